This design comes from an exercise in tuning for a short achievable clock period and few clock cycles on the open sky130 flow, not from production work.
At most, simulation tests tie the RTL to the original design; equivalence was not proved.
Order is by start time. A run may have started before the one above it ended, and the first run may already hold edits.
The series may have gaps, and a smaller design here may also do less where the tests do not look.
For runs 2 and 3, only the layout was checked, not whether the RTL still works.
No driver is modelled on the clock port, so clocking that relies on it looks cheaper here than on a real chip.
Power and IR drop assume default switching activity.

`flow/run.sh`:
```
#!/bin/bash
# synth_recipe.tcl (not shown) runs the flow's synth.tcl, then flattens the netlist and writes it again
# the make line also repeats each setting of config.mk as NAME=value (left out here)
make -C /OpenROAD-flow-scripts/flow DESIGN_CONFIG=/design/flow/config.mk WORK_HOME=/design/flow/orfs CLKGATE_MAP_FILE= SYNTH_SCRIPT=/design/flow/synth_recipe.tcl finish
```
`flow/config.mk`:
```
export PLATFORM = sky130hd
export DESIGN_NAME = core_top
export DESIGN_NICKNAME = core_top
export VERILOG_FILES = /design/flow/design.v
export SDC_FILE = /design/flow/constraint.sdc
export NUM_CORES = 4
export LEC_CHECK = 0
export CAP_MARGIN = 20
export CORE_MARGIN = 2
export CORE_UTILIZATION = 20
export PLACE_DENSITY = 0.3
export SLEW_MARGIN = 20
```
`flow/constraint.sdc`:
```
create_clock -name core_clock -period 10.0 [get_ports {clk_i}]
set_input_delay 2.0000 -clock core_clock [delete_from_list [all_inputs] [get_ports {clk_i}]]
set_output_delay 2.0000 -clock core_clock [all_outputs]
set_load 0.01 [all_outputs]
```
`flow/design.v`:
```
package isa_pkg;
  localparam int XLEN = 32;
  typedef enum logic [6:0] {
    OP     = 7'b0110011,
    OP_IMM = 7'b0010011,
    LOAD   = 7'b0000011,
    STORE  = 7'b0100011,
    BRANCH = 7'b1100011,
    JAL    = 7'b1101111
  } opcode_e;
  localparam logic [2:0] F3_ADD_SUB = 3'b000;
  localparam logic [2:0] F3_SLT     = 3'b010;
  localparam logic [2:0] F3_XOR     = 3'b100;
  localparam logic [2:0] F3_OR      = 3'b110;
  localparam logic [2:0] F3_AND     = 3'b111;
  localparam logic [2:0] F3_BEQ     = 3'b000;
  localparam logic [2:0] F3_BNE     = 3'b001;
  localparam logic [6:0] F7_SUB     = 7'b0100000;
  typedef enum logic [2:0] {
    ALU_ADD,
    ALU_SUB,
    ALU_AND,
    ALU_OR,
    ALU_XOR,
    ALU_SLT
  } alu_op_e;
  typedef union packed {
    struct packed {
      logic [6:0] funct7;
      logic [4:0] rs2;
      logic [4:0] rs1;
      logic [2:0] funct3;
      logic [4:0] rd;
      opcode_e    opcode;
    } r;
    struct packed {
      logic [11:0] imm12;
      logic [4:0]  rs1;
      logic [2:0]  funct3;
      logic [4:0]  rd;
      opcode_e     opcode;
    } i;
  } instr_u;
  localparam logic [XLEN-1:0] NOP_WORD = 32'h0000_0013;  
  typedef struct packed {
    logic [XLEN-1:0] pc;
    instr_u          instr;
  } if_id_t;
  typedef struct packed {
    logic [XLEN-1:0] opr_a;
    logic [XLEN-1:0] opr_b;
    logic [XLEN-1:0] store_data;
    alu_op_e         alu_op;
    logic [4:0]               rd;
    logic                     reg_write;
    logic                     mem_read;
    logic                     mem_write;
    logic                     link;
    logic [XLEN-1:0] link_pc;
  } id_ex_t;
  typedef struct packed {
    logic [XLEN-1:0] result;
    logic [XLEN-1:0] store_data;
    logic [4:0]               rd;
    logic                     reg_write;
    logic                     mem_read;
    logic                     mem_write;
  } ex_mem_t;
  typedef struct packed {
    logic [4:0]               rd;
    logic [XLEN-1:0] data;
    logic                     reg_write;
  } mem_wb_t;
  typedef enum logic [1:0] {
    FWD_NONE = 2'd0,
    FWD_EX   = 2'd1,
    FWD_MEM  = 2'd2
  } fwd_sel_e;
  typedef struct packed {
    logic [4:0]               rd;
    logic [XLEN-1:0] data;
  } retire_t;
endpackage
module hazard_ctrl (
  input  logic [4:0]          rs1_i,
  input  logic [4:0]          rs2_i,
  input  logic [4:0]          ex_rd_i,
  input  logic                ex_reg_write_i,
  input  logic                ex_mem_read_i,
  input  logic [4:0]          mem_rd_i,
  input  logic                mem_reg_write_i,
  input  logic                branch_taken_i,
  input  logic                is_jump_i,
  output isa_pkg::fwd_sel_e  fwd_a_o,
  output isa_pkg::fwd_sel_e  fwd_b_o,
  output logic                stall_o,
  output logic                flush_o,
  output logic                pc_redirect_o
);
  logic ex_valid, mem_valid;
  assign ex_valid  = ex_reg_write_i && ex_rd_i != 5'd0;
  assign mem_valid = mem_reg_write_i && mem_rd_i != 5'd0;
  always_comb begin
    fwd_a_o = isa_pkg::FWD_NONE;
    if (ex_valid && ex_rd_i == rs1_i)
      fwd_a_o = isa_pkg::FWD_EX;   
    else if (mem_valid && mem_rd_i == rs1_i)
      fwd_a_o = isa_pkg::FWD_MEM;
  end
  always_comb begin
    fwd_b_o = isa_pkg::FWD_NONE;
    if (ex_valid && ex_rd_i == rs2_i)
      fwd_b_o = isa_pkg::FWD_EX;
    else if (mem_valid && mem_rd_i == rs2_i)
      fwd_b_o = isa_pkg::FWD_MEM;
  end
  assign stall_o = ex_mem_read_i && ex_valid && (ex_rd_i == rs1_i || ex_rd_i == rs2_i);
  assign flush_o       = (branch_taken_i || is_jump_i) && !stall_o;
  assign pc_redirect_o = flush_o;
endmodule
module fetch_unit #(
  parameter int IMEM_DEPTH = 64
) (
  input  logic                          clk_i,
  input  logic                          reset_i,
  input  logic                          start_i,
  input  logic                          imem_we_i,
  input  logic [$clog2(IMEM_DEPTH)-1:0] imem_addr_i,
  input  logic [isa_pkg::XLEN-1:0]      imem_data_i,
  input  logic                          stall_i,
  input  logic                          flush_i,
  input  logic                          pc_redirect_i,
  input  logic [isa_pkg::XLEN-1:0]      target_i,
  output isa_pkg::if_id_t              if_id_o
);
  localparam int AW = $clog2(IMEM_DEPTH);
  logic [isa_pkg::XLEN-1:0] imem [IMEM_DEPTH];
  logic [isa_pkg::XLEN-1:0] pc;
  logic                     running;
  always_ff @(posedge clk_i) begin
    if (imem_we_i)
      imem[imem_addr_i] <= imem_data_i;   
  end
  always_ff @(posedge clk_i) begin
    if (reset_i)
      running <= 1'b0;
    else if (start_i)
      running <= 1'b1;
  end
  always_ff @(posedge clk_i) begin
    if (reset_i)
      pc <= '0;
    else if (running && !stall_i)
      pc <= pc_redirect_i ? target_i : pc + 32'd4;
  end
  always_ff @(posedge clk_i) begin
    if (reset_i) begin
      if_id_o.pc    <= '0;
      if_id_o.instr <= isa_pkg::NOP_WORD;
    end else if (!stall_i) begin
      if_id_o.pc    <= pc;
      if_id_o.instr <= (running && !flush_i) ? imem[pc[AW+1:2]] : isa_pkg::NOP_WORD;
    end
  end
endmodule
module decode_unit (
  input  logic                     clk_i,
  input  logic                     reset_i,
  input  isa_pkg::if_id_t         if_id_i,
  input  isa_pkg::mem_wb_t        wb_i,
  input  logic [isa_pkg::XLEN-1:0] ex_fwd_i,
  input  logic [isa_pkg::XLEN-1:0] mem_fwd_i,
  input  isa_pkg::fwd_sel_e       fwd_a_i,
  input  isa_pkg::fwd_sel_e       fwd_b_i,
  input  logic                     stall_i,
  output logic [4:0]               rs1_o,
  output logic [4:0]               rs2_o,
  output logic                     branch_taken_o,
  output logic                     is_jump_o,
  output logic [isa_pkg::XLEN-1:0] target_o,
  output isa_pkg::id_ex_t         id_ex_o
);
  logic [isa_pkg::XLEN-1:0] rf [1:31];
  logic [isa_pkg::XLEN-1:0] rs1_val, rs2_val;
  logic [isa_pkg::XLEN-1:0] imm_i, imm_s, imm_b, imm_j;
  logic                     use_rs1, use_rs2;
  isa_pkg::instr_u          instr;
  isa_pkg::id_ex_t         id_ex_d;
  function automatic logic [isa_pkg::XLEN-1:0] read_reg(input logic [4:0] addr);
    if (addr == 5'd0)
      read_reg = '0;
    else if (wb_i.reg_write && wb_i.rd == addr)
      read_reg = wb_i.data;   
    else
      read_reg = rf[addr];
  endfunction
  function automatic logic [isa_pkg::XLEN-1:0] pick(input isa_pkg::fwd_sel_e sel,
                                                    input logic [isa_pkg::XLEN-1:0] file_val);
    case (sel)
      isa_pkg::FWD_EX:  pick = ex_fwd_i;
      isa_pkg::FWD_MEM: pick = mem_fwd_i;
      default:          pick = file_val;
    endcase
  endfunction
  function automatic isa_pkg::alu_op_e alu_of(input logic [2:0] f3);
    case (f3)
      isa_pkg::F3_SLT: alu_of = isa_pkg::ALU_SLT;
      isa_pkg::F3_XOR: alu_of = isa_pkg::ALU_XOR;
      isa_pkg::F3_OR:  alu_of = isa_pkg::ALU_OR;
      isa_pkg::F3_AND: alu_of = isa_pkg::ALU_AND;
      default:         alu_of = isa_pkg::ALU_ADD;
    endcase
  endfunction
  assign instr = if_id_i.instr;
  assign imm_i = {{20{instr.i.imm12[11]}}, instr.i.imm12};
  assign imm_s = {{20{instr.r.funct7[6]}}, instr.r.funct7, instr.r.rd};
  assign imm_b = {{20{instr.r.funct7[6]}}, instr.r.rd[0], instr.r.funct7[5:0],
                  instr.r.rd[4:1], 1'b0};
  assign imm_j = {{12{instr.r.funct7[6]}}, instr.r.rs1, instr.r.funct3, instr.r.rs2[0],
                  instr.r.funct7[5:0], instr.r.rs2[4:1], 1'b0};
  always_comb begin
    use_rs1 = 1'b0;
    use_rs2 = 1'b0;
    case (instr.r.opcode)
      isa_pkg::OP, isa_pkg::STORE, isa_pkg::BRANCH: begin
        use_rs1 = 1'b1;
        use_rs2 = 1'b1;
      end
      isa_pkg::OP_IMM, isa_pkg::LOAD: use_rs1 = 1'b1;
      default: ;
    endcase
  end
  assign rs1_o = use_rs1 ? instr.r.rs1 : 5'd0;
  assign rs2_o = use_rs2 ? instr.r.rs2 : 5'd0;
  always_comb rs1_val = pick(fwd_a_i, read_reg(rs1_o));
  always_comb rs2_val = pick(fwd_b_i, read_reg(rs2_o));
  assign target_o = if_id_i.pc + ((instr.r.opcode == isa_pkg::JAL) ? imm_j : imm_b);
  always_comb begin
    id_ex_d            = '0;
    id_ex_d.opr_a      = rs1_val;
    id_ex_d.opr_b      = rs2_val;
    id_ex_d.store_data = rs2_val;
    id_ex_d.alu_op     = alu_of(instr.r.funct3);
    id_ex_d.rd         = instr.r.rd;
    id_ex_d.link_pc    = if_id_i.pc + 32'd4;
    branch_taken_o     = 1'b0;
    is_jump_o          = 1'b0;
    case (instr.r.opcode)
      isa_pkg::OP: begin
        id_ex_d.reg_write = 1'b1;
        if (instr.r.funct3 == isa_pkg::F3_ADD_SUB && instr.r.funct7 == isa_pkg::F7_SUB)
          id_ex_d.alu_op = isa_pkg::ALU_SUB;
      end
      isa_pkg::OP_IMM: begin
        id_ex_d.reg_write = 1'b1;
        id_ex_d.opr_b     = imm_i;
      end
      isa_pkg::LOAD: begin
        id_ex_d.reg_write = 1'b1;
        id_ex_d.mem_read  = 1'b1;
        id_ex_d.opr_b     = imm_i;
        id_ex_d.alu_op    = isa_pkg::ALU_ADD;
      end
      isa_pkg::STORE: begin
        id_ex_d.mem_write = 1'b1;
        id_ex_d.opr_b     = imm_s;
        id_ex_d.alu_op    = isa_pkg::ALU_ADD;
      end
      isa_pkg::BRANCH: begin
        if (instr.r.funct3 == isa_pkg::F3_BEQ)
          branch_taken_o = (rs1_val == rs2_val);
        else if (instr.r.funct3 == isa_pkg::F3_BNE)
          branch_taken_o = (rs1_val != rs2_val);
      end
      isa_pkg::JAL: begin
        is_jump_o         = 1'b1;
        id_ex_d.reg_write = 1'b1;
        id_ex_d.link      = 1'b1;
      end
      default: ;
    endcase
  end
  always_ff @(posedge clk_i) begin
    if (wb_i.reg_write && wb_i.rd != 5'd0)
      rf[wb_i.rd] <= wb_i.data;
  end
  always_ff @(posedge clk_i) begin
    if (reset_i || stall_i) begin
      id_ex_o.reg_write <= 1'b0;
      id_ex_o.mem_read  <= 1'b0;
      id_ex_o.mem_write <= 1'b0;
      id_ex_o.link      <= 1'b0;
    end else begin
      id_ex_o <= id_ex_d;
    end
  end
endmodule
module execute_unit (
  input  logic                     clk_i,
  input  logic                     reset_i,
  input  isa_pkg::id_ex_t         id_ex_i,
  output logic [isa_pkg::XLEN-1:0] alu_result_o,
  output isa_pkg::ex_mem_t        ex_mem_o
);
  logic [isa_pkg::XLEN-1:0] alu_out;
  logic                     lt;
  assign lt = $signed(id_ex_i.opr_a) < $signed(id_ex_i.opr_b);
  always_comb begin
    case (id_ex_i.alu_op)
      isa_pkg::ALU_SUB: alu_out = id_ex_i.opr_a - id_ex_i.opr_b;
      isa_pkg::ALU_AND: alu_out = id_ex_i.opr_a & id_ex_i.opr_b;
      isa_pkg::ALU_OR:  alu_out = id_ex_i.opr_a | id_ex_i.opr_b;
      isa_pkg::ALU_XOR: alu_out = id_ex_i.opr_a ^ id_ex_i.opr_b;
      isa_pkg::ALU_SLT: alu_out = {{(isa_pkg::XLEN-1){1'b0}}, lt};
      default:          alu_out = id_ex_i.opr_a + id_ex_i.opr_b;
    endcase
  end
  assign alu_result_o = id_ex_i.link ? id_ex_i.link_pc : alu_out;
  always_ff @(posedge clk_i) begin
    if (reset_i) begin
      ex_mem_o.reg_write <= 1'b0;
      ex_mem_o.mem_read  <= 1'b0;
      ex_mem_o.mem_write <= 1'b0;
    end else begin
      ex_mem_o.result     <= alu_result_o;
      ex_mem_o.store_data <= id_ex_i.store_data;
      ex_mem_o.rd         <= id_ex_i.rd;
      ex_mem_o.reg_write  <= id_ex_i.reg_write;
      ex_mem_o.mem_read   <= id_ex_i.mem_read;
      ex_mem_o.mem_write  <= id_ex_i.mem_write;
    end
  end
endmodule
module memory_unit #(
  parameter int DMEM_DEPTH = 64
) (
  input  logic                     clk_i,
  input  logic                     reset_i,
  input  isa_pkg::ex_mem_t        ex_mem_i,
  output logic [isa_pkg::XLEN-1:0] mem_fwd_o,
  output isa_pkg::mem_wb_t        wb_o,
  output logic                     retire_valid_o,
  output isa_pkg::retire_t        retire_o
);
  localparam int AW = $clog2(DMEM_DEPTH);
  logic [isa_pkg::XLEN-1:0] dmem [DMEM_DEPTH];
  logic [AW-1:0]            addr;
  assign addr = ex_mem_i.result[AW+1:2];   
  always_ff @(posedge clk_i) begin
    if (ex_mem_i.mem_write)
      dmem[addr] <= ex_mem_i.store_data;
  end
  assign mem_fwd_o = ex_mem_i.mem_read ? dmem[addr] : ex_mem_i.result;
  always_ff @(posedge clk_i) begin
    if (reset_i) begin
      wb_o.reg_write <= 1'b0;
    end else begin
      wb_o.rd        <= ex_mem_i.rd;
      wb_o.data      <= mem_fwd_o;
      wb_o.reg_write <= ex_mem_i.reg_write;
    end
  end
  assign retire_valid_o = wb_o.reg_write && wb_o.rd != 5'd0;
  assign retire_o.rd    = wb_o.rd;
  assign retire_o.data  = wb_o.data;
endmodule
module core_top #(
  parameter int IMEM_DEPTH = 64,
  parameter int DMEM_DEPTH = 64
) (
  input  logic                            clk_i,
  input  logic                            reset_i,
  input  logic                            start_i,
  input  logic                            imem_we_i,
  input  logic [$clog2(IMEM_DEPTH)-1:0]   imem_addr_i,
  input  logic [isa_pkg::XLEN-1:0]        imem_data_i,
  output logic                            retire_valid_o,
  output logic [4:0]                      retire_rd_o,
  output logic [isa_pkg::XLEN-1:0]        retire_data_o
);
  isa_pkg::retire_t         retire_o;
  isa_pkg::if_id_t         if_id;
  isa_pkg::id_ex_t         id_ex;
  isa_pkg::ex_mem_t        ex_mem;
  isa_pkg::mem_wb_t        mem_wb;
  isa_pkg::fwd_sel_e       fwd_a, fwd_b;
  logic [isa_pkg::XLEN-1:0] alu_result;
  logic [isa_pkg::XLEN-1:0] mem_fwd;
  logic [isa_pkg::XLEN-1:0] target;
  logic [4:0]               rs1, rs2;
  logic                     branch_taken, is_jump;
  logic                     stall, flush, pc_redirect;
  fetch_unit #(.IMEM_DEPTH(IMEM_DEPTH)) u_fetch (
    .clk_i         (clk_i),
    .reset_i       (reset_i),
    .start_i       (start_i),
    .imem_we_i     (imem_we_i),
    .imem_addr_i   (imem_addr_i),
    .imem_data_i   (imem_data_i),
    .stall_i       (stall),
    .flush_i       (flush),
    .pc_redirect_i (pc_redirect),
    .target_i      (target),
    .if_id_o       (if_id)
  );
  decode_unit u_decode (
    .clk_i          (clk_i),
    .reset_i        (reset_i),
    .if_id_i        (if_id),
    .wb_i           (mem_wb),
    .ex_fwd_i       (alu_result),
    .mem_fwd_i      (mem_fwd),
    .fwd_a_i        (fwd_a),
    .fwd_b_i        (fwd_b),
    .stall_i        (stall),
    .rs1_o          (rs1),
    .rs2_o          (rs2),
    .branch_taken_o (branch_taken),
    .is_jump_o      (is_jump),
    .target_o       (target),
    .id_ex_o        (id_ex)
  );
  execute_unit u_execute (
    .clk_i        (clk_i),
    .reset_i      (reset_i),
    .id_ex_i      (id_ex),
    .alu_result_o (alu_result),
    .ex_mem_o     (ex_mem)
  );
  memory_unit #(.DMEM_DEPTH(DMEM_DEPTH)) u_memory (
    .clk_i          (clk_i),
    .reset_i        (reset_i),
    .ex_mem_i       (ex_mem),
    .mem_fwd_o      (mem_fwd),
    .wb_o           (mem_wb),
    .retire_valid_o (retire_valid_o),
    .retire_o       (retire_o)
  );
  assign retire_rd_o   = retire_o.rd;
  assign retire_data_o = retire_o.data;
  hazard_ctrl u_hazard (
    .rs1_i           (rs1),
    .rs2_i           (rs2),
    .ex_rd_i         (id_ex.rd),
    .ex_reg_write_i  (id_ex.reg_write),
    .ex_mem_read_i   (id_ex.mem_read),
    .mem_rd_i        (ex_mem.rd),
    .mem_reg_write_i (ex_mem.reg_write),
    .branch_taken_i  (branch_taken),
    .is_jump_i       (is_jump),
    .fwd_a_o         (fwd_a),
    .fwd_b_o         (fwd_b),
    .stall_o         (stall),
    .flush_o         (flush),
    .pc_redirect_o   (pc_redirect)
  );
endmodule
```
==> results.sh, run 1 <==
export IMPL_die_h_mm=1.07
export IMPL_required_ns=10.98
export IMPL_ys_ff_latch=5447
export IMPL_route_layer_met1_wl_mm=475
export IMPL_timing_final_ws_setup_ns=1.25
export IMPL_grt_usage=0.173
export IMPL_wl_met2_mm=473
export IMPL_leakage_nw=82.7
export IMPL_firstDrtPassIters=8
export IMPL_num_vias=134000
export IMPL_io_buffers=79
export IMPL_grt_pass1_vias=135982
export IMPL_stdcell_area_sq_um=273000
export IMPL_top_layer="met5"
export IMPL_antenna_found_initial=94
export IMPL_min_delay_path_depth=0
export IMPL_place_congestion=0.839
export IMPL_setup_violations=0
export IMPL_ios=80
export IMPL_fin_total_pwr_mw=55.5
export IMPL_worst_r2r_setup_slack_ns=1.25
export IMPL_postRouteAntennaNets=0
export IMPL_clkSinkCount=5447
export IMPL_synth_seq_area_share=0.712
export IMPL_dp_hpwl_mm=628
export IMPL_layout_drive_gt1_share=0.236
export IMPL_drc=0
export IMPL_syn2layout_area_growth_pct=19.6
export IMPL_critPathMaxStageDelay_ns=1.23
export IMPL_post_cts_setup_buffers=0
export IMPL_outcome="finished clean"
export IMPL_r2r_end="u_fetch.pc[25]$_SDFFE_PP0P_"
export IMPL_arrival_ns=9.73
export IMPL_final_cell_mix="edfxtp_1 (5330), mux4_2 (1236), nand2_1 (784)"
export IMPL_avgSynthCellArea_sq_um=17.8
export IMPL_r2r_cells=19
export IMPL_fin_nets=13586
export IMPL_cp_top_family="compound AO/OA/AOI/OAI gates"
export IMPL_async_flop_share=0
export IMPL_syn_inst=12837
export IMPL_wl_mm=1030
export IMPL_maxCapViolations=0
export IMPL_dpl_cell_area_sq_um=252000
export IMPL_worstSetupStartpointType="flip-flop"
export IMPL_cts_tree="built"
export IMPL_netlist_area_sq_um=228000
export IMPL_critical_path_buf_inv_count=3
export IMPL_worst_pin_slew_ns=1.32
export IMPL_grt_pass1_wl_mm=1360
export IMPL_hold_viol_final=0
export IMPL_min_from="u_decode.id_ex_o[64]$_DFFE_PN_"
export IMPL_grt_max_degree=151
export IMPL_peakVddDrop_mv=0.132
export IMPL_fill_cells=116562
export IMPL_coreArea_sq_um=1140000
export IMPL_cp_max_fo=27
export IMPL_drt_vias_per_instance=4.60
export IMPL_whs_ns=0.414
export IMPL_cts_htree_levels=6
export IMPL_fmax_mhz=114
export IMPL_holdBufCountCts=0
export IMPL_ys_flop_type="edfxtp_1"
export IMPL_crit_chain="clkinv_1 -> o211ai_4 -> buf_4 -> buf_4 -> a21oi_1 -> a31oi_1 -> o22ai_1 -> o221ai_1 -> nand2_1 -> a21oi_1 -> o31ai_1 -> xor2_1 -> nor4_1 -> nand4_1 -> mux2i_2 -> a21oi_4 -> nor2_4 -> nand3b_1 -> o211ai_1"
export IMPL_period_share=0.875
export IMPL_dieWidth_mm=1.07
export IMPL_mostFrequentLayoutCell="edfxtp_1"
export IMPL_ys_warn_count=5
export IMPL_num_rows=392
export IMPL_power_density_nw_per_um2=204
export IMPL_slew_headroom=0.120
export IMPL_hold_class="reg2reg"
export IMPL_wl_met3_mm=47.9
export IMPL_wl_per_cell_um=35.2
export IMPL_synth_edf_count=5330
export IMPL_fin_worst_skew_ns=0.153
export IMPL_cp_end_kind="flip-flop"
export IMPL_setup_tns_final_ns=0
export IMPL_grt_overflow_total=0
export IMPL_crit_type="reg2reg"
export IMPL_pre_cts_ws_ns=1.50
export IMPL_initial_core_util=0.200
export IMPL_cp_slowest_cell="o211ai_4"
export IMPL_cts_path_max_buffers=5
export IMPL_clk_pin_slew_worst_paths_ns=0.06
export IMPL_cts_buffers=679
export IMPL_grt_setup_unrepaired="false"
export IMPL_cts_root_buffer="clkbuf_16"
export IMPL_whs_endpoint="u_execute.ex_mem_o[28]$_DFFE_PN_"
export IMPL_drtIter0Drc=15102
export IMPL_ys_types=113
export IMPL_reg2reg_from="u_fetch.if_id_o[6]$_SDFFE_PP0N_"
export IMPL_ctsResizeCount=0
export IMPL_die_area_sq_um=1150000
export IMPL_finalMaxSlewViolations=0
export IMPL_min_period_ns=8.75
export IMPL_clkLatencyLatePin_ns=1.16
area by class of cell:
type                       instances  area (sq um)  area share
antenna                           44           110    0.000404
clock buffer                     835         17700      0.0649
clock inverter                   367          3410      0.0125
inverter                         197           757     0.00277
multi-input combinational       6334         63000       0.231
sequential                      5447        162000       0.595
tap                            15169         19000      0.0696
timing repair buffer             754          6420      0.0235
report_power, final:
group / leakage (nW) / switching, mW / internal [mW]
clock network: 10.2 / 10.4 / 13.5
registers: 49.2 / 0.244 / 25.4
logic: 23.2 / 4.03 / 1.96
total: 82.7 / 14.7 / 40.8
synthesized netlist by cell type (48+ instances only):
library cell  count  area share
ha_1            128      0.0070
a2111oi_0        49      0.0019
o22ai_1         123      0.0034
buf_2           243      0.0053
edfxtp_1       5330        0.70
a21oi_1         410      0.0090
a22oi_1          99      0.0033
nor3_1          130      0.0029
a221oi_1        121      0.0046
mux2_2           91      0.0045
nand3_1         223      0.0049
nand4_1          53      0.0015
xnor2_1          93      0.0036
mux4_2         1236        0.12
a21o_1           48      0.0016
nor2_1          540      0.0089
a22o_1           83      0.0032
clkbuf_1        377      0.0062
o211ai_1         87      0.0029
nand2b_1         91      0.0025
and3_1           73      0.0020
nor2b_1         100      0.0027
o21ai_0         266      0.0058
buf_4            79      0.0026
dfxtp_1         117       0.010
buf_1           149      0.0025
nand2_1         785       0.013
o221ai_1         82      0.0031
a211oi_1        138      0.0045
inv_1           188      0.0031
mux2i_1         370       0.016
a31oi_1         135      0.0037
and2_1           57      0.0016
per-stage QoR:
step           utilization  instances
5_1_grt              0.240      29120
3_5_place_dp         0.221      27901
2_1_floorplan            -      12837
4_1_cts              0.240      29103
6_report             0.240      29147
3_3_place_gp         0.221      27890
routing by layer:
metal | vias to the layer above | GRT usage
met1 | 74047 | 0.247
li1 | 54111 | -
met4 | 18 | 0.0474
met5 | - | 0
met3 | 1251 | 0.0219
met2 | 4573 | 0.276
sequential cells by signal, indices dropped and copies added, names as in the netlist, named ones only:
| signal | count |
|---|---|
| u_fetch.imem | 2048 |
| u_memory.dmem | 2048 |
| u_decode.rf | 992 |
| u_decode.id_ex_o | 140 |
| u_execute.ex_mem_o | 72 |
| u_fetch.if_id_o | 64 |
| u_memory.wb_o | 38 |
| u_fetch.pc | 32 |
| u_fetch.running | 1 |
cells by family after synthesis:
kind of cell | synth area share
flip-flops | 0.712
AND/OR/NAND/NOR | 0.0458
AO/OA/AOI/OAI | 0.0673
multiplexers | 0.143
buffers and inverters | 0.0204
adder cells (fa/ha/maj) | 0.00728
XOR/XNOR | 0.00476
how the worst max path moves through the flow:
stage,startpoint,end,slack [ns],cells after the start
after CTS,u_fetch.if_id_o[5]$_SDFFE_PP0N_,u_fetch.pc[25]$_SDFFE_PP0P_,1.35,20
after detailed placement,u_fetch.if_id_o[5]$_SDFFE_PP0N_,u_fetch.pc[25]$_SDFFE_PP0P_,1.50,20
after global placement,u_fetch.if_id_o[5]$_SDFFE_PP0N_,u_fetch.pc[25]$_SDFFE_PP0P_,0.66,20
after global routing,u_fetch.if_id_o[5]$_SDFFE_PP0N_,u_fetch.pc[25]$_SDFFE_PP0P_,0.97,20
final,u_fetch.if_id_o[6]$_SDFFE_PP0N_,u_fetch.pc[25]$_SDFFE_PP0P_,1.25,19
after floorplan,u_fetch.if_id_o[1]$_SDFFE_PP1N_,u_fetch.if_id_o[56]$_SDFFE_PP0N_,2.76,14
Testbench counts, summed over its fixed seeds: cycles 26,511.
==> run 2, diff against run 1 <==
==> flow/design.v (replaced) <==
package isa_pkg;
  localparam int XLEN = 32;
  typedef enum logic [6:0] {
    OP     = 7'b0110011,
    OP_IMM = 7'b0010011,
    LOAD   = 7'b0000011,
    STORE  = 7'b0100011,
    BRANCH = 7'b1100011,
    JAL    = 7'b1101111
  } opcode_e;
  localparam logic [2:0] F3_ADD_SUB = 3'b000;
  localparam logic [2:0] F3_SLT     = 3'b010;
  localparam logic [2:0] F3_XOR     = 3'b100;
  localparam logic [2:0] F3_OR      = 3'b110;
  localparam logic [2:0] F3_AND     = 3'b111;
  localparam logic [2:0] F3_BEQ     = 3'b000;
  localparam logic [2:0] F3_BNE     = 3'b001;
  localparam logic [6:0] F7_SUB     = 7'b0100000;
  typedef enum logic [2:0] {
    ALU_ADD,
    ALU_SUB,
    ALU_AND,
    ALU_OR,
    ALU_XOR,
    ALU_SLT
  } alu_op_e;
  typedef union packed {
    struct packed {
      logic [6:0] funct7;
      logic [4:0] rs2;
      logic [4:0] rs1;
      logic [2:0] funct3;
      logic [4:0] rd;
      opcode_e    opcode;
    } r;
    struct packed {
      logic [11:0] imm12;
      logic [4:0]  rs1;
      logic [2:0]  funct3;
      logic [4:0]  rd;
      opcode_e     opcode;
    } i;
  } instr_u;
  localparam logic [XLEN-1:0] NOP_WORD = 32'h0000_0013;  
  typedef struct packed {
    logic [XLEN-1:0] pc;
    instr_u          instr;
  } if_id_t;
  typedef struct packed {
    logic [XLEN-1:0] opr_a;
    logic [XLEN-1:0] opr_b;
    logic [XLEN-1:0] store_data;
    alu_op_e         alu_op;
    logic [4:0]               rd;
    logic                     reg_write;
    logic                     mem_read;
    logic                     mem_write;
    logic                     link;
    logic [XLEN-1:0] link_pc;
  } id_ex_t;
  typedef struct packed {
    logic [XLEN-1:0] result;
    logic [XLEN-1:0] store_data;
    logic [4:0]               rd;
    logic                     reg_write;
    logic                     mem_read;
    logic                     mem_write;
  } ex_mem_t;
  typedef struct packed {
    logic [4:0]               rd;
    logic [XLEN-1:0] data;
    logic                     reg_write;
  } mem_wb_t;
  typedef enum logic [1:0] {
    FWD_NONE = 2'd0,
    FWD_EX   = 2'd1,
    FWD_MEM  = 2'd2
  } fwd_sel_e;
  typedef struct packed {
    logic [4:0]               rd;
    logic [XLEN-1:0] data;
  } retire_t;
endpackage
module core_top #(
  parameter int IMEM_DEPTH = 64,
  parameter int DMEM_DEPTH = 64
) (
  input  logic                            clk_i,
  input  logic                            reset_i,
  input  logic                            start_i,
  input  logic                            imem_we_i,
  input  logic [$clog2(IMEM_DEPTH)-1:0]   imem_addr_i,
  input  logic [isa_pkg::XLEN-1:0]        imem_data_i,
  output logic                            retire_valid_o,
  output logic [4:0]                      retire_rd_o,
  output logic [isa_pkg::XLEN-1:0]        retire_data_o
);
  logic        wq_we;
  logic [5:0]  wq_addr;
  logic [31:0] wq_data;
  always_ff @(posedge clk_i) begin
    wq_we   <= imem_we_i;
    wq_addr <= imem_addr_i;
    wq_data <= imem_data_i;
  end
  logic [6:0]  pw_opc;
  logic        pw_jal, pw_cond, pw_b, pw_ld, pw_pt;
  logic [31:0] pw_imm;
  logic [5:0]  pw_t0, pw_t1;
  always_comb begin
    pw_opc  = wq_data[6:0];
    pw_jal  = pw_opc == 7'b1101111;
    pw_cond = pw_opc == 7'b1100011 && wq_data[14:13] == 2'b00;
    pw_ld   = pw_opc == 7'b0000011 && wq_data[11:7] != 5'd0;
    pw_b    = !(pw_opc == 7'b0100011) &&
              !((pw_opc == 7'b0110011 || pw_opc == 7'b0010011 || pw_opc == 7'b0000011 ||
                 pw_jal) && wq_data[11:7] != 5'd0);
    pw_imm  = pw_jal ? {{12{wq_data[31]}}, wq_data[19:12], wq_data[20], wq_data[30:21], 1'b0}
                     : {{20{wq_data[31]}}, wq_data[7], wq_data[30:25], wq_data[11:8], 1'b0};
    pw_pt   = pw_jal || (pw_cond && wq_data[31]);
    pw_t0   = wq_addr + pw_imm[7:2];
    pw_t1   = wq_addr + pw_imm[7:2] + {5'd0, pw_imm[1]};
  end
  logic [31:0] imem  [IMEM_DEPTH];
  logic        pb  [IMEM_DEPTH], pp  [IMEM_DEPTH], pl [IMEM_DEPTH], pi1 [IMEM_DEPTH];
  logic [5:0]  pt0 [IMEM_DEPTH], pt1 [IMEM_DEPTH];
  logic        nb  [IMEM_DEPTH], np  [IMEM_DEPTH], ni1 [IMEM_DEPTH];
  logic [5:0]  nt0 [IMEM_DEPTH], nt1 [IMEM_DEPTH];
  always_ff @(posedge clk_i) begin
    if (wq_we) begin
      imem[wq_addr] <= wq_data;
      pb[wq_addr]   <= pw_b;
      pp[wq_addr]   <= pw_pt;
      pl[wq_addr]   <= pw_ld;
      pi1[wq_addr]  <= pw_imm[1];
      pt0[wq_addr]  <= pw_t0;
      pt1[wq_addr]  <= pw_t1;
      nb[wq_addr - 6'd1]  <= pw_b;
      np[wq_addr - 6'd1]  <= pw_pt;
      ni1[wq_addr - 6'd1] <= pw_imm[1];
      nt0[wq_addr - 6'd1] <= pw_t0;
      nt1[wq_addr - 6'd1] <= pw_t1;
    end
  end
  logic        running;
  logic        stall;       
  logic        misp;        
  logic [31:0] m_alt;       
  always_ff @(posedge clk_i) begin
    if (reset_i)
      running <= 1'b0;
    else if (start_i)
      running <= 1'b1;
  end
  logic [5:0]  fidx, fidx1;
  logic        fpc1;
  logic        f_b0, f_p0, f_l0, f_b1, f_p1, f_fold, f_pt;
  logic [5:0]  f_tg0, f_tg1;
  logic [5:0]  fidx_n;
  logic        fpc1_n;
  always_comb begin
    f_b0   = pb[fidx];
    f_p0   = pp[fidx];
    f_l0   = pl[fidx];
    f_b1   = nb[fidx];
    f_p1   = np[fidx];
    f_tg0  = fpc1 ? pt1[fidx] : pt0[fidx];
    f_tg1  = fpc1 ? nt1[fidx] : nt0[fidx];
    f_fold = !f_b0 && !f_p0 && !f_l0 && f_b1;
    f_pt   = f_fold ? f_p1 : f_p0;
    if (f_fold) begin
      fidx_n = f_p1 ? f_tg1 : fidx + 6'd2;
      fpc1_n = f_p1 ? fpc1 ^ ni1[fidx] : fpc1;
    end else begin
      fidx_n = f_p0 ? f_tg0 : fidx + 6'd1;
      fpc1_n = f_p0 ? fpc1 ^ pi1[fidx] : fpc1;
    end
  end
  always_ff @(posedge clk_i) begin
    if (!running) begin
      fidx  <= 6'd0;
      fidx1 <= 6'd1;
      fpc1  <= 1'b0;
    end else if (misp) begin
      fidx  <= m_alt[7:2];
      fidx1 <= m_alt[7:2] + 6'd1;
      fpc1  <= m_alt[1];
    end else if (!stall) begin
      fidx  <= fidx_n;
      fidx1 <= fidx_n + 6'd1;
      fpc1  <= fpc1_n;
    end
  end
  logic        d_valid;
  logic        d_xv, d_bv, d_pt;
  logic [31:0] d_xir, d_bir;
  always_ff @(posedge clk_i) begin
    if (reset_i || !running || misp)
      d_valid <= 1'b0;
    else if (!stall)
      d_valid <= 1'b1;
  end
  always_ff @(posedge clk_i) begin
    if (!stall) begin
      d_xv  <= !f_b0;
      d_bv  <= f_b0 || f_fold;
      d_pt  <= f_pt;
      d_xir <= imem[fidx];
      d_bir <= f_b0 ? imem[fidx] : imem[fidx1];
    end
  end
  logic        e_valid;
  logic        e_wr, e_ld, e_st, e_pt, e_bcond, e_beq;
  logic [4:0]  e_rd;
  logic [31:0] e_a, e_b, e_sd, e_ba, e_bb, e_immt, e_len;
  logic        e_fa_m, e_fa_w, e_fb_m, e_fb_w, e_fs_m, e_fs_w;
  logic        e_b1_m, e_b1_w, e_b2_m, e_b2_w, e_b1_late, e_b2_late, e_b1_same, e_b2_same;
  logic        e_op_add, e_op_sub, e_op_and, e_op_or, e_op_xor, e_op_slt, e_op_link;
  logic        m_valid;
  logic        m_wr, m_ld, m_st, m_pt, m_bcond, m_beq;
  logic [4:0]  m_rd;
  logic [31:0] m_result, m_sd, m_ba, m_bb;
  logic        m_b1_late, m_b2_late, m_b1_same, m_b2_same;
  logic        w_valid;
  logic [4:0]  w_rd;
  logic [31:0] w_data;
  logic [31:0] rf [1:31];
  function automatic logic [31:0] rd_reg(input logic [4:0] a);
    if (a == 5'd0)
      rd_reg = '0;
    else if (w_valid && w_rd == a)
      rd_reg = w_data;
    else
      rd_reg = rf[a];
  endfunction
  logic [6:0]  d_opc;
  logic [4:0]  d_rd, d_rs1, d_rs2;
  logic [2:0]  d_f3;
  logic        d_is_op, d_is_opi, d_is_ld, d_is_st, d_is_jal;
  logic        d_use1, d_use2, d_wr;
  logic [31:0] d_imm_i, d_imm_s, d_imm_j;
  logic [31:0] d_rs1v, d_rs2v;
  logic [2:0]  d_alu_f3;
  logic        d_sub;
  always_comb begin
    d_opc    = d_xir[6:0];
    d_rd     = d_xir[11:7];
    d_f3     = d_xir[14:12];
    d_rs1    = d_xir[19:15];
    d_rs2    = d_xir[24:20];
    d_is_op  = d_xv && d_opc == 7'b0110011;
    d_is_opi = d_xv && d_opc == 7'b0010011;
    d_is_ld  = d_xv && d_opc == 7'b0000011;
    d_is_st  = d_xv && d_opc == 7'b0100011;
    d_is_jal = d_xv && d_opc == 7'b1101111;
    d_use1   = d_is_op || d_is_opi || d_is_ld || d_is_st;
    d_use2   = d_is_op || d_is_st;
    d_wr     = (d_is_op || d_is_opi || d_is_ld || d_is_jal) && d_rd != 5'd0;
    d_imm_i  = {{20{d_xir[31]}}, d_xir[31:20]};
    d_imm_s  = {{20{d_xir[31]}}, d_xir[31:25], d_xir[11:7]};
    d_imm_j  = {{12{d_xir[31]}}, d_xir[19:12], d_xir[20], d_xir[30:21], 1'b0};
    d_sub    = d_is_op && d_f3 == 3'b000 && d_xir[31:25] == 7'b0100000;
    d_alu_f3 = (d_is_op || d_is_opi) ? d_f3 : 3'b000;
    d_rs1v   = rd_reg(d_rs1);
    d_rs2v   = rd_reg(d_rs2);
  end
  logic [4:0]  d_brs1, d_brs2;
  logic        d_bjal, d_bcond;
  logic [31:0] d_bimm, d_brs1v, d_brs2v;
  always_comb begin
    d_brs1  = d_bir[19:15];
    d_brs2  = d_bir[24:20];
    d_bjal  = d_bv && d_bir[6:0] == 7'b1101111;
    d_bcond = d_bv && d_bir[6:0] == 7'b1100011 && d_bir[14:13] == 2'b00;
    d_bimm  = d_bjal ? {{12{d_bir[31]}}, d_bir[19:12], d_bir[20], d_bir[30:21], 1'b0}
                     : {{20{d_bir[31]}}, d_bir[7], d_bir[30:25], d_bir[11:8], 1'b0};
    d_brs1v = rd_reg(d_brs1);
    d_brs2v = rd_reg(d_brs2);
  end
  logic d_m1, d_m2, d_w1, d_w2, d_bm1, d_bm2, d_bw1, d_bw2;
  always_comb begin
    d_m1  = e_valid && e_wr && e_rd == d_rs1;
    d_m2  = e_valid && e_wr && e_rd == d_rs2;
    d_w1  = m_valid && m_wr && m_rd == d_rs1;
    d_w2  = m_valid && m_wr && m_rd == d_rs2;
    d_bm1 = e_valid && e_wr && e_rd == d_brs1;
    d_bm2 = e_valid && e_wr && e_rd == d_brs2;
    d_bw1 = m_valid && m_wr && m_rd == d_brs1;
    d_bw2 = m_valid && m_wr && m_rd == d_brs2;
    stall = d_valid && e_valid && e_ld &&
            ((d_use1 && d_m1) || (d_use2 && d_m2));
  end
  always_ff @(posedge clk_i) begin
    if (reset_i || !running || misp || stall || !d_valid)
      e_valid <= 1'b0;
    else
      e_valid <= 1'b1;
  end
  always_ff @(posedge clk_i) begin
    e_wr    <= d_wr;
    e_ld    <= d_is_ld;
    e_st    <= d_is_st;
    e_rd    <= d_rd;
    e_pt    <= d_pt;
    e_bcond <= d_bcond;
    e_beq   <= d_bir[12] == 1'b0;
    e_immt  <= d_is_jal ? d_imm_j : (d_xv ? d_bimm + 32'd4 : d_bimm);
    e_len   <= (d_xv && d_bv) ? 32'd8 : 32'd4;
    e_a     <= d_rs1v;
    e_fa_m  <= d_m1;
    e_fa_w  <= d_w1 && !d_m1;
    if (d_is_op) begin
      e_b    <= d_rs2v;
      e_fb_m <= d_m2;
      e_fb_w <= d_w2 && !d_m2;
    end else begin
      e_b    <= d_is_st ? d_imm_s : d_imm_i;
      e_fb_m <= 1'b0;
      e_fb_w <= 1'b0;
    end
    e_sd    <= d_rs2v;
    e_fs_m  <= d_m2;
    e_fs_w  <= d_w2 && !d_m2;
    e_ba    <= d_brs1v;
    e_bb    <= d_brs2v;
    e_b1_m  <= d_bm1 && !e_ld;
    e_b1_late <= d_bm1 && e_ld;
    e_b1_w  <= d_bw1 && !d_bm1;
    e_b2_m  <= d_bm2 && !e_ld;
    e_b2_late <= d_bm2 && e_ld;
    e_b2_w  <= d_bw2 && !d_bm2;
    e_b1_same <= d_wr && d_rd == d_brs1;
    e_b2_same <= d_wr && d_rd == d_brs2;
    e_op_link <= d_is_jal;
    e_op_sub  <= d_sub;
    e_op_slt  <= !d_is_jal && d_alu_f3 == 3'b010;
    e_op_xor  <= !d_is_jal && d_alu_f3 == 3'b100;
    e_op_or   <= !d_is_jal && d_alu_f3 == 3'b110;
    e_op_and  <= !d_is_jal && d_alu_f3 == 3'b111;
    e_op_add  <= !d_is_jal && !d_sub &&
                 (d_alu_f3 == 3'b000 || d_alu_f3 == 3'b001 ||
                  d_alu_f3 == 3'b011 || d_alu_f3 == 3'b101);
  end
  logic [31:0] x_a, x_b, x_sd, x_ba, x_bb;
  logic [31:0] x_add, x_sub, x_res;
  logic        x_lt;
  logic [31:0] epc, epc_seq, epc_tgt, epc_4;
  always_comb begin
    x_a  = e_fa_m ? m_result : e_fa_w ? w_data : e_a;
    x_b  = e_fb_m ? m_result : e_fb_w ? w_data : e_b;
    x_sd = e_fs_m ? m_result : e_fs_w ? w_data : e_sd;
    x_ba = e_b1_m ? m_result : e_b1_w ? w_data : e_ba;
    x_bb = e_b2_m ? m_result : e_b2_w ? w_data : e_bb;
    x_add = x_a + x_b;
    x_sub = x_a - x_b;
    x_lt  = (x_a[31] != x_b[31]) ? x_a[31] : x_sub[31];
    epc_4   = epc + 32'd4;
    epc_seq = epc + e_len;
    epc_tgt = epc + e_immt;
    x_res = ({32{e_op_add}}  & x_add) |
            ({32{e_op_sub}}  & x_sub) |
            ({32{e_op_and}}  & (x_a & x_b)) |
            ({32{e_op_or}}   & (x_a | x_b)) |
            ({32{e_op_xor}}  & (x_a ^ x_b)) |
            ({32{e_op_slt}}  & {31'd0, x_lt}) |
            ({32{e_op_link}} & epc_4);
  end
  always_ff @(posedge clk_i) begin
    if (!running)
      epc <= '0;
    else if (misp)
      epc <= m_alt;
    else if (e_valid)
      epc <= e_pt ? epc_tgt : epc_seq;
  end
  always_ff @(posedge clk_i) begin
    if (reset_i || !e_valid || misp)
      m_valid <= 1'b0;
    else
      m_valid <= 1'b1;
  end
  always_ff @(posedge clk_i) begin
    m_wr      <= e_wr;
    m_ld      <= e_ld;
    m_st      <= e_st;
    m_rd      <= e_rd;
    m_result  <= x_res;
    m_sd      <= x_sd;
    m_pt      <= e_pt;
    m_bcond   <= e_bcond;
    m_beq     <= e_beq;
    m_ba      <= x_ba;
    m_bb      <= x_bb;
    m_b1_late <= e_b1_late;
    m_b2_late <= e_b2_late;
    m_b1_same <= e_b1_same;
    m_b2_same <= e_b2_same;
    m_alt     <= e_pt ? epc_seq : epc_tgt;
  end
  logic [31:0] dmem [DMEM_DEPTH];
  logic [31:0] m_load, y_ba, y_bb;
  logic        y_eq, y_taken;
  always_ff @(posedge clk_i) begin
    if (m_valid && m_st)
      dmem[m_result[7:2]] <= m_sd;
  end
  always_comb begin
    m_load  = dmem[m_result[7:2]];
    y_ba    = m_b1_same ? m_result : m_b1_late ? w_data : m_ba;
    y_bb    = m_b2_same ? m_result : m_b2_late ? w_data : m_bb;
    y_eq    = y_ba == y_bb;
    y_taken = m_beq ? y_eq : !y_eq;
    misp    = m_valid && m_bcond && (y_taken != m_pt);
  end
  always_ff @(posedge clk_i) begin
    if (reset_i)
      w_valid <= 1'b0;
    else
      w_valid <= m_valid && m_wr;
    w_rd   <= m_rd;
    w_data <= m_ld ? m_load : m_result;
  end
  always_ff @(posedge clk_i) begin
    if (w_valid)
      rf[w_rd] <= w_data;
  end
  assign retire_valid_o = w_valid;
  assign retire_rd_o    = w_rd;
  assign retire_data_o  = w_data;
endmodule
==> flow/flow/run.sh (new file) <==
#!/bin/bash
set -euo pipefail
bash standard.sh SETUP_SLACK_MARGIN=6.5 finish > standard_flow.log 2>&1
==> flow/standard.sh (new file) <==
#!/bin/bash
# synth_recipe.tcl (not shown) runs the flow's synth.tcl, then flattens the netlist and writes it again
# the make line also repeats each setting of config.mk as NAME=value (left out here)
make -C /OpenROAD-flow-scripts/flow DESIGN_CONFIG=/design/flow/config.mk WORK_HOME=/design/flow/orfs CLKGATE_MAP_FILE= SYNTH_SCRIPT=/design/flow/synth_recipe.tcl "${@:-finish}"
--- a/flow/config.mk
+++ b/flow/config.mk
@@ -7,6 +7,7 @@
 export LEC_CHECK = 0
 export CAP_MARGIN = 20
 export CORE_MARGIN = 2
-export CORE_UTILIZATION = 20
-export PLACE_DENSITY = 0.3
+export CORE_UTILIZATION = 50
+export PLACE_DENSITY = 0.6
+export SETUP_SLACK_MARGIN = 5
 export SLEW_MARGIN = 20
removed: flow/run.sh
==> run 2 against run 1 <==
Compared with the run above:
- global-route usage up 17 points
- still clean
- final area up 44%
- clock skew down 0.079 ns
- area after synthesis up 47%
- via count up 50%
- worst setup slack better by 4.5 ns
- sequential power up 58%
- first-iteration DRC count up 110%
==> results.sh, run 2 <==
export IMPL_synth_top_area_cell="edfxtp_1"
export IMPL_netlist_area_sq_um=336000
export IMPL_synth_edf_count=7139
export IMPL_wl_mm=1180
export IMPL_grt_pass1_vias=193368
export IMPL_ys_flop_type="edfxtp_1"
export IMPL_initial_core_util=0.501
export IMPL_clkSinkCount=7672
export IMPL_avgSynthCellArea_sq_um=18.6
export IMPL_dieWidth_um=824
export IMPL_grt_use_met1=0.463
export IMPL_antenna_found_initial=43
export IMPL_grt_max_degree=133
export IMPL_grt_pass1_wl_mm=1600
export IMPL_syn2layout_area_growth_pct=16.7
export IMPL_wl_per_cell_um=41.2
export IMPL_worstSetupStartpointType="flip-flop"
export IMPL_mostFrequentLayoutCell="edfxtp_1"
export IMPL_drtIter0Drc=31133
export IMPL_io_buffers=79
export IMPL_layout_drive_gt1_share=0.324
export IMPL_slew_headroom=0.201
export IMPL_leakage_nw=123
export IMPL_cp_end_kind="flip-flop"
export IMPL_drt_vias_per_instance=7.05
export IMPL_period_share=0.429
export IMPL_cts_buffers=790
export IMPL_ys_types=87
export IMPL_ios=80
export IMPL_synth_top_area_share=0.637
export IMPL_grt_overflow_total=0
export IMPL_worst_r2r_setup_slack_ns=5.71
export IMPL_synth_area_leaders="edfxtp_1 (64%), mux4_2 (19%), dfxtp_1 (3.2%)"
export IMPL_synth_seq_area_share=0.669
export IMPL_num_vias=201552
export IMPL_finalMaxSlewViolations=0
export IMPL_reg2reg_from="e_fb_w$_SDFF_PN0_"
export IMPL_required_ns=11.06
export IMPL_r2r_cells=18
export IMPL_crit_start="e_fb_w$_SDFF_PN0_"
export IMPL_setup_violations=0
export IMPL_cts_htree_levels=6
export IMPL_min_delay_path_depth=0
export IMPL_place_congestion=0.907
export IMPL_peakVddDrop_mv=0.239
export IMPL_r2r_end="m_result[31]$_DFF_P_"
export IMPL_outcome="finished clean"
export IMPL_min_period_ns=4.29
export IMPL_grtUsageMet2=0.525
export IMPL_synth_most_common_cell="edfxtp_1"
export IMPL_fmax_mhz=233
export IMPL_die_h_um=824
export IMPL_num_rows=301
export IMPL_clkLatencyLatePin_ns=1.19
export IMPL_cp_max_fo=16
export IMPL_min_from="e_b1_same$_DFF_P_"
export IMPL_cts_root_buffer="clkbuf_16"
export IMPL_crit_type="reg2reg"
export IMPL_whs_ns=0.337
export IMPL_die_area_sq_um=679000
export IMPL_arrival_ns=5.35
export IMPL_dp_hpwl_mm=621
export IMPL_drc=0
export IMPL_ys_ff_latch=7672
export IMPL_whs_endpoint="m_b1_same$_DFF_P_"
export IMPL_async_flop_share=0
export IMPL_final_cell_mix="edfxtp_1 (7139), mux4_2 (2858), clkbuf_16 (837)"
export IMPL_postRouteAntennaNets=0
export IMPL_coreArea_sq_um=671000
export IMPL_grt_busiest_layer="met2"
export IMPL_hold_viol_final=0
export IMPL_setup_tns_final_ns=0
export IMPL_grt_setup_unrepaired="true"
export IMPL_fin_worst_skew_ns=0.0732
export IMPL_power_density_nw_per_um2=307
export IMPL_syn_inst=18094
export IMPL_worst_pin_slew_ns=1.20
export IMPL_ys_top_cells_by_count="edfxtp_1 (7139), mux4_2 (2848), clkbuf_1 (902), nor2_1 (757), a22oi_1 (648)"
export IMPL_maxCapViolations=0
export IMPL_ys_warn_count=1
export IMPL_cts_path_max_buffers=4
export IMPL_grt_usage=0.339
export IMPL_clk_pin_slew_worst_paths_ns=0.06
export IMPL_firstDrtPassIters=8
export IMPL_cts_tree="built"
export IMPL_hold_class="reg2reg"
export IMPL_fin_total_pwr_mw=120
export IMPL_fin_nets=19158
export IMPL_met3_usage=0.0694
run 2: layout make-up:
class | count | area [sq um]
antenna | 18 | 45.0
sequential | 7672 | 225000
clock inverter | 380 | 3580
timing repair buffer | 1481 | 20400
tap | 8938 | 11200
multi-input combinational | 8850 | 110000
fill | 49055 | 278000
timing repair inverter | 2 | 12.5
inverter | 172 | 684
clock buffer | 1078 | 21700
run 2: power breakdown:
part           internal, mW  switching, mW
Combinational          21.9           28.8
Sequential             38.7           1.79
Clock                  16.4           12.8
Total                  77.1           43.4
run 2: kinds of logic after synthesis:
family                   synth area share
AO/OA/AOI/OAI                      0.0589
XOR/XNOR                          0.00646
adder cells (fa/ha/maj)           0.00560
buffers and inverters              0.0193
flip-flops                          0.669
multiplexers                        0.214
AND/OR/NAND/NOR                    0.0264
run 2: per-stage QoR:
stage / cell area (sq um) / cells / setup WS (ns) / util
after floorplan: 337000 / 18094 / 1.66 / -
final: 393000 / 28591 / 5.71 / 0.585
after CTS: 389000 / 28427 / 5.66 / 0.580
after global routing: 393000 / 28578 / 5.58 / 0.585
after global placement: 350000 / 26392 / 4.07 / 0.522
after detailed placement: 350000 / 26393 / 4.29 / 0.522
run 2: critical path, stage by stage, from the launching register on:
cell	delay, ns
dfxtp_4	0.38
buf_4	0.18
bufbuf_16	0.34
mux2i_2	0.24
o21a_1	0.21
ha_1	0.33
inv_2	0.13
nand2_2	0.10
or3_1	0.37
a211oi_4	0.25
nor3_4	0.07
o21ai_2	0.15
a21boi_1	0.08
o21bai_1	0.19
a21oi_2	0.09
fa_1	0.48
o21ai_1	0.06
a221o_1	0.29
a221o_1	0.26
run 2: worst max path at each step:
stage,endpoint,slack [ns],cells after the start
after floorplan,nt1[0][5]$_DFFE_PP_,1.66,13
after global placement,epc[31]$_SDFFE_PN0P_,4.07,12
after detailed placement,pt1[9][5]$_DFFE_PP_,4.29,14
after CTS,m_result[31]$_DFF_P_,5.66,20
after global routing,m_result[31]$_DFF_P_,5.58,20
final,m_result[31]$_DFF_P_,5.71,18
run 2: per-layer routing:
| metal | share of wire | up-vias | routed length, um |
|---|---|---|---|
| li1 | - | 78294 | - |
| met1 | 0.37 | 106905 | 434000 |
| met2 | 0.46 | 13571 | 544000 |
| met3 | 0.11 | 2758 | 126000 |
| met4 | 0.062 | 24 | 73000 |
| met5 | 0.00014 | - | 161 |
run 2: repair_timing:
action | in CTS | in global routing
endpoints found under the setup margin | 4953 | 1660
setup buffers | 384 | 110
hold buffers | 0 | 0
pin swaps | 129 | 121
gates cloned | 192 | 35
gates resized for setup | 1277 | 401
==> run 3, diff against run 2 <==
--- a/flow/design.v
+++ b/flow/design.v
@@ -81,6 +81,133 @@
     logic [XLEN-1:0] data;
   } retire_t;
 endpackage
+module fetch_next (
+  input  logic [63:0]      sk_i, stw_i, sfl_i,
+  input  logic [63:0][5:0] sta_i,
+  input  logic [5:0]       fidx_i, fidx1_i,
+  input  logic             fpc1_i,
+  output logic             tk_o,
+  output logic [5:0]       fidx_o,
+  output logic             fpc1_o
+);
+  logic [5:0] ta;
+  logic       fl;
+  always_comb begin
+    tk_o = sk_i[fidx_i];
+    ta   = sta_i[fidx_i];
+    fl   = sfl_i[fidx_i];
+    if (tk_o) begin
+      fidx_o = (fpc1_i && fl) ? ta + 6'd1 : ta;
+      fpc1_o = fpc1_i ^ fl;
+    end else begin
+      fidx_o = stw_i[fidx_i] ? fidx1_i + 6'd1 : fidx1_i;
+      fpc1_o = fpc1_i;
+    end
+  end
+endmodule
+module rd64 (
+  input  logic [63:0][31:0] m_i,
+  input  logic [5:0]        a_i,
+  output logic [31:0]       q_o
+);
+  assign q_o = m_i[a_i];
+endmodule
+module rd_rf (
+  input  logic [31:1][31:0] rf_i,
+  input  logic [4:0]        a_i,
+  input  logic              wv_i,
+  input  logic [4:0]        wrd_i,
+  input  logic [31:0]       wdat_i,
+  output logic [31:0]       q_o
+);
+  always_comb begin
+    if (a_i == 5'd0)
+      q_o = '0;
+    else if (wv_i && wrd_i == a_i)
+      q_o = wdat_i;
+    else
+      q_o = rf_i[a_i];
+  end
+endmodule
+module ex_alu (
+  input  logic        fa_m_i, fa_w_i, fb_m_i, fb_w_i,
+  input  logic [31:0] a_i, b_i, mres_i, wdat_i,
+  input  logic        add_i, sub_i, and_i, or_i, xor_i, slt_i, link_i, eld_i,
+  input  logic [31:0] linkv_i, eldv_i,
+  output logic [31:0] xa_o, xb_o, res_o
+);
+  logic [31:0] sum, dif;
+  logic        lt;
+  ks_add32 u_add (.a_i(xa_o), .b_i(xb_o),  .c_i(1'b0), .s_o(sum));
+  ks_add32 u_sub (.a_i(xa_o), .b_i(~xb_o), .c_i(1'b1), .s_o(dif));
+  always_comb begin
+    xa_o  = fa_m_i ? mres_i : fa_w_i ? wdat_i : a_i;
+    xb_o  = fb_m_i ? mres_i : fb_w_i ? wdat_i : b_i;
+    lt    = (xa_o[31] != xb_o[31]) ? xa_o[31] : dif[31];
+    res_o = ({32{add_i}}  & sum) |
+            ({32{sub_i}}  & dif) |
+            ({32{eld_i}}  & eldv_i) |
+            ({32{and_i}}  & (xa_o & xb_o)) |
+            ({32{or_i}}   & (xa_o | xb_o)) |
+            ({32{xor_i}}  & (xa_o ^ xb_o)) |
+            ({32{slt_i}}  & {31'd0, lt}) |
+            ({32{link_i}} & linkv_i);
+  end
+endmodule
+module ex_bcmp (
+  input  logic [31:0] xa_i, xb_i, ba_i, bb_i, mres_i, wdat_i,
+  input  logic        b1_m_i, b1_w_i, b2_m_i, b2_w_i, same1_i, same2_i,
+  input  logic        add_i, sub_i, and_i, or_i, beq_i,
+  output logic [31:0] ba_o, bb_o,
+  output logic        taken_o
+);
+  logic [31:0] v, nb, g, c, lr;
+  logic        eq;
+  always_comb begin
+    ba_o = b1_m_i ? mres_i : b1_w_i ? wdat_i : ba_i;
+    bb_o = b2_m_i ? mres_i : b2_w_i ? wdat_i : bb_i;
+    v    = same1_i ? bb_o : ba_o;
+    nb   = sub_i ? ~xb_i : xb_i;
+    g    = (xa_i & nb) | ((xa_i | nb) & ~v);
+    c    = {g[30:0], sub_i};
+    lr   = and_i ? (xa_i & xb_i) : or_i ? (xa_i | xb_i) : (xa_i ^ xb_i);
+    if (same1_i && same2_i)
+      eq = 1'b1;
+    else if (same1_i || same2_i)
+      eq = (add_i || sub_i) ? ((xa_i ^ nb ^ v) == c) : (lr == v);
+    else
+      eq = ba_o == bb_o;
+    taken_o = beq_i ? eq : !eq;
+  end
+endmodule
+module ks_add32 (
+  input  logic [31:0] a_i,
+  input  logic [31:0] b_i,
+  input  logic        c_i,
+  output logic [31:0] s_o
+);
+  logic [31:0] p0;
+  logic [31:0] g [6];
+  logic [31:0] p [6];
+  always_comb begin
+    p0   = a_i ^ b_i;
+    g[0] = a_i & b_i;
+    p[0] = p0;
+    g[0][0] = g[0][0] | (p0[0] & c_i);
+    for (int l = 1; l < 6; l++) begin
+      for (int i = 0; i < 32; i++) begin
+        if (i >= (1 << (l - 1))) begin
+          g[l][i] = g[l-1][i] | (p[l-1][i] & g[l-1][i - (1 << (l - 1))]);
+          p[l][i] = p[l-1][i] & p[l-1][i - (1 << (l - 1))];
+        end else begin
+          g[l][i] = g[l-1][i];
+          p[l][i] = p[l-1][i];
+        end
+      end
+    end
+    s_o = p0 ^ {g[5][30:0], c_i};
+  end
+endmodule
 module core_top #(
   parameter int IMEM_DEPTH = 64,
   parameter int DMEM_DEPTH = 64
@@ -104,47 +231,86 @@
     wq_data <= imem_data_i;
   end
   logic [6:0]  pw_opc;
-  logic        pw_jal, pw_cond, pw_b, pw_ld, pw_pt;
+  logic        pw_jal, pw_cond, pw_b, pw_ld, pw_pt, pw_st, pw_s;
   logic [31:0] pw_imm;
-  logic [5:0]  pw_t0, pw_t1;
+  logic [5:0]  pw_t0;
   always_comb begin
     pw_opc  = wq_data[6:0];
     pw_jal  = pw_opc == 7'b1101111;
     pw_cond = pw_opc == 7'b1100011 && wq_data[14:13] == 2'b00;
-    pw_ld   = pw_opc == 7'b0000011 && wq_data[11:7] != 5'd0;
+    pw_ld   = pw_opc == 7'b0000011 && wq_data[11:7] != 5'd0 && wq_data[19:15] != 5'd0;
     pw_b    = !(pw_opc == 7'b0100011) &&
               !((pw_opc == 7'b0110011 || pw_opc == 7'b0010011 || pw_opc == 7'b0000011 ||
                  pw_jal) && wq_data[11:7] != 5'd0);
     pw_imm  = pw_jal ? {{12{wq_data[31]}}, wq_data[19:12], wq_data[20], wq_data[30:21], 1'b0}
                      : {{20{wq_data[31]}}, wq_data[7], wq_data[30:25], wq_data[11:8], 1'b0};
-    pw_pt   = pw_jal || (pw_cond && wq_data[31]);
+    pw_pt   = pw_jal || (pw_cond && (wq_data[31] || wq_data[12]));
+    pw_st   = pw_opc == 7'b0100011;
+    pw_s    = pw_st && wq_data[19:15] == 5'd0;
     pw_t0   = wq_addr + pw_imm[7:2];
-    pw_t1   = wq_addr + pw_imm[7:2] + {5'd0, pw_imm[1]};
   end
   logic [31:0] imem  [IMEM_DEPTH];
   logic        pb  [IMEM_DEPTH], pp  [IMEM_DEPTH], pl [IMEM_DEPTH], pi1 [IMEM_DEPTH];
-  logic [5:0]  pt0 [IMEM_DEPTH], pt1 [IMEM_DEPTH];
-  logic        nb  [IMEM_DEPTH], np  [IMEM_DEPTH], ni1 [IMEM_DEPTH];
-  logic [5:0]  nt0 [IMEM_DEPTH], nt1 [IMEM_DEPTH];
+  logic        pst [IMEM_DEPTH], ps  [IMEM_DEPTH];
+  logic [5:0]  pt0 [IMEM_DEPTH];
+  logic        sk  [IMEM_DEPTH];    
+  logic        stw [IMEM_DEPTH];    
+  logic        sfl [IMEM_DEPTH];    
+  logic [5:0]  sta [IMEM_DEPTH];    
+  logic        sxv [IMEM_DEPTH], sbv [IMEM_DEPTH], ssv [IMEM_DEPTH], sbf [IMEM_DEPTH];
+  logic [5:0]  wq_prev, wq_next;
+  logic [11:0] pd_new, pd_prev, pd_next;
+  logic [12:0] se_prev, se_cur;
+  function automatic logic [12:0] slot_of(input logic [11:0] w0, input logic [11:0] w1);
+    logic b0, p0, l0, st0, b1, p1, st1, s1, fold, fs, bx, tk;
+    logic [11:0] tw;
+    b0 = w0[11]; p0 = w0[10]; l0 = w0[9]; st0 = w0[8];
+    b1 = w1[11]; p1 = w1[10]; st1 = w1[8]; s1 = w1[7];
+    fold = !b0 && !p0 && !l0 && b1;
+    fs   = !b0 && !p0 && !l0 && !st0 && s1;
+    bx   = b0 && !p0 && !b1 && !p1 && !st1;
+    tk   = fold ? p1 : p0;
+    tw   = fold ? w1 : w0;
+    slot_of = {tk, fold || fs || bx, tk && tw[6], tw[5:0],
+               !b0 || bx, b0 || fold, fs, bx};
+  endfunction
+  always_comb begin
+    wq_prev = wq_addr - 6'd1;
+    wq_next = wq_addr + 6'd1;
+    pd_new  = {pw_b, pw_pt, pw_ld, pw_st, pw_s, pw_imm[1], pw_t0};
+    pd_prev = {pb[wq_prev], pp[wq_prev], pl[wq_prev], pst[wq_prev], ps[wq_prev],
+               pi1[wq_prev], pt0[wq_prev]};
+    pd_next = {pb[wq_next], pp[wq_next], pl[wq_next], pst[wq_next], ps[wq_next],
+               pi1[wq_next], pt0[wq_next]};
+    se_prev = slot_of(pd_prev, pd_new);
+    se_cur  = slot_of(pd_new, pd_next);
+  end
+  always_ff @(posedge clk_i) begin
+    if (wq_we) begin
+      {sk[wq_prev], stw[wq_prev], sfl[wq_prev], sta[wq_prev],
+       sxv[wq_prev], sbv[wq_prev], ssv[wq_prev], sbf[wq_prev]} <= se_prev;
+      {sk[wq_addr], stw[wq_addr], sfl[wq_addr], sta[wq_addr],
+       sxv[wq_addr], sbv[wq_addr], ssv[wq_addr], sbf[wq_addr]} <= se_cur;
+    end
+  end
   always_ff @(posedge clk_i) begin
     if (wq_we) begin
       imem[wq_addr] <= wq_data;
       pb[wq_addr]   <= pw_b;
       pp[wq_addr]   <= pw_pt;
       pl[wq_addr]   <= pw_ld;
+      pst[wq_addr]  <= pw_st;
       pi1[wq_addr]  <= pw_imm[1];
       pt0[wq_addr]  <= pw_t0;
-      pt1[wq_addr]  <= pw_t1;
-      nb[wq_addr - 6'd1]  <= pw_b;
-      np[wq_addr - 6'd1]  <= pw_pt;
-      ni1[wq_addr - 6'd1] <= pw_imm[1];
-      nt0[wq_addr - 6'd1] <= pw_t0;
-      nt1[wq_addr - 6'd1] <= pw_t1;
+      ps[wq_addr]   <= pw_s;
     end
   end
   logic        running;
   logic        stall;       
   logic        misp;        
+  logic        misp_e;      
+  logic [5:0]  rde_idx, rde_idx1;
+  logic        rde_pc1;
   logic [31:0] m_alt;       
   always_ff @(posedge clk_i) begin
     if (reset_i)
@@ -152,30 +318,37 @@
     else if (start_i)
       running <= 1'b1;
   end
+  logic [63:0][31:0] imem_v, dmem_v;
+  logic [31:1][31:0] rf_v;
+  logic [63:0]       sk_v, stw_v, sfl_v;
+  logic [63:0][5:0]  sta_v;
+  always_comb begin
+    for (int i = 0; i < 64; i++) begin
+      imem_v[i] = imem[i];
+      dmem_v[i] = dmem[i];
+      sk_v[i]   = sk[i];
+      stw_v[i]  = stw[i];
+      sfl_v[i]  = sfl[i];
+      sta_v[i]  = sta[i];
+    end
+    for (int i = 1; i < 32; i++)
+      rf_v[i] = rf[i];
+  end
   logic [5:0]  fidx, fidx1;
   logic        fpc1;
-  logic        f_b0, f_p0, f_l0, f_b1, f_p1, f_fold, f_pt;
-  logic [5:0]  f_tg0, f_tg1;
+  logic        f_tk, f_b0;
+  logic [5:0]  f_ta;
   logic [5:0]  fidx_n;
   logic        fpc1_n;
-  always_comb begin
-    f_b0   = pb[fidx];
-    f_p0   = pp[fidx];
-    f_l0   = pl[fidx];
-    f_b1   = nb[fidx];
-    f_p1   = np[fidx];
-    f_tg0  = fpc1 ? pt1[fidx] : pt0[fidx];
-    f_tg1  = fpc1 ? nt1[fidx] : nt0[fidx];
-    f_fold = !f_b0 && !f_p0 && !f_l0 && f_b1;
-    f_pt   = f_fold ? f_p1 : f_p0;
-    if (f_fold) begin
-      fidx_n = f_p1 ? f_tg1 : fidx + 6'd2;
-      fpc1_n = f_p1 ? fpc1 ^ ni1[fidx] : fpc1;
-    end else begin
-      fidx_n = f_p0 ? f_tg0 : fidx + 6'd1;
-      fpc1_n = f_p0 ? fpc1 ^ pi1[fidx] : fpc1;
-    end
-  end
+  fetch_next u_fnext (
+    .sk_i (sk_v), .stw_i (stw_v), .sfl_i (sfl_v), .sta_i (sta_v),
+    .fidx_i (fidx), .fidx1_i (fidx1), .fpc1_i (fpc1),
+    .tk_o (f_tk), .fidx_o (fidx_n), .fpc1_o (fpc1_n)
+  );
+  logic [31:0] f_w0, f_w1;
+  rd64 u_rdi0 (.m_i (imem_v), .a_i (fidx),  .q_o (f_w0));
+  rd64 u_rdi1 (.m_i (imem_v), .a_i (fidx1), .q_o (f_w1));
+  always_comb f_b0 = sbf[fidx] || !sxv[fidx];    
   always_ff @(posedge clk_i) begin
     if (!running) begin
       fidx  <= 6'd0;
@@ -185,6 +358,10 @@
       fidx  <= m_alt[7:2];
       fidx1 <= m_alt[7:2] + 6'd1;
       fpc1  <= m_alt[1];
+    end else if (misp_e) begin
+      fidx  <= rde_idx;
+      fidx1 <= rde_idx1;
+      fpc1  <= rde_pc1;
     end else if (!stall) begin
       fidx  <= fidx_n;
       fidx1 <= fidx_n + 6'd1;
@@ -192,32 +369,38 @@
     end
   end
   logic        d_valid;
-  logic        d_xv, d_bv, d_pt;
+  logic        d_xv, d_bv, d_sv, d_pt, d_bfirst;
   logic [31:0] d_xir, d_bir;
   always_ff @(posedge clk_i) begin
-    if (reset_i || !running || misp)
+    if (reset_i || !running || misp || misp_e)
       d_valid <= 1'b0;
     else if (!stall)
       d_valid <= 1'b1;
   end
   always_ff @(posedge clk_i) begin
     if (!stall) begin
-      d_xv  <= !f_b0;
-      d_bv  <= f_b0 || f_fold;
-      d_pt  <= f_pt;
-      d_xir <= imem[fidx];
-      d_bir <= f_b0 ? imem[fidx] : imem[fidx1];
+      d_xv  <= sxv[fidx];
+      d_bv  <= sbv[fidx];
+      d_sv  <= ssv[fidx];
+      d_bfirst <= sbf[fidx];
+      d_pt  <= f_tk;
+      d_xir <= sbf[fidx] ? f_w1 : f_w0;
+      d_bir <= f_b0 ? f_w0 : f_w1;
     end
   end
   logic        e_valid;
-  logic        e_wr, e_ld, e_st, e_pt, e_bcond, e_beq;
+  logic        e_wr, e_ld, e_eld, e_st, e_pt, e_bcond, e_beq, e_sst, e_bfirst, e_bres;
+  logic [5:0]  e_saddr;
+  logic [5:0]  e_daddr;
+  logic [31:0] e_ldata, d_ldata;
   logic [4:0]  e_rd;
   logic [31:0] e_a, e_b, e_sd, e_ba, e_bb, e_immt, e_len;
   logic        e_fa_m, e_fa_w, e_fb_m, e_fb_w, e_fs_m, e_fs_w;
   logic        e_b1_m, e_b1_w, e_b2_m, e_b2_w, e_b1_late, e_b2_late, e_b1_same, e_b2_same;
   logic        e_op_add, e_op_sub, e_op_and, e_op_or, e_op_xor, e_op_slt, e_op_link;
   logic        m_valid;
-  logic        m_wr, m_ld, m_st, m_pt, m_bcond, m_beq;
+  logic        m_wr, m_ld, m_st, m_pt, m_bcond, m_beq, m_sst, m_bfirst;
+  logic [5:0]  m_saddr;
   logic [4:0]  m_rd;
   logic [31:0] m_result, m_sd, m_ba, m_bb;
   logic        m_b1_late, m_b2_late, m_b1_same, m_b2_same;
@@ -225,18 +408,14 @@
   logic [4:0]  w_rd;
   logic [31:0] w_data;
   logic [31:0] rf [1:31];
-  function automatic logic [31:0] rd_reg(input logic [4:0] a);
-    if (a == 5'd0)
-      rd_reg = '0;
-    else if (w_valid && w_rd == a)
-      rd_reg = w_data;
-    else
-      rd_reg = rf[a];
-  endfunction
+  logic        mw_en;
+  logic [5:0]  mw_addr;
+  logic [31:0] mw_data;
+  logic [31:0] dmem [DMEM_DEPTH];
   logic [6:0]  d_opc;
   logic [4:0]  d_rd, d_rs1, d_rs2;
   logic [2:0]  d_f3;
-  logic        d_is_op, d_is_opi, d_is_ld, d_is_st, d_is_jal;
+  logic        d_is_op, d_is_opi, d_is_ld, d_is_st, d_is_jal, d_eld;
   logic        d_use1, d_use2, d_wr;
   logic [31:0] d_imm_i, d_imm_s, d_imm_j;
   logic [31:0] d_rs1v, d_rs2v;
@@ -253,6 +432,7 @@
     d_is_ld  = d_xv && d_opc == 7'b0000011;
     d_is_st  = d_xv && d_opc == 7'b0100011;
     d_is_jal = d_xv && d_opc == 7'b1101111;
+    d_eld    = d_is_ld && d_rs1 == 5'd0;   
     d_use1   = d_is_op || d_is_opi || d_is_ld || d_is_st;
     d_use2   = d_is_op || d_is_st;
     d_wr     = (d_is_op || d_is_opi || d_is_ld || d_is_jal) && d_rd != 5'd0;
@@ -261,8 +441,6 @@
     d_imm_j  = {{12{d_xir[31]}}, d_xir[19:12], d_xir[20], d_xir[30:21], 1'b0};
     d_sub    = d_is_op && d_f3 == 3'b000 && d_xir[31:25] == 7'b0100000;
     d_alu_f3 = (d_is_op || d_is_opi) ? d_f3 : 3'b000;
-    d_rs1v   = rd_reg(d_rs1);
-    d_rs2v   = rd_reg(d_rs2);
   end
   logic [4:0]  d_brs1, d_brs2;
   logic        d_bjal, d_bcond;
@@ -274,10 +452,15 @@
     d_bcond = d_bv && d_bir[6:0] == 7'b1100011 && d_bir[14:13] == 2'b00;
     d_bimm  = d_bjal ? {{12{d_bir[31]}}, d_bir[19:12], d_bir[20], d_bir[30:21], 1'b0}
                      : {{20{d_bir[31]}}, d_bir[7], d_bir[30:25], d_bir[11:8], 1'b0};
-    d_brs1v = rd_reg(d_brs1);
-    d_brs2v = rd_reg(d_brs2);
   end
-  logic d_m1, d_m2, d_w1, d_w2, d_bm1, d_bm2, d_bw1, d_bw2;
+  rd_rf u_rd1  (.rf_i (rf_v), .a_i (d_rs1),  .wv_i (w_valid), .wrd_i (w_rd), .wdat_i (w_data), .q_o (d_rs1v));
+  rd_rf u_rd2  (.rf_i (rf_v), .a_i (d_rs2),  .wv_i (w_valid), .wrd_i (w_rd), .wdat_i (w_data), .q_o (d_rs2v));
+  rd_rf u_rdb1 (.rf_i (rf_v), .a_i (d_brs1), .wv_i (w_valid), .wrd_i (w_rd), .wdat_i (w_data), .q_o (d_brs1v));
+  rd_rf u_rdb2 (.rf_i (rf_v), .a_i (d_brs2), .wv_i (w_valid), .wrd_i (w_rd), .wdat_i (w_data), .q_o (d_brs2v));
+  logic [31:0] d_dm;
+  rd64 u_rdd (.m_i (dmem_v), .a_i (d_imm_i[7:2]), .q_o (d_dm));
+  always_comb d_ldata = (mw_en && mw_addr == d_imm_i[7:2]) ? mw_data : d_dm;
+  logic d_m1, d_m2, d_w1, d_w2, d_bm1, d_bm2, d_bw1, d_bw2, d_bs1, d_bs2, d_bres;
   always_comb begin
     d_m1  = e_valid && e_wr && e_rd == d_rs1;
     d_m2  = e_valid && e_wr && e_rd == d_rs2;
@@ -287,25 +470,35 @@
     d_bm2 = e_valid && e_wr && e_rd == d_brs2;
     d_bw1 = m_valid && m_wr && m_rd == d_brs1;
     d_bw2 = m_valid && m_wr && m_rd == d_brs2;
+    d_bs1 = !d_bfirst && d_wr && d_rd == d_brs1;
+    d_bs2 = !d_bfirst && d_wr && d_rd == d_brs2;
+    d_bres = d_bcond &&
+             !(!d_bs1 && d_bm1 && e_ld) && !(!d_bs2 && d_bm2 && e_ld) &&
+             (!(d_bs1 || d_bs2) || ((d_is_op || d_is_opi) && d_alu_f3 != 3'b010));
     stall = d_valid && e_valid && e_ld &&
             ((d_use1 && d_m1) || (d_use2 && d_m2));
   end
   always_ff @(posedge clk_i) begin
-    if (reset_i || !running || misp || stall || !d_valid)
+    if (reset_i || !running || misp || misp_e || stall || !d_valid)
       e_valid <= 1'b0;
     else
       e_valid <= 1'b1;
   end
   always_ff @(posedge clk_i) begin
     e_wr    <= d_wr;
-    e_ld    <= d_is_ld;
+    e_ld    <= d_is_ld && !d_eld;
+    e_eld   <= d_eld;
+    e_daddr <= d_imm_i[7:2];
+    e_ldata <= d_ldata;
     e_st    <= d_is_st;
     e_rd    <= d_rd;
     e_pt    <= d_pt;
     e_bcond <= d_bcond;
     e_beq   <= d_bir[12] == 1'b0;
-    e_immt  <= d_is_jal ? d_imm_j : (d_xv ? d_bimm + 32'd4 : d_bimm);
-    e_len   <= (d_xv && d_bv) ? 32'd8 : 32'd4;
+    e_immt  <= d_is_jal ? d_imm_j : ((d_xv && !d_bfirst) ? d_bimm + 32'd4 : d_bimm);
+    e_len   <= (d_xv && (d_bv || d_sv)) ? 32'd8 : 32'd4;
+    e_sst   <= d_sv;
+    e_saddr <= {d_bir[27:25], d_bir[11:9]};
     e_a     <= d_rs1v;
     e_fa_m  <= d_m1;
     e_fa_w  <= d_w1 && !d_m1;
@@ -329,41 +522,52 @@
     e_b2_m  <= d_bm2 && !e_ld;
     e_b2_late <= d_bm2 && e_ld;
     e_b2_w  <= d_bw2 && !d_bm2;
-    e_b1_same <= d_wr && d_rd == d_brs1;
-    e_b2_same <= d_wr && d_rd == d_brs2;
+    e_b1_same <= d_bs1;
+    e_b2_same <= d_bs2;
+    e_bres    <= d_bres;
+    e_bfirst  <= d_bfirst;
     e_op_link <= d_is_jal;
     e_op_sub  <= d_sub;
     e_op_slt  <= !d_is_jal && d_alu_f3 == 3'b010;
     e_op_xor  <= !d_is_jal && d_alu_f3 == 3'b100;
     e_op_or   <= !d_is_jal && d_alu_f3 == 3'b110;
     e_op_and  <= !d_is_jal && d_alu_f3 == 3'b111;
-    e_op_add  <= !d_is_jal && !d_sub &&
+    e_op_add  <= !d_is_jal && !d_sub && !d_eld &&
                  (d_alu_f3 == 3'b000 || d_alu_f3 == 3'b001 ||
                   d_alu_f3 == 3'b011 || d_alu_f3 == 3'b101);
   end
   logic [31:0] x_a, x_b, x_sd, x_ba, x_bb;
-  logic [31:0] x_add, x_sub, x_res;
-  logic        x_lt;
+  logic [31:0] x_res;
+  logic [31:0] x_eld;
   logic [31:0] epc, epc_seq, epc_tgt, epc_4;
+  logic        z_taken;
+  ex_alu u_alu (
+    .fa_m_i (e_fa_m), .fa_w_i (e_fa_w), .fb_m_i (e_fb_m), .fb_w_i (e_fb_w),
+    .a_i    (e_a),    .b_i    (e_b),    .mres_i (m_result), .wdat_i (w_data),
+    .add_i  (e_op_add), .sub_i (e_op_sub), .and_i (e_op_and), .or_i (e_op_or),
+    .xor_i  (e_op_xor), .slt_i (e_op_slt), .link_i (e_op_link), .eld_i (e_eld),
+    .linkv_i (epc_4), .eldv_i (x_eld),
+    .xa_o (x_a), .xb_o (x_b), .res_o (x_res)
+  );
+  ex_bcmp u_bcmp (
+    .xa_i (x_a), .xb_i (x_b), .ba_i (e_ba), .bb_i (e_bb), .mres_i (m_result), .wdat_i (w_data),
+    .b1_m_i (e_b1_m), .b1_w_i (e_b1_w), .b2_m_i (e_b2_m), .b2_w_i (e_b2_w),
+    .same1_i (e_b1_same), .same2_i (e_b2_same),
+    .add_i (e_op_add), .sub_i (e_op_sub), .and_i (e_op_and), .or_i (e_op_or), .beq_i (e_beq),
+    .ba_o (x_ba), .bb_o (x_bb), .taken_o (z_taken)
+  );
   always_comb begin
-    x_a  = e_fa_m ? m_result : e_fa_w ? w_data : e_a;
-    x_b  = e_fb_m ? m_result : e_fb_w ? w_data : e_b;
     x_sd = e_fs_m ? m_result : e_fs_w ? w_data : e_sd;
-    x_ba = e_b1_m ? m_result : e_b1_w ? w_data : e_ba;
-    x_bb = e_b2_m ? m_result : e_b2_w ? w_data : e_bb;
-    x_add = x_a + x_b;
-    x_sub = x_a - x_b;
-    x_lt  = (x_a[31] != x_b[31]) ? x_a[31] : x_sub[31];
     epc_4   = epc + 32'd4;
     epc_seq = epc + e_len;
     epc_tgt = epc + e_immt;
-    x_res = ({32{e_op_add}}  & x_add) |
-            ({32{e_op_sub}}  & x_sub) |
-            ({32{e_op_and}}  & (x_a & x_b)) |
-            ({32{e_op_or}}   & (x_a | x_b)) |
-            ({32{e_op_xor}}  & (x_a ^ x_b)) |
-            ({32{e_op_slt}}  & {31'd0, x_lt}) |
-            ({32{e_op_link}} & epc_4);
+    x_eld = (mw_en && mw_addr == e_daddr) ? mw_data : e_ldata;
+  end
+  always_comb begin
+    misp_e   = e_valid && e_bres && (z_taken != e_pt);
+    rde_idx  = z_taken ? epc_tgt[7:2] : epc_seq[7:2];
+    rde_idx1 = z_taken ? epc_tgt[7:2] + 6'd1 : epc_seq[7:2] + 6'd1;
+    rde_pc1  = z_taken ? epc_tgt[1] : epc_seq[1];
   end
   always_ff @(posedge clk_i) begin
     if (!running)
@@ -371,7 +575,7 @@
     else if (misp)
       epc <= m_alt;
     else if (e_valid)
-      epc <= e_pt ? epc_tgt : epc_seq;
+      epc <= (e_bres ? z_taken : e_pt) ? epc_tgt : epc_seq;
   end
   always_ff @(posedge clk_i) begin
     if (reset_i || !e_valid || misp)
@@ -380,14 +584,17 @@
       m_valid <= 1'b1;
   end
   always_ff @(posedge clk_i) begin
-    m_wr      <= e_wr;
+    m_wr      <= e_wr && !(misp_e && e_bfirst);
     m_ld      <= e_ld;
-    m_st      <= e_st;
+    m_st      <= e_st && !(misp_e && e_bfirst);
+    m_sst     <= e_sst;
+    m_bfirst  <= e_bfirst;
+    m_saddr   <= e_saddr;
     m_rd      <= e_rd;
     m_result  <= x_res;
     m_sd      <= x_sd;
     m_pt      <= e_pt;
-    m_bcond   <= e_bcond;
+    m_bcond   <= e_bcond && !e_bres;
     m_beq     <= e_beq;
     m_ba      <= x_ba;
     m_bb      <= x_bb;
@@ -397,26 +604,28 @@
     m_b2_same <= e_b2_same;
     m_alt     <= e_pt ? epc_seq : epc_tgt;
   end
-  logic [31:0] dmem [DMEM_DEPTH];
   logic [31:0] m_load, y_ba, y_bb;
+  rd64 u_rdm (.m_i (dmem_v), .a_i (m_result[7:2]), .q_o (m_load));
   logic        y_eq, y_taken;
   always_ff @(posedge clk_i) begin
-    if (m_valid && m_st)
-      dmem[m_result[7:2]] <= m_sd;
+    if (mw_en)
+      dmem[mw_addr] <= mw_data;
   end
   always_comb begin
-    m_load  = dmem[m_result[7:2]];
     y_ba    = m_b1_same ? m_result : m_b1_late ? w_data : m_ba;
     y_bb    = m_b2_same ? m_result : m_b2_late ? w_data : m_bb;
     y_eq    = y_ba == y_bb;
     y_taken = m_beq ? y_eq : !y_eq;
     misp    = m_valid && m_bcond && (y_taken != m_pt);
+    mw_en   = m_valid && (m_st || m_sst);
+    mw_addr = m_sst ? m_saddr : m_result[7:2];
+    mw_data = m_sst ? y_bb : m_sd;
   end
   always_ff @(posedge clk_i) begin
     if (reset_i)
       w_valid <= 1'b0;
     else
-      w_valid <= m_valid && m_wr;
+      w_valid <= m_valid && m_wr && !(misp && m_bfirst);
     w_rd   <= m_rd;
     w_data <= m_ld ? m_load : m_result;
   end
--- a/flow/config.mk
+++ b/flow/config.mk
@@ -7,7 +7,8 @@
 export LEC_CHECK = 0
 export CAP_MARGIN = 20
 export CORE_MARGIN = 2
-export CORE_UTILIZATION = 50
-export PLACE_DENSITY = 0.6
+export CORE_UTILIZATION = 35
+export PLACE_DENSITY = 0.45
 export SETUP_SLACK_MARGIN = 5
 export SLEW_MARGIN = 20
+export SYNTH_HIERARCHICAL = 1
==> run 3 against run 2 <==
Compared with the run above:
- global-route usage fell by 3.2 points
- combinational power is 82% higher
- via count increased by 23%
- critical path depth increased by 5
- flip-flop and latch count decreased by 337
- final area is 17% higher
- clock-buffer cell count grew 13
- synthesized cell count rose by 25%
- worst setup slack got worse by 0.89 ns
- cell count up 36%
- largest cell class unchanged
- highest routed layer unchanged
==> results.sh, run 3 <==
export IMPL_outcome="finished clean"
export IMPL_ys_ff_latch=7335
export IMPL_grtUsageMet2=0.487
export IMPL_met3_usage=0.0633
export IMPL_ys_warn_count=14
export IMPL_power_density_nw_per_um2=356
export IMPL_place_congestion=0.896
export IMPL_die_h_mm=1.03
export IMPL_required_ns=11.13
export IMPL_period_share=0.518
export IMPL_avgSynthCellArea_sq_um=16.4
export IMPL_drc=0
export IMPL_ios=80
export IMPL_die_area_sq_um=1070000
export IMPL_worst_r2r_setup_slack_ns=4.82
export IMPL_synth_most_common_cell="edfxtp_1"
export IMPL_grt_max_degree=76
export IMPL_synth_top_area_share=0.547
export IMPL_clkSinkCount=7335
export IMPL_async_flop_share=0
export IMPL_final_cell_mix="edfxtp_1 (6757), mux4_2 (3558), nand2_1 (1727)"
export IMPL_grt_busiest_layer="met2"
export IMPL_dpl_cell_area_sq_um=391000
export IMPL_coreArea_sq_um=1060000
export IMPL_drt_vias_per_instance=6.36
export IMPL_netlist_area_sq_um=371000
export IMPL_setup_violations=0
export IMPL_cts_tree="built"
export IMPL_worstSetupStartpointType="flip-flop"
export IMPL_leakage_nw=153
export IMPL_cts_root_buffer="clkbuf_16"
export IMPL_finalMaxSlewViolations=0
export IMPL_clk_pin_slew_worst_paths_ns=0.07
export IMPL_grt_use_met1=0.400
export IMPL_antenna_found_initial=116
export IMPL_num_rows=378
export IMPL_maxCapViolations=0
export IMPL_critPathMaxStageDelay_ns=0.52
export IMPL_grt_pass1_wl_mm=2230
export IMPL_slew_headroom=0.0622
export IMPL_dp_hpwl_mm=910
export IMPL_peakVddDrop_mv=0.338
export IMPL_synth_area_leaders="edfxtp_1 (55%), mux4_2 (22%), mux2i_1 (3.6%)"
export IMPL_grt_setup_unrepaired="true"
export IMPL_worst_pin_slew_ns=1.41
export IMPL_grt_pass1_vias=242750
export IMPL_firstDrtPassIters=8
export IMPL_drtIter0Drc=34555
export IMPL_wl_mm=1690
export IMPL_fin_util=0.433
export IMPL_min_period_ns=5.18
export IMPL_cp_end_kind="flip-flop"
export IMPL_cts_path_max_buffers=5
export IMPL_cp_max_fo=8
export IMPL_cp_slowest_cell="fa_1"
export IMPL_fmax_mhz=193
export IMPL_ys_flop_type="edfxtp_1"
export IMPL_setup_tns_final_ns=0
export IMPL_grt_overflow_total=0
export IMPL_clkLatencyLatePin_ns=1.25
export IMPL_fin_worst_skew_ns=0.0793
export IMPL_syn2layout_area_growth_pct=23.4
export IMPL_wl_per_cell_um=43.3
export IMPL_synth_edf_count=6757
export IMPL_syn_inst=22618
export IMPL_dieWidth_mm=1.03
export IMPL_synth_top_area_cell="edfxtp_1"
export IMPL_cp_top_family="simple AND/OR/NAND/NOR gates"
export IMPL_postRouteAntennaNets=0
export IMPL_stdcell_area_sq_um=458000
export IMPL_synth_seq_area_share=0.578
export IMPL_num_vias=247996
export IMPL_ys_top_cells_by_count="edfxtp_1 (6757), mux4_2 (3558), nand2_1 (1826), mux2i_1 (1337), nor2_1 (1055)"
export IMPL_ys_types=113
export IMPL_cts_htree_levels=6
export IMPL_fin_nets=24498
export IMPL_critical_path_buf_inv_count=3
export IMPL_hold_viol_final=0
export IMPL_fill_cells=92841
export IMPL_crit_chain="buf_12 -> buf_4 -> nor2b_1 -> a21oi_1 -> mux2i_4 -> fa_1 -> xnor2_2 -> nor4_2 -> nand4_1 -> nor3_2 -> maj3_2 -> a31oi_4 -> nand2_4 -> xnor2_4 -> xor2_2 -> buf_4 -> and3_4 -> nand2_1 -> o21ai_4 -> nor3_4 -> mux2i_4 -> o311a_1 -> a211o_1"
export IMPL_io_buffers=79
export IMPL_hold_class="reg2reg"
export IMPL_grt_usage=0.307
export IMPL_arrival_ns=6.31
export IMPL_initial_core_util=0.351
export IMPL_mostFrequentLayoutCell="edfxtp_1"
export IMPL_layout_drive_gt1_share=0.390
export IMPL_cts_buffers=851
export IMPL_crit_type="reg2reg"
==> run 3: changes by cell type after synthesis, sizes merged, moves of 279 or more <==
cell / before / now
mux2i: 636 / 1356
nand3: 88 / 367
a22oi: 648 / 172
mux4: 2860 / 3567
nor2: 757 / 1055
edfxtp: 7139 / 6757
buf: 505 / 928
nand2: 594 / 1828
mux2: 115 / 645
==> run 3: stage by stage <==
step                      hold WS, ns  worst slack (ns)  instances  total power, mW
after floorplan                 0.310              5.53      22618             80.2
after global placement          0.313              2.87      35725              109
after detailed placement        0.312              2.98      35731              109
after CTS                       0.325              5.00      38591              158
after global routing            0.334              4.72      38970              166
final                           0.326              4.82      38998              163
==> run 3: final cells by class <==
class	instances	area (sq um)	area share
clock buffers	1091	22800	0.0497
repair buffers	2588	38500	0.0842
inverters	358	1700	0.00371
multi-input cells	13043	157000	0.343
repair inverters	1	16.3	0.0000355
diodes	44	110	0.000241
flip-flops and latches	7335	215000	0.469
well taps	14060	17600	0.0384
clock inverters	478	5020	0.0110
==> run 3: power by group <==
part / internal (mW) / switching, mW
clock network: 18.2 / 13.7
registers: 37.3 / 1.44
logic: 37.3 / 54.9
total: 92.8 / 70.0
==> run 3: path summary, 6_finish.rpt <==
| path | from | endpoint | cells past startpoint |
|---|---|---|---|
| hold / removal | e_saddr[4]$_DFF_P_ | m_saddr[4]$_DFF_P_ | 0 |
| setup reg to reg | e_b1_m$_DFF_P_ | fidx1[5]$_SDFFE_PN0N_ | 23 |
| setup / recovery | e_b1_m$_DFF_P_ | fidx1[5]$_SDFFE_PN0N_ | 23 |
| hold reg to reg | e_saddr[4]$_DFF_P_ | m_saddr[4]$_DFF_P_ | 0 |
==> run 3: logic make-up after synthesis <==
family | after synthesis | synth area share
other | 2 | 0.0000202
AOI/OAI and AO/OA | 2839 | 0.0533
buffers and inverters | 2262 | 0.0291
and+or+nand+nor | 3896 | 0.0455
xor gates and xnor gates | 437 | 0.0104
muxes | 5568 | 0.273
adders and majority gates | 279 | 0.0102
DFF | 7335 | 0.578
==> run 3: what timing repair did <==
action,CTS,global route
pin swaps,379,259
hold buffers,0,0
endpoints found under the setup margin,7056,2404
cloned,322,42
setup buffers,969,321
resized for setup,2940,748
==> run 3: worst reg2reg max path, delay by kind of cell, from the launching register on <==
| family | cells | cell delay [ns] |
|---|---|---|
| flops | 1 | 0.33 |
| mux | 2 | 0.28 |
| simple gates | 8 | 1.61 |
| compound gates | 5 | 1.09 |
| xor+xnor | 3 | 0.50 |
| fa+ha+maj | 2 | 0.75 |
| buf+inv | 3 | 0.53 |
==> run 3: layer usage <==
layer  share of wire  up-vias
li1                -    96054
met1            0.39   134019
met2            0.46    14332
met3           0.087     3550
met4           0.064       41
met5         0.00023        -
==> run 3: modules after synthesis, one instance, submodules excluded <==
module	flops+latches	cells inside
ex_bcmp	0	738
rd_rf	0	1045
fetch_next	0	467
ex_alu	0	500
rd64	0	1091
core_top	7335	11863
ks_add32	0	253
==> run 4, diff against run 3 <==
--- a/flow/design.v
+++ b/flow/design.v
@@ -112,18 +112,97 @@
 );
   assign q_o = m_i[a_i];
 endmodule
+module fetch_sel (
+  input  logic       run_i, misp_i, misp_e_i, stall_i,
+  input  logic [7:1] alt_i,
+  input  logic [5:0] rde_idx_i, rde_idx1_i,
+  input  logic       rde_pc1_i,
+  input  logic [5:0] fidx_i, fidx1_i, nidx_i,
+  input  logic       fpc1_i, npc1_i,
+  output logic [5:0] fidx_o, fidx1_o,
+  output logic       fpc1_o
+);
+  always_comb begin
+    if (!run_i) begin
+      fidx_o  = 6'd0;
+      fidx1_o = 6'd1;
+      fpc1_o  = 1'b0;
+    end else if (misp_i) begin
+      fidx_o  = alt_i[7:2];
+      fidx1_o = alt_i[7:2] + 6'd1;
+      fpc1_o  = alt_i[1];
+    end else if (misp_e_i) begin
+      fidx_o  = rde_idx_i;
+      fidx1_o = rde_idx1_i;
+      fpc1_o  = rde_pc1_i;
+    end else if (!stall_i) begin
+      fidx_o  = nidx_i;
+      fidx1_o = nidx_i + 6'd1;
+      fpc1_o  = npc1_i;
+    end else begin
+      fidx_o  = fidx_i;
+      fidx1_o = fidx1_i;
+      fpc1_o  = fpc1_i;
+    end
+  end
+endmodule
+module slot_wr (
+  input  logic [31:0]       data_i,
+  input  logic [5:0]        addr_i,
+  input  logic [63:0][11:0] pd_i,
+  output logic [5:0]        prev_o,
+  output logic [11:0]       pd_o,
+  output logic [12:0]       se_prev_o, se_cur_o
+);
+  logic [6:0]  opc;
+  logic        jal, cond, b, ld, pt, st, sc;
+  logic [31:0] imm;
+  logic [5:0]  t0, nxt;
+  function automatic logic [12:0] slot_of(input logic [11:0] w0, input logic [11:0] w1);
+    logic b0, p0, l0, st0, b1, p1, st1, s1, fold, fs, bx, tk;
+    logic [11:0] tw;
+    b0 = w0[11]; p0 = w0[10]; l0 = w0[9]; st0 = w0[8];
+    b1 = w1[11]; p1 = w1[10]; st1 = w1[8]; s1 = w1[7];
+    fold = !b0 && !p0 && !l0 && b1;
+    fs   = !b0 && !p0 && !l0 && !st0 && s1;
+    bx   = b0 && !p0 && !b1 && !p1 && !st1;
+    tk   = fold ? p1 : p0;
+    tw   = fold ? w1 : w0;
+    slot_of = {tk, fold || fs || bx, tk && tw[6], tw[5:0],
+               !b0 || bx, b0 || fold, fs, bx};
+  endfunction
+  always_comb begin
+    opc  = data_i[6:0];
+    jal  = opc == 7'b1101111;
+    cond = opc == 7'b1100011 && data_i[14:13] == 2'b00;
+    ld   = opc == 7'b0000011 && data_i[11:7] != 5'd0 && data_i[19:15] != 5'd0;
+    b    = !(opc == 7'b0100011) &&
+           !((opc == 7'b0110011 || opc == 7'b0010011 || opc == 7'b0000011 || jal) &&
+             data_i[11:7] != 5'd0);
+    imm  = jal ? {{12{data_i[31]}}, data_i[19:12], data_i[20], data_i[30:21], 1'b0}
+               : {{20{data_i[31]}}, data_i[7], data_i[30:25], data_i[11:8], 1'b0};
+    pt   = jal || (cond && (data_i[31] || data_i[12]));
+    st   = opc == 7'b0100011;
+    sc   = st && data_i[19:15] == 5'd0;
+    t0   = addr_i + imm[7:2];
+    pd_o = {b, pt, ld, st, sc, imm[1], t0};
+    prev_o    = addr_i - 6'd1;
+    nxt       = addr_i + 6'd1;
+    se_prev_o = slot_of(pd_i[prev_o], pd_o);
+    se_cur_o  = slot_of(pd_o, pd_i[nxt]);
+  end
+endmodule
 module rd_rf (
   input  logic [31:1][31:0] rf_i,
   input  logic [4:0]        a_i,
-  input  logic              wv_i,
-  input  logic [4:0]        wrd_i,
+  input  logic [31:1]       we_i,
   input  logic [31:0]       wdat_i,
   output logic [31:0]       q_o
 );
   always_comb begin
     if (a_i == 5'd0)
       q_o = '0;
-    else if (wv_i && wrd_i == a_i)
+    else if (we_i[a_i])
       q_o = wdat_i;
     else
       q_o = rf_i[a_i];
@@ -158,8 +237,9 @@
   input  logic [31:0] xa_i, xb_i, ba_i, bb_i, mres_i, wdat_i,
   input  logic        b1_m_i, b1_w_i, b2_m_i, b2_w_i, same1_i, same2_i,
   input  logic        add_i, sub_i, and_i, or_i, beq_i,
+  input  logic        valid_i, bres_i, pt_i,
   output logic [31:0] ba_o, bb_o,
-  output logic        taken_o
+  output logic        misp_o
 );
   logic [31:0] v, nb, g, c, lr;
   logic        eq;
@@ -177,7 +257,7 @@
       eq = (add_i || sub_i) ? ((xa_i ^ nb ^ v) == c) : (lr == v);
     else
       eq = ba_o == bb_o;
-    taken_o = beq_i ? eq : !eq;
+    misp_o = valid_i && bres_i && ((beq_i ? eq : !eq) != pt_i);
   end
 endmodule
 module ks_add32 (
@@ -230,25 +310,6 @@
     wq_addr <= imem_addr_i;
     wq_data <= imem_data_i;
   end
-  logic [6:0]  pw_opc;
-  logic        pw_jal, pw_cond, pw_b, pw_ld, pw_pt, pw_st, pw_s;
-  logic [31:0] pw_imm;
-  logic [5:0]  pw_t0;
-  always_comb begin
-    pw_opc  = wq_data[6:0];
-    pw_jal  = pw_opc == 7'b1101111;
-    pw_cond = pw_opc == 7'b1100011 && wq_data[14:13] == 2'b00;
-    pw_ld   = pw_opc == 7'b0000011 && wq_data[11:7] != 5'd0 && wq_data[19:15] != 5'd0;
-    pw_b    = !(pw_opc == 7'b0100011) &&
-              !((pw_opc == 7'b0110011 || pw_opc == 7'b0010011 || pw_opc == 7'b0000011 ||
-                 pw_jal) && wq_data[11:7] != 5'd0);
-    pw_imm  = pw_jal ? {{12{wq_data[31]}}, wq_data[19:12], wq_data[20], wq_data[30:21], 1'b0}
-                     : {{20{wq_data[31]}}, wq_data[7], wq_data[30:25], wq_data[11:8], 1'b0};
-    pw_pt   = pw_jal || (pw_cond && (wq_data[31] || wq_data[12]));
-    pw_st   = pw_opc == 7'b0100011;
-    pw_s    = pw_st && wq_data[19:15] == 5'd0;
-    pw_t0   = wq_addr + pw_imm[7:2];
-  end
   logic [31:0] imem  [IMEM_DEPTH];
   logic        pb  [IMEM_DEPTH], pp  [IMEM_DEPTH], pl [IMEM_DEPTH], pi1 [IMEM_DEPTH];
   logic        pst [IMEM_DEPTH], ps  [IMEM_DEPTH];
@@ -258,33 +319,17 @@
   logic        sfl [IMEM_DEPTH];    
   logic [5:0]  sta [IMEM_DEPTH];    
   logic        sxv [IMEM_DEPTH], sbv [IMEM_DEPTH], ssv [IMEM_DEPTH], sbf [IMEM_DEPTH];
-  logic [5:0]  wq_prev, wq_next;
-  logic [11:0] pd_new, pd_prev, pd_next;
+  logic [5:0]  wq_prev;
+  logic [11:0] pd_new;
   logic [12:0] se_prev, se_cur;
-  function automatic logic [12:0] slot_of(input logic [11:0] w0, input logic [11:0] w1);
-    logic b0, p0, l0, st0, b1, p1, st1, s1, fold, fs, bx, tk;
-    logic [11:0] tw;
-    b0 = w0[11]; p0 = w0[10]; l0 = w0[9]; st0 = w0[8];
-    b1 = w1[11]; p1 = w1[10]; st1 = w1[8]; s1 = w1[7];
-    fold = !b0 && !p0 && !l0 && b1;
-    fs   = !b0 && !p0 && !l0 && !st0 && s1;
-    bx   = b0 && !p0 && !b1 && !p1 && !st1;
-    tk   = fold ? p1 : p0;
-    tw   = fold ? w1 : w0;
-    slot_of = {tk, fold || fs || bx, tk && tw[6], tw[5:0],
-               !b0 || bx, b0 || fold, fs, bx};
-  endfunction
-  always_comb begin
-    wq_prev = wq_addr - 6'd1;
-    wq_next = wq_addr + 6'd1;
-    pd_new  = {pw_b, pw_pt, pw_ld, pw_st, pw_s, pw_imm[1], pw_t0};
-    pd_prev = {pb[wq_prev], pp[wq_prev], pl[wq_prev], pst[wq_prev], ps[wq_prev],
-               pi1[wq_prev], pt0[wq_prev]};
-    pd_next = {pb[wq_next], pp[wq_next], pl[wq_next], pst[wq_next], ps[wq_next],
-               pi1[wq_next], pt0[wq_next]};
-    se_prev = slot_of(pd_prev, pd_new);
-    se_cur  = slot_of(pd_new, pd_next);
-  end
+  logic [63:0][11:0] pd_v;
+  always_comb
+    for (int i = 0; i < 64; i++)
+      pd_v[i] = {pb[i], pp[i], pl[i], pst[i], ps[i], pi1[i], pt0[i]};
+  slot_wr u_swr (
+    .data_i (wq_data), .addr_i (wq_addr), .pd_i (pd_v),
+    .prev_o (wq_prev), .pd_o (pd_new), .se_prev_o (se_prev), .se_cur_o (se_cur)
+  );
   always_ff @(posedge clk_i) begin
     if (wq_we) begin
       {sk[wq_prev], stw[wq_prev], sfl[wq_prev], sta[wq_prev],
@@ -296,13 +341,8 @@
   always_ff @(posedge clk_i) begin
     if (wq_we) begin
       imem[wq_addr] <= wq_data;
-      pb[wq_addr]   <= pw_b;
-      pp[wq_addr]   <= pw_pt;
-      pl[wq_addr]   <= pw_ld;
-      pst[wq_addr]  <= pw_st;
-      pi1[wq_addr]  <= pw_imm[1];
-      pt0[wq_addr]  <= pw_t0;
-      ps[wq_addr]   <= pw_s;
+      {pb[wq_addr], pp[wq_addr], pl[wq_addr], pst[wq_addr], ps[wq_addr],
+       pi1[wq_addr], pt0[wq_addr]} <= pd_new;
     end
   end
   logic        running;
@@ -349,24 +389,19 @@
   rd64 u_rdi0 (.m_i (imem_v), .a_i (fidx),  .q_o (f_w0));
   rd64 u_rdi1 (.m_i (imem_v), .a_i (fidx1), .q_o (f_w1));
   always_comb f_b0 = sbf[fidx] || !sxv[fidx];    
+  logic [5:0] fidx_d, fidx1_d;
+  logic       fpc1_d;
+  fetch_sel u_fsel (
+    .run_i (running), .misp_i (misp), .alt_i (m_alt[7:1]), .misp_e_i (misp_e),
+    .rde_idx_i (rde_idx), .rde_idx1_i (rde_idx1), .rde_pc1_i (rde_pc1),
+    .stall_i (stall), .fidx_i (fidx), .fidx1_i (fidx1), .fpc1_i (fpc1),
+    .nidx_i (fidx_n), .npc1_i (fpc1_n),
+    .fidx_o (fidx_d), .fidx1_o (fidx1_d), .fpc1_o (fpc1_d)
+  );
   always_ff @(posedge clk_i) begin
-    if (!running) begin
-      fidx  <= 6'd0;
-      fidx1 <= 6'd1;
-      fpc1  <= 1'b0;
-    end else if (misp) begin
-      fidx  <= m_alt[7:2];
-      fidx1 <= m_alt[7:2] + 6'd1;
-      fpc1  <= m_alt[1];
-    end else if (misp_e) begin
-      fidx  <= rde_idx;
-      fidx1 <= rde_idx1;
-      fpc1  <= rde_pc1;
-    end else if (!stall) begin
-      fidx  <= fidx_n;
-      fidx1 <= fidx_n + 6'd1;
-      fpc1  <= fpc1_n;
-    end
+    fidx  <= fidx_d;
+    fidx1 <= fidx1_d;
+    fpc1  <= fpc1_d;
   end
   logic        d_valid;
   logic        d_xv, d_bv, d_sv, d_pt, d_bfirst;
@@ -404,8 +439,10 @@
   logic [4:0]  m_rd;
   logic [31:0] m_result, m_sd, m_ba, m_bb;
   logic        m_b1_late, m_b2_late, m_b1_same, m_b2_same;
-  logic        w_valid;
-  logic [4:0]  w_rd;
+  logic        ret_valid;
+  logic [4:0]  ret_rd;
+  logic [31:0] ret_data;
+  logic [31:1] w_we;
   logic [31:0] w_data;
   logic [31:0] rf [1:31];
   logic        mw_en;
@@ -453,10 +490,10 @@
     d_bimm  = d_bjal ? {{12{d_bir[31]}}, d_bir[19:12], d_bir[20], d_bir[30:21], 1'b0}
                      : {{20{d_bir[31]}}, d_bir[7], d_bir[30:25], d_bir[11:8], 1'b0};
   end
-  rd_rf u_rd1  (.rf_i (rf_v), .a_i (d_rs1),  .wv_i (w_valid), .wrd_i (w_rd), .wdat_i (w_data), .q_o (d_rs1v));
-  rd_rf u_rd2  (.rf_i (rf_v), .a_i (d_rs2),  .wv_i (w_valid), .wrd_i (w_rd), .wdat_i (w_data), .q_o (d_rs2v));
-  rd_rf u_rdb1 (.rf_i (rf_v), .a_i (d_brs1), .wv_i (w_valid), .wrd_i (w_rd), .wdat_i (w_data), .q_o (d_brs1v));
-  rd_rf u_rdb2 (.rf_i (rf_v), .a_i (d_brs2), .wv_i (w_valid), .wrd_i (w_rd), .wdat_i (w_data), .q_o (d_brs2v));
+  rd_rf u_rd1  (.rf_i (rf_v), .a_i (d_rs1),  .we_i (w_we), .wdat_i (w_data), .q_o (d_rs1v));
+  rd_rf u_rd2  (.rf_i (rf_v), .a_i (d_rs2),  .we_i (w_we), .wdat_i (w_data), .q_o (d_rs2v));
+  rd_rf u_rdb1 (.rf_i (rf_v), .a_i (d_brs1), .we_i (w_we), .wdat_i (w_data), .q_o (d_brs1v));
+  rd_rf u_rdb2 (.rf_i (rf_v), .a_i (d_brs2), .we_i (w_we), .wdat_i (w_data), .q_o (d_brs2v));
   logic [31:0] d_dm;
   rd64 u_rdd (.m_i (dmem_v), .a_i (d_imm_i[7:2]), .q_o (d_dm));
   always_comb d_ldata = (mw_en && mw_addr == d_imm_i[7:2]) ? mw_data : d_dm;
@@ -540,7 +577,7 @@
   logic [31:0] x_res;
   logic [31:0] x_eld;
   logic [31:0] epc, epc_seq, epc_tgt, epc_4;
-  logic        z_taken;
+  logic        m_misp_e;
   ex_alu u_alu (
     .fa_m_i (e_fa_m), .fa_w_i (e_fa_w), .fb_m_i (e_fb_m), .fb_w_i (e_fb_w),
     .a_i    (e_a),    .b_i    (e_b),    .mres_i (m_result), .wdat_i (w_data),
@@ -554,7 +591,8 @@
     .b1_m_i (e_b1_m), .b1_w_i (e_b1_w), .b2_m_i (e_b2_m), .b2_w_i (e_b2_w),
     .same1_i (e_b1_same), .same2_i (e_b2_same),
     .add_i (e_op_add), .sub_i (e_op_sub), .and_i (e_op_and), .or_i (e_op_or), .beq_i (e_beq),
-    .ba_o (x_ba), .bb_o (x_bb), .taken_o (z_taken)
+    .valid_i (e_valid), .bres_i (e_bres), .pt_i (e_pt),
+    .ba_o (x_ba), .bb_o (x_bb), .misp_o (misp_e)
   );
   always_comb begin
     x_sd = e_fs_m ? m_result : e_fs_w ? w_data : e_sd;
@@ -564,18 +602,17 @@
     x_eld = (mw_en && mw_addr == e_daddr) ? mw_data : e_ldata;
   end
   always_comb begin
-    misp_e   = e_valid && e_bres && (z_taken != e_pt);
-    rde_idx  = z_taken ? epc_tgt[7:2] : epc_seq[7:2];
-    rde_idx1 = z_taken ? epc_tgt[7:2] + 6'd1 : epc_seq[7:2] + 6'd1;
-    rde_pc1  = z_taken ? epc_tgt[1] : epc_seq[1];
+    rde_idx  = e_pt ? epc_seq[7:2] : epc_tgt[7:2];
+    rde_idx1 = e_pt ? epc_seq[7:2] + 6'd1 : epc_tgt[7:2] + 6'd1;
+    rde_pc1  = e_pt ? epc_seq[1] : epc_tgt[1];
   end
   always_ff @(posedge clk_i) begin
     if (!running)
       epc <= '0;
-    else if (misp)
-      epc <= m_alt;
+    else if (misp || m_misp_e)
+      epc <= m_alt;    
     else if (e_valid)
-      epc <= (e_bres ? z_taken : e_pt) ? epc_tgt : epc_seq;
+      epc <= e_pt ? epc_tgt : epc_seq;
   end
   always_ff @(posedge clk_i) begin
     if (reset_i || !e_valid || misp)
@@ -586,7 +623,8 @@
   always_ff @(posedge clk_i) begin
     m_wr      <= e_wr && !(misp_e && e_bfirst);
     m_ld      <= e_ld;
-    m_st      <= e_st && !(misp_e && e_bfirst);
+    m_st      <= e_st;
+    m_misp_e  <= misp_e && !misp;
     m_sst     <= e_sst;
     m_bfirst  <= e_bfirst;
     m_saddr   <= e_saddr;
@@ -621,19 +659,32 @@
     mw_addr = m_sst ? m_saddr : m_result[7:2];
     mw_data = m_sst ? y_bb : m_sd;
   end
+  logic        m_ret;
+  logic [31:0] m_data;
+  always_comb begin
+    m_ret  = m_valid && m_wr && !(misp && m_bfirst);
+    m_data = m_ld ? m_load : m_result;
+  end
   always_ff @(posedge clk_i) begin
     if (reset_i)
-      w_valid <= 1'b0;
+      ret_valid <= 1'b0;
     else
-      w_valid <= m_valid && m_wr && !(misp && m_bfirst);
-    w_rd   <= m_rd;
-    w_data <= m_ld ? m_load : m_result;
+      ret_valid <= m_ret;
+    ret_rd   <= m_rd;
+    ret_data <= m_data;
+  end
+  always_ff @(posedge clk_i) begin
+    for (int i = 1; i < 32; i++)
+      w_we[i] <= !reset_i && m_ret && m_rd == 5'(i);
+    if (m_valid && m_wr)
+      w_data <= m_data;
   end
   always_ff @(posedge clk_i) begin
-    if (w_valid)
-      rf[w_rd] <= w_data;
+    for (int i = 1; i < 32; i++)
+      if (w_we[i])
+        rf[i] <= w_data;
   end
-  assign retire_valid_o = w_valid;
-  assign retire_rd_o    = w_rd;
-  assign retire_data_o  = w_data;
+  assign retire_valid_o = ret_valid;
+  assign retire_rd_o    = ret_rd;
+  assign retire_data_o  = ret_data;
 endmodule
==> run 4 against run 3 <==
Compared with the run above:
- global-route usage decreased by 1.4 points
- largest cell class unchanged
- critical path depth shrank 5
- area after synthesis grew 1.6%
- largest power group unchanged
- sequential power decreased by 1%
- highest routed layer unchanged
==> results.sh, run 4 <==
export IMPL_synth_edf_count=6789
export IMPL_cts_buffers=864
export IMPL_setup_tns_final_ns=0
export IMPL_synth_xor_xnor_area_share=0.0102
export IMPL_drt_vias_per_instance=6.31
export IMPL_period_share=0.471
export IMPL_outcome="finished clean"
export IMPL_ios=80
export IMPL_grt_pass1_wl_mm=2170
export IMPL_ys_ff_latch=7393
export IMPL_synth_comb_area_leader="multiplexers"
export IMPL_min_period_ns=4.71
export IMPL_finalMaxSlewViolations=0
export IMPL_worstSetupStartpointType="flip-flop"
export IMPL_synth_most_common_cell="edfxtp_1"
export IMPL_firstDrtPassIters=9
export IMPL_reg2reg_from="e_b2_w$_DFF_P_"
export IMPL_cts_htree_levels=6
export IMPL_worst_pin_slew_ns=1.40
export IMPL_coreArea_sq_um=1070000
export IMPL_synth_area_mux_share=0.290
export IMPL_clk_pin_slew_worst_paths_ns=0.06
export IMPL_final_cell_mix="edfxtp_1 (6789), mux4_2 (3477), mux2i_1 (1561)"
export IMPL_async_flop_share=0
export IMPL_synth_area_leaders="edfxtp_1 (54%), mux4_2 (21%), mux2i_1 (4.3%)"
export IMPL_clkSinkCount=7393
export IMPL_min_from="e_saddr[0]$_DFF_P_"
export IMPL_dp_cells=35426
export IMPL_grt_setup_unrepaired="true"
export IMPL_fmax_mhz=213
export IMPL_ys_flop_type="edfxtp_1"
export IMPL_r2r_cells=18
export IMPL_mostFrequentLayoutCell="edfxtp_1"
export IMPL_peakVddDrop_mv=0.354
export IMPL_clkLatencyLatePin_ns=1.21
export IMPL_maxCapViolations=0
export IMPL_postRouteAntennaNets=0
export IMPL_drtIter0Drc=31069
export IMPL_ys_types=120
export IMPL_worst_r2r_setup_slack_ns=5.29
export IMPL_layout_drive_gt1_share=0.401
export IMPL_hold_class="reg2reg"
export IMPL_hold_viol_final=0
export IMPL_required_ns=11.05
export IMPL_crit_start="e_b2_w$_DFF_P_"
export IMPL_r2r_end="fidx1[5]$_DFF_P_"
export IMPL_syn2layout_area_growth_pct=20.7
export IMPL_wl_mm=1640
export IMPL_synth_seq_area_share=0.573
export IMPL_die_h_mm=1.04
export IMPL_syn_inst=22047
export IMPL_num_rows=381
export IMPL_setup_violations=0
export IMPL_dieWidth_mm=1.04
export IMPL_wl_per_cell_um=42.7
export IMPL_synth_compound_area_frac=0.0575
export IMPL_place_congestion=0.902
export IMPL_holdBufCountCts=0
export IMPL_cts_path_max_buffers=5
export IMPL_grt_max_degree=80
export IMPL_grt_usage=0.293
export IMPL_avgSynthCellArea_sq_um=17.1
export IMPL_num_vias=242023
export IMPL_slew_headroom=0.0619
export IMPL_synth_top_area_cell="edfxtp_1"
export IMPL_fin_nets=23523
export IMPL_fin_cells=38360
export IMPL_arrival_ns=5.76
export IMPL_crit_type="reg2reg"
export IMPL_die_area_sq_um=1080000
export IMPL_endpoint="fidx1[5]$_DFF_P_"
export IMPL_synthAdderAreaFrac=0.0101
export IMPL_initial_core_util=0.351
export IMPL_drc=0
export IMPL_cp_end_kind="flip-flop"
export IMPL_netlist_area_sq_um=377000
export IMPL_grt_overflow_total=0
export IMPL_synth_top_area_share=0.541
export IMPL_cts_root_buffer="clkbuf_16"
export IMPL_io_buffers=79
export IMPL_ys_top_cells_by_count="edfxtp_1 (6789), mux4_2 (3477), mux2i_1 (1632), mux2_2 (1174), nand2_1 (1099)"
export IMPL_dp_hpwl_mm=901
export IMPL_cts_tree="built"
export IMPL_grt_pass1_vias=240575
export IMPL_yosys_area_share_simple=0.0292
export IMPL_power_density_nw_per_um2=340
export IMPL_fin_worst_skew_ns=0.0626
export IMPL_antenna_found_initial=103
export IMPL_leakage_nw=151
export IMPL_ys_warn_count=17
export IMPL_fill_cells=95216
export IMPL_cp_max_fo=29
## run 4: cell count changes after synthesis, sizes merged, moves of 250 or more
cell	before	now
nor2	1055	361
nand2	1828	1100
mux2i	1356	1635
a22oi	172	446
mux2	645	1252
o21ai	615	365
## run 4: layout make-up
type                       count  area (sq um)  share of cell area
antenna                       56           140            0.000308
timing repair inverter         6          86.3            0.000190
tap                        14362         18000              0.0395
inverter                     336          1560             0.00344
sequential                  7393        216000               0.476
timing repair buffer        2151         30800              0.0677
multi-input combinational  12448        160000               0.352
clock buffer                1116         23300              0.0511
clock inverter               492          4510             0.00991
## run 4: timing repair
item / 4_1_cts / 5_1_grt
setup endpoints to repair: 6202 / 2048
resized for setup: 2421 / 715
pin swaps: 333 / 188
gates cloned: 284 / 34
setup buffers: 728 / 224
## run 4: Yosys stat by module, one instance, submodules excluded
| module | copies in the design | cell area [sq um] |
|---|---|---|
| fetch_next | 1 | 5310 |
| rd64 | 4 | 16500 |
| core_top | 1 | 241000 |
| ex_bcmp | 1 | 5910 |
| slot_wr | 1 | 12100 |
| fetch_sel | 1 | 608 |
| ex_alu | 1 | 3880 |
| ks_add32 | 2 | 1660 |
| rd_rf | 4 | 9590 |
## run 4: logic make-up (layout without fill, tap and decap cells)
family          after synthesis  count (layout)
buf+inv                    2260            4101
flops                      7393            7393
compound gates             2965            2965
other cells                   2              58
fa+ha+maj                   281             281
simple gates               2336            2340
mux                        6379            6429
xor+xnor                    431             431
## run 4: power by group
group | switching [mW] | internal, mW | total [mW]
registers | 1.43 | 36.8 | 38.2
clock network | 13.6 | 18.0 | 31.6
logic | 49.0 | 35.9 | 84.9
## run 4: worst min-delay path by stage
stage	endpoint	slack, ns	depth (start not counted)
5_1_grt	m_saddr[0]$_DFF_P_	0.34	0
3_3_place_gp	m_saddr[3]$_DFF_P_	0.31	0
2_1_floorplan	m_b1_late$_DFF_P_	0.31	0
4_1_cts	m_saddr[0]$_DFF_P_	0.34	0
6_report	m_saddr[0]$_DFF_P_	0.34	0
3_5_place_dp	m_saddr[3]$_DFF_P_	0.32	0
## run 4: per-stage QoR
step	power (mW)	area [sq um]	utilization	worst slack (ns)	hold slack (ns)
after floorplan	81.8	379000	-	5.81	0.310
after global placement	108	396000	0.369	3.29	0.311
after detailed placement	108	396000	0.369	3.41	0.323
after CTS	152	449000	0.418	5.40	0.337
after global routing	158	455000	0.423	5.28	0.339
final	155	455000	0.423	5.29	0.336
## run 4: worst max-delay path: stages, from the launching register on
cell and delay (ns):
dfxtp_4 0.41, buf_12 0.15, buf_16 0.16, mux2_2 0.27
mux2i_1 0.13, mux2i_1 0.31, inv_1 0.09, fa_1 0.45
xor2_2 0.27, nand4_1 0.27, nor4_2 0.28, nand4_1 0.37
o21ai_2 0.28, a21oi_1 0.10, o311ai_4 0.27, buf_12 0.23
nor2b_1 0.16, nor3_1 0.05, o221a_2 0.26
## run 4: metal layers
metal	up-vias	part of all wire	GRT usage
met5	-	0.00030	0
met4	46	0.055	0.130
met3	3053	0.080	0.0541
met2	12649	0.46	0.468
met1	132019	0.40	0.391
li1	94256	-	-
Testbench counts for the RTL of run 4, summed over its fixed seeds: cycles 20,123.
==> run 5, diff against run 4 <==
--- a/flow/design.v
+++ b/flow/design.v
@@ -84,27 +84,52 @@
 module fetch_next (
   input  logic [63:0]      sk_i, stw_i, sfl_i,
   input  logic [63:0][5:0] sta_i,
-  input  logic [5:0]       fidx_i, fidx1_i,
+  input  logic [63:0]      fidx_i,    
   input  logic             fpc1_i,
+  input  logic             run_i,     
+  input  logic             hold_i,    
+  input  logic [63:0]      wr_i,      
+  input  logic             room_i,    
   output logic             tk_o,
-  output logic [5:0]       fidx_o,
-  output logic             fpc1_o
+  output logic [63:0]      fidx_o,    
+  output logic             fpc1_o,
+  output logic             ok_o       
 );
-  logic [5:0] ta;
-  logic       fl;
-  always_comb begin
-    tk_o = sk_i[fidx_i];
-    ta   = sta_i[fidx_i];
-    fl   = sfl_i[fidx_i];
+  logic [5:0]  ta;
+  logic        fl, tw;
+  logic [63:0] dec, seq1;
+  always_comb begin
+    tk_o = |(fidx_i & sk_i);
+    fl   = |(fidx_i & sfl_i);
+    tw   = |(fidx_i & stw_i);
+    ta   = '0;
+    for (int i = 0; i < 64; i++)
+      ta = ta | (sta_i[i] & {6{fidx_i[i]}});
+    dec  = 64'd1 << ta;
+    seq1 = {fidx_i[62:0], fidx_i[63]};
+    ok_o = run_i ? !hold_i : (room_i && |(fidx_i & wr_i) && |(seq1 & wr_i));
     if (tk_o) begin
-      fidx_o = (fpc1_i && fl) ? ta + 6'd1 : ta;
+      fidx_o = (fpc1_i && fl) ? {dec[62:0], dec[63]} : dec;
       fpc1_o = fpc1_i ^ fl;
     end else begin
-      fidx_o = stw_i[fidx_i] ? fidx1_i + 6'd1 : fidx1_i;
+      fidx_o = tw ? {seq1[62:0], seq1[63]} : seq1;
       fpc1_o = fpc1_i;
     end
   end
 endmodule
+module rd_oh #(
+  parameter int W = 32
+) (
+  input  logic [63:0]        sel_i,
+  input  logic [63:0][W-1:0] m_i,
+  output logic [W-1:0]       q_o
+);
+  always_comb begin
+    q_o = '0;
+    for (int i = 0; i < 64; i++)
+      q_o = q_o | (m_i[i] & {W{sel_i[i]}});
+  end
+endmodule
 module rd64 (
   input  logic [63:0][31:0] m_i,
   input  logic [5:0]        a_i,
@@ -113,51 +138,42 @@
   assign q_o = m_i[a_i];
 endmodule
 module fetch_sel (
-  input  logic       run_i, misp_i, misp_e_i, stall_i,
-  input  logic [7:1] alt_i,
-  input  logic [5:0] rde_idx_i, rde_idx1_i,
-  input  logic       rde_pc1_i,
-  input  logic [5:0] fidx_i, fidx1_i, nidx_i,
-  input  logic       fpc1_i, npc1_i,
-  output logic [5:0] fidx_o, fidx1_o,
-  output logic       fpc1_o
+  input  logic        init_i, ok_i, misp_i, stall_i,
+  input  logic [7:1]  alt_i,
+  input  logic [63:0] fidx_i, nidx_i,
+  input  logic        fpc1_i, npc1_i,
+  output logic [63:0] fidx_o,
+  output logic        fpc1_o
 );
   always_comb begin
-    if (!run_i) begin
-      fidx_o  = 6'd0;
-      fidx1_o = 6'd1;
-      fpc1_o  = 1'b0;
+    if (init_i) begin
+      fidx_o = 64'd1;
+      fpc1_o = 1'b0;
     end else if (misp_i) begin
-      fidx_o  = alt_i[7:2];
-      fidx1_o = alt_i[7:2] + 6'd1;
-      fpc1_o  = alt_i[1];
-    end else if (misp_e_i) begin
-      fidx_o  = rde_idx_i;
-      fidx1_o = rde_idx1_i;
-      fpc1_o  = rde_pc1_i;
-    end else if (!stall_i) begin
-      fidx_o  = nidx_i;
-      fidx1_o = nidx_i + 6'd1;
-      fpc1_o  = npc1_i;
+      fidx_o = 64'd1 << alt_i[7:2];
+      fpc1_o = alt_i[1];
+    end else if (!stall_i && ok_i) begin
+      fidx_o = nidx_i;
+      fpc1_o = npc1_i;
     end else begin
-      fidx_o  = fidx_i;
-      fidx1_o = fidx1_i;
-      fpc1_o  = fpc1_i;
+      fidx_o = fidx_i;
+      fpc1_o = fpc1_i;
     end
   end
 endmodule
 module slot_wr (
   input  logic [31:0]       data_i,
   input  logic [5:0]        addr_i,
+  input  logic [63:0]       oh_i,
   input  logic [63:0][11:0] pd_i,
-  output logic [5:0]        prev_o,
   output logic [11:0]       pd_o,
   output logic [12:0]       se_prev_o, se_cur_o
 );
   logic [6:0]  opc;
   logic        jal, cond, b, ld, pt, st, sc;
   logic [31:0] imm;
-  logic [5:0]  t0, nxt;
+  logic [5:0]  t0;
+  logic [11:0] pd_prev, pd_next;
   function automatic logic [12:0] slot_of(input logic [11:0] w0, input logic [11:0] w1);
     logic b0, p0, l0, st0, b1, p1, st1, s1, fold, fs, bx, tk;
     logic [11:0] tw;
@@ -165,7 +181,7 @@
     b1 = w1[11]; p1 = w1[10]; st1 = w1[8]; s1 = w1[7];
     fold = !b0 && !p0 && !l0 && b1;
     fs   = !b0 && !p0 && !l0 && !st0 && s1;
-    bx   = b0 && !p0 && !b1 && !p1 && !st1;
+    bx   = b0 && !p0 && !l0 && !b1 && !p1 && !st1;
     tk   = fold ? p1 : p0;
     tw   = fold ? w1 : w0;
     slot_of = {tk, fold || fs || bx, tk && tw[6], tw[5:0],
@@ -185,11 +201,15 @@
     st   = opc == 7'b0100011;
     sc   = st && data_i[19:15] == 5'd0;
     t0   = addr_i + imm[7:2];
-    pd_o = {b, pt, ld, st, sc, imm[1], t0};
-    prev_o    = addr_i - 6'd1;
-    nxt       = addr_i + 6'd1;
-    se_prev_o = slot_of(pd_i[prev_o], pd_o);
-    se_cur_o  = slot_of(pd_o, pd_i[nxt]);
+    pd_o = {b, pt, b ? cond : ld, st, sc, imm[1], t0};
+    pd_prev = '0;
+    pd_next = '0;
+    for (int i = 0; i < 64; i++) begin
+      pd_prev = pd_prev | (pd_i[i] & {12{oh_i[(i + 1) % 64]}});
+      pd_next = pd_next | (pd_i[i] & {12{oh_i[(i + 63) % 64]}});
+    end
+    se_prev_o = slot_of(pd_prev, pd_o);
+    se_cur_o  = slot_of(pd_o, pd_next);
   end
 endmodule
 module rd_rf (
@@ -213,16 +233,40 @@
   input  logic [31:0] a_i, b_i, mres_i, wdat_i,
   input  logic        add_i, sub_i, and_i, or_i, xor_i, slt_i, link_i, eld_i,
   input  logic [31:0] linkv_i, eldv_i,
-  output logic [31:0] xa_o, xb_o, res_o
+  output logic [31:0] xa_o, xb_o, res_o,
+  output logic [5:0]  word_o
 );
   logic [31:0] sum, dif;
   logic        lt;
-  ks_add32 u_add (.a_i(xa_o), .b_i(xb_o),  .c_i(1'b0), .s_o(sum));
-  ks_add32 u_sub (.a_i(xa_o), .b_i(~xb_o), .c_i(1'b1), .s_o(dif));
+  lt_s32 u_lt (.a_i (xa_o), .b_i (xb_o), .lt_o (lt));
+  function automatic logic [31:0] ks_add(input logic [31:0] a, input logic [31:0] b,
+                                         input logic c);
+    logic [31:0] p0, g, p, gn, pn;
+    p0 = a ^ b;
+    g  = a & b;
+    p  = p0;
+    g[0] = g[0] | (p0[0] & c);
+    for (int l = 0; l < 5; l++) begin
+      for (int i = 0; i < 32; i++) begin
+        if (i >= (1 << l)) begin
+          gn[i] = g[i] | (p[i] & g[i - (1 << l)]);
+          pn[i] = p[i] & p[i - (1 << l)];
+        end else begin
+          gn[i] = g[i];
+          pn[i] = p[i];
+        end
+      end
+      g = gn;
+      p = pn;
+    end
+    ks_add = p0 ^ {g[30:0], c};
+  endfunction
   always_comb begin
     xa_o  = fa_m_i ? mres_i : fa_w_i ? wdat_i : a_i;
     xb_o  = fb_m_i ? mres_i : fb_w_i ? wdat_i : b_i;
-    lt    = (xa_o[31] != xb_o[31]) ? xa_o[31] : dif[31];
+    sum   = ks_add(xa_o, xb_o, 1'b0);
+    dif   = ks_add(xa_o, ~xb_o, 1'b1);
+    word_o = sum[7:2];
     res_o = ({32{add_i}}  & sum) |
             ({32{sub_i}}  & dif) |
             ({32{eld_i}}  & eldv_i) |
@@ -233,60 +277,11 @@
             ({32{link_i}} & linkv_i);
   end
 endmodule
-module ex_bcmp (
-  input  logic [31:0] xa_i, xb_i, ba_i, bb_i, mres_i, wdat_i,
-  input  logic        b1_m_i, b1_w_i, b2_m_i, b2_w_i, same1_i, same2_i,
-  input  logic        add_i, sub_i, and_i, or_i, beq_i,
-  input  logic        valid_i, bres_i, pt_i,
-  output logic [31:0] ba_o, bb_o,
-  output logic        misp_o
-);
-  logic [31:0] v, nb, g, c, lr;
-  logic        eq;
-  always_comb begin
-    ba_o = b1_m_i ? mres_i : b1_w_i ? wdat_i : ba_i;
-    bb_o = b2_m_i ? mres_i : b2_w_i ? wdat_i : bb_i;
-    v    = same1_i ? bb_o : ba_o;
-    nb   = sub_i ? ~xb_i : xb_i;
-    g    = (xa_i & nb) | ((xa_i | nb) & ~v);
-    c    = {g[30:0], sub_i};
-    lr   = and_i ? (xa_i & xb_i) : or_i ? (xa_i | xb_i) : (xa_i ^ xb_i);
-    if (same1_i && same2_i)
-      eq = 1'b1;
-    else if (same1_i || same2_i)
-      eq = (add_i || sub_i) ? ((xa_i ^ nb ^ v) == c) : (lr == v);
-    else
-      eq = ba_o == bb_o;
-    misp_o = valid_i && bres_i && ((beq_i ? eq : !eq) != pt_i);
-  end
-endmodule
-module ks_add32 (
-  input  logic [31:0] a_i,
-  input  logic [31:0] b_i,
-  input  logic        c_i,
-  output logic [31:0] s_o
+module lt_s32 (
+  input  logic [31:0] a_i, b_i,
+  output logic        lt_o
 );
-  logic [31:0] p0;
-  logic [31:0] g [6];
-  logic [31:0] p [6];
-  always_comb begin
-    p0   = a_i ^ b_i;
-    g[0] = a_i & b_i;
-    p[0] = p0;
-    g[0][0] = g[0][0] | (p0[0] & c_i);
-    for (int l = 1; l < 6; l++) begin
-      for (int i = 0; i < 32; i++) begin
-        if (i >= (1 << (l - 1))) begin
-          g[l][i] = g[l-1][i] | (p[l-1][i] & g[l-1][i - (1 << (l - 1))]);
-          p[l][i] = p[l-1][i] & p[l-1][i - (1 << (l - 1))];
-        end else begin
-          g[l][i] = g[l-1][i];
-          p[l][i] = p[l-1][i];
-        end
-      end
-    end
-    s_o = p0 ^ {g[5][30:0], c_i};
-  end
+  assign lt_o = $signed(a_i) < $signed(b_i);
 endmodule
 module core_top #(
   parameter int IMEM_DEPTH = 64,
@@ -304,10 +299,12 @@
 );
   logic        wq_we;
   logic [5:0]  wq_addr;
+  logic [63:0] wq_oh;     
   logic [31:0] wq_data;
   always_ff @(posedge clk_i) begin
     wq_we   <= imem_we_i;
     wq_addr <= imem_addr_i;
+    wq_oh   <= 64'd1 << imem_addr_i;
     wq_data <= imem_data_i;
   end
   logic [31:0] imem  [IMEM_DEPTH];
@@ -319,7 +316,6 @@
   logic        sfl [IMEM_DEPTH];    
   logic [5:0]  sta [IMEM_DEPTH];    
   logic        sxv [IMEM_DEPTH], sbv [IMEM_DEPTH], ssv [IMEM_DEPTH], sbf [IMEM_DEPTH];
-  logic [5:0]  wq_prev;
   logic [11:0] pd_new;
   logic [12:0] se_prev, se_cur;
   logic [63:0][11:0] pd_v;
@@ -327,41 +323,70 @@
     for (int i = 0; i < 64; i++)
       pd_v[i] = {pb[i], pp[i], pl[i], pst[i], ps[i], pi1[i], pt0[i]};
   slot_wr u_swr (
-    .data_i (wq_data), .addr_i (wq_addr), .pd_i (pd_v),
-    .prev_o (wq_prev), .pd_o (pd_new), .se_prev_o (se_prev), .se_cur_o (se_cur)
+    .data_i (wq_data), .addr_i (wq_addr), .oh_i (wq_oh), .pd_i (pd_v),
+    .pd_o (pd_new), .se_prev_o (se_prev), .se_cur_o (se_cur)
   );
+  logic        w2_we;
+  logic [63:0] w2_oh;
+  logic [12:0] w2_prev, w2_cur;
+  always_ff @(posedge clk_i) begin
+    w2_we   <= wq_we;
+    w2_oh   <= wq_oh;
+    w2_prev <= se_prev;
+    w2_cur  <= se_cur;
+  end
   always_ff @(posedge clk_i) begin
-    if (wq_we) begin
-      {sk[wq_prev], stw[wq_prev], sfl[wq_prev], sta[wq_prev],
-       sxv[wq_prev], sbv[wq_prev], ssv[wq_prev], sbf[wq_prev]} <= se_prev;
-      {sk[wq_addr], stw[wq_addr], sfl[wq_addr], sta[wq_addr],
-       sxv[wq_addr], sbv[wq_addr], ssv[wq_addr], sbf[wq_addr]} <= se_cur;
+    for (int i = 0; i < 64; i++) begin
+      if (w2_we && w2_oh[i])
+        {sk[i], stw[i], sfl[i], sta[i], sxv[i], sbv[i], ssv[i], sbf[i]} <= w2_cur;
+      else if (w2_we && w2_oh[(i + 1) % 64])
+        {sk[i], stw[i], sfl[i], sta[i], sxv[i], sbv[i], ssv[i], sbf[i]} <= w2_prev;
     end
   end
   always_ff @(posedge clk_i) begin
-    if (wq_we) begin
-      imem[wq_addr] <= wq_data;
-      {pb[wq_addr], pp[wq_addr], pl[wq_addr], pst[wq_addr], ps[wq_addr],
-       pi1[wq_addr], pt0[wq_addr]} <= pd_new;
-    end
+    for (int i = 0; i < 64; i++)
+      if (wq_we && wq_oh[i]) begin
+        imem[i] <= wq_data;
+        {pb[i], pp[i], pl[i], pst[i], ps[i], pi1[i], pt0[i]} <= pd_new;
+      end
   end
   logic        running;
   logic        stall;       
   logic        misp;        
-  logic        misp_e;      
-  logic [5:0]  rde_idx, rde_idx1;
-  logic        rde_pc1;
   logic [31:0] m_alt;       
+  logic [63:0] wr;          
+  logic [63:0] cons;        
+  logic        spec_bad, bad_now, restart, f_ok;
+  logic [5:0]  q_cnt;       
+  always_comb begin
+    bad_now = spec_bad || (wq_we && |(wq_oh & cons)) || (w2_we && |(w2_oh & cons));
+    restart = reset_i || (start_i && !running && bad_now);
+  end
   always_ff @(posedge clk_i) begin
     if (reset_i)
       running <= 1'b0;
     else if (start_i)
       running <= 1'b1;
   end
+  always_ff @(posedge clk_i) begin
+    if (reset_i) begin
+      wr       <= '0;
+      cons     <= '0;
+      spec_bad <= 1'b0;
+    end else begin
+      if (w2_we)
+        wr <= wr | w2_oh;
+      if (!running && f_ok && !stall)
+        cons <= cons | fidx | fidx1;
+      if (!running && bad_now)
+        spec_bad <= 1'b1;
+    end
+  end
   logic [63:0][31:0] imem_v, dmem_v;
   logic [31:1][31:0] rf_v;
   logic [63:0]       sk_v, stw_v, sfl_v;
   logic [63:0][5:0]  sta_v;
+  logic [63:0][3:0]  sfl4_v;
   always_comb begin
     for (int i = 0; i < 64; i++) begin
       imem_v[i] = imem[i];
@@ -370,61 +395,59 @@
       stw_v[i]  = stw[i];
       sfl_v[i]  = sfl[i];
       sta_v[i]  = sta[i];
+      sfl4_v[i] = {sxv[i], sbv[i], ssv[i], sbf[i]};
     end
     for (int i = 1; i < 32; i++)
       rf_v[i] = rf[i];
   end
-  logic [5:0]  fidx, fidx1;
+  logic [63:0] fidx, fidx1;
   logic        fpc1;
   logic        f_tk, f_b0;
-  logic [5:0]  f_ta;
-  logic [5:0]  fidx_n;
+  logic [63:0] fidx_n;
   logic        fpc1_n;
+  logic [3:0]  f_fl;        
+  always_comb fidx1 = {fidx[62:0], fidx[63]};
   fetch_next u_fnext (
     .sk_i (sk_v), .stw_i (stw_v), .sfl_i (sfl_v), .sta_i (sta_v),
-    .fidx_i (fidx), .fidx1_i (fidx1), .fpc1_i (fpc1),
-    .tk_o (f_tk), .fidx_o (fidx_n), .fpc1_o (fpc1_n)
+    .fidx_i (fidx), .fpc1_i (fpc1), .run_i (running), .hold_i (w2_we), .wr_i (wr), .room_i (q_cnt < 6'd28 && !spec_bad),
+    .tk_o (f_tk), .fidx_o (fidx_n), .fpc1_o (fpc1_n), .ok_o (f_ok)
   );
   logic [31:0] f_w0, f_w1;
-  rd64 u_rdi0 (.m_i (imem_v), .a_i (fidx),  .q_o (f_w0));
-  rd64 u_rdi1 (.m_i (imem_v), .a_i (fidx1), .q_o (f_w1));
-  always_comb f_b0 = sbf[fidx] || !sxv[fidx];    
-  logic [5:0] fidx_d, fidx1_d;
-  logic       fpc1_d;
+  rd_oh #(.W(32)) u_rdi0 (.sel_i (fidx),  .m_i (imem_v), .q_o (f_w0));
+  rd_oh #(.W(32)) u_rdi1 (.sel_i (fidx1), .m_i (imem_v), .q_o (f_w1));
+  rd_oh #(.W(4))  u_rdf  (.sel_i (fidx),  .m_i (sfl4_v), .q_o (f_fl));
+  always_comb f_b0 = f_fl[0] || !f_fl[3];    
+  logic [63:0] fidx_d;
+  logic        fpc1_d;
   fetch_sel u_fsel (
-    .run_i (running), .misp_i (misp), .alt_i (m_alt[7:1]), .misp_e_i (misp_e),
-    .rde_idx_i (rde_idx), .rde_idx1_i (rde_idx1), .rde_pc1_i (rde_pc1),
-    .stall_i (stall), .fidx_i (fidx), .fidx1_i (fidx1), .fpc1_i (fpc1),
+    .init_i (restart), .ok_i (f_ok), .misp_i (misp), .alt_i (m_alt[7:1]),
+    .stall_i (stall), .fidx_i (fidx), .fpc1_i (fpc1),
     .nidx_i (fidx_n), .npc1_i (fpc1_n),
-    .fidx_o (fidx_d), .fidx1_o (fidx1_d), .fpc1_o (fpc1_d)
+    .fidx_o (fidx_d), .fpc1_o (fpc1_d)
   );
   always_ff @(posedge clk_i) begin
     fidx  <= fidx_d;
-    fidx1 <= fidx1_d;
     fpc1  <= fpc1_d;
   end
   logic        d_valid;
   logic        d_xv, d_bv, d_sv, d_pt, d_bfirst;
   logic [31:0] d_xir, d_bir;
   always_ff @(posedge clk_i) begin
-    if (reset_i || !running || misp || misp_e)
+    if (restart || misp)
       d_valid <= 1'b0;
     else if (!stall)
-      d_valid <= 1'b1;
+      d_valid <= f_ok;
   end
   always_ff @(posedge clk_i) begin
     if (!stall) begin
-      d_xv  <= sxv[fidx];
-      d_bv  <= sbv[fidx];
-      d_sv  <= ssv[fidx];
-      d_bfirst <= sbf[fidx];
+      {d_xv, d_bv, d_sv, d_bfirst} <= f_fl;
       d_pt  <= f_tk;
-      d_xir <= sbf[fidx] ? f_w1 : f_w0;
+      d_xir <= f_fl[0] ? f_w1 : f_w0;
       d_bir <= f_b0 ? f_w0 : f_w1;
     end
   end
   logic        e_valid;
-  logic        e_wr, e_ld, e_eld, e_st, e_pt, e_bcond, e_beq, e_sst, e_bfirst, e_bres;
+  logic        e_wr, e_ld, e_eld, e_st, e_pt, e_bcond, e_beq, e_sst, e_bfirst;
   logic [5:0]  e_saddr;
   logic [5:0]  e_daddr;
   logic [31:0] e_ldata, d_ldata;
@@ -436,6 +459,8 @@
   logic        m_valid;
   logic        m_wr, m_ld, m_st, m_pt, m_bcond, m_beq, m_sst, m_bfirst;
   logic [5:0]  m_saddr;
+  logic [63:0] m_aoh, m_soh;    
+  logic [63:0] mw_oh;
   logic [4:0]  m_rd;
   logic [31:0] m_result, m_sd, m_ba, m_bb;
   logic        m_b1_late, m_b2_late, m_b1_same, m_b2_same;
@@ -497,7 +522,7 @@
   logic [31:0] d_dm;
   rd64 u_rdd (.m_i (dmem_v), .a_i (d_imm_i[7:2]), .q_o (d_dm));
   always_comb d_ldata = (mw_en && mw_addr == d_imm_i[7:2]) ? mw_data : d_dm;
-  logic d_m1, d_m2, d_w1, d_w2, d_bm1, d_bm2, d_bw1, d_bw2, d_bs1, d_bs2, d_bres;
+  logic d_m1, d_m2, d_w1, d_w2, d_bm1, d_bm2, d_bw1, d_bw2, d_bs1, d_bs2;
   always_comb begin
     d_m1  = e_valid && e_wr && e_rd == d_rs1;
     d_m2  = e_valid && e_wr && e_rd == d_rs2;
@@ -509,14 +534,11 @@
     d_bw2 = m_valid && m_wr && m_rd == d_brs2;
     d_bs1 = !d_bfirst && d_wr && d_rd == d_brs1;
     d_bs2 = !d_bfirst && d_wr && d_rd == d_brs2;
-    d_bres = d_bcond &&
-             !(!d_bs1 && d_bm1 && e_ld) && !(!d_bs2 && d_bm2 && e_ld) &&
-             (!(d_bs1 || d_bs2) || ((d_is_op || d_is_opi) && d_alu_f3 != 3'b010));
     stall = d_valid && e_valid && e_ld &&
             ((d_use1 && d_m1) || (d_use2 && d_m2));
   end
   always_ff @(posedge clk_i) begin
-    if (reset_i || !running || misp || misp_e || stall || !d_valid)
+    if (restart || misp || stall || !d_valid)
       e_valid <= 1'b0;
     else
       e_valid <= 1'b1;
@@ -561,7 +583,6 @@
     e_b2_w  <= d_bw2 && !d_bm2;
     e_b1_same <= d_bs1;
     e_b2_same <= d_bs2;
-    e_bres    <= d_bres;
     e_bfirst  <= d_bfirst;
     e_op_link <= d_is_jal;
     e_op_sub  <= d_sub;
@@ -575,26 +596,22 @@
   end
   logic [31:0] x_a, x_b, x_sd, x_ba, x_bb;
   logic [31:0] x_res;
+  logic [5:0]  x_word;    
   logic [31:0] x_eld;
   logic [31:0] epc, epc_seq, epc_tgt, epc_4;
-  logic        m_misp_e;
   ex_alu u_alu (
     .fa_m_i (e_fa_m), .fa_w_i (e_fa_w), .fb_m_i (e_fb_m), .fb_w_i (e_fb_w),
     .a_i    (e_a),    .b_i    (e_b),    .mres_i (m_result), .wdat_i (w_data),
     .add_i  (e_op_add), .sub_i (e_op_sub), .and_i (e_op_and), .or_i (e_op_or),
     .xor_i  (e_op_xor), .slt_i (e_op_slt), .link_i (e_op_link), .eld_i (e_eld),
     .linkv_i (epc_4), .eldv_i (x_eld),
-    .xa_o (x_a), .xb_o (x_b), .res_o (x_res)
-  );
-  ex_bcmp u_bcmp (
-    .xa_i (x_a), .xb_i (x_b), .ba_i (e_ba), .bb_i (e_bb), .mres_i (m_result), .wdat_i (w_data),
-    .b1_m_i (e_b1_m), .b1_w_i (e_b1_w), .b2_m_i (e_b2_m), .b2_w_i (e_b2_w),
-    .same1_i (e_b1_same), .same2_i (e_b2_same),
-    .add_i (e_op_add), .sub_i (e_op_sub), .and_i (e_op_and), .or_i (e_op_or), .beq_i (e_beq),
-    .valid_i (e_valid), .bres_i (e_bres), .pt_i (e_pt),
-    .ba_o (x_ba), .bb_o (x_bb), .misp_o (misp_e)
+    .xa_o (x_a), .xb_o (x_b), .res_o (x_res), .word_o (x_word)
   );
   always_comb begin
+    x_ba = e_b1_m ? m_result : e_b1_w ? w_data : e_ba;
+    x_bb = e_b2_m ? m_result : e_b2_w ? w_data : e_bb;
+  end
+  always_comb begin
     x_sd = e_fs_m ? m_result : e_fs_w ? w_data : e_sd;
     epc_4   = epc + 32'd4;
     epc_seq = epc + e_len;
@@ -602,37 +619,35 @@
     x_eld = (mw_en && mw_addr == e_daddr) ? mw_data : e_ldata;
   end
   always_comb begin
-    rde_idx  = e_pt ? epc_seq[7:2] : epc_tgt[7:2];
-    rde_idx1 = e_pt ? epc_seq[7:2] + 6'd1 : epc_tgt[7:2] + 6'd1;
-    rde_pc1  = e_pt ? epc_seq[1] : epc_tgt[1];
   end
   always_ff @(posedge clk_i) begin
-    if (!running)
+    if (restart)
       epc <= '0;
-    else if (misp || m_misp_e)
-      epc <= m_alt;    
+    else if (misp)
+      epc <= m_alt;
     else if (e_valid)
       epc <= e_pt ? epc_tgt : epc_seq;
   end
   always_ff @(posedge clk_i) begin
-    if (reset_i || !e_valid || misp)
+    if (restart || !e_valid || misp)
       m_valid <= 1'b0;
     else
       m_valid <= 1'b1;
   end
   always_ff @(posedge clk_i) begin
-    m_wr      <= e_wr && !(misp_e && e_bfirst);
+    m_wr      <= e_wr;
     m_ld      <= e_ld;
     m_st      <= e_st;
-    m_misp_e  <= misp_e && !misp;
     m_sst     <= e_sst;
     m_bfirst  <= e_bfirst;
     m_saddr   <= e_saddr;
+    m_aoh     <= 64'd1 << x_word;
+    m_soh     <= 64'd1 << e_saddr;
     m_rd      <= e_rd;
     m_result  <= x_res;
     m_sd      <= x_sd;
     m_pt      <= e_pt;
-    m_bcond   <= e_bcond && !e_bres;
+    m_bcond   <= e_bcond;
     m_beq     <= e_beq;
     m_ba      <= x_ba;
     m_bb      <= x_bb;
@@ -643,11 +658,12 @@
     m_alt     <= e_pt ? epc_seq : epc_tgt;
   end
   logic [31:0] m_load, y_ba, y_bb;
-  rd64 u_rdm (.m_i (dmem_v), .a_i (m_result[7:2]), .q_o (m_load));
+  rd_oh #(.W(32)) u_rdm (.sel_i (m_aoh), .m_i (dmem_v), .q_o (m_load));
   logic        y_eq, y_taken;
   always_ff @(posedge clk_i) begin
-    if (mw_en)
-      dmem[mw_addr] <= mw_data;
+    for (int i = 0; i < 64; i++)
+      if (mw_en && mw_oh[i])
+        dmem[i] <= mw_data;
   end
   always_comb begin
     y_ba    = m_b1_same ? m_result : m_b1_late ? w_data : m_ba;
@@ -657,25 +673,52 @@
     misp    = m_valid && m_bcond && (y_taken != m_pt);
     mw_en   = m_valid && (m_st || m_sst);
     mw_addr = m_sst ? m_saddr : m_result[7:2];
+    mw_oh   = m_sst ? m_soh : m_aoh;
     mw_data = m_sst ? y_bb : m_sd;
   end
   logic        m_ret;
   logic [31:0] m_data;
   always_comb begin
-    m_ret  = m_valid && m_wr && !(misp && m_bfirst);
+    m_ret  = m_valid && m_wr;
     m_data = m_ld ? m_load : m_result;
   end
+  logic [36:0] q_mem [32];
+  logic [4:0]  q_wp, q_rp;
+  logic        q_push, q_pop;
+  logic port_on;
+  always_comb begin
+    port_on = running || start_i;
+    q_pop   = port_on && q_cnt != 6'd0;
+    q_push  = m_ret && !(port_on && q_cnt == 6'd0);
+  end
   always_ff @(posedge clk_i) begin
-    if (reset_i)
+    if (restart) begin
+      q_wp  <= '0;
+      q_rp  <= '0;
+      q_cnt <= '0;
+    end else begin
+      if (q_push)
+        q_wp <= q_wp + 5'd1;
+      if (q_pop)
+        q_rp <= q_rp + 5'd1;
+      q_cnt <= q_cnt + {5'd0, q_push} - {5'd0, q_pop};
+    end
+    if (q_push)
+      q_mem[q_wp] <= {m_rd, m_data};
+  end
+  always_ff @(posedge clk_i) begin
+    if (restart || !port_on)
       ret_valid <= 1'b0;
     else
-      ret_valid <= m_ret;
-    ret_rd   <= m_rd;
-    ret_data <= m_data;
+      ret_valid <= q_cnt != 6'd0 || m_ret;
+    if (q_cnt != 6'd0)
+      {ret_rd, ret_data} <= q_mem[q_rp];
+    else
+      {ret_rd, ret_data} <= {m_rd, m_data};
   end
   always_ff @(posedge clk_i) begin
     for (int i = 1; i < 32; i++)
-      w_we[i] <= !reset_i && m_ret && m_rd == 5'(i);
+      w_we[i] <= !restart && m_ret && m_rd == 5'(i);
     if (m_valid && m_wr)
       w_data <= m_data;
   end
==> flow/flow/run.sh (replaced) <==
#!/bin/bash
set -euo pipefail
bash standard.sh SETUP_SLACK_MARGIN=6.5 POST_CTS_TCL="$PWD/flow/post_cts.tcl" finish > standard_flow.log 2>&1
==> flow/flow/post_cts.tcl (new file) <==
# One more setup repair pass after CTS, with fresh placement parasitics: the
# pass inside cts.tcl leaves paths that a second look can still improve.
estimate_parasitics -placement
repair_timing_helper
set result [catch { detailed_placement } msg]
if { $result != 0 } {
  error "Detailed placement failed after the extra repair pass: $msg"
}
check_placement -verbose
estimate_parasitics -placement
report_worst_slack -max
==> run 5 against run 4 <==
Compared with the run above:
- final area up 7.9%
- fmax up 19%
- largest power group unchanged
- power up 6.8%
- critical endpoint is now fidx[31]$_DFF_P_
- core utilization down 0.56 points
- register-to-register slack better by 0.75 ns
- global-route usage up 6.7 points
- critical path type unchanged
- combinational power down about 10%
==> results.sh, run 5 <==
export IMPL_outcome="finished clean"
export IMPL_synth_top_area_share=0.580
export IMPL_synth_edf_count=7973
export IMPL_ys_warn_count=32
export IMPL_fin_nets=27802
export IMPL_fin_total_pwr_mw=165
export IMPL_cp_end_kind="flip-flop"
export IMPL_grt_overflow_total=0
export IMPL_leakage_nw=161
export IMPL_period_share=0.396
export IMPL_ys_ff_latch=9058
export IMPL_async_flop_share=0
export IMPL_grt_max_degree=98
export IMPL_drc=0
export IMPL_min_period_ns=3.96
export IMPL_synth_comb_area_leader="multiplexers"
export IMPL_synth_top_area_cell="edfxtp_1"
export IMPL_setup_tns_final_ns=0
export IMPL_grt_setup_unrepaired="true"
export IMPL_wl_mm=2230
export IMPL_dieWidth_mm=1.09
export IMPL_netlist_area_sq_um=413000
export IMPL_synth_area_mux_share=0.146
export IMPL_num_rows=398
export IMPL_syn2layout_area_growth_pct=18.9
export IMPL_firstDrtPassIters=9
export IMPL_yosys_area_share_simple=0.0418
export IMPL_min_delay_path_depth=0
export IMPL_r2r_cells=18
export IMPL_die_area_sq_um=1190000
export IMPL_whs_ns=0.329
export IMPL_synth_compound_area_frac=0.138
export IMPL_synth_seq_area_share=0.633
export IMPL_clkSinkCount=9058
export IMPL_layout_drive_gt1_share=0.282
export IMPL_worstSetupStartpointType="flip-flop"
export IMPL_ys_top_cells_by_count="edfxtp_1 (7973), a221oi_1 (2221), a22o_1 (2085), mux4_2 (1491), mux2i_1 (1398)"
export IMPL_place_congestion=0.944
export IMPL_num_vias=312513
export IMPL_fmax_mhz=253
export IMPL_avgSynthCellArea_sq_um=15.6
export IMPL_crit_type="reg2reg"
export IMPL_synth_area_leaders="edfxtp_1 (58%), mux4_2 (8.1%), dfxtp_1 (5.3%)"
export IMPL_drtIter0Drc=58337
export IMPL_drt_vias_per_instance=7.07
export IMPL_synth_most_common_cell="edfxtp_1"
export IMPL_finalMaxSlewViolations=0
export IMPL_clkLatencyLatePin_ns=1.32
export IMPL_ios=80
export IMPL_grt_pass1_wl_mm=2860
export IMPL_fin_cells=44197
export IMPL_die_h_mm=1.09
export IMPL_required_ns=11.18
export IMPL_arrival_ns=5.14
export IMPL_dp_cells=41157
export IMPL_syn_inst=26512
export IMPL_ys_flop_type="edfxtp_1"
export IMPL_synthAdderAreaFrac=0.00605
export IMPL_postRouteAntennaNets=0
export IMPL_cts_tree="built"
export IMPL_fin_worst_skew_ns=0.183
export IMPL_slew_headroom=0.138
export IMPL_dp_hpwl_mm=1280
export IMPL_coreArea_sq_um=1170000
export IMPL_worst_pin_slew_ns=1.29
export IMPL_final_cell_mix="edfxtp_1 (7973), a221oi_1 (2117), a22o_1 (2080)"
export IMPL_clk_pin_slew_worst_paths_ns=0.06
export IMPL_ys_types=130
export IMPL_cp_max_fo=6
export IMPL_grt_pass1_vias=292234
export IMPL_peakVddDrop_mv=0.543
export IMPL_wl_per_cell_um=50.4
export IMPL_maxCapViolations=0
export IMPL_io_buffers=79
export IMPL_grt_usage=0.360
export IMPL_fill_cells=105566
export IMPL_synth_xor_xnor_area_share=0.00568
export IMPL_power_density_nw_per_um2=337
export IMPL_mostFrequentLayoutCell="edfxtp_1"
export IMPL_setup_violations=0
export IMPL_antenna_found_initial=233
export IMPL_hold_class="reg2reg"
export IMPL_initial_core_util=0.351
export IMPL_hold_viol_final=0
==> run 5: cell types whose count changed in the layout (fill, tap and decap cells not counted), moves of 472 or more <==
cell and change:
edfxtp_1 +1184, mux2_2 +472, mux4_2 -1986, mux2_4 -622
a221oi_1 +1979, a22o_1 +2044, nand4_1 +527
==> run 5: per-stage QoR <==
step	setup WS [ns]	utilization	area, sq um
2_1_floorplan	6.20	-	413000
3_3_place_gp	3.79	0.369	434000
3_5_place_dp	3.82	0.370	434000
5_1_grt	6.06	0.417	490000
6_report	6.04	0.418	491000
==> run 5: layer usage <==
layer | track usage | up-vias | routed length (um)
met4 | 0.236 | 120 | 179000
met5 | 0.00132 | - | 960
li1 | - | 113823 | -
met1 | 0.465 | 164244 | 822000
met2 | 0.519 | 27281 | 934000
met3 | 0.116 | 7045 | 290000
==> run 5: cell families after synthesis <==
kind of cell             Yosys count
AO/OA/AOI/OAI                   7009
buffers and inverters           2510
XOR/XNOR                         260
multiplexers                    4023
flip-flops                      9058
AND/OR/NAND/NOR                 3456
adder cells (fa/ha/maj)          196
==> run 5: area by class of cell <==
type | instances | area (sq um) | share of cell area
Tap cell | 15600 | 19500 | 0.0398
Clock buffer | 1457 | 30600 | 0.0625
Timing Repair inverter | 8 | 103 | 0.000209
Inverter | 298 | 1230 | 0.00251
Clock inverter | 480 | 4310 | 0.00878
Timing Repair Buffer | 2113 | 25200 | 0.0514
Sequential cell | 9058 | 262000 | 0.534
Antenna cell | 227 | 568 | 0.00116
Multi-Input combinational cell | 14956 | 147000 | 0.300
==> run 5: final timing paths <==
check,from,to,slack [ns]
min,e_sst$_DFF_P_,m_sst$_DFF_P_,0.33
min reg2reg,e_sst$_DFF_P_,m_sst$_DFF_P_,0.33
max,m_b2_late$_DFF_P_,fidx[31]$_DFF_P_,6.04
max reg2reg,m_b2_late$_DFF_P_,fidx[31]$_DFF_P_,6.04
==> run 5: worst max-delay path, cell delays in order (launching register included) <==
cell and delay (ns):
dfxtp_4 0.42, buf_12 0.17, buf_4 0.13, mux2i_2 0.22
o21ai_2 0.11, xnor2_2 0.25, nand4_1 0.22, nor4_4 0.59
buf_4 0.24, nand4b_1 0.11, buf_6 0.19, nand2_8 0.06
buf_12 0.11, buf_6 0.09, and3b_4 0.33, buf_12 0.15
buf_16 0.13, nand2_2 0.06, a31oi_1 0.25
==> run 5: where the power goes <==
part / internal, mW / switching [mW]
Clock: 23.5 / 16.7
Sequential: 45.1 / 3.53
Combinational: 27.2 / 49.3
Total: 95.8 / 69.5
==> run 5: modules after synthesis (local to each module, per instance), a selection <==
module      copies in the design  flip-flops and latches
ex_alu                         1                       0
fetch_sel                      1                       0
rd64                           1                       0
fetch_next                     1                       0
slot_wr                        1                       0
lt_s32                         1                       0
rd_rf                          4                       0
core_top                       1                    9058
Testbench counts for the RTL of run 5, summed over its fixed seeds: cycles 17,624.
==> run 6, diff against run 5 <==
--- a/flow/design.v
+++ b/flow/design.v
@@ -353,7 +353,10 @@
   logic        running;
   logic        stall;       
   logic        misp;        
+  logic        misp_m;      
+  logic        m_live;      
   logic [31:0] m_alt;       
+  logic [31:0] m_alt_q;
   logic [63:0] wr;          
   logic [63:0] cons;        
   logic        spec_bad, bad_now, restart, f_ok;
@@ -420,7 +423,7 @@
   logic [63:0] fidx_d;
   logic        fpc1_d;
   fetch_sel u_fsel (
-    .init_i (restart), .ok_i (f_ok), .misp_i (misp), .alt_i (m_alt[7:1]),
+    .init_i (restart), .ok_i (f_ok), .misp_i (misp), .alt_i (m_alt_q[7:1]),
     .stall_i (stall), .fidx_i (fidx), .fpc1_i (fpc1),
     .nidx_i (fidx_n), .npc1_i (fpc1_n),
     .fidx_o (fidx_d), .fpc1_o (fpc1_d)
@@ -624,7 +627,7 @@
     if (restart)
       epc <= '0;
     else if (misp)
-      epc <= m_alt;
+      epc <= m_alt_q;
     else if (e_valid)
       epc <= e_pt ? epc_tgt : epc_seq;
   end
@@ -665,13 +668,18 @@
       if (mw_en && mw_oh[i])
         dmem[i] <= mw_data;
   end
+  always_ff @(posedge clk_i) begin
+    misp    <= !restart && misp_m;
+    m_alt_q <= m_alt;
+  end
   always_comb begin
     y_ba    = m_b1_same ? m_result : m_b1_late ? w_data : m_ba;
     y_bb    = m_b2_same ? m_result : m_b2_late ? w_data : m_bb;
     y_eq    = y_ba == y_bb;
     y_taken = m_beq ? y_eq : !y_eq;
-    misp    = m_valid && m_bcond && (y_taken != m_pt);
-    mw_en   = m_valid && (m_st || m_sst);
+    m_live  = m_valid && !misp;
+    misp_m  = m_live && m_bcond && (y_taken != m_pt);
+    mw_en   = m_live && (m_st || m_sst);
     mw_addr = m_sst ? m_saddr : m_result[7:2];
     mw_oh   = m_sst ? m_soh : m_aoh;
     mw_data = m_sst ? y_bb : m_sd;
@@ -679,17 +687,20 @@
   logic        m_ret;
   logic [31:0] m_data;
   always_comb begin
-    m_ret  = m_valid && m_wr;
+    m_ret  = m_live && m_wr;
     m_data = m_ld ? m_load : m_result;
   end
   logic [36:0] q_mem [32];
   logic [4:0]  q_wp, q_rp;
   logic        q_push, q_pop;
   logic port_on;
+  logic [5:0] q_cnt_on, q_cnt_off;
   always_comb begin
     port_on = running || start_i;
     q_pop   = port_on && q_cnt != 6'd0;
     q_push  = m_ret && !(port_on && q_cnt == 6'd0);
+    q_cnt_on  = q_cnt - {5'd0, q_cnt != 6'd0} + {5'd0, m_ret && q_cnt != 6'd0};
+    q_cnt_off = q_cnt + {5'd0, m_ret};
   end
   always_ff @(posedge clk_i) begin
     if (restart) begin
@@ -701,9 +712,9 @@
         q_wp <= q_wp + 5'd1;
       if (q_pop)
         q_rp <= q_rp + 5'd1;
-      q_cnt <= q_cnt + {5'd0, q_push} - {5'd0, q_pop};
+      q_cnt <= port_on ? q_cnt_on : q_cnt_off;
     end
-    if (q_push)
+    if (m_ret)
       q_mem[q_wp] <= {m_rd, m_data};
   end
   always_ff @(posedge clk_i) begin
@@ -719,7 +730,7 @@
   always_ff @(posedge clk_i) begin
     for (int i = 1; i < 32; i++)
       w_we[i] <= !restart && m_ret && m_rd == 5'(i);
-    if (m_valid && m_wr)
+    if (m_live && m_wr)
       w_data <= m_data;
   end
   always_ff @(posedge clk_i) begin
==> run 6 against run 5 <==
Compared with the run above:
- still clean
- clock skew shrank 0.084 ns
- critical path depth shrank 9
- die area is 0.17% higher
- final area decreased by 0.25%
- hold slack lost 0.033 ns
- first-iteration DRC count is 6.0% lower
- sequential power barely moved
- routed wire length down 2.5%
- sequential share of layout area up 0.27 points
- flip-flop and latch count increased by 33
- critical endpoint is now d_bir[10]$_DFFE_PN_
- largest cell class unchanged
==> results.sh, run 6 <==
export IMPL_outcome="finished clean"
export IMPL_slew_headroom=0.133
export IMPL_grt_setup_unrepaired="true"
export IMPL_die_area_sq_um=1190000
export IMPL_num_vias=309420
export IMPL_ys_warn_count=32
export IMPL_finalMaxSlewViolations=0
export IMPL_netlist_area_sq_um=413000
export IMPL_coreArea_sq_um=1180000
export IMPL_synth_most_common_cell="edfxtp_1"
export IMPL_synth_area_leaders="edfxtp_1 (58%), mux4_2 (8.1%), dfxtp_1 (5.4%)"
export IMPL_grt_overflow_total=0
export IMPL_synth_top_area_share=0.579
export IMPL_min_from="e_st$_DFF_P_"
export IMPL_ys_types=126
export IMPL_r2r_end="d_bir[10]$_DFFE_PN_"
export IMPL_fin_util=0.415
export IMPL_setup_tns_final_ns=0
export IMPL_die_h_mm=1.09
export IMPL_synth_top_area_cell="edfxtp_1"
export IMPL_grt_max_degree=93
export IMPL_ios=80
export IMPL_cts_tree="built"
export IMPL_grt_pass1_wl_mm=2800
export IMPL_wl_mm=2170
export IMPL_mostFrequentLayoutCell="edfxtp_1"
export IMPL_leakage_nw=161
export IMPL_peakVddDrop_mv=0.428
export IMPL_grt_usage=0.348
export IMPL_min_delay_path_depth=0
export IMPL_power_density_nw_per_um2=327
export IMPL_whs_endpoint="m_st$_DFF_P_"
export IMPL_fin_nets=27823
export IMPL_synth_seq_area_share=0.633
export IMPL_setup_violations=0
export IMPL_fmax_mhz=260
export IMPL_dp_cells=41199
export IMPL_min_period_ns=3.85
export IMPL_grt_pass1_vias=290058
export IMPL_dp_hpwl_mm=1210
export IMPL_firstDrtPassIters=10
export IMPL_clkSinkCount=9091
export IMPL_async_flop_share=0
export IMPL_ys_flop_type="edfxtp_1"
export IMPL_arrival_ns=4.85
export IMPL_ys_top_cells_by_count="edfxtp_1 (7973), a221oi_1 (2221), a22o_1 (2082), mux4_2 (1491), mux2i_1 (1397)"
export IMPL_drt_vias_per_instance=7.00
export IMPL_clk_pin_slew_worst_paths_ns=0.06
export IMPL_r2r_cells=9
export IMPL_cp_end_kind="flip-flop"
export IMPL_postRouteAntennaNets=0
export IMPL_ys_ff_latch=9091
export IMPL_worst_pin_slew_ns=1.30
export IMPL_num_rows=399
export IMPL_hold_class="reg2reg"
export IMPL_period_share=0.385
export IMPL_fin_total_pwr_mw=160
export IMPL_wl_per_cell_um=49.1
export IMPL_layout_drive_gt1_share=0.274
export IMPL_dpl_cell_area_sq_um=434000
export IMPL_place_congestion=0.940
export IMPL_fill_cells=106132
export IMPL_initial_core_util=0.351
export IMPL_clkLatencyLatePin_ns=1.31
export IMPL_final_cell_mix="edfxtp_1 (7973), a221oi_1 (2114), a22o_1 (2069)"
export IMPL_worst_r2r_setup_slack_ns=6.15
export IMPL_antenna_found_initial=167
export IMPL_syn2layout_area_growth_pct=18.4
export IMPL_drtIter0Drc=54812
export IMPL_dieWidth_mm=1.09
export IMPL_maxCapViolations=0
export IMPL_crit_type="reg2reg"
export IMPL_syn_inst=26565
export IMPL_fin_cells=44180
export IMPL_avgSynthCellArea_sq_um=15.6
export IMPL_drc=0
export IMPL_stdcell_area_sq_um=489000
export IMPL_reg2reg_from="fidx[19]$_DFF_P_"
export IMPL_cp_max_fo=8
export IMPL_hold_viol_final=0
export IMPL_worstSetupStartpointType="flip-flop"
export IMPL_synth_edf_count=7973
export IMPL_io_buffers=79
export IMPL_fin_worst_skew_ns=0.0992
export IMPL_required_ns=11.00
==> run 6: per-stage QoR <==
step                      hold slack (ns)  worst slack [ns]
after floorplan                     0.310              6.48
after global placement              0.310              4.13
after detailed placement            0.312              4.08
after global routing                0.297              6.11
final                               0.296              6.15
==> run 6: layer usage <==
layer	global-route usage	vias up	wire, um
met5	0.000356	-	770
met4	0.224	102	177000
met3	0.106	6879	270000
met2	0.507	26045	914000
met1	0.450	162663	809000
li1	-	113731	-
==> run 6: cells by family (layout without fill, tap and decap cells) <==
| kind of cell | count (synthesis) | in the layout | synth area share |
|---|---|---|---|
| other | 0 | 149 | 0 |
| xor gates and xnor gates | 265 | 265 | 0.00578 |
| buffers and inverters | 2520 | 4339 | 0.0297 |
| muxes | 4019 | 4019 | 0.146 |
| DFF | 9091 | 9091 | 0.633 |
| and+or+nand+nor | 3466 | 3474 | 0.0418 |
| adders and majority gates | 199 | 199 | 0.00613 |
| AOI/OAI and AO/OA | 7005 | 7005 | 0.137 |
==> run 6: layout make-up <==
type	count	area (sq um)	area share
inverter	299	1230	0.00252
clock inverter	473	4250	0.00869
antenna	149	373	0.000762
tap	15639	19600	0.0400
clock buffer	1477	30900	0.0631
timing repair buffer	2088	24700	0.0505
timing repair inverter	2	17.5	0.0000358
multi-input combinational	14962	146000	0.298
sequential	9091	263000	0.537
==> run 6: worst max-delay path by stage <==
stage	from	endpoint	slack, ns	depth (start not counted)
detailed placement	d_xir[15]$_DFFE_PN_	e_a[11]$_DFF_P_	4.08	11
global route	e_fa_w$_DFF_P_	m_result[30]$_DFF_P_	6.11	16
floorplan	reset_i	fidx[13]$_DFF_P_	6.48	7
global placement	d_xir[15]$_DFFE_PN_	e_a[11]$_DFF_P_	4.13	11
finish	fidx[19]$_DFF_P_	d_bir[10]$_DFFE_PN_	6.15	9
==> run 6: power breakdown <==
| part | switching [mW] | leakage, nW | internal [mW] |
|---|---|---|---|
| sequential | 3.51 | 81.1 | 45.3 |
| clock | 16.8 | 17.2 | 23.5 |
| combinational | 44.5 | 62.8 | 26.7 |
| total | 64.8 | 161 | 95.4 |
==> run 6: per-module statistics from Yosys (local to each module, per instance), a selection <==
module,cells,times used
lt_s32,110,1
slot_wr,1047,1
core_top,14012,1
rd64,1091,1
ex_alu,986,1
fetch_next,831,1
rd_rf,971,4
fetch_sel,328,1
==> run 6: critical path, stage by stage (launching register included) <==
cell      delay [ns]
dfxtp_4         0.39
a22o_4          0.26
a221oi_4        0.22
buf_6           0.20
nand4_1         0.66
or4_4           0.92
nor2b_4         0.19
buf_12          0.17
buf_16          0.20
mux2_4          0.33
Testbench counts for the RTL of run 6, summed over its fixed seeds: cycles 17,741.
==> run 7, diff against run 6 <==
--- a/flow/design.v
+++ b/flow/design.v
@@ -283,6 +283,14 @@
 );
   assign lt_o = $signed(a_i) < $signed(b_i);
 endmodule
+module pc_sums (
+  input  logic [31:0] pc_i, len_i, off_i,
+  output logic [31:0] pc4_o, seq_o, tgt_o
+);
+  assign pc4_o = pc_i + 32'd4;
+  assign seq_o = pc_i + len_i;
+  assign tgt_o = pc_i + off_i;
+endmodule
 module core_top #(
   parameter int IMEM_DEPTH = 64,
   parameter int DMEM_DEPTH = 64
@@ -360,7 +368,7 @@
   logic [63:0] wr;          
   logic [63:0] cons;        
   logic        spec_bad, bad_now, restart, f_ok;
-  logic [5:0]  q_cnt;       
+  logic [6:0]  q_cnt;       
   always_comb begin
     bad_now = spec_bad || (wq_we && |(wq_oh & cons)) || (w2_we && |(w2_oh & cons));
     restart = reset_i || (start_i && !running && bad_now);
@@ -412,7 +420,7 @@
   always_comb fidx1 = {fidx[62:0], fidx[63]};
   fetch_next u_fnext (
     .sk_i (sk_v), .stw_i (stw_v), .sfl_i (sfl_v), .sta_i (sta_v),
-    .fidx_i (fidx), .fpc1_i (fpc1), .run_i (running), .hold_i (w2_we), .wr_i (wr), .room_i (q_cnt < 6'd28 && !spec_bad),
+    .fidx_i (fidx), .fpc1_i (fpc1), .run_i (running), .hold_i (w2_we), .wr_i (wr), .room_i (q_cnt < 7'd60 && !spec_bad),
     .tk_o (f_tk), .fidx_o (fidx_n), .fpc1_o (fpc1_n), .ok_o (f_ok)
   );
   logic [31:0] f_w0, f_w1;
@@ -614,11 +622,10 @@
     x_ba = e_b1_m ? m_result : e_b1_w ? w_data : e_ba;
     x_bb = e_b2_m ? m_result : e_b2_w ? w_data : e_bb;
   end
+  pc_sums u_pcs (.pc_i (epc), .len_i (e_len), .off_i (e_immt),
+                 .pc4_o (epc_4), .seq_o (epc_seq), .tgt_o (epc_tgt));
   always_comb begin
     x_sd = e_fs_m ? m_result : e_fs_w ? w_data : e_sd;
-    epc_4   = epc + 32'd4;
-    epc_seq = epc + e_len;
-    epc_tgt = epc + e_immt;
     x_eld = (mw_en && mw_addr == e_daddr) ? mw_data : e_ldata;
   end
   always_comb begin
@@ -690,17 +697,17 @@
     m_ret  = m_live && m_wr;
     m_data = m_ld ? m_load : m_result;
   end
-  logic [36:0] q_mem [32];
-  logic [4:0]  q_wp, q_rp;
+  logic [36:0] q_mem [64];
+  logic [5:0]  q_wp, q_rp;
   logic        q_push, q_pop;
   logic port_on;
-  logic [5:0] q_cnt_on, q_cnt_off;
+  logic [6:0] q_cnt_on, q_cnt_off;
   always_comb begin
     port_on = running || start_i;
-    q_pop   = port_on && q_cnt != 6'd0;
-    q_push  = m_ret && !(port_on && q_cnt == 6'd0);
-    q_cnt_on  = q_cnt - {5'd0, q_cnt != 6'd0} + {5'd0, m_ret && q_cnt != 6'd0};
-    q_cnt_off = q_cnt + {5'd0, m_ret};
+    q_pop   = port_on && q_cnt != 7'd0;
+    q_push  = m_ret && !(port_on && q_cnt == 7'd0);
+    q_cnt_on  = q_cnt - {6'd0, q_cnt != 7'd0} + {6'd0, m_ret && q_cnt != 7'd0};
+    q_cnt_off = q_cnt + {6'd0, m_ret};
   end
   always_ff @(posedge clk_i) begin
     if (restart) begin
@@ -709,9 +716,9 @@
       q_cnt <= '0;
     end else begin
       if (q_push)
-        q_wp <= q_wp + 5'd1;
+        q_wp <= q_wp + 6'd1;
       if (q_pop)
-        q_rp <= q_rp + 5'd1;
+        q_rp <= q_rp + 6'd1;
       q_cnt <= port_on ? q_cnt_on : q_cnt_off;
     end
     if (m_ret)
@@ -721,8 +728,8 @@
     if (restart || !port_on)
       ret_valid <= 1'b0;
     else
-      ret_valid <= q_cnt != 6'd0 || m_ret;
-    if (q_cnt != 6'd0)
+      ret_valid <= q_cnt != 7'd0 || m_ret;
+    if (q_cnt != 7'd0)
       {ret_rd, ret_data} <= q_mem[q_rp];
     else
       {ret_rd, ret_data} <= {m_rd, m_data};
==> run 7 against run 6 <==
Compared with the run above:
- still clean
- core utilization is 0.28 points lower
- via count is 7.4% higher
- sequential power is 14% higher
- worst setup slack worse by 0.12 ns
- highest routed layer unchanged
==> results.sh, run 7 <==
export IMPL_outcome="finished clean"
export IMPL_wl_met2_mm=996
export IMPL_mostFrequentLayoutCell="edfxtp_1"
export IMPL_wl_mm=2350
export IMPL_peakVddDrop_mv=0.522
export IMPL_min_from="m_alt[11]$_DFF_P_"
export IMPL_fin_nets=29704
export IMPL_postRouteAntennaNets=0
export IMPL_ios=80
export IMPL_synth_most_common_cell="edfxtp_1"
export IMPL_netlist_area_sq_um=460000
export IMPL_syn2layout_area_growth_pct=17.7
export IMPL_initial_core_util=0.351
export IMPL_fill_cells=118324
export IMPL_power_density_nw_per_um2=328
export IMPL_fin_worst_skew_ns=0.162
export IMPL_ys_top_cells_by_count="edfxtp_1 (9157), a221oi_1 (2207), a22o_1 (2082), mux4_2 (1861), clkbuf_1 (1398)"
export IMPL_maxCapViolations=0
export IMPL_stdcell_area_sq_um=541000
export IMPL_setup_tns_final_ns=0
export IMPL_firstDrtPassIters=8
export IMPL_coreArea_sq_um=1310000
export IMPL_fmax_mhz=251
export IMPL_reg2reg_from="fidx[56]$_DFF_P_"
export IMPL_clkLatencyLatePin_ns=1.36
export IMPL_dieWidth_mm=1.15
export IMPL_syn_inst=28423
export IMPL_clk_pin_slew_worst_paths_ns=0.07
export IMPL_fin_total_pwr_mw=178
export IMPL_grt_overflow_total=0
export IMPL_synth_top_area_cell="edfxtp_1"
export IMPL_io_buffers=79
export IMPL_num_rows=421
export IMPL_drt_vias_per_instance=6.94
export IMPL_period_share=0.398
export IMPL_worst_pin_slew_ns=1.31
export IMPL_async_flop_share=0
export IMPL_ys_flop_type="edfxtp_1"
export IMPL_top_register="q_mem"
export IMPL_worst_r2r_setup_slack_ns=6.02
export IMPL_min_period_ns=3.98
export IMPL_route_layer_met1_wl_mm=900
export IMPL_min_delay_path_depth=0
export IMPL_die_area_sq_um=1320000
export IMPL_hold_class="reg2reg"
export IMPL_crit_chain="buf_4 -> a221oi_4 -> nand4_1 -> or4_4 -> nor2b_4 -> buf_12 -> buf_16 -> mux2_4"
export IMPL_cp_end_kind="flip-flop"
export IMPL_synth_area_leaders="edfxtp_1 (60%), mux4_2 (9.1%), dfxtp_1 (4.9%)"
export IMPL_synth_edf_count=9157
export IMPL_cp_slowest_cell="or4_4"
export IMPL_top_layer="met5"
export IMPL_r2r_end="d_bir[15]$_DFFE_PN_"
export IMPL_die_h_mm=1.15
export IMPL_leakage_nw=176
export IMPL_crit_type="reg2reg"
export IMPL_dp_hpwl_mm=1340
export IMPL_clkSinkCount=10279
export IMPL_dpl_cell_area_sq_um=483000
export IMPL_worstSetupStartpointType="flip-flop"
export IMPL_ys_ff_latch=10279
export IMPL_cts_tree="built"
export IMPL_hold_viol_final=0
export IMPL_wl_met3_mm=299
export IMPL_wl_per_cell_um=49.1
export IMPL_final_cell_mix="edfxtp_1 (9157), a221oi_1 (2120), a22o_1 (2077)"
export IMPL_antenna_found_initial=228
export IMPL_layout_drive_gt1_share=0.275
export IMPL_grt_max_degree=104
export IMPL_synth_top_area_share=0.598
export IMPL_required_ns=11.03
export IMPL_slew_headroom=0.128
export IMPL_finalMaxSlewViolations=0
export IMPL_largest_register_ffs=2368
export IMPL_place_congestion=0.916
export IMPL_ys_types=136
export IMPL_cp_max_fo=8
export IMPL_whs_endpoint="m_alt_q[11]$_DFF_P_"
export IMPL_critPathMaxStageDelay_ns=0.88
export IMPL_drtIter0Drc=60723
export IMPL_grt_setup_unrepaired="true"
export IMPL_arrival_ns=5.00
export IMPL_grt_pass1_vias=311966
export IMPL_synth_seq_area_share=0.647
export IMPL_r2r_cells=8
export IMPL_num_vias=332199
export IMPL_avgSynthCellArea_sq_um=16.2
export IMPL_drc=0
export IMPL_grt_pass1_wl_mm=3040
export IMPL_ys_warn_count=32
export IMPL_setup_violations=0
export IMPL_grt_usage=0.342
run 7: layout make-up:
cell class | count | area [sq um] | area share
diodes | 199 | 498 | 0.000921
clock buffers | 1670 | 34400 | 0.0635
clock inverters | 500 | 4410 | 0.00815
inverters | 295 | 1170 | 0.00217
multi-input cells | 15586 | 156000 | 0.289
flip-flops and latches | 10279 | 298000 | 0.552
well taps | 17343 | 21700 | 0.0401
repair buffers | 2022 | 24100 | 0.0445
run 7: Yosys stat by module, one instance, submodules excluded, excerpt:
module,cell area [sq um],copies in the design,cells inside,flops+latches
core_top,343000,1,15301,10279
ex_alu,6700,1,986,0
fetch_next,6030,1,831,0
fetch_sel,1780,1,328,0
lt_s32,777,1,110,0
pc_sums,4020,1,569,0
rd_rf,9590,4,971,0
run 7: worst max-delay path, delay by kind of cell (launching register included):
kind | cells | cell delay (ns)
and+or+nand+nor | 3 | 1.69
buffers and inverters | 3 | 0.68
DFF | 1 | 0.46
muxes | 1 | 0.38
AOI/OAI and AO/OA | 1 | 0.33
run 7: where the power goes:
group	switching [mW]	internal [mW]	total [mW]
clock network	18.7	25.9	44.6
logic	49.6	27.9	77.5
registers	3.92	51.6	55.5
total	72.2	105	178
run 7: worst max-delay path by stage:
stage,endpoint,depth (start not counted),slack (ns),startpoint
3_5_place_dp,e_a[30]$_DFF_P_,11,4.05,d_xir[15]$_DFFE_PN_
5_1_grt,retire_data_o[17],1,6.04,ret_data[17]$_DFF_P_
2_1_floorplan,w2_prev[9]$_DFF_P_,10,6.40,wq_data[3]$_DFF_P_
3_3_place_gp,q_mem[54][18]$_DFFE_PP_,6,3.83,misp$_DFF_P_
6_report,d_bir[15]$_DFFE_PN_,8,6.02,fidx[56]$_DFF_P_
run 7: kinds of logic after synthesis:
logic type	count (synthesis)	synth area share
flops	10279	0.647
compound gates	7100	0.125
mux	4444	0.151
simple gates	3503	0.0383
buf+inv	2598	0.0274
xor+xnor	270	0.00529
fa+ha+maj	228	0.00630
other cells	1	0.00000816
run 7: stage by stage:
| stage | utilization | setup WS, ns | std cells | hold WS [ns] |
|---|---|---|---|---|
| after global placement | 0.368 | 3.83 | 44758 | 0.311 |
| final | 0.412 | 6.02 | 47894 | 0.310 |
| after global routing | 0.412 | 6.04 | 47791 | 0.303 |
| after floorplan | - | 6.40 | 28454 | 0.310 |
| after detailed placement | 0.369 | 4.05 | 44765 | 0.312 |
run 7: metal layers:
layer  vias up  GRT usage
met5         -          0
met1    176816      0.457
met4        74      0.186
li1     122074          -
met3      6235      0.104
met2     27000      0.497
Testbench counts for the RTL of run 7, summed over its fixed seeds: cycles 17,497.

[port drivers added, routing unchanged]
The flow's constraints put no driver on any port. The routed layouts listed below were extracted and timed again, unchanged, in two steps. Step 1: set_driving_cell puts a clkbuf_16 on clk_i and a buf_2 on each other input, an assumption about the parent block. Step 2 times the ports against the registers' clock, not the clock port: input delays grow and output delays shrink by t, the midpoint of the rising clock arrivals with the driver on. a / b / c = ideal / step 1 / step 2; a / b = the first two.
run | t (ns) | setup WS [ns] | worst setup path at the end | latest minus earliest clock arrival (ns) | worst slew at a driven data input, ns
run 1 | 1.241 | 1.253 / 1.253 / 1.253 | register to register | 0.176 / 0.176 | 0.26
run 2 | 1.308 | 5.709 / 5.709 / 5.709 | register to register | 0.081 / 0.081 | 0.05
run 3 | 1.367 | 4.819 / 4.819 / 4.819 | register to register | 0.092 / 0.092 | 0.12
run 4 | 1.329 | 5.294 / 5.294 / 5.294 | register to register | 0.081 / 0.080 | 0.12
run 5 | 1.403 | 6.042 / 5.940 / 5.045 | input to register | 0.187 / 0.186 | 0.36
run 6 | 1.438 | 6.148 / 6.039 / 5.565 | input to register | 0.115 / 0.115 | 0.10
run 7 | 1.482 | 6.024 / 5.876 / 5.318 | input to register | 0.187 / 0.187 | 0.28
After both steps every run listed still meets setup and hold. The setup slack of run 5, which loses most, moves by -0.102 ns with the drivers and by -0.997 ns with both steps.
